This design comes from an exercise in tuning for small area, a short achievable clock period and few clock cycles per item on the open sky130 flow, not from production work. RTL that was checked went through simulation tests only; none was proved equivalent to the original. Order is by start time. A run may have started before the one above it ended, and the first run may already hold edits. Not every run is shown, and edits may drop behaviour that the tests do not exercise. Only the layout flow was run in runs 2 and 10; the RTL was not checked for function there. Power and IR drop assume default switching activity.

==> flow/design.v <==
`default_nettype none
package axf_pkg;
        localparam int COORD_W   = 16;                   
        localparam int PROD_W    = 2 * COORD_W;          
        localparam int DATA_W    = 32;
        localparam int ADDR_W    = 6;
        localparam int FRAC_BITS = 8;
        localparam int CTRL_BITS = 3;
        localparam int MUL_STEPS = 4;                    
        localparam int STEP_W    = $clog2(MUL_STEPS);
        typedef logic signed [COORD_W-1:0] coord_t;
        typedef logic signed [PROD_W-1:0]  prod_t;
        typedef logic [DATA_W-1:0]         bus_data_t;
        typedef logic [ADDR_W-1:0]         reg_addr_t;
        typedef logic [1:0]                write_size_t;
        typedef logic [STEP_W-1:0]         step_t;
        localparam write_size_t NO_WRITE = 2'b11;
        localparam reg_addr_t ADDR_CONTROL = 6'h00;
        localparam reg_addr_t ADDR_STATUS  = 6'h04;
        localparam reg_addr_t ADDR_A       = 6'h08;
        localparam reg_addr_t ADDR_B       = 6'h0C;
        localparam reg_addr_t ADDR_D       = 6'h10;
        localparam reg_addr_t ADDR_E       = 6'h14;
        localparam reg_addr_t ADDR_TX      = 6'h18;
        localparam reg_addr_t ADDR_TY      = 6'h1C;
        localparam reg_addr_t ADDR_XIN     = 6'h20;
        localparam reg_addr_t ADDR_YIN     = 6'h24;
        localparam reg_addr_t ADDR_XOUT    = 6'h28;
        localparam reg_addr_t ADDR_YOUT    = 6'h2C;
        localparam int STAT_DONE_BIT = 0;
        localparam int STAT_BUSY_BIT = 1;
        typedef struct packed {
                coord_t a;
                coord_t b;
                coord_t d;
                coord_t e;
                coord_t tx;
                coord_t ty;
        } affine_coef_t;
        typedef struct packed {
                coord_t x;
                coord_t y;
        } point_t;
        typedef enum logic [1:0] {
                IDLE      = 2'd0,
                MULT      = 2'd1,
                ADD_SHIFT = 2'd2
        } eng_state_t;
endpackage
`default_nettype wire
`default_nettype none
module axf_regfile (
        input  logic               clk,
        input  logic               rst_n,
        input  axf_pkg::reg_addr_t          address_i,
        input  axf_pkg::bus_data_t          data_in_i,
        input  axf_pkg::write_size_t        data_write_n_i,
        output axf_pkg::affine_coef_t            coef_o,
        output axf_pkg::point_t                  point_o,
        output logic [axf_pkg::CTRL_BITS-1:0]    ctrl_o,
        output logic                    start_o
);
        logic           write_en;
        axf_pkg::coord_t         wr_val;          
        axf_pkg::affine_coef_t   coef_q;
        axf_pkg::point_t         point_q;
        logic [axf_pkg::CTRL_BITS-1:0] ctrl_q;
        assign write_en = (data_write_n_i != axf_pkg::NO_WRITE);
        assign wr_val   = data_in_i[axf_pkg::COORD_W-1:0];
        always_ff @(posedge clk or negedge rst_n) begin
                if (!rst_n) begin
                        coef_q  <= '0;
                        point_q <= '0;
                        ctrl_q  <= '0;
                end else if (write_en) begin
                        case (address_i)
                                axf_pkg::ADDR_CONTROL: ctrl_q     <= data_in_i[axf_pkg::CTRL_BITS-1:0];
                                axf_pkg::ADDR_A:       coef_q.a   <= wr_val;
                                axf_pkg::ADDR_B:       coef_q.b   <= wr_val;
                                axf_pkg::ADDR_D:       coef_q.d   <= wr_val;
                                axf_pkg::ADDR_E:       coef_q.e   <= wr_val;
                                axf_pkg::ADDR_TX:      coef_q.tx  <= wr_val;
                                axf_pkg::ADDR_TY:      coef_q.ty  <= wr_val;
                                axf_pkg::ADDR_XIN:     point_q.x  <= wr_val;
                                axf_pkg::ADDR_YIN:     point_q.y  <= wr_val;
                                default: ;               
                        endcase
                end
        end
        assign start_o = write_en && (address_i == axf_pkg::ADDR_CONTROL) && data_in_i[0];
        assign coef_o  = coef_q;
        assign point_o = point_q;
        assign ctrl_o  = ctrl_q;
endmodule
`default_nettype wire
`default_nettype none
module axf_engine (
        input  logic               clk,
        input  logic               rst_n,
        input  logic               start_i,
        input  axf_pkg::affine_coef_t       coef_i,
        input  axf_pkg::point_t             point_i,
        output logic                    busy_o,
        output axf_pkg::point_t                  result_o,
        output logic                    result_valid_o
);
        axf_pkg::eng_state_t     state_q;
        axf_pkg::eng_state_t     state_d;
        axf_pkg::step_t          step_q;
        logic           last_step;
        axf_pkg::coord_t         op_coef;         
        axf_pkg::coord_t         op_pt;
        axf_pkg::prod_t          mul_res;
        axf_pkg::prod_t          prod_q [axf_pkg::MUL_STEPS];
        axf_pkg::prod_t          sum_x;
        axf_pkg::prod_t          sum_y;
        assign last_step = (step_q == axf_pkg::STEP_W'(axf_pkg::MUL_STEPS - 1));
        always_comb begin
                state_d = state_q;
                case (state_q)
                        axf_pkg::IDLE: begin
                                if (start_i)
                                        state_d = axf_pkg::MULT;
                        end
                        axf_pkg::MULT: begin
                                if (last_step)
                                        state_d = axf_pkg::ADD_SHIFT;
                        end
                        axf_pkg::ADD_SHIFT: state_d = axf_pkg::IDLE;
                        default:   state_d = axf_pkg::IDLE;
                endcase
        end
        always_ff @(posedge clk or negedge rst_n) begin
                if (!rst_n) begin
                        state_q <= axf_pkg::IDLE;
                        step_q  <= '0;
                end else begin
                        state_q <= state_d;
                        if (state_q == axf_pkg::MULT)
                                step_q <= step_q + axf_pkg::STEP_W'(1);
                        else
                                step_q <= '0;    
                end
        end
        always_comb begin
                case (step_q)
                        axf_pkg::STEP_W'(0): op_coef = coef_i.a;
                        axf_pkg::STEP_W'(1): op_coef = coef_i.b;
                        axf_pkg::STEP_W'(2): op_coef = coef_i.d;
                        default:    op_coef = coef_i.e;
                endcase
                op_pt = step_q[0] ? point_i.y : point_i.x;
        end
        assign mul_res = $signed(op_coef) * $signed(op_pt);
        always_ff @(posedge clk) begin
                if (state_q == axf_pkg::MULT)
                        prod_q[step_q] <= mul_res;
        end
        assign sum_x = (prod_q[0] >>> axf_pkg::FRAC_BITS) + (prod_q[1] >>> axf_pkg::FRAC_BITS)
                     + axf_pkg::PROD_W'($signed(coef_i.tx));
        assign sum_y = (prod_q[2] >>> axf_pkg::FRAC_BITS) + (prod_q[3] >>> axf_pkg::FRAC_BITS)
                     + axf_pkg::PROD_W'($signed(coef_i.ty));
        assign result_o.x = sum_x[axf_pkg::COORD_W-1:0];
        assign result_o.y = sum_y[axf_pkg::COORD_W-1:0];
        assign result_valid_o = (state_q == axf_pkg::ADD_SHIFT);
        assign busy_o         = (state_q != axf_pkg::IDLE);
endmodule
`default_nettype wire
`default_nettype none
module axf_readback (
        input  logic               clk,
        input  logic               rst_n,
        input  axf_pkg::reg_addr_t          address_i,
        input  logic [axf_pkg::CTRL_BITS-1:0] ctrl_i,
        input  logic               busy_i,
        input  axf_pkg::point_t             result_i,
        input  logic               result_valid_i,
        output axf_pkg::bus_data_t               data_out_o
);
        axf_pkg::point_t         result_q;
        logic           done_q;
        axf_pkg::bus_data_t      status_word;
        always_ff @(posedge clk or negedge rst_n) begin
                if (!rst_n) begin
                        result_q <= '0;
                        done_q   <= 1'b0;
                end else if (result_valid_i) begin
                        result_q <= result_i;    
                        done_q   <= 1'b1;
                end else if (busy_i) begin
                        done_q   <= 1'b0;
                end
        end
        always_comb begin
                status_word                = '0;
                status_word[axf_pkg::STAT_DONE_BIT] = done_q && !busy_i;
                status_word[axf_pkg::STAT_BUSY_BIT] = busy_i;
        end
        always_comb begin
                case (address_i)
                        axf_pkg::ADDR_CONTROL: data_out_o = {{(axf_pkg::DATA_W - axf_pkg::CTRL_BITS){1'b0}}, ctrl_i};
                        axf_pkg::ADDR_STATUS:  data_out_o = status_word;
                        axf_pkg::ADDR_XOUT:    data_out_o = {{(axf_pkg::DATA_W - axf_pkg::COORD_W){result_q.x[axf_pkg::COORD_W-1]}},
                                                    result_q.x};
                        axf_pkg::ADDR_YOUT:    data_out_o = {{(axf_pkg::DATA_W - axf_pkg::COORD_W){result_q.y[axf_pkg::COORD_W-1]}},
                                                    result_q.y};
                        default:      data_out_o = '0;
                endcase
        end
endmodule
`default_nettype wire
`default_nettype none
module axf_top (
        input  logic               clk,
        input  logic               rst_n,
        input  axf_pkg::reg_addr_t          address_i,
        input  axf_pkg::bus_data_t          data_in_i,
        input  axf_pkg::write_size_t        data_write_n_i,
        output axf_pkg::bus_data_t               data_out_o
);
        axf_pkg::affine_coef_t           coef;
        axf_pkg::point_t                 point_in;
        logic [axf_pkg::CTRL_BITS-1:0]   ctrl;
        logic                   start;           
        logic                   busy;
        axf_pkg::point_t                 result;
        logic                   result_valid;    
        axf_regfile regfile_inst (
                .clk            (clk),
                .rst_n          (rst_n),
                .address_i      (address_i),
                .data_in_i      (data_in_i),
                .data_write_n_i (data_write_n_i),
                .coef_o         (coef),
                .point_o        (point_in),
                .ctrl_o         (ctrl),
                .start_o        (start)
        );
        axf_engine engine_inst (
                .clk            (clk),
                .rst_n          (rst_n),
                .start_i        (start),
                .coef_i         (coef),
                .point_i        (point_in),
                .busy_o         (busy),
                .result_o       (result),
                .result_valid_o (result_valid)
        );
        axf_readback readback_inst (
                .clk            (clk),
                .rst_n          (rst_n),
                .address_i      (address_i),
                .ctrl_i         (ctrl),
                .busy_i         (busy),
                .result_i       (result),
                .result_valid_i (result_valid),
                .data_out_o     (data_out_o)
        );
endmodule
`default_nettype wire
==> flow/run.sh <==
#!/bin/bash
# synth_recipe.tcl (not shown) runs the flow's synth.tcl, then flattens the netlist and writes it again
# the make line also repeats each setting of config.mk as NAME=value (left out here)
make -C /OpenROAD-flow-scripts/flow DESIGN_CONFIG=/design/flow/config.mk WORK_HOME=/design/flow/orfs CLKGATE_MAP_FILE= SYNTH_SCRIPT=/design/flow/synth_recipe.tcl finish
==> flow/config.mk <==
export PLATFORM = sky130hd
export DESIGN_NAME = axf_top
export DESIGN_NICKNAME = axf_top
export VERILOG_FILES = /design/flow/design.v
export SDC_FILE = /design/flow/constraint.sdc
export NUM_CORES = 4
export LEC_CHECK = 0
export CAP_MARGIN = 20
export CORE_MARGIN = 2
export CORE_UTILIZATION = 30
export SLEW_MARGIN = 20
==> flow/constraint.sdc <==
create_clock -name core_clock -period 10.0 [get_ports {clk}]
set_input_delay 2.0000 -clock core_clock [delete_from_list [all_inputs] [get_ports {clk}]]
set_output_delay 2.0000 -clock core_clock [all_outputs]
set_load 0.01 [all_outputs]
==> flow_summary.yaml, run 1 <==
detailed_routing:
  routed_wirelength_um: 44300
  dr.pass1.iters: 5
  ant_nets: 0
  drc_errors: 0
  wl_per_cell_um: 17.5
  viasPerCell: 4.74
  drt_iter0_markers: 502
  via_count: 11976
timing:
  tightest_slew_ns: 1.16
  finalCriticalPeriod_ns: 8.43
  holdWs_ns: 0.478
  fin_skew_ns: 0.0288
  fmax_ghz: 0.119
  hold_viol: 0
  slew_violations: 0
  rsz0062_at_grt: "no"
  setup_viol: 0
  fin_crit_sh: 0.843
  relSlewSlack: 0.211
  final.setup.tns_ns: 0
  setup_ws_ns: 1.57
synth:
  yosys.cell_count.top_type: "inv_1"
  ys_seq_area_frac: 0.333
  async_reset_ff_frac: 0.724
  synthDominantCellAreaShare: 0.237
  synth_edf_count: 64
  ys_warn_count: 3
  synthTopCellsByArea: "fa_1 24%, dfrtp_1 23%, edfxtp_1 10%, mux2_2 9.7%, ha_1 6.9%"
  synth_ff_type: "dfrtp_1"
  synth_fp_nets: 2044
  syn_avg_cell_area_um2: 10.9
  synth_common_cells: "272 x inv_1, 218 x fa_1, 181 x nand2_1"
  synth.ff_latch_count: 232
  synth_cell_type_count: 59
  netlist_instances: 1682
  yosys.area.top_type: "fa_1"
  synth_area_um2: 18400
cts:
  clockBufferDepth: 3
  cts_buffers: 24
  cts_tree: "built"
  cts_setup_buffers: 0
  cts.sinks: 232
  htree_levels: 1
  cts.reportedPaths.clkPinSlew_ns: 0.06
  cts_resized: 0
  hold_buffers: 0
  cts-root-buf: "clkbuf_16"
  clkLatencyLatePin_ns: 0.54
global_routing:
  grt_pass1_wl_um: 71300
  grt_pass1_vias: 13179
  overflow: 0
  grt_max_degree: 108
  antenna_found_initial: 1
  track_usage: 0.143
power:
  power_mw: 6.78
  power.density_nw_per_um2: 329
  p_leak_nw: 9.54
  peakVddDrop_mv: 0.274
place:
  dpl_cell_area_um2: 19800
  dp_slack_ns: 1.59
  hpwl_um: 34300
  io_buffers: 57
  dp_cells: 2480
  gp_congestion: 0.869
final_layout:
  fill_cells: 5993
  final_area_um2: 20600
  drive_above_1_share: 0.135
  antenna_cells: 0
  fin_cells: 2525
  area_growth_pct: 11.9
  post-route-util: 0.340
  finalNetCount: 2087
die:
  initial_core_util: 0.304
  die_y_um: 252
  io_pins: 74
  core_area_um2: 60500
  dieArea_um2: 63300
  fp-row-count: 90
  die_x_um: 252
setup_path:
  cpMaxStageDelayCell: "mux2i_1"
  worst-path-max-fanout: 28
  crit_arrival_ns: 8.70
  crit_top_cell: "fa_1"
  cpPeakStageDelay_ns: 0.68
  startpoint_type: "flip-flop"
  crit_type: "reg2reg"
  r2r_cells: 27
  worstPathRequired_ns: 10.27
  cp-end-kind: "flip-flop"
status:
  status: "timing/DRC/antenna clean"
job:
  cap_violations: 0
hold_path:
  hold_path.class: "reg2reg"
  hold_path_depth: 2
## final timing paths
path	startpoint	endpoint	slack [ns]
worst max-delay path	engine_inst.step_q[0]	engine_inst.prod_q[2][22]	1.57
max in group asynchronous	rst_n	regfile_inst.coef_q[30]	7.02
worst max register to register	engine_inst.step_q[0]	engine_inst.prod_q[2][22]	1.57
worst min-delay path	readback_inst.result_q[22]	readback_inst.result_q[22]	0.48
worst min register to register	readback_inst.result_q[22]	readback_inst.result_q[22]	0.48
min in group asynchronous	rst_n	readback_inst.done_q	1.57
## power breakdown
group | internal (mW) | switching, mW
Clock | 0.507 | 0.382
Combinational | 1.59 | 2.65
Sequential | 1.56 | 0.0886
Total | 3.66 | 3.12
## routing by layer
metal	vias to the layer above	wire length (um)	GRT usage
met2	274	21800	0.252
met4	0	1220	0.0483
li1	5471	-	-
met3	72	1910	0.0184
met5	-	0	0
met1	6159	19400	0.180
## sequential cells by signal (all words and copies together) (netlist names)
name	count
regfile_inst.point_q	32
readback_inst.done_q	1
engine_inst.state_q	2
regfile_inst.ctrl_q	3
regfile_inst.coef_q	96
readback_inst.result_q	32
engine_inst.step_q	2
engine_inst.prod_q	64
## logic make-up (layout without fill, tap and decap cells)
| logic type | after synthesis | after routing | share of synthesized area |
|---|---|---|---|
| and+or+nand+nor | 406 | 406 | 0.0920 |
| buffers and inverters | 331 | 392 | 0.0719 |
| adders and majority gates | 320 | 320 | 0.307 |
| DFF | 232 | 232 | 0.333 |
| muxes | 185 | 185 | 0.111 |
| AOI/OAI and AO/OA | 147 | 147 | 0.0557 |
| xor gates and xnor gates | 61 | 61 | 0.0291 |
## worst max-delay path: cells and delay by family (launching register included)
family / cells / cell delay (ns)
compound gates: 6 / 1.26
simple gates: 5 / 0.79
fa+ha+maj: 8 / 3.92
xor+xnor: 1 / 0.39
mux: 1 / 0.68
buf+inv: 6 / 0.74
flops: 1 / 0.32
## placed cells by master, fill, tap and decap left out, types with 12 or more instances in the layout
| cell | instances |
|---|---|
| inv_1 | 272 |
| fa_1 | 218 |
| nand2_1 | 181 |
| dfrtp_1 | 168 |
| mux2_2 | 158 |
| nor2_1 | 148 |
| ha_1 | 102 |
| edfxtp_1 | 64 |
| clkdlybuf4s50_1 | 56 |
| xnor2_1 | 47 |
| o21ai_0 | 40 |
| mux2i_1 | 25 |
| a21oi_1 | 25 |
| clkbuf_16 | 25 |
| buf_4 | 18 |
| nor3_1 | 16 |
| a22oi_1 | 15 |
| xor2_1 | 14 |
| a22o_1 | 13 |
| and2_1 | 12 |
## area by class of cell
cell class,instances,area [um2],share of cell area
multi-input combinational,1119,11000,0.533
sequential,232,6130,0.298
inverter,273,1020,0.0498
tap,782,978,0.0475
timing repair buffer,75,709,0.0345
clock buffer,32,682,0.0331
clock inverter,12,101,0.00492
Testbench counts, summed over its fixed seeds: cycles 12,960, transforms 1,152.
==> run 2, diff against run 1 <==
==> flow/design.v (replaced) <==
`default_nettype none
package axf_pkg;
        localparam int COORD_W   = 16;                   
        localparam int DATA_W    = 32;
        localparam int ADDR_W    = 6;
        localparam int CTRL_BITS = 3;
        localparam logic [5:0] ADDR_CONTROL = 6'h00;
        localparam logic [5:0] ADDR_STATUS  = 6'h04;
        localparam logic [5:0] ADDR_A       = 6'h08;
        localparam logic [5:0] ADDR_B       = 6'h0C;
        localparam logic [5:0] ADDR_D       = 6'h10;
        localparam logic [5:0] ADDR_E       = 6'h14;
        localparam logic [5:0] ADDR_TX      = 6'h18;
        localparam logic [5:0] ADDR_TY      = 6'h1C;
        localparam logic [5:0] ADDR_XIN     = 6'h20;
        localparam logic [5:0] ADDR_YIN     = 6'h24;
        localparam logic [5:0] ADDR_XOUT    = 6'h28;
        localparam logic [5:0] ADDR_YOUT    = 6'h2C;
endpackage
`default_nettype wire
`default_nettype none
module axf_regfile (
        input  logic        clk,
        input  logic        rst_n,
        input  logic [5:0]  address_i,
        input  logic [31:0] data_in_i,
        input  logic [1:0]  data_write_n_i,
        output logic [15:0] a_o, b_o, d_o, e_o, tx_o, ty_o, x_o, y_o,
        output logic [7:0]  set_o,           
        output logic [2:0]  ctrl_o,
        output logic        wr_by_o,         
        output logic        wr_dx_o,         
        output logic        start_o
);
        logic        write_en;
        logic [15:0] wr_val;
        logic [7:0]  wr_sel;
        logic [15:0] a_q, b_q, d_q, e_q, tx_q, ty_q, x_q, y_q;
        logic [7:0]  set_q;
        logic [2:0]  ctrl_q;
        assign write_en = (data_write_n_i != 2'b11);
        assign wr_val   = data_in_i[15:0];
        always_comb begin
                wr_sel = '0;
                if (write_en) begin
                        case (address_i)
                                axf_pkg::ADDR_A:   wr_sel[0] = 1'b1;
                                axf_pkg::ADDR_B:   wr_sel[1] = 1'b1;
                                axf_pkg::ADDR_D:   wr_sel[2] = 1'b1;
                                axf_pkg::ADDR_E:   wr_sel[3] = 1'b1;
                                axf_pkg::ADDR_TX:  wr_sel[4] = 1'b1;
                                axf_pkg::ADDR_TY:  wr_sel[5] = 1'b1;
                                axf_pkg::ADDR_XIN: wr_sel[6] = 1'b1;
                                axf_pkg::ADDR_YIN: wr_sel[7] = 1'b1;
                                default: ;
                        endcase
                end
        end
        always_ff @(posedge clk) begin
                if (wr_sel[0]) a_q  <= wr_val;
                if (wr_sel[1]) b_q  <= wr_val;
                if (wr_sel[2]) d_q  <= wr_val;
                if (wr_sel[3]) e_q  <= wr_val;
                if (wr_sel[4]) tx_q <= wr_val;
                if (wr_sel[5]) ty_q <= wr_val;
                if (wr_sel[6]) x_q  <= wr_val;
                if (wr_sel[7]) y_q  <= wr_val;
        end
        always_ff @(posedge clk or negedge rst_n) begin
                if (!rst_n) begin
                        set_q  <= '0;
                        ctrl_q <= '0;
                end else begin
                        set_q <= set_q | wr_sel;
                        if (write_en && address_i == axf_pkg::ADDR_CONTROL)
                                ctrl_q <= data_in_i[2:0];
                end
        end
        assign wr_by_o = wr_sel[1] | wr_sel[7] | wr_sel[4];
        assign wr_dx_o = wr_sel[2] | wr_sel[6] | wr_sel[5];
        assign start_o = write_en && (address_i == axf_pkg::ADDR_CONTROL) && data_in_i[0];
        assign a_o = a_q;  assign b_o = b_q;  assign d_o = d_q;  assign e_o = e_q;
        assign tx_o = tx_q; assign ty_o = ty_q; assign x_o = x_q; assign y_o = y_q;
        assign set_o  = set_q;
        assign ctrl_o = ctrl_q;
endmodule
`default_nettype wire
`default_nettype none
module axf_engine (
        input  logic        clk,
        input  logic        rst_n,
        input  logic        start_i,
        input  logic        wr_by_i,
        input  logic        wr_dx_i,
        input  logic [15:0] a_i, b_i, d_i, e_i, tx_i, ty_i, x_i, y_i,
        input  logic [7:0]  set_i,           
        output logic        busy_o,
        output logic [15:0] res_x_o,
        output logic [15:0] res_y_o
);
        logic        sx_stale_q, sy_stale_q;     
        logic [15:0] sx_q, sy_q;
        logic        busy_q, need_x_q;           
        logic [15:0] res_x_q, res_y_q;
        logic        do_sx, do_sy, do_x, do_y;
        logic [15:0] op_c, op_v, op_k, mac_p;
        assign do_sx = sx_stale_q;
        assign do_sy = !sx_stale_q && sy_stale_q;
        assign do_x  = !sx_stale_q && !sy_stale_q && busy_q && need_x_q;
        assign do_y  = !sx_stale_q && !sy_stale_q && busy_q && !need_x_q;
        assign op_c = ({16{do_sx && set_i[1]}} & b_i) | ({16{do_sy && set_i[2]}} & d_i)
                    | ({16{do_x  && set_i[0]}} & a_i) | ({16{do_y  && set_i[3]}} & e_i);
        assign op_v = ({16{(do_sx || do_y) && set_i[7]}} & y_i)
                    | ({16{(do_sy || do_x) && set_i[6]}} & x_i);
        assign op_k = ({16{do_sx && set_i[4]}} & tx_i) | ({16{do_sy && set_i[5]}} & ty_i)
                    | ({16{do_x}} & sx_q) | ({16{do_y}} & sy_q);
        axf_mac mac_inst (
                .c      (op_c),
                .v      (op_v),
                .k1     (op_k),
                .p      (mac_p)
        );
        always_ff @(posedge clk or negedge rst_n) begin
                if (!rst_n) begin
                        sx_stale_q <= 1'b1;
                        sy_stale_q <= 1'b1;
                        busy_q     <= 1'b0;
                        need_x_q   <= 1'b0;
                end else begin
                        sx_stale_q <= wr_by_i || (sx_stale_q && !do_sx);
                        sy_stale_q <= wr_dx_i || (sy_stale_q && !do_sy);
                        if (!busy_q && start_i) begin
                                busy_q   <= 1'b1;
                                need_x_q <= 1'b1;
                        end else begin
                                if (do_x)
                                        need_x_q <= 1'b0;
                                if (do_y)
                                        busy_q <= 1'b0;
                        end
                end
        end
        always_ff @(posedge clk) begin
                if (do_sx) sx_q <= mac_p;
                if (do_sy) sy_q <= mac_p;
                if (do_x)  res_x_q <= mac_p;
                if (do_y)  res_y_q <= mac_p;
        end
        assign busy_o  = busy_q;
        assign res_x_o = res_x_q;
        assign res_y_o = res_y_q;
endmodule
`default_nettype wire
`default_nettype none
module axf_mac (
        input  wire [15:0] c,
        input  wire [15:0] v,
        input  wire [15:0] k1,
        output wire [15:0] p
);
wire t_1 = (c[0] & v[12]) ^ (c[1] & v[11]);
wire t_2 = (c[0] & v[12]) & (c[1] & v[11]);
wire t_3 = (c[0] & v[13]) ^ (c[1] & v[12]) ^ (c[2] & v[11]);
wire t_4 = ((c[0] & v[13]) & (c[1] & v[12])) | ((c[0] & v[13]) & (c[2] & v[11])) | ((c[1] & v[12]) & (c[2] & v[11]));
wire t_5 = (c[3] & v[10]) ^ (c[4] & v[9]);
wire t_6 = (c[3] & v[10]) & (c[4] & v[9]);
wire t_7 = (c[0] & v[14]) ^ (c[1] & v[13]) ^ (c[2] & v[12]);
wire t_8 = ((c[0] & v[14]) & (c[1] & v[13])) | ((c[0] & v[14]) & (c[2] & v[12])) | ((c[1] & v[13]) & (c[2] & v[12]));
wire t_9 = (c[3] & v[11]) ^ (c[4] & v[10]) ^ (c[5] & v[9]);
wire t_10 = ((c[3] & v[11]) & (c[4] & v[10])) | ((c[3] & v[11]) & (c[5] & v[9])) | ((c[4] & v[10]) & (c[5] & v[9]));
wire t_11 = (c[6] & v[8]) ^ (c[7] & v[7]);
wire t_12 = (c[6] & v[8]) & (c[7] & v[7]);
wire t_13 = ~(c[0] & v[15]) ^ (c[1] & v[14]) ^ (c[2] & v[13]);
wire t_14 = (~(c[0] & v[15]) & (c[1] & v[14])) | (~(c[0] & v[15]) & (c[2] & v[13])) | ((c[1] & v[14]) & (c[2] & v[13]));
wire t_15 = (c[3] & v[12]) ^ (c[4] & v[11]) ^ (c[5] & v[10]);
wire t_16 = ((c[3] & v[12]) & (c[4] & v[11])) | ((c[3] & v[12]) & (c[5] & v[10])) | ((c[4] & v[11]) & (c[5] & v[10]));
wire t_17 = (c[6] & v[9]) ^ (c[7] & v[8]) ^ (c[8] & v[7]);
wire t_18 = ((c[6] & v[9]) & (c[7] & v[8])) | ((c[6] & v[9]) & (c[8] & v[7])) | ((c[7] & v[8]) & (c[8] & v[7]));
wire t_19 = (c[9] & v[6]) ^ (c[10] & v[5]);
wire t_20 = (c[9] & v[6]) & (c[10] & v[5]);
wire t_21 = 1'b1 ^ ~(c[1] & v[15]) ^ (c[2] & v[14]);
wire t_22 = (1'b1 & ~(c[1] & v[15])) | (1'b1 & (c[2] & v[14])) | (~(c[1] & v[15]) & (c[2] & v[14]));
wire t_23 = (c[3] & v[13]) ^ (c[4] & v[12]) ^ (c[5] & v[11]);
wire t_24 = ((c[3] & v[13]) & (c[4] & v[12])) | ((c[3] & v[13]) & (c[5] & v[11])) | ((c[4] & v[12]) & (c[5] & v[11]));
wire t_25 = (c[6] & v[10]) ^ (c[7] & v[9]) ^ (c[8] & v[8]);
wire t_26 = ((c[6] & v[10]) & (c[7] & v[9])) | ((c[6] & v[10]) & (c[8] & v[8])) | ((c[7] & v[9]) & (c[8] & v[8]));
wire t_27 = (c[9] & v[7]) ^ (c[10] & v[6]) ^ (c[11] & v[5]);
wire t_28 = ((c[9] & v[7]) & (c[10] & v[6])) | ((c[9] & v[7]) & (c[11] & v[5])) | ((c[10] & v[6]) & (c[11] & v[5]));
wire t_29 = ~(c[2] & v[15]) ^ (c[3] & v[14]) ^ (c[4] & v[13]);
wire t_30 = (~(c[2] & v[15]) & (c[3] & v[14])) | (~(c[2] & v[15]) & (c[4] & v[13])) | ((c[3] & v[14]) & (c[4] & v[13]));
wire t_31 = (c[5] & v[12]) ^ (c[6] & v[11]) ^ (c[7] & v[10]);
wire t_32 = ((c[5] & v[12]) & (c[6] & v[11])) | ((c[5] & v[12]) & (c[7] & v[10])) | ((c[6] & v[11]) & (c[7] & v[10]));
wire t_33 = (c[8] & v[9]) ^ (c[9] & v[8]) ^ (c[10] & v[7]);
wire t_34 = ((c[8] & v[9]) & (c[9] & v[8])) | ((c[8] & v[9]) & (c[10] & v[7])) | ((c[9] & v[8]) & (c[10] & v[7]));
wire t_35 = ~(c[3] & v[15]) ^ (c[4] & v[14]) ^ (c[5] & v[13]);
wire t_36 = (~(c[3] & v[15]) & (c[4] & v[14])) | (~(c[3] & v[15]) & (c[5] & v[13])) | ((c[4] & v[14]) & (c[5] & v[13]));
wire t_37 = (c[6] & v[12]) ^ (c[7] & v[11]) ^ (c[8] & v[10]);
wire t_38 = ((c[6] & v[12]) & (c[7] & v[11])) | ((c[6] & v[12]) & (c[8] & v[10])) | ((c[7] & v[11]) & (c[8] & v[10]));
wire t_39 = ~(c[4] & v[15]) ^ (c[5] & v[14]) ^ (c[6] & v[13]);
wire t_40 = (~(c[4] & v[15]) & (c[5] & v[14])) | (~(c[4] & v[15]) & (c[6] & v[13])) | ((c[5] & v[14]) & (c[6] & v[13]));
wire t_41 = (c[0] & v[8]) ^ (c[1] & v[7]);
wire t_42 = (c[0] & v[8]) & (c[1] & v[7]);
wire t_43 = (c[0] & v[9]) ^ (c[1] & v[8]) ^ (c[2] & v[7]);
wire t_44 = ((c[0] & v[9]) & (c[1] & v[8])) | ((c[0] & v[9]) & (c[2] & v[7])) | ((c[1] & v[8]) & (c[2] & v[7]));
wire t_45 = (c[3] & v[6]) ^ (c[4] & v[5]);
wire t_46 = (c[3] & v[6]) & (c[4] & v[5]);
wire t_47 = (c[0] & v[10]) ^ (c[1] & v[9]) ^ (c[2] & v[8]);
wire t_48 = ((c[0] & v[10]) & (c[1] & v[9])) | ((c[0] & v[10]) & (c[2] & v[8])) | ((c[1] & v[9]) & (c[2] & v[8]));
wire t_49 = (c[3] & v[7]) ^ (c[4] & v[6]) ^ (c[5] & v[5]);
wire t_50 = ((c[3] & v[7]) & (c[4] & v[6])) | ((c[3] & v[7]) & (c[5] & v[5])) | ((c[4] & v[6]) & (c[5] & v[5]));
wire t_51 = (c[6] & v[4]) ^ (c[7] & v[3]);
wire t_52 = (c[6] & v[4]) & (c[7] & v[3]);
wire t_53 = (c[0] & v[11]) ^ (c[1] & v[10]) ^ (c[2] & v[9]);
wire t_54 = ((c[0] & v[11]) & (c[1] & v[10])) | ((c[0] & v[11]) & (c[2] & v[9])) | ((c[1] & v[10]) & (c[2] & v[9]));
wire t_55 = (c[3] & v[8]) ^ (c[4] & v[7]) ^ (c[5] & v[6]);
wire t_56 = ((c[3] & v[8]) & (c[4] & v[7])) | ((c[3] & v[8]) & (c[5] & v[6])) | ((c[4] & v[7]) & (c[5] & v[6]));
wire t_57 = (c[6] & v[5]) ^ (c[7] & v[4]) ^ (c[8] & v[3]);
wire t_58 = ((c[6] & v[5]) & (c[7] & v[4])) | ((c[6] & v[5]) & (c[8] & v[3])) | ((c[7] & v[4]) & (c[8] & v[3]));
wire t_59 = (c[9] & v[2]) ^ (c[10] & v[1]);
wire t_60 = (c[9] & v[2]) & (c[10] & v[1]);
wire t_61 = (c[2] & v[10]) ^ (c[3] & v[9]) ^ (c[4] & v[8]);
wire t_62 = ((c[2] & v[10]) & (c[3] & v[9])) | ((c[2] & v[10]) & (c[4] & v[8])) | ((c[3] & v[9]) & (c[4] & v[8]));
wire t_63 = (c[5] & v[7]) ^ (c[6] & v[6]) ^ (c[7] & v[5]);
wire t_64 = ((c[5] & v[7]) & (c[6] & v[6])) | ((c[5] & v[7]) & (c[7] & v[5])) | ((c[6] & v[6]) & (c[7] & v[5]));
wire t_65 = (c[8] & v[4]) ^ (c[9] & v[3]) ^ (c[10] & v[2]);
wire t_66 = ((c[8] & v[4]) & (c[9] & v[3])) | ((c[8] & v[4]) & (c[10] & v[2])) | ((c[9] & v[3]) & (c[10] & v[2]));
wire t_67 = (c[11] & v[1]) ^ (c[12] & v[0]) ^ k1[4];
wire t_68 = ((c[11] & v[1]) & (c[12] & v[0])) | ((c[11] & v[1]) & k1[4]) | ((c[12] & v[0]) & k1[4]);
wire t_69 = (c[5] & v[8]) ^ (c[6] & v[7]) ^ (c[7] & v[6]);
wire t_70 = ((c[5] & v[8]) & (c[6] & v[7])) | ((c[5] & v[8]) & (c[7] & v[6])) | ((c[6] & v[7]) & (c[7] & v[6]));
wire t_71 = (c[8] & v[5]) ^ (c[9] & v[4]) ^ (c[10] & v[3]);
wire t_72 = ((c[8] & v[5]) & (c[9] & v[4])) | ((c[8] & v[5]) & (c[10] & v[3])) | ((c[9] & v[4]) & (c[10] & v[3]));
wire t_73 = (c[11] & v[2]) ^ (c[12] & v[1]) ^ (c[13] & v[0]);
wire t_74 = ((c[11] & v[2]) & (c[12] & v[1])) | ((c[11] & v[2]) & (c[13] & v[0])) | ((c[12] & v[1]) & (c[13] & v[0]));
wire t_75 = k1[5] ^ t_2 ^ t_5;
wire t_76 = (k1[5] & t_2) | (k1[5] & t_5) | (t_2 & t_5);
wire t_77 = (c[8] & v[6]) ^ (c[9] & v[5]) ^ (c[10] & v[4]);
wire t_78 = ((c[8] & v[6]) & (c[9] & v[5])) | ((c[8] & v[6]) & (c[10] & v[4])) | ((c[9] & v[5]) & (c[10] & v[4]));
wire t_79 = (c[11] & v[3]) ^ (c[12] & v[2]) ^ (c[13] & v[1]);
wire t_80 = ((c[11] & v[3]) & (c[12] & v[2])) | ((c[11] & v[3]) & (c[13] & v[1])) | ((c[12] & v[2]) & (c[13] & v[1]));
wire t_81 = (c[14] & v[0]) ^ k1[6] ^ t_6;
wire t_82 = ((c[14] & v[0]) & k1[6]) | ((c[14] & v[0]) & t_6) | (k1[6] & t_6);
wire t_83 = t_11 ^ t_4 ^ t_7;
wire t_84 = (t_11 & t_4) | (t_11 & t_7) | (t_4 & t_7);
wire t_85 = (c[11] & v[4]) ^ (c[12] & v[3]) ^ (c[13] & v[2]);
wire t_86 = ((c[11] & v[4]) & (c[12] & v[3])) | ((c[11] & v[4]) & (c[13] & v[2])) | ((c[12] & v[3]) & (c[13] & v[2]));
wire t_87 = (c[14] & v[1]) ^ ~(c[15] & v[0]) ^ k1[7];
wire t_88 = ((c[14] & v[1]) & ~(c[15] & v[0])) | ((c[14] & v[1]) & k1[7]) | (~(c[15] & v[0]) & k1[7]);
wire t_89 = t_12 ^ t_19 ^ t_8;
wire t_90 = (t_12 & t_19) | (t_12 & t_8) | (t_19 & t_8);
wire t_91 = t_10 ^ t_13 ^ t_15;
wire t_92 = (t_10 & t_13) | (t_10 & t_15) | (t_13 & t_15);
wire t_93 = (c[12] & v[4]) ^ (c[13] & v[3]) ^ (c[14] & v[2]);
wire t_94 = ((c[12] & v[4]) & (c[13] & v[3])) | ((c[12] & v[4]) & (c[14] & v[2])) | ((c[13] & v[3]) & (c[14] & v[2]));
wire t_95 = ~(c[15] & v[1]) ^ k1[8] ^ t_20;
wire t_96 = (~(c[15] & v[1]) & k1[8]) | (~(c[15] & v[1]) & t_20) | (k1[8] & t_20);
wire t_97 = t_14 ^ t_16 ^ t_18;
wire t_98 = (t_14 & t_16) | (t_14 & t_18) | (t_16 & t_18);
wire t_99 = t_21 ^ t_23 ^ t_25;
wire t_100 = (t_21 & t_23) | (t_21 & t_25) | (t_23 & t_25);
wire t_101 = (c[11] & v[6]) ^ (c[12] & v[5]) ^ (c[13] & v[4]);
wire t_102 = ((c[11] & v[6]) & (c[12] & v[5])) | ((c[11] & v[6]) & (c[13] & v[4])) | ((c[12] & v[5]) & (c[13] & v[4]));
wire t_103 = (c[14] & v[3]) ^ ~(c[15] & v[2]) ^ k1[9];
wire t_104 = ((c[14] & v[3]) & ~(c[15] & v[2])) | ((c[14] & v[3]) & k1[9]) | (~(c[15] & v[2]) & k1[9]);
wire t_105 = t_22 ^ t_24 ^ t_26;
wire t_106 = (t_22 & t_24) | (t_22 & t_26) | (t_24 & t_26);
wire t_107 = t_28 ^ t_29 ^ t_31;
wire t_108 = (t_28 & t_29) | (t_28 & t_31) | (t_29 & t_31);
wire t_109 = (c[9] & v[9]) ^ (c[10] & v[8]) ^ (c[11] & v[7]);
wire t_110 = ((c[9] & v[9]) & (c[10] & v[8])) | ((c[9] & v[9]) & (c[11] & v[7])) | ((c[10] & v[8]) & (c[11] & v[7]));
wire t_111 = (c[12] & v[6]) ^ (c[13] & v[5]) ^ (c[14] & v[4]);
wire t_112 = ((c[12] & v[6]) & (c[13] & v[5])) | ((c[12] & v[6]) & (c[14] & v[4])) | ((c[13] & v[5]) & (c[14] & v[4]));
wire t_113 = ~(c[15] & v[3]) ^ k1[10] ^ t_30;
wire t_114 = (~(c[15] & v[3]) & k1[10]) | (~(c[15] & v[3]) & t_30) | (k1[10] & t_30);
wire t_115 = t_32 ^ t_34 ^ t_35;
wire t_116 = (t_32 & t_34) | (t_32 & t_35) | (t_34 & t_35);
wire t_117 = (c[7] & v[12]) ^ (c[8] & v[11]) ^ (c[9] & v[10]);
wire t_118 = ((c[7] & v[12]) & (c[8] & v[11])) | ((c[7] & v[12]) & (c[9] & v[10])) | ((c[8] & v[11]) & (c[9] & v[10]));
wire t_119 = (c[10] & v[9]) ^ (c[11] & v[8]) ^ (c[12] & v[7]);
wire t_120 = ((c[10] & v[9]) & (c[11] & v[8])) | ((c[10] & v[9]) & (c[12] & v[7])) | ((c[11] & v[8]) & (c[12] & v[7]));
wire t_121 = (c[13] & v[6]) ^ (c[14] & v[5]) ^ ~(c[15] & v[4]);
wire t_122 = ((c[13] & v[6]) & (c[14] & v[5])) | ((c[13] & v[6]) & ~(c[15] & v[4])) | ((c[14] & v[5]) & ~(c[15] & v[4]));
wire t_123 = k1[11] ^ t_36 ^ t_38;
wire t_124 = (k1[11] & t_36) | (k1[11] & t_38) | (t_36 & t_38);
wire t_125 = ~(c[5] & v[15]) ^ (c[6] & v[14]) ^ (c[7] & v[13]);
wire t_126 = (~(c[5] & v[15]) & (c[6] & v[14])) | (~(c[5] & v[15]) & (c[7] & v[13])) | ((c[6] & v[14]) & (c[7] & v[13]));
wire t_127 = (c[8] & v[12]) ^ (c[9] & v[11]) ^ (c[10] & v[10]);
wire t_128 = ((c[8] & v[12]) & (c[9] & v[11])) | ((c[8] & v[12]) & (c[10] & v[10])) | ((c[9] & v[11]) & (c[10] & v[10]));
wire t_129 = (c[11] & v[9]) ^ (c[12] & v[8]) ^ (c[13] & v[7]);
wire t_130 = ((c[11] & v[9]) & (c[12] & v[8])) | ((c[11] & v[9]) & (c[13] & v[7])) | ((c[12] & v[8]) & (c[13] & v[7]));
wire t_131 = (c[14] & v[6]) ^ ~(c[15] & v[5]) ^ k1[12];
wire t_132 = ((c[14] & v[6]) & ~(c[15] & v[5])) | ((c[14] & v[6]) & k1[12]) | (~(c[15] & v[5]) & k1[12]);
wire t_133 = ~(c[6] & v[15]) ^ (c[7] & v[14]) ^ (c[8] & v[13]);
wire t_134 = (~(c[6] & v[15]) & (c[7] & v[14])) | (~(c[6] & v[15]) & (c[8] & v[13])) | ((c[7] & v[14]) & (c[8] & v[13]));
wire t_135 = (c[9] & v[12]) ^ (c[10] & v[11]) ^ (c[11] & v[10]);
wire t_136 = ((c[9] & v[12]) & (c[10] & v[11])) | ((c[9] & v[12]) & (c[11] & v[10])) | ((c[10] & v[11]) & (c[11] & v[10]));
wire t_137 = (c[12] & v[9]) ^ (c[13] & v[8]) ^ (c[14] & v[7]);
wire t_138 = ((c[12] & v[9]) & (c[13] & v[8])) | ((c[12] & v[9]) & (c[14] & v[7])) | ((c[13] & v[8]) & (c[14] & v[7]));
wire t_139 = ~(c[7] & v[15]) ^ (c[8] & v[14]) ^ (c[9] & v[13]);
wire t_140 = (~(c[7] & v[15]) & (c[8] & v[14])) | (~(c[7] & v[15]) & (c[9] & v[13])) | ((c[8] & v[14]) & (c[9] & v[13]));
wire t_141 = (c[10] & v[12]) ^ (c[11] & v[11]) ^ (c[12] & v[10]);
wire t_142 = ((c[10] & v[12]) & (c[11] & v[11])) | ((c[10] & v[12]) & (c[12] & v[10])) | ((c[11] & v[11]) & (c[12] & v[10]));
wire t_143 = ~(c[8] & v[15]) ^ (c[9] & v[14]) ^ (c[10] & v[13]);
wire t_144 = (~(c[8] & v[15]) & (c[9] & v[14])) | (~(c[8] & v[15]) & (c[10] & v[13])) | ((c[9] & v[14]) & (c[10] & v[13]));
wire t_145 = (c[0] & v[6]) ^ (c[1] & v[5]);
wire t_146 = (c[0] & v[6]) & (c[1] & v[5]);
wire t_147 = (c[0] & v[7]) ^ (c[1] & v[6]) ^ (c[2] & v[5]);
wire t_148 = ((c[0] & v[7]) & (c[1] & v[6])) | ((c[0] & v[7]) & (c[2] & v[5])) | ((c[1] & v[6]) & (c[2] & v[5]));
wire t_149 = (c[3] & v[4]) ^ (c[4] & v[3]);
wire t_150 = (c[3] & v[4]) & (c[4] & v[3]);
wire t_151 = (c[2] & v[6]) ^ (c[3] & v[5]) ^ (c[4] & v[4]);
wire t_152 = ((c[2] & v[6]) & (c[3] & v[5])) | ((c[2] & v[6]) & (c[4] & v[4])) | ((c[3] & v[5]) & (c[4] & v[4]));
wire t_153 = (c[5] & v[3]) ^ (c[6] & v[2]) ^ (c[7] & v[1]);
wire t_154 = ((c[5] & v[3]) & (c[6] & v[2])) | ((c[5] & v[3]) & (c[7] & v[1])) | ((c[6] & v[2]) & (c[7] & v[1]));
wire t_155 = (c[8] & v[0]) ^ k1[0];
wire t_156 = (c[8] & v[0]) & k1[0];
wire t_157 = (c[5] & v[4]) ^ (c[6] & v[3]) ^ (c[7] & v[2]);
wire t_158 = ((c[5] & v[4]) & (c[6] & v[3])) | ((c[5] & v[4]) & (c[7] & v[2])) | ((c[6] & v[3]) & (c[7] & v[2]));
wire t_159 = (c[8] & v[1]) ^ (c[9] & v[0]) ^ k1[1];
wire t_160 = ((c[8] & v[1]) & (c[9] & v[0])) | ((c[8] & v[1]) & k1[1]) | ((c[9] & v[0]) & k1[1]);
wire t_161 = t_42 ^ t_45 ^ t_43;
wire t_162 = (t_42 & t_45) | (t_42 & t_43) | (t_45 & t_43);
wire t_163 = (c[8] & v[2]) ^ (c[9] & v[1]) ^ (c[10] & v[0]);
wire t_164 = ((c[8] & v[2]) & (c[9] & v[1])) | ((c[8] & v[2]) & (c[10] & v[0])) | ((c[9] & v[1]) & (c[10] & v[0]));
wire t_165 = k1[2] ^ t_46 ^ t_51;
wire t_166 = (k1[2] & t_46) | (k1[2] & t_51) | (t_46 & t_51);
wire t_167 = t_44 ^ t_47 ^ t_49;
wire t_168 = (t_44 & t_47) | (t_44 & t_49) | (t_47 & t_49);
wire t_169 = (c[11] & v[0]) ^ k1[3] ^ t_52;
wire t_170 = ((c[11] & v[0]) & k1[3]) | ((c[11] & v[0]) & t_52) | (k1[3] & t_52);
wire t_171 = t_59 ^ t_48 ^ t_50;
wire t_172 = (t_59 & t_48) | (t_59 & t_50) | (t_48 & t_50);
wire t_173 = t_53 ^ t_55 ^ t_57;
wire t_174 = (t_53 & t_55) | (t_53 & t_57) | (t_55 & t_57);
wire t_175 = t_60 ^ t_1 ^ t_54;
wire t_176 = (t_60 & t_1) | (t_60 & t_54) | (t_1 & t_54);
wire t_177 = t_56 ^ t_58 ^ t_61;
wire t_178 = (t_56 & t_58) | (t_56 & t_61) | (t_58 & t_61);
wire t_179 = t_63 ^ t_65 ^ t_67;
wire t_180 = (t_63 & t_65) | (t_63 & t_67) | (t_65 & t_67);
wire t_181 = t_62 ^ t_64 ^ t_66;
wire t_182 = (t_62 & t_64) | (t_62 & t_66) | (t_64 & t_66);
wire t_183 = t_3 ^ t_69 ^ t_71;
wire t_184 = (t_3 & t_69) | (t_3 & t_71) | (t_69 & t_71);
wire t_185 = t_73 ^ t_68 ^ t_75;
wire t_186 = (t_73 & t_68) | (t_73 & t_75) | (t_68 & t_75);
wire t_187 = t_70 ^ t_72 ^ t_74;
wire t_188 = (t_70 & t_72) | (t_70 & t_74) | (t_72 & t_74);
wire t_189 = t_9 ^ t_77 ^ t_79;
wire t_190 = (t_9 & t_77) | (t_9 & t_79) | (t_77 & t_79);
wire t_191 = t_81 ^ t_76 ^ t_83;
wire t_192 = (t_81 & t_76) | (t_81 & t_83) | (t_76 & t_83);
wire t_193 = t_78 ^ t_80 ^ t_17;
wire t_194 = (t_78 & t_80) | (t_78 & t_17) | (t_80 & t_17);
wire t_195 = t_85 ^ t_87 ^ t_82;
wire t_196 = (t_85 & t_87) | (t_85 & t_82) | (t_87 & t_82);
wire t_197 = t_89 ^ t_84 ^ t_91;
wire t_198 = (t_89 & t_84) | (t_89 & t_91) | (t_84 & t_91);
wire t_199 = t_86 ^ t_27 ^ t_93;
wire t_200 = (t_86 & t_27) | (t_86 & t_93) | (t_27 & t_93);
wire t_201 = t_88 ^ t_95 ^ t_90;
wire t_202 = (t_88 & t_95) | (t_88 & t_90) | (t_95 & t_90);
wire t_203 = t_97 ^ t_92 ^ t_99;
wire t_204 = (t_97 & t_92) | (t_97 & t_99) | (t_92 & t_99);
wire t_205 = t_94 ^ t_33 ^ t_101;
wire t_206 = (t_94 & t_33) | (t_94 & t_101) | (t_33 & t_101);
wire t_207 = t_103 ^ t_96 ^ t_98;
wire t_208 = (t_103 & t_96) | (t_103 & t_98) | (t_96 & t_98);
wire t_209 = t_105 ^ t_100 ^ t_107;
wire t_210 = (t_105 & t_100) | (t_105 & t_107) | (t_100 & t_107);
wire t_211 = t_102 ^ t_37 ^ t_109;
wire t_212 = (t_102 & t_37) | (t_102 & t_109) | (t_37 & t_109);
wire t_213 = t_111 ^ t_104 ^ t_106;
wire t_214 = (t_111 & t_104) | (t_111 & t_106) | (t_104 & t_106);
wire t_215 = t_113 ^ t_108 ^ t_115;
wire t_216 = (t_113 & t_108) | (t_113 & t_115) | (t_108 & t_115);
wire t_217 = t_110 ^ t_112 ^ t_39;
wire t_218 = (t_110 & t_112) | (t_110 & t_39) | (t_112 & t_39);
wire t_219 = t_117 ^ t_119 ^ t_121;
wire t_220 = (t_117 & t_119) | (t_117 & t_121) | (t_119 & t_121);
wire t_221 = t_114 ^ t_123 ^ t_116;
wire t_222 = (t_114 & t_123) | (t_114 & t_116) | (t_123 & t_116);
wire t_223 = t_40 ^ t_118 ^ t_120;
wire t_224 = (t_40 & t_118) | (t_40 & t_120) | (t_118 & t_120);
wire t_225 = t_122 ^ t_125 ^ t_127;
wire t_226 = (t_122 & t_125) | (t_122 & t_127) | (t_125 & t_127);
wire t_227 = t_129 ^ t_131 ^ t_124;
wire t_228 = (t_129 & t_131) | (t_129 & t_124) | (t_131 & t_124);
wire t_229 = ~(c[15] & v[6]) ^ k1[13] ^ t_126;
wire t_230 = (~(c[15] & v[6]) & k1[13]) | (~(c[15] & v[6]) & t_126) | (k1[13] & t_126);
wire t_231 = t_128 ^ t_130 ^ t_133;
wire t_232 = (t_128 & t_130) | (t_128 & t_133) | (t_130 & t_133);
wire t_233 = t_135 ^ t_137 ^ t_132;
wire t_234 = (t_135 & t_137) | (t_135 & t_132) | (t_137 & t_132);
wire t_235 = (c[13] & v[9]) ^ (c[14] & v[8]) ^ ~(c[15] & v[7]);
wire t_236 = ((c[13] & v[9]) & (c[14] & v[8])) | ((c[13] & v[9]) & ~(c[15] & v[7])) | ((c[14] & v[8]) & ~(c[15] & v[7]));
wire t_237 = k1[14] ^ t_134 ^ t_136;
wire t_238 = (k1[14] & t_134) | (k1[14] & t_136) | (t_134 & t_136);
wire t_239 = t_138 ^ t_139 ^ t_141;
wire t_240 = (t_138 & t_139) | (t_138 & t_141) | (t_139 & t_141);
wire t_241 = (c[11] & v[12]) ^ (c[12] & v[11]) ^ (c[13] & v[10]);
wire t_242 = ((c[11] & v[12]) & (c[12] & v[11])) | ((c[11] & v[12]) & (c[13] & v[10])) | ((c[12] & v[11]) & (c[13] & v[10]));
wire t_243 = (c[14] & v[9]) ^ ~(c[15] & v[8]) ^ k1[15];
wire t_244 = ((c[14] & v[9]) & ~(c[15] & v[8])) | ((c[14] & v[9]) & k1[15]) | (~(c[15] & v[8]) & k1[15]);
wire t_245 = t_140 ^ t_142 ^ t_143;
wire t_246 = (t_140 & t_142) | (t_140 & t_143) | (t_142 & t_143);
wire t_247 = (c[0] & v[4]) ^ (c[1] & v[3]);
wire t_248 = (c[0] & v[4]) & (c[1] & v[3]);
wire t_249 = (c[0] & v[5]) ^ (c[1] & v[4]) ^ (c[2] & v[3]);
wire t_250 = ((c[0] & v[5]) & (c[1] & v[4])) | ((c[0] & v[5]) & (c[2] & v[3])) | ((c[1] & v[4]) & (c[2] & v[3]));
wire t_251 = (c[3] & v[2]) ^ (c[4] & v[1]);
wire t_252 = (c[3] & v[2]) & (c[4] & v[1]);
wire t_253 = (c[2] & v[4]) ^ (c[3] & v[3]) ^ (c[4] & v[2]);
wire t_254 = ((c[2] & v[4]) & (c[3] & v[3])) | ((c[2] & v[4]) & (c[4] & v[2])) | ((c[3] & v[3]) & (c[4] & v[2]));
wire t_255 = (c[5] & v[1]) ^ (c[6] & v[0]) ^ t_145;
wire t_256 = ((c[5] & v[1]) & (c[6] & v[0])) | ((c[5] & v[1]) & t_145) | ((c[6] & v[0]) & t_145);
wire t_257 = (c[5] & v[2]) ^ (c[6] & v[1]) ^ (c[7] & v[0]);
wire t_258 = ((c[5] & v[2]) & (c[6] & v[1])) | ((c[5] & v[2]) & (c[7] & v[0])) | ((c[6] & v[1]) & (c[7] & v[0]));
wire t_259 = t_146 ^ t_149 ^ t_147;
wire t_260 = (t_146 & t_149) | (t_146 & t_147) | (t_149 & t_147);
wire t_261 = t_150 ^ t_41 ^ t_148;
wire t_262 = (t_150 & t_41) | (t_150 & t_148) | (t_41 & t_148);
wire t_263 = t_151 ^ t_153 ^ t_155;
wire t_264 = (t_151 & t_153) | (t_151 & t_155) | (t_153 & t_155);
wire t_265 = t_152 ^ t_154 ^ t_157;
wire t_266 = (t_152 & t_154) | (t_152 & t_157) | (t_154 & t_157);
wire t_267 = t_156 ^ t_159 ^ t_161;
wire t_268 = (t_156 & t_159) | (t_156 & t_161) | (t_159 & t_161);
wire t_269 = t_158 ^ t_163 ^ t_160;
wire t_270 = (t_158 & t_163) | (t_158 & t_160) | (t_163 & t_160);
wire t_271 = t_165 ^ t_162 ^ t_167;
wire t_272 = (t_165 & t_162) | (t_165 & t_167) | (t_162 & t_167);
wire t_273 = t_164 ^ t_169 ^ t_166;
wire t_274 = (t_164 & t_169) | (t_164 & t_166) | (t_169 & t_166);
wire t_275 = t_171 ^ t_168 ^ t_173;
wire t_276 = (t_171 & t_168) | (t_171 & t_173) | (t_168 & t_173);
wire t_277 = t_170 ^ t_172 ^ t_175;
wire t_278 = (t_170 & t_172) | (t_170 & t_175) | (t_172 & t_175);
wire t_279 = t_174 ^ t_177 ^ t_179;
wire t_280 = (t_174 & t_177) | (t_174 & t_179) | (t_177 & t_179);
wire t_281 = t_176 ^ t_181 ^ t_178;
wire t_282 = (t_176 & t_181) | (t_176 & t_178) | (t_181 & t_178);
wire t_283 = t_183 ^ t_180 ^ t_185;
wire t_284 = (t_183 & t_180) | (t_183 & t_185) | (t_180 & t_185);
wire t_285 = t_182 ^ t_187 ^ t_184;
wire t_286 = (t_182 & t_187) | (t_182 & t_184) | (t_187 & t_184);
wire t_287 = t_189 ^ t_186 ^ t_191;
wire t_288 = (t_189 & t_186) | (t_189 & t_191) | (t_186 & t_191);
wire t_289 = t_188 ^ t_190 ^ t_193;
wire t_290 = (t_188 & t_190) | (t_188 & t_193) | (t_190 & t_193);
wire t_291 = t_195 ^ t_192 ^ t_197;
wire t_292 = (t_195 & t_192) | (t_195 & t_197) | (t_192 & t_197);
wire t_293 = t_194 ^ t_199 ^ t_196;
wire t_294 = (t_194 & t_199) | (t_194 & t_196) | (t_199 & t_196);
wire t_295 = t_201 ^ t_198 ^ t_203;
wire t_296 = (t_201 & t_198) | (t_201 & t_203) | (t_198 & t_203);
wire t_297 = t_200 ^ t_205 ^ t_202;
wire t_298 = (t_200 & t_205) | (t_200 & t_202) | (t_205 & t_202);
wire t_299 = t_207 ^ t_204 ^ t_209;
wire t_300 = (t_207 & t_204) | (t_207 & t_209) | (t_204 & t_209);
wire t_301 = t_206 ^ t_211 ^ t_208;
wire t_302 = (t_206 & t_211) | (t_206 & t_208) | (t_211 & t_208);
wire t_303 = t_213 ^ t_210 ^ t_215;
wire t_304 = (t_213 & t_210) | (t_213 & t_215) | (t_210 & t_215);
wire t_305 = t_212 ^ t_217 ^ t_219;
wire t_306 = (t_212 & t_217) | (t_212 & t_219) | (t_217 & t_219);
wire t_307 = t_214 ^ t_216 ^ t_221;
wire t_308 = (t_214 & t_216) | (t_214 & t_221) | (t_216 & t_221);
wire t_309 = t_223 ^ t_218 ^ t_220;
wire t_310 = (t_223 & t_218) | (t_223 & t_220) | (t_218 & t_220);
wire t_311 = t_225 ^ t_227 ^ t_222;
wire t_312 = (t_225 & t_227) | (t_225 & t_222) | (t_227 & t_222);
wire t_313 = t_224 ^ t_229 ^ t_226;
wire t_314 = (t_224 & t_229) | (t_224 & t_226) | (t_229 & t_226);
wire t_315 = t_231 ^ t_233 ^ t_228;
wire t_316 = (t_231 & t_233) | (t_231 & t_228) | (t_233 & t_228);
wire t_317 = t_235 ^ t_230 ^ t_237;
wire t_318 = (t_235 & t_230) | (t_235 & t_237) | (t_230 & t_237);
wire t_319 = t_232 ^ t_239 ^ t_234;
wire t_320 = (t_232 & t_239) | (t_232 & t_234) | (t_239 & t_234);
wire t_321 = t_236 ^ t_241 ^ t_243;
wire t_322 = (t_236 & t_241) | (t_236 & t_243) | (t_241 & t_243);
wire t_323 = t_238 ^ t_240 ^ t_245;
wire t_324 = (t_238 & t_240) | (t_238 & t_245) | (t_240 & t_245);
wire t_325 = (c[0] & v[3]) ^ (c[1] & v[2]);
wire t_326 = (c[0] & v[3]) & (c[1] & v[2]);
wire t_327 = (c[2] & v[2]) ^ (c[3] & v[1]) ^ (c[4] & v[0]);
wire t_328 = ((c[2] & v[2]) & (c[3] & v[1])) | ((c[2] & v[2]) & (c[4] & v[0])) | ((c[3] & v[1]) & (c[4] & v[0]));
wire t_329 = (c[5] & v[0]) ^ t_248 ^ t_251;
wire t_330 = ((c[5] & v[0]) & t_248) | ((c[5] & v[0]) & t_251) | (t_248 & t_251);
wire t_331 = t_252 ^ t_250 ^ t_253;
wire t_332 = (t_252 & t_250) | (t_252 & t_253) | (t_250 & t_253);
wire t_333 = t_254 ^ t_257 ^ t_256;
wire t_334 = (t_254 & t_257) | (t_254 & t_256) | (t_257 & t_256);
wire t_335 = t_258 ^ t_261 ^ t_260;
wire t_336 = (t_258 & t_261) | (t_258 & t_260) | (t_261 & t_260);
wire t_337 = t_262 ^ t_265 ^ t_264;
wire t_338 = (t_262 & t_265) | (t_262 & t_264) | (t_265 & t_264);
wire t_339 = t_266 ^ t_269 ^ t_268;
wire t_340 = (t_266 & t_269) | (t_266 & t_268) | (t_269 & t_268);
wire t_341 = t_270 ^ t_273 ^ t_272;
wire t_342 = (t_270 & t_273) | (t_270 & t_272) | (t_273 & t_272);
wire t_343 = t_274 ^ t_277 ^ t_276;
wire t_344 = (t_274 & t_277) | (t_274 & t_276) | (t_277 & t_276);
wire t_345 = t_278 ^ t_281 ^ t_280;
wire t_346 = (t_278 & t_281) | (t_278 & t_280) | (t_281 & t_280);
wire t_347 = t_282 ^ t_285 ^ t_284;
wire t_348 = (t_282 & t_285) | (t_282 & t_284) | (t_285 & t_284);
wire t_349 = t_286 ^ t_289 ^ t_288;
wire t_350 = (t_286 & t_289) | (t_286 & t_288) | (t_289 & t_288);
wire t_351 = t_290 ^ t_293 ^ t_292;
wire t_352 = (t_290 & t_293) | (t_290 & t_292) | (t_293 & t_292);
wire t_353 = t_294 ^ t_297 ^ t_296;
wire t_354 = (t_294 & t_297) | (t_294 & t_296) | (t_297 & t_296);
wire t_355 = t_298 ^ t_301 ^ t_300;
wire t_356 = (t_298 & t_301) | (t_298 & t_300) | (t_301 & t_300);
wire t_357 = t_305 ^ t_302 ^ t_307;
wire t_358 = (t_305 & t_302) | (t_305 & t_307) | (t_302 & t_307);
wire t_359 = t_306 ^ t_309 ^ t_311;
wire t_360 = (t_306 & t_309) | (t_306 & t_311) | (t_309 & t_311);
wire t_361 = t_310 ^ t_313 ^ t_315;
wire t_362 = (t_310 & t_313) | (t_310 & t_315) | (t_313 & t_315);
wire t_363 = t_314 ^ t_317 ^ t_319;
wire t_364 = (t_314 & t_317) | (t_314 & t_319) | (t_317 & t_319);
wire t_365 = t_321 ^ t_318 ^ t_323;
wire t_366 = (t_321 & t_318) | (t_321 & t_323) | (t_318 & t_323);
wire t_367 = (c[0] & v[2]) ^ (c[1] & v[1]);
wire t_368 = (c[0] & v[2]) & (c[1] & v[1]);
wire t_369 = (c[2] & v[1]) ^ (c[3] & v[0]) ^ t_325;
wire t_370 = ((c[2] & v[1]) & (c[3] & v[0])) | ((c[2] & v[1]) & t_325) | ((c[3] & v[0]) & t_325);
wire t_371 = t_326 ^ t_247 ^ t_327;
wire t_372 = (t_326 & t_247) | (t_326 & t_327) | (t_247 & t_327);
wire t_373 = t_328 ^ t_249 ^ t_329;
wire t_374 = (t_328 & t_249) | (t_328 & t_329) | (t_249 & t_329);
wire t_375 = t_330 ^ t_255 ^ t_331;
wire t_376 = (t_330 & t_255) | (t_330 & t_331) | (t_255 & t_331);
wire t_377 = t_332 ^ t_259 ^ t_333;
wire t_378 = (t_332 & t_259) | (t_332 & t_333) | (t_259 & t_333);
wire t_379 = t_263 ^ t_334 ^ t_335;
wire t_380 = (t_263 & t_334) | (t_263 & t_335) | (t_334 & t_335);
wire t_381 = t_336 ^ t_267 ^ t_337;
wire t_382 = (t_336 & t_267) | (t_336 & t_337) | (t_267 & t_337);
wire t_383 = t_338 ^ t_271 ^ t_339;
wire t_384 = (t_338 & t_271) | (t_338 & t_339) | (t_271 & t_339);
wire t_385 = t_275 ^ t_340 ^ t_341;
wire t_386 = (t_275 & t_340) | (t_275 & t_341) | (t_340 & t_341);
wire t_387 = t_279 ^ t_342 ^ t_343;
wire t_388 = (t_279 & t_342) | (t_279 & t_343) | (t_342 & t_343);
wire t_389 = t_283 ^ t_344 ^ t_345;
wire t_390 = (t_283 & t_344) | (t_283 & t_345) | (t_344 & t_345);
wire t_391 = t_287 ^ t_346 ^ t_347;
wire t_392 = (t_287 & t_346) | (t_287 & t_347) | (t_346 & t_347);
wire t_393 = t_291 ^ t_348 ^ t_349;
wire t_394 = (t_291 & t_348) | (t_291 & t_349) | (t_348 & t_349);
wire t_395 = t_295 ^ t_350 ^ t_351;
wire t_396 = (t_295 & t_350) | (t_295 & t_351) | (t_350 & t_351);
wire t_397 = t_299 ^ t_352 ^ t_353;
wire t_398 = (t_299 & t_352) | (t_299 & t_353) | (t_352 & t_353);
wire t_399 = t_303 ^ t_354 ^ t_355;
wire t_400 = (t_303 & t_354) | (t_303 & t_355) | (t_354 & t_355);
wire t_401 = t_304 ^ t_356 ^ t_357;
wire t_402 = (t_304 & t_356) | (t_304 & t_357) | (t_356 & t_357);
wire t_403 = t_308 ^ t_359 ^ t_358;
wire t_404 = (t_308 & t_359) | (t_308 & t_358) | (t_359 & t_358);
wire t_405 = t_312 ^ t_361 ^ t_360;
wire t_406 = (t_312 & t_361) | (t_312 & t_360) | (t_361 & t_360);
wire t_407 = t_316 ^ t_363 ^ t_362;
wire t_408 = (t_316 & t_363) | (t_316 & t_362) | (t_363 & t_362);
wire t_409 = t_320 ^ t_365 ^ t_364;
wire t_410 = (t_320 & t_365) | (t_320 & t_364) | (t_365 & t_364);
wire [23:0] r0 = {t_409, t_407, t_405, t_403, t_401, t_399, t_397, t_395, t_393, t_391, t_389, t_387, t_385, t_383, t_381, t_379, t_377, t_375, t_373, t_371, t_369, (c[2] & v[0]), (c[0] & v[1]), (c[0] & v[0])};
wire [23:0] r1 = {t_408, t_406, t_404, t_402, t_400, t_398, t_396, t_394, t_392, t_390, t_388, t_386, t_384, t_382, t_380, t_378, t_376, t_374, t_372, t_370, t_368, t_367, (c[1] & v[0]), 1'b0};
wire [23:0] s = r0 + r1;
assign p = s[23:8];
endmodule
`default_nettype wire
`default_nettype none
module axf_readback (
        input  logic        clk,
        input  logic        rst_n,
        input  logic [5:0]  address_i,
        input  logic [2:0]  ctrl_i,
        input  logic        start_i,
        input  logic        busy_i,
        input  logic [15:0] res_x_i,
        input  logic [15:0] res_y_i,
        output logic [31:0] data_out_o
);
        logic done_q;
        logic done;
        logic sel_x, sel_y;
        always_ff @(posedge clk or negedge rst_n) begin
                if (!rst_n)
                        done_q <= 1'b0;
                else if (start_i && !busy_i)
                        done_q <= 1'b0;
                else if (busy_i)
                        done_q <= 1'b1;
        end
        assign done = done_q && !busy_i;
        assign sel_x = (address_i == axf_pkg::ADDR_XOUT) && done;
        assign sel_y = (address_i == axf_pkg::ADDR_YOUT) && done;
        always_comb begin
                data_out_o = '0;
                if (address_i == axf_pkg::ADDR_CONTROL)
                        data_out_o[2:0] = ctrl_i;
                if (address_i == axf_pkg::ADDR_STATUS)
                        data_out_o[1:0] = {busy_i, done};
                data_out_o = data_out_o
                           | ({32{sel_x}} & {{16{res_x_i[15]}}, res_x_i})
                           | ({32{sel_y}} & {{16{res_y_i[15]}}, res_y_i});
        end
endmodule
`default_nettype wire
`default_nettype none
module axf_top (
        input  logic        clk,
        input  logic        rst_n,
        input  logic [5:0]  address_i,
        input  logic [31:0] data_in_i,
        input  logic [1:0]  data_write_n_i,
        output logic [31:0] data_out_o
);
        logic [15:0] a, b, d, e, tx, ty, x, y;
        logic [2:0]  ctrl;
        logic [7:0]  set;
        logic        wr_by, wr_dx, start;
        logic        busy;
        logic [15:0] res_x, res_y;
        axf_regfile regfile_inst (
                .clk            (clk),
                .rst_n          (rst_n),
                .address_i      (address_i),
                .data_in_i      (data_in_i),
                .data_write_n_i (data_write_n_i),
                .a_o (a), .b_o (b), .d_o (d), .e_o (e),
                .tx_o (tx), .ty_o (ty), .x_o (x), .y_o (y),
                .set_o          (set),
                .ctrl_o         (ctrl),
                .wr_by_o        (wr_by),
                .wr_dx_o        (wr_dx),
                .start_o        (start)
        );
        axf_engine engine_inst (
                .clk            (clk),
                .rst_n          (rst_n),
                .start_i        (start),
                .wr_by_i        (wr_by),
                .wr_dx_i        (wr_dx),
                .a_i (a), .b_i (b), .d_i (d), .e_i (e),
                .tx_i (tx), .ty_i (ty), .x_i (x), .y_i (y),
                .set_i          (set),
                .busy_o         (busy),
                .res_x_o        (res_x),
                .res_y_o        (res_y)
        );
        axf_readback readback_inst (
                .clk            (clk),
                .rst_n          (rst_n),
                .address_i      (address_i),
                .ctrl_i         (ctrl),
                .start_i        (start),
                .busy_i         (busy),
                .res_x_i        (res_x),
                .res_y_i        (res_y),
                .data_out_o     (data_out_o)
        );
endmodule
`default_nettype wire
==> flow_summary.yaml, run 2 <==
cts:
  clkLatencyLatePin_ns: 0.54
  cts_setup_buffers: 0
  hold_buffers: 0
  cts.sinks: 208
  cts_resized: 0
  cts.reportedPaths.clkPinSlew_ns: 0.06
  cts_tree: "built"
  cts-root-buf: "clkbuf_16"
  cts_buffers: 22
  clockBufferDepth: 3
  htree_levels: 1
detailed_routing:
  drt_iter0_markers: 745
  wl_per_cell_um: 20.1
  routed_wirelength_um: 37700
  drc_errors: 0
  ant_nets: 0
  viasPerCell: 4.95
  via_count: 9308
  dr.pass1.iters: 8
timing:
  setup_ws_ns: 1.72
  hold_viol: 0
  fin_crit_sh: 0.828
  fin_skew_ns: 0.0361
  final.setup.tns_ns: 0
  slew_violations: 0
  fmax_ghz: 0.121
  setup_viol: 0
  tightest_slew_ns: 1.15
  rsz0062_at_grt: "no"
  finalCriticalPeriod_ns: 8.28
  relSlewSlack: 0.233
place:
  dp_slack_ns: 1.76
  io_buffers: 57
  hpwl_um: 28600
  dp_cells: 1838
  gp_congestion: 0.894
setup_path:
  crit_start: "engine_inst.sx_stale_q"
  rr_startpoint: "engine_inst.sx_stale_q"
  endpoint: "engine_inst.res_x_q[12]"
  r2r-end: "engine_inst.res_x_q[12]"
  startpoint_type: "flip-flop"
  crit_arrival_ns: 8.44
  r2r_slack_ns: 1.72
  r2r_cells: 22
  worstPathRequired_ns: 10.17
  cp-end-kind: "flip-flop"
  worst-path-max-fanout: 32
  crit_type: "reg2reg"
synth:
  yosys.area.top_type: "edfxtp_1"
  ys_seq_area_frac: 0.426
  synthTopCellsByArea: "edfxtp_1 40%, fa_1 25%, inv_1 5.0%, nor2_1 3.7%, ha_1 3.2%"
  synth_edf_count: 192
  synth_cell_type_count: 64
  synth_ff_type: "edfxtp_1"
  synthDominantCellAreaShare: 0.398
  netlist_instances: 1188
  synth_fp_nets: 1448
  syn_avg_cell_area_um2: 12.2
  synth_area_um2: 14500
  synth.ff_latch_count: 208
  ys_warn_count: 3
  async_reset_ff_frac: 0.0769
  synth_common_cells: "192 x edfxtp_1, 192 x inv_1, 181 x fa_1"
global_routing:
  grt_pass1_wl_um: 57800
  grt_max_degree: 35
  overflow: 0
  antenna_found_initial: 1
  grt_pass1_vias: 9864
  track_usage: 0.153
hold_path:
  hold_path.class: "reg2reg"
die:
  fp-row-count: 80
  die_y_um: 224
  io_pins: 74
  core_area_um2: 47600
  die_x_um: 224
  dieArea_um2: 50000
  initial_core_util: 0.304
power:
  p_int_mw: 1.88
  pwr-share-clk: 0.248
  power_mw: 2.98
  power.density_nw_per_um2: 181
  net-switching-power_mw: 1.10
  peakVddDrop_mv: 0.152
  p_leak_nw: 6.08
  switching_share: 0.369
  seqPwrFrac: 0.393
  comb_power_share: 0.359
final_layout:
  drive_above_1_share: 0.0815
  final_cell_mix: "192 x inv_1, 192 x edfxtp_1, 181 x fa_1"
  finalNetCount: 1508
  area_growth_pct: 13.8
  antenna_cells: 0
  fin_cells: 1879
job:
  cap_violations: 0
status:
  status: "timing/DRC/antenna clean"
## run 2: power by group through the flow
stage | Sequential (mW) | Combinational [mW] | Clock (mW)
2_1_floorplan | 1.17 | 0.615 | 0
3_3_place_gp | 1.19 | 1.05 | 0
3_5_place_dp | 1.19 | 1.07 | 0
4_1_cts | 1.17 | 1.08 | 0.751
5_1_grt | 1.18 | 1.14 | 0.790
6_report | 1.17 | 1.07 | 0.738
## run 2: kinds of logic (layout without fill, tap and decap cells)
group                      count (synthesis)  after routing  synth area share
buffers and inverters                    246            322            0.0696
xor gates and xnor gates                  32             32            0.0194
DFF                                      208            208             0.426
AOI/OAI and AO/OA                        160            160             0.102
muxes                                      3              3           0.00225
and+or+nand+nor                          321            321            0.0976
adders and majority gates                218            218             0.282
## run 2: worst min path at each step
stage | start | slack, ns | cells after the start | end
after floorplan | regfile_inst.set_q[1] | 0.43 | 1 | regfile_inst.set_q[1]
after global placement | regfile_inst.set_q[4] | 0.44 | 1 | regfile_inst.set_q[4]
after detailed placement | regfile_inst.set_q[4] | 0.44 | 1 | regfile_inst.set_q[4]
after CTS | regfile_inst.set_q[4] | 0.46 | 1 | regfile_inst.set_q[4]
after global routing | regfile_inst.set_q[0] | 0.49 | 1 | regfile_inst.set_q[0]
final | regfile_inst.set_q[4] | 0.46 | 1 | regfile_inst.set_q[4]
## run 2: through the flow
step	util	hold WS, ns	instance area (um2)
3_5_place_dp	0.331	0.444	15800
2_1_floorplan	-	0.430	14500
6_report	0.346	0.459	16500
3_3_place_gp	0.331	0.443	15800
5_1_grt	0.346	0.490	16500
4_1_cts	0.345	0.459	16500
## run 2: per-layer routing
metal / vias up / global-route usage / routed length, um
met2: 373 / 0.249 / 17700
met1: 4757 / 0.200 / 15400
li1: 4099 / - / -
met4: 0 / 0.0669 / 1740
met3: 79 / 0.0299 / 2830
met5: - / 0 / 0
## run 2: layout make-up
type | count | area [um2]
fill | 4713 | 31200
timing repair buffer | 90 | 818
sequential | 208 | 6170
clock buffer | 26 | 566
tap | 615 | 769
inverter | 192 | 721
multi-input combinational | 734 | 7320
clock inverter | 14 | 97.6
## run 2: critical path: stages, from the launching register on
cell and delay (ns):
dfstp_2 1.04, nor4b_4 0.11, and2_1 0.19, buf_4 0.25
a221oi_1 0.92, buf_4 0.33, nor2_1 0.07, ha_1 0.22
fa_1 0.48, fa_1 0.49, inv_1 0.05, fa_1 0.35
inv_1 0.08, fa_1 0.42, fa_1 0.46, ha_1 0.33
or2_2 0.31, a21oi_1 0.17, a21oi_1 0.08, a22o_1 0.30
nor3_4 0.32, nor2_1 0.10, xnor2_1 0.79
==> run 3, diff against run 2 <==
--- a/flow/design.v
+++ b/flow/design.v
@@ -27,9 +27,9 @@
         input  logic [1:0]  data_write_n_i,
         output logic [15:0] a_o, b_o, d_o, e_o, tx_o, ty_o, x_o, y_o,
         output logic [7:0]  set_o,           
+        output logic [7:0]  wr_sel_o,        
+        output logic [15:0] wr_val_o,        
         output logic [2:0]  ctrl_o,
-        output logic        wr_by_o,         
-        output logic        wr_dx_o,         
         output logic        start_o
 );
         logic        write_en;
@@ -76,13 +76,13 @@
                                 ctrl_q <= data_in_i[2:0];
                 end
         end
-        assign wr_by_o = wr_sel[1] | wr_sel[7] | wr_sel[4];
-        assign wr_dx_o = wr_sel[2] | wr_sel[6] | wr_sel[5];
         assign start_o = write_en && (address_i == axf_pkg::ADDR_CONTROL) && data_in_i[0];
         assign a_o = a_q;  assign b_o = b_q;  assign d_o = d_q;  assign e_o = e_q;
         assign tx_o = tx_q; assign ty_o = ty_q; assign x_o = x_q; assign y_o = y_q;
-        assign set_o  = set_q;
-        assign ctrl_o = ctrl_q;
+        assign set_o    = set_q;
+        assign wr_sel_o = wr_sel;
+        assign wr_val_o = wr_val;
+        assign ctrl_o   = ctrl_q;
 endmodule
 `default_nettype wire
 `default_nettype none
@@ -90,61 +90,91 @@
         input  logic        clk,
         input  logic        rst_n,
         input  logic        start_i,
-        input  logic        wr_by_i,
-        input  logic        wr_dx_i,
+        input  logic [7:0]  wr_sel_i,        
+        input  logic [15:0] wr_val_i,
         input  logic [15:0] a_i, b_i, d_i, e_i, tx_i, ty_i, x_i, y_i,
         input  logic [7:0]  set_i,           
         output logic        busy_o,
         output logic [15:0] res_x_o,
         output logic [15:0] res_y_o
 );
+        logic        op_sx_q, op_sy_q, op_x_q, op_y_q;
+        logic        op_sx_d, op_sy_d, op_x_d, op_y_d;
+        logic [15:0] opc_q, opv_q;               
+        logic        k_tx_q, k_ty_q;             
         logic        sx_stale_q, sy_stale_q;     
+        logic        sx_stale_d, sy_stale_d;
         logic [15:0] sx_q, sy_q;
         logic        busy_q, need_x_q;           
+        logic        busy_d, need_x_d;
         logic [15:0] res_x_q, res_y_q;
-        logic        do_sx, do_sy, do_x, do_y;
-        logic [15:0] op_c, op_v, op_k, mac_p;
-        assign do_sx = sx_stale_q;
-        assign do_sy = !sx_stale_q && sy_stale_q;
-        assign do_x  = !sx_stale_q && !sy_stale_q && busy_q && need_x_q;
-        assign do_y  = !sx_stale_q && !sy_stale_q && busy_q && !need_x_q;
-        assign op_c = ({16{do_sx && set_i[1]}} & b_i) | ({16{do_sy && set_i[2]}} & d_i)
-                    | ({16{do_x  && set_i[0]}} & a_i) | ({16{do_y  && set_i[3]}} & e_i);
-        assign op_v = ({16{(do_sx || do_y) && set_i[7]}} & y_i)
-                    | ({16{(do_sy || do_x) && set_i[6]}} & x_i);
-        assign op_k = ({16{do_sx && set_i[4]}} & tx_i) | ({16{do_sy && set_i[5]}} & ty_i)
-                    | ({16{do_x}} & sx_q) | ({16{do_y}} & sy_q);
-        axf_mac mac_inst (
-                .c      (op_c),
-                .v      (op_v),
-                .k1     (op_k),
-                .p      (mac_p)
-        );
+        logic        wr_by, wr_dx, run;
+        logic [7:0]  set_d;
+        logic [15:0] c_reg, v_reg, opc_d, opv_d, op_k, mac_p;
+        logic        c_new, v_new;
+        assign wr_by = wr_sel_i[1] | wr_sel_i[7] | wr_sel_i[4];
+        assign wr_dx = wr_sel_i[2] | wr_sel_i[6] | wr_sel_i[5];
+        assign sx_stale_d = wr_by || (sx_stale_q && !op_sx_q);
+        assign sy_stale_d = wr_dx || (sy_stale_q && !op_sy_q);
+        assign busy_d     = busy_q ? !op_y_q : start_i;
+        assign need_x_d   = busy_q ? (need_x_q && !op_x_q) : start_i;
+        assign set_d      = set_i | wr_sel_i;
+        assign run     = busy_d && !sx_stale_d && !sy_stale_d;
+        assign op_sx_d = sx_stale_d;
+        assign op_sy_d = !sx_stale_d && sy_stale_d;
+        assign op_x_d  = run && need_x_d;
+        assign op_y_d  = run && !need_x_d;
+        assign c_reg = ({16{op_sx_d && set_d[1]}} & b_i) | ({16{op_sy_d && set_d[2]}} & d_i)
+                     | ({16{op_x_d  && set_d[0]}} & a_i) | ({16{op_y_d  && set_d[3]}} & e_i);
+        assign c_new = (op_sx_d && wr_sel_i[1]) || (op_sy_d && wr_sel_i[2])
+                     || (op_x_d && wr_sel_i[0]) || (op_y_d && wr_sel_i[3]);
+        assign opc_d = c_new ? wr_val_i : c_reg;
+        assign v_reg = ({16{(op_sx_d || op_y_d) && set_d[7]}} & y_i)
+                     | ({16{(op_sy_d || op_x_d) && set_d[6]}} & x_i);
+        assign v_new = ((op_sx_d || op_y_d) && wr_sel_i[7]) || ((op_sy_d || op_x_d) && wr_sel_i[6]);
+        assign opv_d = v_new ? wr_val_i : v_reg;
+        always_ff @(posedge clk) begin
+                opc_q <= opc_d;
+                opv_q <= opv_d;
+        end
         always_ff @(posedge clk or negedge rst_n) begin
                 if (!rst_n) begin
+                        op_sx_q    <= 1'b0;
+                        op_sy_q    <= 1'b0;
+                        op_x_q     <= 1'b0;
+                        op_y_q     <= 1'b0;
+                        k_tx_q     <= 1'b0;
+                        k_ty_q     <= 1'b0;
                         sx_stale_q <= 1'b1;
                         sy_stale_q <= 1'b1;
                         busy_q     <= 1'b0;
                         need_x_q   <= 1'b0;
                 end else begin
-                        sx_stale_q <= wr_by_i || (sx_stale_q && !do_sx);
-                        sy_stale_q <= wr_dx_i || (sy_stale_q && !do_sy);
-                        if (!busy_q && start_i) begin
-                                busy_q   <= 1'b1;
-                                need_x_q <= 1'b1;
-                        end else begin
-                                if (do_x)
-                                        need_x_q <= 1'b0;
-                                if (do_y)
-                                        busy_q <= 1'b0;
-                        end
+                        op_sx_q    <= op_sx_d;
+                        op_sy_q    <= op_sy_d;
+                        op_x_q     <= op_x_d;
+                        op_y_q     <= op_y_d;
+                        k_tx_q     <= op_sx_d && set_d[4];
+                        k_ty_q     <= op_sy_d && set_d[5];
+                        sx_stale_q <= sx_stale_d;
+                        sy_stale_q <= sy_stale_d;
+                        busy_q     <= busy_d;
+                        need_x_q   <= need_x_d;
                 end
         end
+        assign op_k = ({16{k_tx_q}} & tx_i) | ({16{k_ty_q}} & ty_i)
+                    | ({16{op_x_q}} & sx_q) | ({16{op_y_q}} & sy_q);
+        axf_mac mac_inst (
+                .c      (opc_q),
+                .v      (opv_q),
+                .k1     (op_k),
+                .p      (mac_p)
+        );
         always_ff @(posedge clk) begin
-                if (do_sx) sx_q <= mac_p;
-                if (do_sy) sy_q <= mac_p;
-                if (do_x)  res_x_q <= mac_p;
-                if (do_y)  res_y_q <= mac_p;
+                if (op_sx_q) sx_q <= mac_p;
+                if (op_sy_q) sy_q <= mac_p;
+                if (op_x_q)  res_x_q <= mac_p;
+                if (op_y_q)  res_y_q <= mac_p;
         end
         assign busy_o  = busy_q;
         assign res_x_o = res_x_q;
@@ -624,7 +654,9 @@
         logic [15:0] a, b, d, e, tx, ty, x, y;
         logic [2:0]  ctrl;
         logic [7:0]  set;
-        logic        wr_by, wr_dx, start;
+        logic [7:0]  wr_sel;
+        logic [15:0] wr_val;
+        logic        start;
         logic        busy;
         logic [15:0] res_x, res_y;
         axf_regfile regfile_inst (
@@ -637,16 +669,16 @@
                 .tx_o (tx), .ty_o (ty), .x_o (x), .y_o (y),
                 .set_o          (set),
                 .ctrl_o         (ctrl),
-                .wr_by_o        (wr_by),
-                .wr_dx_o        (wr_dx),
+                .wr_sel_o       (wr_sel),
+                .wr_val_o       (wr_val),
                 .start_o        (start)
         );
         axf_engine engine_inst (
                 .clk            (clk),
                 .rst_n          (rst_n),
                 .start_i        (start),
-                .wr_by_i        (wr_by),
-                .wr_dx_i        (wr_dx),
+                .wr_sel_i       (wr_sel),
+                .wr_val_i       (wr_val),
                 .a_i (a), .b_i (b), .d_i (d), .e_i (e),
                 .tx_i (tx), .ty_i (ty), .x_i (x), .y_i (y),
                 .set_i          (set),
--- a/flow/config.mk
+++ b/flow/config.mk
@@ -8,4 +8,5 @@
 export CAP_MARGIN = 20
 export CORE_MARGIN = 2
 export CORE_UTILIZATION = 30
+export SETUP_SLACK_MARGIN = 4.5
 export SLEW_MARGIN = 20
==> flow_summary.yaml, run 3 <==
job:
  cap_violations: 0
timing:
  slew_violations: 0
  fin_skew_ns: 0.0332
  setup_viol: 0
  rsz0062_at_grt: "yes"
  holdWs_ns: 0.446
  final.setup.tns_ns: 0
  tightest_slew_ns: 1.09
  fmax_ghz: 0.182
  finalCriticalPeriod_ns: 5.48
  fin_crit_sh: 0.548
  hold_viol: 0
  relSlewSlack: 0.276
synth:
  synth_cell_type_count: 68
  async_reset_ff_frac: 0.0894
  synth_edf_count: 192
  yosys.cell_count.top_type: "edfxtp_1"
  synth.ff_latch_count: 246
  yosys.area.top_type: "edfxtp_1"
  synth_area_um2: 15700
  ys_warn_count: 3
  synthTopCellsByArea: "edfxtp_1 37%, fa_1 23%, and2_1 5.2%, inv_1 4.1%, dfxtp_1 4.1%"
  ys_seq_area_frac: 0.444
  netlist_instances: 1259
  synth_fp_nets: 1519
  synthDominantCellAreaShare: 0.368
  synth_common_cells: "192 x edfxtp_1, 181 x fa_1, 171 x inv_1"
  syn_avg_cell_area_um2: 12.5
  synth_ff_type: "edfxtp_1"
setup_path:
  worstPathRequired_ns: 8.00
  rr_startpoint: "engine_inst.k_ty_q"
  startpoint_type: "primary input"
  cp_top_family: "simple AND/OR/NAND/NOR gates"
  cpMaxStageDelayCell: "or4b_4"
  worst-path-max-fanout: 7
  critPathBufInv: 4
  crit_start: "address_i[0]"
  cp-end-kind: "output pin"
  crit_type: "in2out"
  path_cells: "buf_4, or4b_4, nor2_4, buf_6, bufbuf_16, a22o_1, buf_2"
  crit_arrival_ns: 3.48
  cpPeakStageDelay_ns: 0.57
power:
  p_int_mw: 2.97
  power.density_nw_per_um2: 265
  seqPwrFrac: 0.351
  net-switching-power_mw: 1.85
  comb_power_share: 0.458
  p_leak_nw: 7.21
  peakVddDrop_mv: 0.350
  pwr-share-clk: 0.191
  switching_share: 0.384
hold_path:
  min_from: "regfile_inst.set_q[2]"
  hold_path.class: "reg2reg"
place:
  io_buffers: 57
  hpwl_um: 25500
  gp_congestion: 0.801
final_layout:
  multi_input_area_um2: 7950
  final_common_cell: "edfxtp_1"
  finalNetCount: 1571
  fill_cells: 5057
  register_area_um2: 7040
  antenna_cells: 0
  area_growth_pct: 15.8
  final_cell_mix: "192 x edfxtp_1, 179 x fa_1, 171 x inv_1"
  drive_above_1_share: 0.156
detailed_routing:
  ant_nets: 0
  viasPerCell: 4.73
  wl_per_cell_um: 18.4
  via_count: 9501
  drt_iter0_markers: 641
  drc_errors: 0
  dr.pass1.iters: 5
  routed_wirelength_um: 37000
global_routing:
  grt_pass1_wl_um: 57900
  grt_pass1_vias: 10106
  grt_max_degree: 35
  overflow: 0
  antenna_found_initial: 0
  track_usage: 0.139
cts:
  cts_tree: "built"
  cts_buffers: 25
  cts-root-buf: "clkbuf_16"
  clockBufferDepth: 3
  hold_buffers: 0
  cts.sinks: 246
  cts.reportedPaths.clkPinSlew_ns: 0.06
  clkLatencyLatePin_ns: 0.54
  htree_levels: 1
die:
  initial_core_util: 0.305
  die_x_um: 233
  die_y_um: 233
  core_area_um2: 51500
  fp-row-count: 83
  dieArea_um2: 54100
  io_pins: 74
status:
  status: "timing/DRC/antenna clean"
## run 3: cell types whose count changed in the layout (fill, tap and decap cells not counted), sizes merged, moves of 21 or more
cell / before / now
and2: 7 / 132
dfxtp: 0 / 32
nor2: 142 / 26
buf: 32 / 53
clkdlybuf4s50: 57 / 18
## run 3: metrics by stage
step                      setup slack, ns  area [um2]  std cells  total power, mW  utilization
final                                4.52       18200       2010             4.82        0.353
after global routing                 4.45       18200       2010             5.10        0.353
after CTS                            4.51       17800       1987             4.55        0.346
after detailed placement             2.84       16800       1927             3.41        0.326
after global placement               2.99       16800       1927             3.36        0.325
after floorplan                      4.62       15700       1259             2.77            -
## run 3: layout make-up
type	instances	share of cell area
Multi-Input combinational cell	765	0.437
Sequential cell	246	0.387
Clock inverter	9	0.00503
Inverter	174	0.0359
Timing Repair Buffer	99	0.0476
Tap cell	680	0.0468
Clock buffer	37	0.0402
## run 3: worst register-to-register path: cells and delay by family (launching register included)
family          cells  cell delay, ns
fa+ha+maj           6            2.54
compound gates      7            1.48
flops               1            0.53
buf+inv             3            0.42
xor+xnor            1            0.16
## run 3: power by group through the flow
stage	logic, mW	clock network [mW]	registers [mW]
finish	2.21	0.923	1.69
global route	2.41	0.982	1.71
CTS	1.91	0.941	1.71
detailed placement	1.69	0	1.72
global placement	1.64	0	1.72
floorplan	1.20	0	1.57
## run 3: final timing paths
kind | to | slack [ns] | depth (start not counted)
max in group asynchronous | engine_inst.k_tx_q | 8.23 | 1
min reg2reg | regfile_inst.set_q[2] | 0.45 | 1
min | regfile_inst.set_q[2] | 0.45 | 1
min in group asynchronous | regfile_inst.ctrl_q[0] | 1.41 | 1
max | data_out_o[8] | 4.52 | 7
max reg2reg | engine_inst.sy_q[15] | 4.62 | 17
## run 3: cell families after synthesis
group                      Yosys count  share of synthesized area
xor gates and xnor gates            32                     0.0179
adders and majority gates          218                      0.260
buffers and inverters              248                     0.0666
AOI/OAI and AO/OA                  167                     0.0825
DFF                                246                      0.444
muxes                               18                     0.0153
and+or+nand+nor                    330                      0.114
## run 3: timing repair
action / in CTS / in global routing
pin swaps: 9 / 10
setup buffers: 13 / 23
endpoints found under the hold margin: 0 / 0
setup endpoints to repair: 66 / 33
gates resized for setup: 137 / 51
gates cloned: 1 / 0
## run 3: layer usage
metal / vias up / track usage / part of all wire / wire length, um
li1: 4290 / - / - / -
met1: 4957 / 0.192 / 0.45 / 16600
met2: 199 / 0.231 / 0.49 / 18000
met3: 55 / 0.0146 / 0.041 / 1510
met4: 0 / 0.0386 / 0.025 / 911
met5: - / 0 / 0 / 0
Testbench counts for the RTL of run 3, summed over its fixed seeds: cycles 9,504, transforms 1,152.
==> run 4, diff against run 3 <==
--- a/flow/config.mk
+++ b/flow/config.mk
@@ -7,6 +7,6 @@
 export LEC_CHECK = 0
 export CAP_MARGIN = 20
 export CORE_MARGIN = 2
-export CORE_UTILIZATION = 30
+export CORE_UTILIZATION = 50
 export SETUP_SLACK_MARGIN = 4.5
 export SLEW_MARGIN = 20
==> flow_summary.yaml, run 4 <==
status:
  status: "timing/DRC/antenna clean"
die:
  initial_core_util: 0.510
  io_pins: 74
  die_x_um: 181
  fp-row-count: 64
  dieArea_um2: 32800
  die_y_um: 181
  core_area_um2: 30700
cts:
  cts_tree: "built"
  cts.sinks: 246
  clkLatencyLatePin_ns: 0.52
  cts_buffers: 24
  hold_buffers: 0
  cts-root-buf: "clkbuf_16"
  clockBufferDepth: 3
  htree_levels: 1
  cts.reportedPaths.clkPinSlew_ns: 0.06
timing:
  slew_violations: 0
  finalCriticalPeriod_ns: 5.52
  relSlewSlack: 0.390
  fin_skew_ns: 0.0249
  hold_viol: 0
  setup_viol: 0
  final.setup.tns_ns: 0
  fin_crit_sh: 0.552
  fmax_ghz: 0.181
  tightest_slew_ns: 0.915
  rsz0062_at_grt: "yes"
power:
  peakVddDrop_mv: 0.419
  p_leak_nw: 7.22
  power.density_nw_per_um2: 285
final_layout:
  finalNetCount: 1584
  multi_input_area_um2: 7990
  post-route-util: 0.583
  area_growth_pct: 14.2
  drive_above_1_share: 0.165
  final_cell_mix: "192 x edfxtp_1, 180 x fa_1, 170 x inv_1"
  final_common_cell: "edfxtp_1"
  fill_cells: 2521
  fin_cells: 1740
  register_area_um2: 7020
detailed_routing:
  drt_iter0_markers: 653
  via_count: 9648
  drc_errors: 0
  ant_nets: 0
  routed_wirelength_um: 37500
  viasPerCell: 5.54
  wl_per_cell_um: 21.5
  dr.pass1.iters: 5
global_routing:
  track_usage: 0.237
  antenna_found_initial: 2
  grt_max_degree: 33
  grt_pass1_wl_um: 59100
  overflow: 0
  grt_pass1_vias: 10253
setup_path:
  crit_type: "in2out"
  cp-end-kind: "output pin"
  crit_arrival_ns: 3.52
  path_cells: "buf_2, or4bb_4, nor2_4, buf_6, buf_4, a22o_4, clkdlybuf4s15_2"
  startpoint_type: "primary input"
  cpPeakStageDelay_ns: 0.58
  worstPathRequired_ns: 8.00
  worst-path-max-fanout: 5
  cpMaxStageDelayCell: "or4bb_4"
  r2r_cells: 16
synth:
  synthMuxAreaShare: 0.0153
  synthAdderAreaFrac: 0.260
  synthXorXnorAreaFrac: 0.0179
  ys_seq_area_frac: 0.444
  synth_area_um2: 15700
  synth_ff_type: "edfxtp_1"
  synth_compound_area_frac: 0.0825
  synth_fp_nets: 1519
  synthSimpleGateAreaFrac: 0.114
  async_reset_ff_frac: 0.0894
  yosys.area.top_type: "edfxtp_1"
  synth_comb_area_leader: "adder cells"
  synth_cell_type_count: 68
  synth_common_cells: "192 x edfxtp_1, 181 x fa_1, 171 x inv_1"
  synthDominantCellAreaShare: 0.368
  synthTopCellsByArea: "edfxtp_1 37%, fa_1 23%, and2_1 5.2%, inv_1 4.1%, dfxtp_1 4.1%"
  syn_avg_cell_area_um2: 12.5
  ys_warn_count: 3
  netlist_instances: 1259
  synth_edf_count: 192
  synth.ff_latch_count: 246
  yosys.cell_count.top_type: "edfxtp_1"
place:
  dp_cells: 1655
  io_buffers: 57
  gp_congestion: 0.809
  hpwl_um: 25600
job:
  cap_violations: 0
hold_path:
  hold_path_depth: 1
  hold_path.class: "reg2reg"
[run 4: area by class of cell]
cell class	instances	area share
multi-input combinational	767	0.446
timing repair buffer	111	0.0552
clock buffer	35	0.0381
inverter	174	0.0365
sequential	246	0.392
tap	396	0.0277
clock inverter	9	0.00440
antenna	2	0.000279
[run 4: path summary, 6_finish.rpt]
path / from / endpoint / slack (ns)
worst max register to register: engine_inst.k_tx_q / engine_inst.sy_q[15] / 4.59
worst min register to register: regfile_inst.set_q[1] / regfile_inst.set_q[1] / 0.45
min in group asynchronous: rst_n / readback_inst.done_q / 1.44
worst max-delay path: address_i[1] / data_out_o[19] / 4.48
max in group asynchronous: rst_n / engine_inst.k_tx_q / 8.17
worst min-delay path: regfile_inst.set_q[1] / regfile_inst.set_q[1] / 0.45
[run 4: critical path, delay by kind of cell]
kind | cells | cell delay [ns]
AND/OR/NAND/NOR | 2 | 0.69
AO/OA/AOI/OAI | 1 | 0.17
buffers and inverters | 4 | 0.67
[run 4: routing by layer]
layer | global-route usage | share of wire | vias to the layer above
li1 | - | - | 4326
met1 | 0.323 | 0.42 | 5028
met2 | 0.407 | 0.51 | 250
met3 | 0.0314 | 0.053 | 44
met4 | 0.0566 | 0.019 | 0
met5 | 0 | 0 | -
[run 4: power breakdown]
group | internal [mW] | leakage [nW] | switching [mW]
logic | 1.10 | 4.56 | 1.46
clock network | 0.499 | 0.368 | 0.355
registers | 1.51 | 2.29 | 0.174
total | 3.12 | 7.22 | 1.99
[run 4: cells by family after synthesis]
logic type / count (synthesis)
compound gates: 167
xor+xnor: 32
fa+ha+maj: 218
buf+inv: 248
flops: 246
mux: 18
simple gates: 330
[run 4: timing repair]
action	CTS	global route
endpoints found under the setup margin	72	66
gates resized for setup	138	77
pin swaps	12	16
setup buffers	14	21
cloned	4	0
[run 4: metrics by stage]
step                hold WS, ns  power, mW  instance area, um2  setup slack (ns)
finish                    0.448       5.10               17900              4.48
global route              0.455       5.37               17900              4.41
CTS                       0.449       4.86               17600              4.50
detailed placement        0.434       3.49               16500              3.52
global placement          0.433       3.45               16500              3.60
floorplan                 0.421       2.77               15700              4.62
==> run 5, diff against run 4 <==
--- a/flow/config.mk
+++ b/flow/config.mk
@@ -7,6 +7,6 @@
 export LEC_CHECK = 0
 export CAP_MARGIN = 20
 export CORE_MARGIN = 2
-export CORE_UTILIZATION = 50
-export SETUP_SLACK_MARGIN = 4.5
+export CORE_UTILIZATION = 30
+export SETUP_SLACK_MARGIN = 5.0
 export SLEW_MARGIN = 20
==> flow_summary.yaml, run 5 <==
die:
  die_y_um: 233
  core_area_um2: 51500
  initial_core_util: 0.305
  io_pins: 74
  dieArea_um2: 54100
  fp-row-count: 83
  die_x_um: 233
synth:
  syn_avg_cell_area_um2: 12.5
  async_reset_ff_frac: 0.0894
  ys_warn_count: 3
  ys_seq_area_frac: 0.444
  synth_fp_nets: 1519
  synth_cell_type_count: 68
  synth_edf_count: 192
  synth_ff_type: "edfxtp_1"
  synthTopCellsByArea: "edfxtp_1 37%, fa_1 23%, and2_1 5.2%, inv_1 4.1%, dfxtp_1 4.1%"
  yosys.cell_count.top_type: "edfxtp_1"
  yosys.area.top_type: "edfxtp_1"
  synth_area_um2: 15700
  synthDominantCellAreaShare: 0.368
  netlist_instances: 1259
  synth.ff_latch_count: 246
  synth_common_cells: "192 x edfxtp_1, 181 x fa_1, 171 x inv_1"
setup_path:
  startpoint_type: "primary input"
  crit_arrival_ns: 3.33
  cpPeakStageDelay_ns: 0.55
  critPathBufInv: 4
  crit_top_cell: "buf_8"
  crit_type: "in2out"
  cp_top_family: "simple AND/OR/NAND/NOR gates"
  worstPathRequired_ns: 8.00
  cpMaxStageDelayCell: "or4bb_4"
  path_cells: "buf_8, or4bb_4, nor2_4, buf_12, buf_8, a22o_1, buf_2"
  worst-path-max-fanout: 5
  cp-end-kind: "output pin"
detailed_routing:
  drt_iter0_markers: 602
  via_count: 10012
  wl_per_cell_um: 19.2
  routed_wirelength_um: 39800
  ant_nets: 0
  drc_errors: 0
  viasPerCell: 4.83
  dr.pass1.iters: 5
power:
  net-switching-power_mw: 2.06
  p_int_mw: 3.35
  comb_power_share: 0.512
  power.density_nw_per_um2: 280
  p_leak_nw: 7.60
  pwr-share-clk: 0.176
  peakVddDrop_mv: 0.398
  switching_share: 0.381
  seqPwrFrac: 0.312
global_routing:
  antenna_found_initial: 1
  grt_pass1_vias: 10640
  grt_max_degree: 33
  track_usage: 0.150
  grt_pass1_wl_um: 62000
  overflow: 0
final_layout:
  fin_cells: 2071
  final_cell_mix: "192 x edfxtp_1, 169 x fa_1, 160 x inv_1"
  final_area_um2: 19300
  finalNetCount: 1631
  final_common_cell: "edfxtp_1"
  drive_above_1_share: 0.249
  antenna_cells: 0
  area_growth_pct: 23.2
timing:
  holdWs_ns: 0.446
  setup_ws_ns: 4.67
  final.setup.tns_ns: 0
  rsz0062_at_grt: "yes"
  setup_viol: 0
  fmax_ghz: 0.187
  hold_viol: 0
  fin_crit_sh: 0.533
  relSlewSlack: 0.363
  fin_skew_ns: 0.0393
  slew_violations: 0
  tightest_slew_ns: 0.953
  finalCriticalPeriod_ns: 5.33
cts:
  cts.sinks: 246
  htree_levels: 1
  cts.reportedPaths.clkPinSlew_ns: 0.06
  cts_tree: "built"
  clkLatencyLatePin_ns: 0.55
  clockBufferDepth: 3
  cts-root-buf: "clkbuf_16"
  cts_buffers: 26
hold_path:
  hold_path.class: "reg2reg"
place:
  dp_slack_ns: 3.57
  hpwl_um: 25700
  io_buffers: 57
  dpl_cell_area_um2: 16800
  dp_cells: 1928
  gp_congestion: 0.804
job:
  cap_violations: 0
status:
  status: "timing/DRC/antenna clean"
==> run 5: cell count changes in the layout (fill, tap and decap cells not counted), moves of 6 or more <==
cell,before,now
fa_1,180,169
buf_4,37,64
clkdlybuf4s15_2,8,0
buf_2,7,15
inv_2,4,14
fa_2,1,12
inv_1,170,160
buf_8,2,8
dfxtp_4,10,18
ha_1,35,26
clkbuf_2,15,1
dlygate4sd2_1,7,0
buf_6,9,37
ha_4,2,9
==> run 5: per-stage QoR <==
stage          total power, mW  utilization
2_1_floorplan             2.83            -
3_3_place_gp              3.42        0.327
3_5_place_dp              3.47        0.327
4_1_cts                   5.28        0.368
5_1_grt                   5.69        0.375
6_report                  5.42        0.375
==> run 5: worst paths after layout <==
check / startpoint / endpoint / slack (ns) / cells past startpoint
min: regfile_inst.set_q[2] / regfile_inst.set_q[2] / 0.45 / 1
max reg2reg: engine_inst.opc_q[2] / engine_inst.res_x_q[15] / 4.69 / 19
max: address_i[0] / data_out_o[9] / 4.67 / 7
max in group asynchronous: rst_n / engine_inst.op_x_q / 7.32 / 1
min in group asynchronous: rst_n / regfile_inst.set_q[7] / 1.99 / 1
min reg2reg: regfile_inst.set_q[2] / regfile_inst.set_q[2] / 0.45 / 1
==> run 5: power groups by stage <==
stage	sequential (mW)	combinational, mW	clock [mW]
detailed placement	1.73	1.74	0
CTS	1.68	2.63	0.969
global route	1.70	2.98	1.01
global placement	1.73	1.69	0
finish	1.69	2.77	0.954
floorplan	1.57	1.26	0
==> run 5: logic make-up after synthesis <==
| family | count (synthesis) | share of synthesized area |
|---|---|---|
| adder cells (fa/ha/maj) | 218 | 0.260 |
| AO/OA/AOI/OAI | 167 | 0.0825 |
| buffers and inverters | 248 | 0.0666 |
| flip-flops | 246 | 0.444 |
| XOR/XNOR | 32 | 0.0179 |
| multiplexers | 18 | 0.0153 |
| AND/OR/NAND/NOR | 330 | 0.114 |
==> run 5: area by class of cell <==
| type | count | area, um2 |
|---|---|---|
| fillers | 4955 | 32200 |
| multi-input cells | 767 | 8350 |
| flip-flops and latches | 246 | 7050 |
| repair buffers | 156 | 1540 |
| well taps | 680 | 851 |
| clock buffers | 37 | 773 |
| inverters | 174 | 653 |
| clock inverters | 11 | 108 |
==> run 5: timing repair <==
item	4_1_cts	5_1_grt
setup endpoints to repair	112	79
pin swaps	68	39
hold buffers	0	0
gates cloned	3	0
setup buffers	74	18
resized for setup	317	54
==> run 5: routing by layer <==
layer / global-route usage / vias up / part of all wire
met5: 0 / - / 0.00028
met4: 0.0356 / 2 / 0.021
met3: 0.0244 / 60 / 0.061
met2: 0.254 / 305 / 0.49
met1: 0.200 / 5231 / 0.43
li1: - / 4414 / -
==> run 6, diff against run 5 <==
--- a/flow/design.v
+++ b/flow/design.v
@@ -254,72 +254,72 @@
 wire t_64 = ((c[5] & v[7]) & (c[6] & v[6])) | ((c[5] & v[7]) & (c[7] & v[5])) | ((c[6] & v[6]) & (c[7] & v[5]));
 wire t_65 = (c[8] & v[4]) ^ (c[9] & v[3]) ^ (c[10] & v[2]);
 wire t_66 = ((c[8] & v[4]) & (c[9] & v[3])) | ((c[8] & v[4]) & (c[10] & v[2])) | ((c[9] & v[3]) & (c[10] & v[2]));
-wire t_67 = (c[11] & v[1]) ^ (c[12] & v[0]) ^ k1[4];
-wire t_68 = ((c[11] & v[1]) & (c[12] & v[0])) | ((c[11] & v[1]) & k1[4]) | ((c[12] & v[0]) & k1[4]);
+wire t_67 = (c[11] & v[1]) ^ (c[12] & v[0]) ^ t_1;
+wire t_68 = ((c[11] & v[1]) & (c[12] & v[0])) | ((c[11] & v[1]) & t_1) | ((c[12] & v[0]) & t_1);
 wire t_69 = (c[5] & v[8]) ^ (c[6] & v[7]) ^ (c[7] & v[6]);
 wire t_70 = ((c[5] & v[8]) & (c[6] & v[7])) | ((c[5] & v[8]) & (c[7] & v[6])) | ((c[6] & v[7]) & (c[7] & v[6]));
 wire t_71 = (c[8] & v[5]) ^ (c[9] & v[4]) ^ (c[10] & v[3]);
 wire t_72 = ((c[8] & v[5]) & (c[9] & v[4])) | ((c[8] & v[5]) & (c[10] & v[3])) | ((c[9] & v[4]) & (c[10] & v[3]));
 wire t_73 = (c[11] & v[2]) ^ (c[12] & v[1]) ^ (c[13] & v[0]);
 wire t_74 = ((c[11] & v[2]) & (c[12] & v[1])) | ((c[11] & v[2]) & (c[13] & v[0])) | ((c[12] & v[1]) & (c[13] & v[0]));
-wire t_75 = k1[5] ^ t_2 ^ t_5;
-wire t_76 = (k1[5] & t_2) | (k1[5] & t_5) | (t_2 & t_5);
+wire t_75 = t_2 ^ t_5 ^ t_3;
+wire t_76 = (t_2 & t_5) | (t_2 & t_3) | (t_5 & t_3);
 wire t_77 = (c[8] & v[6]) ^ (c[9] & v[5]) ^ (c[10] & v[4]);
 wire t_78 = ((c[8] & v[6]) & (c[9] & v[5])) | ((c[8] & v[6]) & (c[10] & v[4])) | ((c[9] & v[5]) & (c[10] & v[4]));
 wire t_79 = (c[11] & v[3]) ^ (c[12] & v[2]) ^ (c[13] & v[1]);
 wire t_80 = ((c[11] & v[3]) & (c[12] & v[2])) | ((c[11] & v[3]) & (c[13] & v[1])) | ((c[12] & v[2]) & (c[13] & v[1]));
-wire t_81 = (c[14] & v[0]) ^ k1[6] ^ t_6;
-wire t_82 = ((c[14] & v[0]) & k1[6]) | ((c[14] & v[0]) & t_6) | (k1[6] & t_6);
-wire t_83 = t_11 ^ t_4 ^ t_7;
-wire t_84 = (t_11 & t_4) | (t_11 & t_7) | (t_4 & t_7);
+wire t_81 = (c[14] & v[0]) ^ t_6 ^ t_11;
+wire t_82 = ((c[14] & v[0]) & t_6) | ((c[14] & v[0]) & t_11) | (t_6 & t_11);
+wire t_83 = t_4 ^ t_7 ^ t_9;
+wire t_84 = (t_4 & t_7) | (t_4 & t_9) | (t_7 & t_9);
 wire t_85 = (c[11] & v[4]) ^ (c[12] & v[3]) ^ (c[13] & v[2]);
 wire t_86 = ((c[11] & v[4]) & (c[12] & v[3])) | ((c[11] & v[4]) & (c[13] & v[2])) | ((c[12] & v[3]) & (c[13] & v[2]));
-wire t_87 = (c[14] & v[1]) ^ ~(c[15] & v[0]) ^ k1[7];
-wire t_88 = ((c[14] & v[1]) & ~(c[15] & v[0])) | ((c[14] & v[1]) & k1[7]) | (~(c[15] & v[0]) & k1[7]);
-wire t_89 = t_12 ^ t_19 ^ t_8;
-wire t_90 = (t_12 & t_19) | (t_12 & t_8) | (t_19 & t_8);
-wire t_91 = t_10 ^ t_13 ^ t_15;
-wire t_92 = (t_10 & t_13) | (t_10 & t_15) | (t_13 & t_15);
+wire t_87 = (c[14] & v[1]) ^ ~(c[15] & v[0]) ^ t_12;
+wire t_88 = ((c[14] & v[1]) & ~(c[15] & v[0])) | ((c[14] & v[1]) & t_12) | (~(c[15] & v[0]) & t_12);
+wire t_89 = t_19 ^ t_8 ^ t_10;
+wire t_90 = (t_19 & t_8) | (t_19 & t_10) | (t_8 & t_10);
+wire t_91 = t_13 ^ t_15 ^ t_17;
+wire t_92 = (t_13 & t_15) | (t_13 & t_17) | (t_15 & t_17);
 wire t_93 = (c[12] & v[4]) ^ (c[13] & v[3]) ^ (c[14] & v[2]);
 wire t_94 = ((c[12] & v[4]) & (c[13] & v[3])) | ((c[12] & v[4]) & (c[14] & v[2])) | ((c[13] & v[3]) & (c[14] & v[2]));
-wire t_95 = ~(c[15] & v[1]) ^ k1[8] ^ t_20;
-wire t_96 = (~(c[15] & v[1]) & k1[8]) | (~(c[15] & v[1]) & t_20) | (k1[8] & t_20);
-wire t_97 = t_14 ^ t_16 ^ t_18;
-wire t_98 = (t_14 & t_16) | (t_14 & t_18) | (t_16 & t_18);
-wire t_99 = t_21 ^ t_23 ^ t_25;
-wire t_100 = (t_21 & t_23) | (t_21 & t_25) | (t_23 & t_25);
+wire t_95 = ~(c[15] & v[1]) ^ t_20 ^ t_14;
+wire t_96 = (~(c[15] & v[1]) & t_20) | (~(c[15] & v[1]) & t_14) | (t_20 & t_14);
+wire t_97 = t_16 ^ t_18 ^ t_21;
+wire t_98 = (t_16 & t_18) | (t_16 & t_21) | (t_18 & t_21);
+wire t_99 = t_23 ^ t_25 ^ t_27;
+wire t_100 = (t_23 & t_25) | (t_23 & t_27) | (t_25 & t_27);
 wire t_101 = (c[11] & v[6]) ^ (c[12] & v[5]) ^ (c[13] & v[4]);
 wire t_102 = ((c[11] & v[6]) & (c[12] & v[5])) | ((c[11] & v[6]) & (c[13] & v[4])) | ((c[12] & v[5]) & (c[13] & v[4]));
-wire t_103 = (c[14] & v[3]) ^ ~(c[15] & v[2]) ^ k1[9];
-wire t_104 = ((c[14] & v[3]) & ~(c[15] & v[2])) | ((c[14] & v[3]) & k1[9]) | (~(c[15] & v[2]) & k1[9]);
-wire t_105 = t_22 ^ t_24 ^ t_26;
-wire t_106 = (t_22 & t_24) | (t_22 & t_26) | (t_24 & t_26);
-wire t_107 = t_28 ^ t_29 ^ t_31;
-wire t_108 = (t_28 & t_29) | (t_28 & t_31) | (t_29 & t_31);
+wire t_103 = (c[14] & v[3]) ^ ~(c[15] & v[2]) ^ t_22;
+wire t_104 = ((c[14] & v[3]) & ~(c[15] & v[2])) | ((c[14] & v[3]) & t_22) | (~(c[15] & v[2]) & t_22);
+wire t_105 = t_24 ^ t_26 ^ t_28;
+wire t_106 = (t_24 & t_26) | (t_24 & t_28) | (t_26 & t_28);
+wire t_107 = t_29 ^ t_31 ^ t_33;
+wire t_108 = (t_29 & t_31) | (t_29 & t_33) | (t_31 & t_33);
 wire t_109 = (c[9] & v[9]) ^ (c[10] & v[8]) ^ (c[11] & v[7]);
 wire t_110 = ((c[9] & v[9]) & (c[10] & v[8])) | ((c[9] & v[9]) & (c[11] & v[7])) | ((c[10] & v[8]) & (c[11] & v[7]));
 wire t_111 = (c[12] & v[6]) ^ (c[13] & v[5]) ^ (c[14] & v[4]);
 wire t_112 = ((c[12] & v[6]) & (c[13] & v[5])) | ((c[12] & v[6]) & (c[14] & v[4])) | ((c[13] & v[5]) & (c[14] & v[4]));
-wire t_113 = ~(c[15] & v[3]) ^ k1[10] ^ t_30;
-wire t_114 = (~(c[15] & v[3]) & k1[10]) | (~(c[15] & v[3]) & t_30) | (k1[10] & t_30);
-wire t_115 = t_32 ^ t_34 ^ t_35;
-wire t_116 = (t_32 & t_34) | (t_32 & t_35) | (t_34 & t_35);
+wire t_113 = ~(c[15] & v[3]) ^ t_30 ^ t_32;
+wire t_114 = (~(c[15] & v[3]) & t_30) | (~(c[15] & v[3]) & t_32) | (t_30 & t_32);
+wire t_115 = t_34 ^ t_35 ^ t_37;
+wire t_116 = (t_34 & t_35) | (t_34 & t_37) | (t_35 & t_37);
 wire t_117 = (c[7] & v[12]) ^ (c[8] & v[11]) ^ (c[9] & v[10]);
 wire t_118 = ((c[7] & v[12]) & (c[8] & v[11])) | ((c[7] & v[12]) & (c[9] & v[10])) | ((c[8] & v[11]) & (c[9] & v[10]));
 wire t_119 = (c[10] & v[9]) ^ (c[11] & v[8]) ^ (c[12] & v[7]);
 wire t_120 = ((c[10] & v[9]) & (c[11] & v[8])) | ((c[10] & v[9]) & (c[12] & v[7])) | ((c[11] & v[8]) & (c[12] & v[7]));
 wire t_121 = (c[13] & v[6]) ^ (c[14] & v[5]) ^ ~(c[15] & v[4]);
 wire t_122 = ((c[13] & v[6]) & (c[14] & v[5])) | ((c[13] & v[6]) & ~(c[15] & v[4])) | ((c[14] & v[5]) & ~(c[15] & v[4]));
-wire t_123 = k1[11] ^ t_36 ^ t_38;
-wire t_124 = (k1[11] & t_36) | (k1[11] & t_38) | (t_36 & t_38);
+wire t_123 = t_36 ^ t_38 ^ t_39;
+wire t_124 = (t_36 & t_38) | (t_36 & t_39) | (t_38 & t_39);
 wire t_125 = ~(c[5] & v[15]) ^ (c[6] & v[14]) ^ (c[7] & v[13]);
 wire t_126 = (~(c[5] & v[15]) & (c[6] & v[14])) | (~(c[5] & v[15]) & (c[7] & v[13])) | ((c[6] & v[14]) & (c[7] & v[13]));
 wire t_127 = (c[8] & v[12]) ^ (c[9] & v[11]) ^ (c[10] & v[10]);
 wire t_128 = ((c[8] & v[12]) & (c[9] & v[11])) | ((c[8] & v[12]) & (c[10] & v[10])) | ((c[9] & v[11]) & (c[10] & v[10]));
 wire t_129 = (c[11] & v[9]) ^ (c[12] & v[8]) ^ (c[13] & v[7]);
 wire t_130 = ((c[11] & v[9]) & (c[12] & v[8])) | ((c[11] & v[9]) & (c[13] & v[7])) | ((c[12] & v[8]) & (c[13] & v[7]));
-wire t_131 = (c[14] & v[6]) ^ ~(c[15] & v[5]) ^ k1[12];
-wire t_132 = ((c[14] & v[6]) & ~(c[15] & v[5])) | ((c[14] & v[6]) & k1[12]) | (~(c[15] & v[5]) & k1[12]);
+wire t_131 = (c[14] & v[6]) ^ ~(c[15] & v[5]) ^ t_40;
+wire t_132 = ((c[14] & v[6]) & ~(c[15] & v[5])) | ((c[14] & v[6]) & t_40) | (~(c[15] & v[5]) & t_40);
 wire t_133 = ~(c[6] & v[15]) ^ (c[7] & v[14]) ^ (c[8] & v[13]);
 wire t_134 = (~(c[6] & v[15]) & (c[7] & v[14])) | (~(c[6] & v[15]) & (c[8] & v[13])) | ((c[7] & v[14]) & (c[8] & v[13]));
 wire t_135 = (c[9] & v[12]) ^ (c[10] & v[11]) ^ (c[11] & v[10]);
@@ -342,98 +342,98 @@
 wire t_152 = ((c[2] & v[6]) & (c[3] & v[5])) | ((c[2] & v[6]) & (c[4] & v[4])) | ((c[3] & v[5]) & (c[4] & v[4]));
 wire t_153 = (c[5] & v[3]) ^ (c[6] & v[2]) ^ (c[7] & v[1]);
 wire t_154 = ((c[5] & v[3]) & (c[6] & v[2])) | ((c[5] & v[3]) & (c[7] & v[1])) | ((c[6] & v[2]) & (c[7] & v[1]));
-wire t_155 = (c[8] & v[0]) ^ k1[0];
-wire t_156 = (c[8] & v[0]) & k1[0];
+wire t_155 = (c[8] & v[0]) ^ t_41;
+wire t_156 = (c[8] & v[0]) & t_41;
 wire t_157 = (c[5] & v[4]) ^ (c[6] & v[3]) ^ (c[7] & v[2]);
 wire t_158 = ((c[5] & v[4]) & (c[6] & v[3])) | ((c[5] & v[4]) & (c[7] & v[2])) | ((c[6] & v[3]) & (c[7] & v[2]));
-wire t_159 = (c[8] & v[1]) ^ (c[9] & v[0]) ^ k1[1];
-wire t_160 = ((c[8] & v[1]) & (c[9] & v[0])) | ((c[8] & v[1]) & k1[1]) | ((c[9] & v[0]) & k1[1]);
-wire t_161 = t_42 ^ t_45 ^ t_43;
-wire t_162 = (t_42 & t_45) | (t_42 & t_43) | (t_45 & t_43);
+wire t_159 = (c[8] & v[1]) ^ (c[9] & v[0]) ^ t_42;
+wire t_160 = ((c[8] & v[1]) & (c[9] & v[0])) | ((c[8] & v[1]) & t_42) | ((c[9] & v[0]) & t_42);
+wire t_161 = t_45 ^ t_43 ^ k1[1];
+wire t_162 = (t_45 & t_43) | (t_45 & k1[1]) | (t_43 & k1[1]);
 wire t_163 = (c[8] & v[2]) ^ (c[9] & v[1]) ^ (c[10] & v[0]);
 wire t_164 = ((c[8] & v[2]) & (c[9] & v[1])) | ((c[8] & v[2]) & (c[10] & v[0])) | ((c[9] & v[1]) & (c[10] & v[0]));
-wire t_165 = k1[2] ^ t_46 ^ t_51;
-wire t_166 = (k1[2] & t_46) | (k1[2] & t_51) | (t_46 & t_51);
-wire t_167 = t_44 ^ t_47 ^ t_49;
-wire t_168 = (t_44 & t_47) | (t_44 & t_49) | (t_47 & t_49);
-wire t_169 = (c[11] & v[0]) ^ k1[3] ^ t_52;
-wire t_170 = ((c[11] & v[0]) & k1[3]) | ((c[11] & v[0]) & t_52) | (k1[3] & t_52);
-wire t_171 = t_59 ^ t_48 ^ t_50;
-wire t_172 = (t_59 & t_48) | (t_59 & t_50) | (t_48 & t_50);
-wire t_173 = t_53 ^ t_55 ^ t_57;
-wire t_174 = (t_53 & t_55) | (t_53 & t_57) | (t_55 & t_57);
-wire t_175 = t_60 ^ t_1 ^ t_54;
-wire t_176 = (t_60 & t_1) | (t_60 & t_54) | (t_1 & t_54);
-wire t_177 = t_56 ^ t_58 ^ t_61;
-wire t_178 = (t_56 & t_58) | (t_56 & t_61) | (t_58 & t_61);
-wire t_179 = t_63 ^ t_65 ^ t_67;
-wire t_180 = (t_63 & t_65) | (t_63 & t_67) | (t_65 & t_67);
+wire t_165 = t_46 ^ t_51 ^ t_44;
+wire t_166 = (t_46 & t_51) | (t_46 & t_44) | (t_51 & t_44);
+wire t_167 = t_47 ^ t_49 ^ k1[2];
+wire t_168 = (t_47 & t_49) | (t_47 & k1[2]) | (t_49 & k1[2]);
+wire t_169 = (c[11] & v[0]) ^ t_52 ^ t_59;
+wire t_170 = ((c[11] & v[0]) & t_52) | ((c[11] & v[0]) & t_59) | (t_52 & t_59);
+wire t_171 = t_48 ^ t_50 ^ t_53;
+wire t_172 = (t_48 & t_50) | (t_48 & t_53) | (t_50 & t_53);
+wire t_173 = t_55 ^ t_57 ^ k1[3];
+wire t_174 = (t_55 & t_57) | (t_55 & k1[3]) | (t_57 & k1[3]);
+wire t_175 = t_60 ^ t_54 ^ t_56;
+wire t_176 = (t_60 & t_54) | (t_60 & t_56) | (t_54 & t_56);
+wire t_177 = t_58 ^ t_61 ^ t_63;
+wire t_178 = (t_58 & t_61) | (t_58 & t_63) | (t_61 & t_63);
+wire t_179 = t_65 ^ t_67 ^ k1[4];
+wire t_180 = (t_65 & t_67) | (t_65 & k1[4]) | (t_67 & k1[4]);
 wire t_181 = t_62 ^ t_64 ^ t_66;
 wire t_182 = (t_62 & t_64) | (t_62 & t_66) | (t_64 & t_66);
-wire t_183 = t_3 ^ t_69 ^ t_71;
-wire t_184 = (t_3 & t_69) | (t_3 & t_71) | (t_69 & t_71);
-wire t_185 = t_73 ^ t_68 ^ t_75;
-wire t_186 = (t_73 & t_68) | (t_73 & t_75) | (t_68 & t_75);
+wire t_183 = t_69 ^ t_71 ^ t_73;
+wire t_184 = (t_69 & t_71) | (t_69 & t_73) | (t_71 & t_73);
+wire t_185 = t_68 ^ k1[5] ^ t_75;
+wire t_186 = (t_68 & k1[5]) | (t_68 & t_75) | (k1[5] & t_75);
 wire t_187 = t_70 ^ t_72 ^ t_74;
 wire t_188 = (t_70 & t_72) | (t_70 & t_74) | (t_72 & t_74);
-wire t_189 = t_9 ^ t_77 ^ t_79;
-wire t_190 = (t_9 & t_77) | (t_9 & t_79) | (t_77 & t_79);
-wire t_191 = t_81 ^ t_76 ^ t_83;
-wire t_192 = (t_81 & t_76) | (t_81 & t_83) | (t_76 & t_83);
-wire t_193 = t_78 ^ t_80 ^ t_17;
-wire t_194 = (t_78 & t_80) | (t_78 & t_17) | (t_80 & t_17);
-wire t_195 = t_85 ^ t_87 ^ t_82;
-wire t_196 = (t_85 & t_87) | (t_85 & t_82) | (t_87 & t_82);
-wire t_197 = t_89 ^ t_84 ^ t_91;
-wire t_198 = (t_89 & t_84) | (t_89 & t_91) | (t_84 & t_91);
-wire t_199 = t_86 ^ t_27 ^ t_93;
-wire t_200 = (t_86 & t_27) | (t_86 & t_93) | (t_27 & t_93);
-wire t_201 = t_88 ^ t_95 ^ t_90;
-wire t_202 = (t_88 & t_95) | (t_88 & t_90) | (t_95 & t_90);
-wire t_203 = t_97 ^ t_92 ^ t_99;
-wire t_204 = (t_97 & t_92) | (t_97 & t_99) | (t_92 & t_99);
-wire t_205 = t_94 ^ t_33 ^ t_101;
-wire t_206 = (t_94 & t_33) | (t_94 & t_101) | (t_33 & t_101);
-wire t_207 = t_103 ^ t_96 ^ t_98;
-wire t_208 = (t_103 & t_96) | (t_103 & t_98) | (t_96 & t_98);
-wire t_209 = t_105 ^ t_100 ^ t_107;
-wire t_210 = (t_105 & t_100) | (t_105 & t_107) | (t_100 & t_107);
-wire t_211 = t_102 ^ t_37 ^ t_109;
-wire t_212 = (t_102 & t_37) | (t_102 & t_109) | (t_37 & t_109);
-wire t_213 = t_111 ^ t_104 ^ t_106;
-wire t_214 = (t_111 & t_104) | (t_111 & t_106) | (t_104 & t_106);
-wire t_215 = t_113 ^ t_108 ^ t_115;
-wire t_216 = (t_113 & t_108) | (t_113 & t_115) | (t_108 & t_115);
-wire t_217 = t_110 ^ t_112 ^ t_39;
-wire t_218 = (t_110 & t_112) | (t_110 & t_39) | (t_112 & t_39);
-wire t_219 = t_117 ^ t_119 ^ t_121;
-wire t_220 = (t_117 & t_119) | (t_117 & t_121) | (t_119 & t_121);
-wire t_221 = t_114 ^ t_123 ^ t_116;
-wire t_222 = (t_114 & t_123) | (t_114 & t_116) | (t_123 & t_116);
-wire t_223 = t_40 ^ t_118 ^ t_120;
-wire t_224 = (t_40 & t_118) | (t_40 & t_120) | (t_118 & t_120);
-wire t_225 = t_122 ^ t_125 ^ t_127;
-wire t_226 = (t_122 & t_125) | (t_122 & t_127) | (t_125 & t_127);
-wire t_227 = t_129 ^ t_131 ^ t_124;
-wire t_228 = (t_129 & t_131) | (t_129 & t_124) | (t_131 & t_124);
-wire t_229 = ~(c[15] & v[6]) ^ k1[13] ^ t_126;
-wire t_230 = (~(c[15] & v[6]) & k1[13]) | (~(c[15] & v[6]) & t_126) | (k1[13] & t_126);
-wire t_231 = t_128 ^ t_130 ^ t_133;
-wire t_232 = (t_128 & t_130) | (t_128 & t_133) | (t_130 & t_133);
-wire t_233 = t_135 ^ t_137 ^ t_132;
-wire t_234 = (t_135 & t_137) | (t_135 & t_132) | (t_137 & t_132);
+wire t_189 = t_77 ^ t_79 ^ t_81;
+wire t_190 = (t_77 & t_79) | (t_77 & t_81) | (t_79 & t_81);
+wire t_191 = t_76 ^ k1[6] ^ t_83;
+wire t_192 = (t_76 & k1[6]) | (t_76 & t_83) | (k1[6] & t_83);
+wire t_193 = t_78 ^ t_80 ^ t_85;
+wire t_194 = (t_78 & t_80) | (t_78 & t_85) | (t_80 & t_85);
+wire t_195 = t_87 ^ t_82 ^ t_89;
+wire t_196 = (t_87 & t_82) | (t_87 & t_89) | (t_82 & t_89);
+wire t_197 = t_84 ^ k1[7] ^ t_91;
+wire t_198 = (t_84 & k1[7]) | (t_84 & t_91) | (k1[7] & t_91);
+wire t_199 = t_86 ^ t_93 ^ t_88;
+wire t_200 = (t_86 & t_93) | (t_86 & t_88) | (t_93 & t_88);
+wire t_201 = t_90 ^ t_95 ^ t_92;
+wire t_202 = (t_90 & t_95) | (t_90 & t_92) | (t_95 & t_92);
+wire t_203 = k1[8] ^ t_97 ^ t_99;
+wire t_204 = (k1[8] & t_97) | (k1[8] & t_99) | (t_97 & t_99);
+wire t_205 = t_94 ^ t_101 ^ t_96;
+wire t_206 = (t_94 & t_101) | (t_94 & t_96) | (t_101 & t_96);
+wire t_207 = t_103 ^ t_105 ^ t_98;
+wire t_208 = (t_103 & t_105) | (t_103 & t_98) | (t_105 & t_98);
+wire t_209 = t_100 ^ k1[9] ^ t_107;
+wire t_210 = (t_100 & k1[9]) | (t_100 & t_107) | (k1[9] & t_107);
+wire t_211 = t_102 ^ t_109 ^ t_111;
+wire t_212 = (t_102 & t_109) | (t_102 & t_111) | (t_109 & t_111);
+wire t_213 = t_104 ^ t_106 ^ t_113;
+wire t_214 = (t_104 & t_106) | (t_104 & t_113) | (t_106 & t_113);
+wire t_215 = t_108 ^ k1[10] ^ t_115;
+wire t_216 = (t_108 & k1[10]) | (t_108 & t_115) | (k1[10] & t_115);
+wire t_217 = t_110 ^ t_112 ^ t_117;
+wire t_218 = (t_110 & t_112) | (t_110 & t_117) | (t_112 & t_117);
+wire t_219 = t_119 ^ t_121 ^ t_114;
+wire t_220 = (t_119 & t_121) | (t_119 & t_114) | (t_121 & t_114);
+wire t_221 = t_116 ^ k1[11] ^ t_123;
+wire t_222 = (t_116 & k1[11]) | (t_116 & t_123) | (k1[11] & t_123);
+wire t_223 = t_118 ^ t_120 ^ t_122;
+wire t_224 = (t_118 & t_120) | (t_118 & t_122) | (t_120 & t_122);
+wire t_225 = t_125 ^ t_127 ^ t_129;
+wire t_226 = (t_125 & t_127) | (t_125 & t_129) | (t_127 & t_129);
+wire t_227 = t_131 ^ t_124 ^ k1[12];
+wire t_228 = (t_131 & t_124) | (t_131 & k1[12]) | (t_124 & k1[12]);
+wire t_229 = ~(c[15] & v[6]) ^ t_126 ^ t_128;
+wire t_230 = (~(c[15] & v[6]) & t_126) | (~(c[15] & v[6]) & t_128) | (t_126 & t_128);
+wire t_231 = t_130 ^ t_133 ^ t_135;
+wire t_232 = (t_130 & t_133) | (t_130 & t_135) | (t_133 & t_135);
+wire t_233 = t_137 ^ t_132 ^ k1[13];
+wire t_234 = (t_137 & t_132) | (t_137 & k1[13]) | (t_132 & k1[13]);
 wire t_235 = (c[13] & v[9]) ^ (c[14] & v[8]) ^ ~(c[15] & v[7]);
 wire t_236 = ((c[13] & v[9]) & (c[14] & v[8])) | ((c[13] & v[9]) & ~(c[15] & v[7])) | ((c[14] & v[8]) & ~(c[15] & v[7]));
-wire t_237 = k1[14] ^ t_134 ^ t_136;
-wire t_238 = (k1[14] & t_134) | (k1[14] & t_136) | (t_134 & t_136);
-wire t_239 = t_138 ^ t_139 ^ t_141;
-wire t_240 = (t_138 & t_139) | (t_138 & t_141) | (t_139 & t_141);
+wire t_237 = t_134 ^ t_136 ^ t_138;
+wire t_238 = (t_134 & t_136) | (t_134 & t_138) | (t_136 & t_138);
+wire t_239 = t_139 ^ t_141 ^ k1[14];
+wire t_240 = (t_139 & t_141) | (t_139 & k1[14]) | (t_141 & k1[14]);
 wire t_241 = (c[11] & v[12]) ^ (c[12] & v[11]) ^ (c[13] & v[10]);
 wire t_242 = ((c[11] & v[12]) & (c[12] & v[11])) | ((c[11] & v[12]) & (c[13] & v[10])) | ((c[12] & v[11]) & (c[13] & v[10]));
-wire t_243 = (c[14] & v[9]) ^ ~(c[15] & v[8]) ^ k1[15];
-wire t_244 = ((c[14] & v[9]) & ~(c[15] & v[8])) | ((c[14] & v[9]) & k1[15]) | (~(c[15] & v[8]) & k1[15]);
-wire t_245 = t_140 ^ t_142 ^ t_143;
-wire t_246 = (t_140 & t_142) | (t_140 & t_143) | (t_142 & t_143);
+wire t_243 = (c[14] & v[9]) ^ ~(c[15] & v[8]) ^ t_140;
+wire t_244 = ((c[14] & v[9]) & ~(c[15] & v[8])) | ((c[14] & v[9]) & t_140) | (~(c[15] & v[8]) & t_140);
+wire t_245 = t_142 ^ t_143 ^ k1[15];
+wire t_246 = (t_142 & t_143) | (t_142 & k1[15]) | (t_143 & k1[15]);
 wire t_247 = (c[0] & v[4]) ^ (c[1] & v[3]);
 wire t_248 = (c[0] & v[4]) & (c[1] & v[3]);
 wire t_249 = (c[0] & v[5]) ^ (c[1] & v[4]) ^ (c[2] & v[3]);
@@ -448,10 +448,10 @@
 wire t_258 = ((c[5] & v[2]) & (c[6] & v[1])) | ((c[5] & v[2]) & (c[7] & v[0])) | ((c[6] & v[1]) & (c[7] & v[0]));
 wire t_259 = t_146 ^ t_149 ^ t_147;
 wire t_260 = (t_146 & t_149) | (t_146 & t_147) | (t_149 & t_147);
-wire t_261 = t_150 ^ t_41 ^ t_148;
-wire t_262 = (t_150 & t_41) | (t_150 & t_148) | (t_41 & t_148);
-wire t_263 = t_151 ^ t_153 ^ t_155;
-wire t_264 = (t_151 & t_153) | (t_151 & t_155) | (t_153 & t_155);
+wire t_261 = t_150 ^ t_148 ^ t_151;
+wire t_262 = (t_150 & t_148) | (t_150 & t_151) | (t_148 & t_151);
+wire t_263 = t_153 ^ t_155 ^ k1[0];
+wire t_264 = (t_153 & t_155) | (t_153 & k1[0]) | (t_155 & k1[0]);
 wire t_265 = t_152 ^ t_154 ^ t_157;
 wire t_266 = (t_152 & t_154) | (t_152 & t_157) | (t_154 & t_157);
 wire t_267 = t_156 ^ t_159 ^ t_161;
@@ -464,10 +464,10 @@
 wire t_274 = (t_164 & t_169) | (t_164 & t_166) | (t_169 & t_166);
 wire t_275 = t_171 ^ t_168 ^ t_173;
 wire t_276 = (t_171 & t_168) | (t_171 & t_173) | (t_168 & t_173);
-wire t_277 = t_170 ^ t_172 ^ t_175;
-wire t_278 = (t_170 & t_172) | (t_170 & t_175) | (t_172 & t_175);
-wire t_279 = t_174 ^ t_177 ^ t_179;
-wire t_280 = (t_174 & t_177) | (t_174 & t_179) | (t_177 & t_179);
+wire t_277 = t_170 ^ t_175 ^ t_172;
+wire t_278 = (t_170 & t_175) | (t_170 & t_172) | (t_175 & t_172);
+wire t_279 = t_177 ^ t_174 ^ t_179;
+wire t_280 = (t_177 & t_174) | (t_177 & t_179) | (t_174 & t_179);
 wire t_281 = t_176 ^ t_181 ^ t_178;
 wire t_282 = (t_176 & t_181) | (t_176 & t_178) | (t_181 & t_178);
 wire t_283 = t_183 ^ t_180 ^ t_185;
@@ -476,42 +476,42 @@
 wire t_286 = (t_182 & t_187) | (t_182 & t_184) | (t_187 & t_184);
 wire t_287 = t_189 ^ t_186 ^ t_191;
 wire t_288 = (t_189 & t_186) | (t_189 & t_191) | (t_186 & t_191);
-wire t_289 = t_188 ^ t_190 ^ t_193;
-wire t_290 = (t_188 & t_190) | (t_188 & t_193) | (t_190 & t_193);
+wire t_289 = t_188 ^ t_193 ^ t_190;
+wire t_290 = (t_188 & t_193) | (t_188 & t_190) | (t_193 & t_190);
 wire t_291 = t_195 ^ t_192 ^ t_197;
 wire t_292 = (t_195 & t_192) | (t_195 & t_197) | (t_192 & t_197);
 wire t_293 = t_194 ^ t_199 ^ t_196;
 wire t_294 = (t_194 & t_199) | (t_194 & t_196) | (t_199 & t_196);
-wire t_295 = t_201 ^ t_198 ^ t_203;
-wire t_296 = (t_201 & t_198) | (t_201 & t_203) | (t_198 & t_203);
+wire t_295 = t_198 ^ t_201 ^ t_203;
+wire t_296 = (t_198 & t_201) | (t_198 & t_203) | (t_201 & t_203);
 wire t_297 = t_200 ^ t_205 ^ t_202;
 wire t_298 = (t_200 & t_205) | (t_200 & t_202) | (t_205 & t_202);
-wire t_299 = t_207 ^ t_204 ^ t_209;
-wire t_300 = (t_207 & t_204) | (t_207 & t_209) | (t_204 & t_209);
-wire t_301 = t_206 ^ t_211 ^ t_208;
-wire t_302 = (t_206 & t_211) | (t_206 & t_208) | (t_211 & t_208);
+wire t_299 = t_204 ^ t_207 ^ t_209;
+wire t_300 = (t_204 & t_207) | (t_204 & t_209) | (t_207 & t_209);
+wire t_301 = t_211 ^ t_206 ^ t_208;
+wire t_302 = (t_211 & t_206) | (t_211 & t_208) | (t_206 & t_208);
 wire t_303 = t_213 ^ t_210 ^ t_215;
 wire t_304 = (t_213 & t_210) | (t_213 & t_215) | (t_210 & t_215);
 wire t_305 = t_212 ^ t_217 ^ t_219;
 wire t_306 = (t_212 & t_217) | (t_212 & t_219) | (t_217 & t_219);
 wire t_307 = t_214 ^ t_216 ^ t_221;
 wire t_308 = (t_214 & t_216) | (t_214 & t_221) | (t_216 & t_221);
-wire t_309 = t_223 ^ t_218 ^ t_220;
-wire t_310 = (t_223 & t_218) | (t_223 & t_220) | (t_218 & t_220);
-wire t_311 = t_225 ^ t_227 ^ t_222;
-wire t_312 = (t_225 & t_227) | (t_225 & t_222) | (t_227 & t_222);
+wire t_309 = t_223 ^ t_218 ^ t_225;
+wire t_310 = (t_223 & t_218) | (t_223 & t_225) | (t_218 & t_225);
+wire t_311 = t_220 ^ t_222 ^ t_227;
+wire t_312 = (t_220 & t_222) | (t_220 & t_227) | (t_222 & t_227);
 wire t_313 = t_224 ^ t_229 ^ t_226;
 wire t_314 = (t_224 & t_229) | (t_224 & t_226) | (t_229 & t_226);
-wire t_315 = t_231 ^ t_233 ^ t_228;
-wire t_316 = (t_231 & t_233) | (t_231 & t_228) | (t_233 & t_228);
+wire t_315 = t_231 ^ t_228 ^ t_233;
+wire t_316 = (t_231 & t_228) | (t_231 & t_233) | (t_228 & t_233);
 wire t_317 = t_235 ^ t_230 ^ t_237;
 wire t_318 = (t_235 & t_230) | (t_235 & t_237) | (t_230 & t_237);
-wire t_319 = t_232 ^ t_239 ^ t_234;
-wire t_320 = (t_232 & t_239) | (t_232 & t_234) | (t_239 & t_234);
-wire t_321 = t_236 ^ t_241 ^ t_243;
-wire t_322 = (t_236 & t_241) | (t_236 & t_243) | (t_241 & t_243);
-wire t_323 = t_238 ^ t_240 ^ t_245;
-wire t_324 = (t_238 & t_240) | (t_238 & t_245) | (t_240 & t_245);
+wire t_319 = t_232 ^ t_234 ^ t_239;
+wire t_320 = (t_232 & t_234) | (t_232 & t_239) | (t_234 & t_239);
+wire t_321 = t_236 ^ t_241 ^ t_238;
+wire t_322 = (t_236 & t_241) | (t_236 & t_238) | (t_241 & t_238);
+wire t_323 = t_243 ^ t_240 ^ t_245;
+wire t_324 = (t_243 & t_240) | (t_243 & t_245) | (t_240 & t_245);
 wire t_325 = (c[0] & v[3]) ^ (c[1] & v[2]);
 wire t_326 = (c[0] & v[3]) & (c[1] & v[2]);
 wire t_327 = (c[2] & v[2]) ^ (c[3] & v[1]) ^ (c[4] & v[0]);
@@ -522,8 +522,8 @@
 wire t_332 = (t_252 & t_250) | (t_252 & t_253) | (t_250 & t_253);
 wire t_333 = t_254 ^ t_257 ^ t_256;
 wire t_334 = (t_254 & t_257) | (t_254 & t_256) | (t_257 & t_256);
-wire t_335 = t_258 ^ t_261 ^ t_260;
-wire t_336 = (t_258 & t_261) | (t_258 & t_260) | (t_261 & t_260);
+wire t_335 = t_258 ^ t_260 ^ t_261;
+wire t_336 = (t_258 & t_260) | (t_258 & t_261) | (t_260 & t_261);
 wire t_337 = t_262 ^ t_265 ^ t_264;
 wire t_338 = (t_262 & t_265) | (t_262 & t_264) | (t_265 & t_264);
 wire t_339 = t_266 ^ t_269 ^ t_268;
@@ -544,16 +544,16 @@
 wire t_354 = (t_294 & t_297) | (t_294 & t_296) | (t_297 & t_296);
 wire t_355 = t_298 ^ t_301 ^ t_300;
 wire t_356 = (t_298 & t_301) | (t_298 & t_300) | (t_301 & t_300);
-wire t_357 = t_305 ^ t_302 ^ t_307;
-wire t_358 = (t_305 & t_302) | (t_305 & t_307) | (t_302 & t_307);
-wire t_359 = t_306 ^ t_309 ^ t_311;
-wire t_360 = (t_306 & t_309) | (t_306 & t_311) | (t_309 & t_311);
-wire t_361 = t_310 ^ t_313 ^ t_315;
-wire t_362 = (t_310 & t_313) | (t_310 & t_315) | (t_313 & t_315);
-wire t_363 = t_314 ^ t_317 ^ t_319;
-wire t_364 = (t_314 & t_317) | (t_314 & t_319) | (t_317 & t_319);
-wire t_365 = t_321 ^ t_318 ^ t_323;
-wire t_366 = (t_321 & t_318) | (t_321 & t_323) | (t_318 & t_323);
+wire t_357 = t_302 ^ t_305 ^ t_304;
+wire t_358 = (t_302 & t_305) | (t_302 & t_304) | (t_305 & t_304);
+wire t_359 = t_309 ^ t_306 ^ t_308;
+wire t_360 = (t_309 & t_306) | (t_309 & t_308) | (t_306 & t_308);
+wire t_361 = t_310 ^ t_313 ^ t_312;
+wire t_362 = (t_310 & t_313) | (t_310 & t_312) | (t_313 & t_312);
+wire t_363 = t_314 ^ t_317 ^ t_316;
+wire t_364 = (t_314 & t_317) | (t_314 & t_316) | (t_317 & t_316);
+wire t_365 = t_321 ^ t_318 ^ t_320;
+wire t_366 = (t_321 & t_318) | (t_321 & t_320) | (t_318 & t_320);
 wire t_367 = (c[0] & v[2]) ^ (c[1] & v[1]);
 wire t_368 = (c[0] & v[2]) & (c[1] & v[1]);
 wire t_369 = (c[2] & v[1]) ^ (c[3] & v[0]) ^ t_325;
@@ -566,10 +566,10 @@
 wire t_376 = (t_330 & t_255) | (t_330 & t_331) | (t_255 & t_331);
 wire t_377 = t_332 ^ t_259 ^ t_333;
 wire t_378 = (t_332 & t_259) | (t_332 & t_333) | (t_259 & t_333);
-wire t_379 = t_263 ^ t_334 ^ t_335;
-wire t_380 = (t_263 & t_334) | (t_263 & t_335) | (t_334 & t_335);
-wire t_381 = t_336 ^ t_267 ^ t_337;
-wire t_382 = (t_336 & t_267) | (t_336 & t_337) | (t_267 & t_337);
+wire t_379 = t_334 ^ t_263 ^ t_335;
+wire t_380 = (t_334 & t_263) | (t_334 & t_335) | (t_263 & t_335);
+wire t_381 = t_336 ^ t_337 ^ t_267;
+wire t_382 = (t_336 & t_337) | (t_336 & t_267) | (t_337 & t_267);
 wire t_383 = t_338 ^ t_271 ^ t_339;
 wire t_384 = (t_338 & t_271) | (t_338 & t_339) | (t_271 & t_339);
 wire t_385 = t_275 ^ t_340 ^ t_341;
@@ -588,16 +588,16 @@
 wire t_398 = (t_299 & t_352) | (t_299 & t_353) | (t_352 & t_353);
 wire t_399 = t_303 ^ t_354 ^ t_355;
 wire t_400 = (t_303 & t_354) | (t_303 & t_355) | (t_354 & t_355);
-wire t_401 = t_304 ^ t_356 ^ t_357;
-wire t_402 = (t_304 & t_356) | (t_304 & t_357) | (t_356 & t_357);
-wire t_403 = t_308 ^ t_359 ^ t_358;
-wire t_404 = (t_308 & t_359) | (t_308 & t_358) | (t_359 & t_358);
-wire t_405 = t_312 ^ t_361 ^ t_360;
-wire t_406 = (t_312 & t_361) | (t_312 & t_360) | (t_361 & t_360);
-wire t_407 = t_316 ^ t_363 ^ t_362;
-wire t_408 = (t_316 & t_363) | (t_316 & t_362) | (t_363 & t_362);
-wire t_409 = t_320 ^ t_365 ^ t_364;
-wire t_410 = (t_320 & t_365) | (t_320 & t_364) | (t_365 & t_364);
+wire t_401 = t_307 ^ t_356 ^ t_357;
+wire t_402 = (t_307 & t_356) | (t_307 & t_357) | (t_356 & t_357);
+wire t_403 = t_311 ^ t_358 ^ t_359;
+wire t_404 = (t_311 & t_358) | (t_311 & t_359) | (t_358 & t_359);
+wire t_405 = t_315 ^ t_360 ^ t_361;
+wire t_406 = (t_315 & t_360) | (t_315 & t_361) | (t_360 & t_361);
+wire t_407 = t_319 ^ t_362 ^ t_363;
+wire t_408 = (t_319 & t_362) | (t_319 & t_363) | (t_362 & t_363);
+wire t_409 = t_323 ^ t_364 ^ t_365;
+wire t_410 = (t_323 & t_364) | (t_323 & t_365) | (t_364 & t_365);
 wire [23:0] r0 = {t_409, t_407, t_405, t_403, t_401, t_399, t_397, t_395, t_393, t_391, t_389, t_387, t_385, t_383, t_381, t_379, t_377, t_375, t_373, t_371, t_369, (c[2] & v[0]), (c[0] & v[1]), (c[0] & v[0])};
 wire [23:0] r1 = {t_408, t_406, t_404, t_402, t_400, t_398, t_396, t_394, t_392, t_390, t_388, t_386, t_384, t_382, t_380, t_378, t_376, t_374, t_372, t_370, t_368, t_367, (c[1] & v[0]), 1'b0};
 wire [23:0] s = r0 + r1;
--- a/flow/config.mk
+++ b/flow/config.mk
@@ -8,5 +8,5 @@
 export CAP_MARGIN = 20
 export CORE_MARGIN = 2
 export CORE_UTILIZATION = 30
-export SETUP_SLACK_MARGIN = 5.0
+export SETUP_SLACK_MARGIN = 4.5
 export SLEW_MARGIN = 20
==> flow_summary.yaml, run 6 <==
setup_path:
  worstPathRequired_ns: 8.00
  crit_arrival_ns: 3.46
  startpoint_type: "primary input"
  crit_type: "in2out"
  worst-path-max-fanout: 5
  cp-end-kind: "output pin"
final_layout:
  antenna_cells: 0
  drive_above_1_share: 0.174
  finalNetCount: 1605
  fin_cells: 2044
  final_common_cell: "inv_1"
  multi_input_area_um2: 8030
  area_growth_pct: 17.3
  fill_cells: 4916
  register_area_um2: 7050
  post-route-util: 0.357
  final_area_um2: 18400
  final_cell_mix: "196 x inv_1, 192 x edfxtp_1, 179 x fa_1"
die:
  die_x_um: 233
  fp-row-count: 83
  initial_core_util: 0.305
  dieArea_um2: 54300
  core_area_um2: 51600
  io_pins: 74
  die_y_um: 233
place:
  dp_cells: 1957
  hpwl_um: 26200
  dpl_cell_area_um2: 16900
  gp_congestion: 0.812
  io_buffers: 57
timing:
  final.setup.tns_ns: 0
  fin_skew_ns: 0.0165
  rsz0062_at_grt: "yes"
  fin_crit_sh: 0.546
  setup_viol: 0
  slew_violations: 0
  hold_viol: 0
  holdWs_ns: 0.455
  tightest_slew_ns: 1.10
  relSlewSlack: 0.266
  finalCriticalPeriod_ns: 5.46
  fmax_ghz: 0.183
synth:
  async_reset_ff_frac: 0.0894
  synth_cell_type_count: 63
  synth_fp_nets: 1540
  synth.ff_latch_count: 246
  netlist_instances: 1280
  synthSimpleGateAreaFrac: 0.115
  synthMuxAreaShare: 0.0159
  synth_edf_count: 192
  synthXorXnorAreaFrac: 0.0173
  synth_ff_type: "edfxtp_1"
  synth_comb_area_leader: "adder cells"
  synth_compound_area_frac: 0.0809
  syn_avg_cell_area_um2: 12.3
  yosys.cell_count.top_type: "inv_1"
  synthAdderAreaFrac: 0.259
  yosys.area.top_type: "edfxtp_1"
  ys_seq_area_frac: 0.442
  synth_area_um2: 15700
  synthDominantCellAreaShare: 0.367
  ys_warn_count: 3
  synthTopCellsByArea: "edfxtp_1 37%, fa_1 23%, and2_1 5.4%, inv_1 4.7%, dfxtp_1 4.1%"
  synth_common_cells: "199 x inv_1, 192 x edfxtp_1, 180 x fa_1"
hold_path:
  hold_path.class: "reg2reg"
job:
  cap_violations: 0
status:
  status: "timing/DRC/antenna clean"
cts:
  clockBufferDepth: 3
  cts_tree: "built"
  htree_levels: 1
  cts_buffers: 25
  clkLatencyLatePin_ns: 0.54
  cts.sinks: 246
  cts-root-buf: "clkbuf_16"
  cts.reportedPaths.clkPinSlew_ns: 0.06
power:
  p_leak_nw: 7.33
  power.density_nw_per_um2: 358
  peakVddDrop_mv: 0.509
detailed_routing:
  wl_per_cell_um: 18.7
  routed_wirelength_um: 38200
  viasPerCell: 4.74
  ant_nets: 0
  drc_errors: 0
  via_count: 9697
  drt_iter0_markers: 680
  dr.pass1.iters: 5
global_routing:
  track_usage: 0.142
  grt_max_degree: 34
  antenna_found_initial: 1
  grt_pass1_vias: 10302
  overflow: 0
  grt_pass1_wl_um: 59300
-- run 6: cell count changes after synthesis, sizes merged, moves of 3 or more --
cell	change
nor2	+4
o211ai	-3
buf	-3
and2	+6
nand3	-3
inv	+25
clkbuf	-3
o21a	-3
nor3	+4
-- run 6: cells by family (layout without fill, tap and decap cells) --
group                    Yosys count  after routing
AND/OR/NAND/NOR                  336            336
AO/OA/AOI/OAI                    162            164
multiplexers                      19             19
flip-flops                       246            246
XOR/XNOR                          31             31
buffers and inverters            268            350
adder cells (fa/ha/maj)          218            218
-- run 6: power by group --
part	switching (mW)	leakage (nW)	internal, mW	total (mW)
combinational	2.07	4.61	1.44	3.51
clock	0.384	0.418	0.592	0.976
sequential	0.300	2.30	1.82	2.12
-- run 6: path summary, 6_finish.rpt --
check / startpoint / cells after the start / end / slack, ns
worst max-delay path: address_i[0] / 7 / data_out_o[19] / 4.54
worst min-delay path: regfile_inst.set_q[4] / 1 / regfile_inst.set_q[4] / 0.45
worst max register to register: engine_inst.opv_q[11] / 17 / engine_inst.res_x_q[8] / 4.65
worst min register to register: regfile_inst.set_q[4] / 1 / regfile_inst.set_q[4] / 0.45
max in group asynchronous: rst_n / 1 / engine_inst.sx_stale_q / 8.22
min in group asynchronous: rst_n / 1 / regfile_inst.set_q[3] / 1.42
-- run 6: what timing repair did --
item	in CTS	in global routing
setup buffers	23	15
endpoints found under the hold margin	0	0
hold buffers	0	0
endpoints found under the setup margin	68	60
cloned	1	2
pin swaps	15	19
resized for setup	184	64
-- run 6: area by class of cell --
type                    instances  share of cell area
clock buffers                  35              0.0376
clock inverters                11             0.00963
inverters                     200              0.0410
multi-input cells             768               0.435
flip-flops and latches        246               0.382
well taps                     680              0.0461
repair buffers                104              0.0482
-- run 6: worst max-delay path: stages --
cell,delay (ns)
buf_2,0.15
or4b_4,0.58
nor2_4,0.12
buf_6,0.13
buf_6,0.11
a22o_4,0.13
clkdlybuf4s15_2,0.23
-- run 6: per-stage QoR --
step                worst slack (ns)  total power [mW]
finish                          4.54              6.61
global route                    4.47              7.03
CTS                             4.46              6.39
detailed placement              3.15              5.08
global placement                2.97              5.01
floorplan                       4.62              4.07
-- run 6: metal layers --
metal,vias up,wire (um),global-route usage
met5,-,0,0
met4,0,1030,0.0392
met3,56,2050,0.0212
met2,277,18600,0.237
met1,5008,16500,0.193
li1,4356,-,-
Testbench counts for the RTL of run 6, summed over its fixed seeds: cycles 9,504, transforms 1,152.
==> run 7, diff against run 6 <==
--- a/flow/config.mk
+++ b/flow/config.mk
@@ -8,5 +8,5 @@
 export CAP_MARGIN = 20
 export CORE_MARGIN = 2
 export CORE_UTILIZATION = 30
-export SETUP_SLACK_MARGIN = 4.5
+export SETUP_SLACK_MARGIN = 4.8
 export SLEW_MARGIN = 20
==> flow_summary.yaml, run 7 <==
synth:
  yosys.cell_count.top_type: "inv_1"
  synthTopCellsByArea: "edfxtp_1 37%, fa_1 23%, and2_1 5.4%, inv_1 4.7%, dfxtp_1 4.1%"
  synth_cell_type_count: 63
  synth_fp_nets: 1540
  yosys.area.top_type: "edfxtp_1"
  async_reset_ff_frac: 0.0894
  netlist_instances: 1280
  synthDominantCellAreaShare: 0.367
  synth_common_cells: "199 x inv_1, 192 x edfxtp_1, 180 x fa_1"
  syn_avg_cell_area_um2: 12.3
  synth_area_um2: 15700
  synth_ff_type: "edfxtp_1"
  ys_seq_area_frac: 0.442
  ys_warn_count: 3
  synth_edf_count: 192
  synth.ff_latch_count: 246
global_routing:
  grt_pass1_wl_um: 61500
  track_usage: 0.148
  overflow: 0
  grt_pass1_vias: 10797
  grt_max_degree: 34
  antenna_found_initial: 1
die:
  initial_core_util: 0.305
  die_y_um: 233
  fp-row-count: 83
  core_area_um2: 51600
  io_pins: 74
  die_x_um: 233
  dieArea_um2: 54300
power:
  p_leak_nw: 7.65
  switching_share: 0.421
  power.density_nw_per_um2: 386
  comb_power_share: 0.604
  net-switching-power_mw: 3.11
  power_mw: 7.40
  peakVddDrop_mv: 0.532
  p_int_mw: 4.29
  pwr-share-clk: 0.120
  seqPwrFrac: 0.276
place:
  hpwl_um: 26600
  dp_cells: 1959
  io_buffers: 57
  gp_congestion: 0.829
setup_path:
  worstPathRequired_ns: 10.30
  r2r_slack_ns: 4.60
  crit_type: "reg2reg"
  cp-end-kind: "flip-flop"
  worst-path-max-fanout: 5
  crit_arrival_ns: 5.70
  startpoint_type: "flip-flop"
status:
  status: "timing/DRC/antenna clean"
timing:
  fmax_ghz: 0.185
  setup_viol: 0
  rsz0062_at_grt: "yes"
  fin_skew_ns: 0.0208
  relSlewSlack: 0.280
  hold_viol: 0
  slew_violations: 0
  tightest_slew_ns: 1.08
  finalCriticalPeriod_ns: 5.40
  fin_crit_sh: 0.540
  holdWs_ns: 0.447
  final.setup.tns_ns: 0
final_layout:
  final_common_cell: "edfxtp_1"
  register_area_um2: 7040
  final_cell_mix: "192 x edfxtp_1, 177 x inv_1, 165 x fa_1"
  drive_above_1_share: 0.243
  multi_input_area_um2: 8290
  finalNetCount: 1654
  fill_cells: 4870
  fin_cells: 2093
  antenna_cells: 0
  area_growth_pct: 21.8
hold_path:
  hold_path.class: "reg2reg"
cts:
  clkLatencyLatePin_ns: 0.53
  hold_buffers: 0
  clockBufferDepth: 3
  htree_levels: 1
  cts.sinks: 246
  cts_buffers: 25
  cts.reportedPaths.clkPinSlew_ns: 0.06
  cts_tree: "built"
  cts-root-buf: "clkbuf_16"
detailed_routing:
  ant_nets: 0
  drc_errors: 0
  dr.pass1.iters: 5
  via_count: 10044
  wl_per_cell_um: 19.0
  drt_iter0_markers: 681
  routed_wirelength_um: 39700
  viasPerCell: 4.80
job:
  cap_violations: 0
-- run 7: routing by layer --
metal	share of wire	wire, um	track usage	up-vias
met2	0.49	19300	0.247	274
met4	0.033	1310	0.0531	2
met5	0.00045	18	0	-
met3	0.048	1920	0.0214	80
li1	-	-	-	4456
met1	0.43	17100	0.196	5232
-- run 7: path summary, 6_finish.rpt --
kind	startpoint	end	cells after the start
max	engine_inst.opv_q[9]	engine_inst.sx_q[13]	17
min	regfile_inst.set_q[4]	regfile_inst.set_q[4]	1
max reg2reg	engine_inst.opv_q[9]	engine_inst.sx_q[13]	17
min reg2reg	regfile_inst.set_q[4]	regfile_inst.set_q[4]	1
max in group asynchronous	rst_n	engine_inst.sy_stale_q	1
min in group asynchronous	rst_n	engine_inst.need_x_q	1
-- run 7: area by class of cell --
| type | count | share of cell area |
|---|---|---|
| clock buffer | 32 | 0.0351 |
| multi-input combinational | 768 | 0.433 |
| tap | 680 | 0.0444 |
| inverter | 200 | 0.0395 |
| timing repair buffer | 153 | 0.0745 |
| sequential | 246 | 0.368 |
| clock inverter | 14 | 0.00594 |
-- run 7: critical path, cell delays in order, from the launching register on --
cell and delay [ns]:
dfxtp_4 0.37, buf_8 0.14, and2_4 0.16, fa_1 0.52, inv_2 0.04, fa_1 0.52
fa_1 0.46, fa_2 0.38, inv_2 0.06, fa_1 0.44, fa_1 0.54, ha_4 0.31
and4_4 0.28, nand2_4 0.08, buf_4 0.14, o311ai_4 0.33, a21oi_2 0.11, xnor2_2 0.30
-- run 7: power by group through the flow --
stage | Clock [mW] | Combinational (mW) | Sequential [mW]
global route | 0.946 | 4.84 | 2.06
global placement | 0 | 2.92 | 2.12
floorplan | 0 | 2.18 | 1.90
detailed placement | 0 | 3.03 | 2.13
finish | 0.888 | 4.47 | 2.04
CTS | 0.903 | 3.90 | 2.07
-- run 7: cell families (layout without fill, tap and decap cells) --
logic type	after synthesis	count (layout)	synth area share
AO/OA/AOI/OAI	162	164	0.0809
XOR/XNOR	31	31	0.0173
adder cells (fa/ha/maj)	218	218	0.259
buffers and inverters	268	399	0.0696
flip-flops	246	246	0.442
multiplexers	19	19	0.0159
AND/OR/NAND/NOR	336	336	0.115
-- run 7: through the flow --
stage	util	worst slack [ns]	instance area, um2
floorplan	-	4.80	15800
global placement	0.328	3.43	16900
detailed placement	0.328	3.38	16900
CTS	0.360	4.60	18600
global route	0.371	4.47	19200
finish	0.371	4.60	19200
-- run 7: timing repair --
| item | in CTS | in global routing |
|---|---|---|
| pin swaps | 50 | 57 |
| gates cloned | 3 | 0 |
| setup buffers | 49 | 36 |
| endpoints found under the setup margin | 105 | 78 |
| gates resized for setup | 291 | 87 |
==> run 8, diff against run 7 <==
--- a/flow/config.mk
+++ b/flow/config.mk
@@ -8,5 +8,6 @@
 export CAP_MARGIN = 20
 export CORE_MARGIN = 2
 export CORE_UTILIZATION = 30
-export SETUP_SLACK_MARGIN = 4.8
+export CTS_BUF_LIST = sky130_fd_sc_hd__clkbuf_4 sky130_fd_sc_hd__clkbuf_8
+export SETUP_SLACK_MARGIN = 4.5
 export SLEW_MARGIN = 20
==> flow_summary.yaml, run 8 <==
place:
  hpwl_um: 26200
  dpl_cell_area_um2: 16900
  dp_cells: 1957
  gp_congestion: 0.812
  io_buffers: 57
final_layout:
  finalNetCount: 1621
  final_cell_mix: "195 x inv_1, 192 x edfxtp_1, 179 x fa_1"
  antenna_cells: 0
  fill_cells: 4947
  drive_above_1_share: 0.193
  fin_cells: 2073
  final_common_cell: "inv_1"
  final_area_um2: 18400
  area_growth_pct: 16.8
setup_path:
  r2r_slack_ns: 4.60
  cpPeakStageDelay_ns: 0.58
  worst-path-max-fanout: 8
  crit_top_cell: "buf_6"
  worstPathRequired_ns: 8.00
  r2r_cells: 21
  crit_arrival_ns: 3.48
  r2r-end: "engine_inst.res_x_q[14]"
  rr_startpoint: "engine_inst.opc_q[3]"
  cp-end-kind: "output pin"
  cpMaxStageDelayCell: "or4b_4"
  crit_start: "address_i[0]"
  path_cells: "buf_2, or4b_4, nor2_4, buf_6, buf_6, a22o_4, clkdlybuf4s15_2"
  startpoint_type: "primary input"
  crit_type: "in2out"
timing:
  holdWs_ns: 0.448
  rsz0062_at_grt: "yes"
  finalCriticalPeriod_ns: 5.48
  fin_crit_sh: 0.548
  fmax_ghz: 0.183
  final.setup.tns_ns: 0
  relSlewSlack: 0.276
  fin_skew_ns: 0.0236
  setup_viol: 0
  tightest_slew_ns: 1.09
  slew_violations: 0
  hold_viol: 0
cts:
  cts.reportedPaths.clkPinSlew_ns: 0.06
  cts-root-buf: "clkbuf_8"
  clockBufferDepth: 3
  cts_tree: "built"
  htree_levels: 2
  cts.sinks: 246
  cts_buffers: 40
  clkLatencyLatePin_ns: 0.54
  hold_buffers: 0
synth:
  synth_common_cells: "199 x inv_1, 192 x edfxtp_1, 180 x fa_1"
  synth.ff_latch_count: 246
  synth_edf_count: 192
  syn_avg_cell_area_um2: 12.3
  synth_cell_type_count: 63
  synthDominantCellAreaShare: 0.367
  ys_seq_area_frac: 0.442
  synth_ff_type: "edfxtp_1"
  synthTopCellsByArea: "edfxtp_1 37%, fa_1 23%, and2_1 5.4%, inv_1 4.7%, dfxtp_1 4.1%"
  synth_area_um2: 15700
  ys_warn_count: 3
  yosys.cell_count.top_type: "inv_1"
  async_reset_ff_frac: 0.0894
  yosys.area.top_type: "edfxtp_1"
  netlist_instances: 1280
  synth_fp_nets: 1540
die:
  fp-row-count: 83
  die_y_um: 233
  core_area_um2: 51600
  initial_core_util: 0.305
  dieArea_um2: 54300
  io_pins: 74
  die_x_um: 233
hold_path:
  hold_path_end: "regfile_inst.set_q[4]"
  hold_path.class: "reg2reg"
  hold_path_depth: 1
  min_from: "regfile_inst.set_q[4]"
global_routing:
  overflow: 0
  antenna_found_initial: 1
  grt_pass1_wl_um: 60100
  track_usage: 0.145
  grt_pass1_vias: 10549
  grt_max_degree: 34
detailed_routing:
  drc_errors: 0
  route.top_layer_used: "met4"
  wl_met2_um: 19000
  wl_met1_um: 16800
  via_count: 9809
  wl_per_cell_um: 18.7
  viasPerCell: 4.73
  routed_wirelength_um: 38800
  ant_nets: 0
  dr.pass1.iters: 5
  drt_iter0_markers: 674
  routed-wl-met3_um: 1980
status:
  status: "timing/DRC/antenna clean"
power:
  peakVddDrop_mv: 0.517
  p_leak_nw: 7.33
  power_mw: 6.90
  power.density_nw_per_um2: 376
job:
  cap_violations: 0
## run 8: timing repair
item	in CTS	in global routing
gates resized for setup	193	56
cloned	2	1
setup buffers	20	19
pin swaps	18	17
endpoints found under the setup margin	68	54
## run 8: cell type report
class	instances	area [um2]	share of cell area
Clock buffer	61	708	0.0386
Clock inverter	13	82.6	0.00450
Tap cell	680	851	0.0463
Timing Repair Buffer	105	868	0.0473
Inverter	200	756	0.0411
Sequential cell	246	7050	0.384
Multi-Input combinational cell	768	8050	0.438
## run 8: kinds of logic (layout without fill, tap and decap cells)
logic type,count (synthesis),count (layout),share of synthesized area
muxes,19,19,0.0159
AOI/OAI and AO/OA,162,164,0.0809
DFF,246,246,0.442
xor gates and xnor gates,31,31,0.0173
adders and majority gates,218,218,0.259
buffers and inverters,268,379,0.0696
and+or+nand+nor,336,336,0.115
## run 8: worst max path at each step
stage                                   end  slack (ns)  cells after the start
detailed placement           data_out_o[17]        3.15                      5
finish                       data_out_o[29]        4.52                      7
global route        engine_inst.res_x_q[14]        4.43                     21
CTS                          data_out_o[17]        4.48                      7
floorplan                    data_out_o[16]        4.62                      4
global placement             data_out_o[25]        2.97                      5
## run 8: worst max-delay path, delay by kind of cell
kind / cells / cell delay (ns)
simple gates: 2 / 0.71
buf+inv: 4 / 0.61
compound gates: 1 / 0.14
## run 8: layer usage
layer	GRT usage	up-vias
met4	0.0470	0
li1	-	4391
met3	0.0221	63
met2	0.241	266
met5	0	-
met1	0.193	5089
## run 8: through the flow
stage,utilization,setup slack [ns]
3_5_place_dp,0.327,3.15
4_1_cts,0.350,4.48
6_report,0.356,4.52
3_3_place_gp,0.327,2.97
2_1_floorplan,-,4.62
5_1_grt,0.356,4.43
## run 8: power breakdown
part           switching, mW  internal (mW)  leakage (nW)  total [mW]
logic                   2.28           1.63          4.61        3.92
registers              0.308           1.82          2.30        2.13
clock network          0.393          0.458         0.424       0.851
total                   2.98           3.92          7.33        6.90
==> run 9, diff against run 8 <==
--- a/flow/config.mk
+++ b/flow/config.mk
@@ -8,6 +8,8 @@
 export CAP_MARGIN = 20
 export CORE_MARGIN = 2
 export CORE_UTILIZATION = 30
-export CTS_BUF_LIST = sky130_fd_sc_hd__clkbuf_4 sky130_fd_sc_hd__clkbuf_8
+export CTS_BUF_LIST = sky130_fd_sc_hd__clkbuf_8
+export CTS_CLUSTER_DIAMETER = 50
+export CTS_CLUSTER_SIZE = 16
 export SETUP_SLACK_MARGIN = 4.5
 export SLEW_MARGIN = 20
==> flow_summary.yaml, run 9 <==
status:
  status: "timing/DRC/antenna clean"
final_layout:
  multi_input_area_um2: 8050
  fin_cells: 2037
  final_area_um2: 18000
  final_common_cell: "inv_1"
  fill_cells: 4956
  drive_above_1_share: 0.167
  register_area_um2: 7050
  final_cell_mix: "202 x inv_1, 192 x edfxtp_1, 178 x fa_1"
  finalNetCount: 1599
  area_growth_pct: 14.7
setup_path:
  cp-end-kind: "output pin"
  path_cells: "clkbuf_4, or4b_4, nor2_4, buf_6, buf_6, a22o_4, clkdlybuf4s15_2"
  worstPathRequired_ns: 8.00
  crit_top_cell: "buf_6"
  critPathBufInv: 4
  crit_type: "in2out"
  crit_arrival_ns: 3.46
  worst-path-max-fanout: 5
  cpPeakStageDelay_ns: 0.58
  cpMaxStageDelayCell: "or4b_4"
  startpoint_type: "primary input"
  cp_top_family: "simple AND/OR/NAND/NOR gates"
synth:
  synth_edf_count: 192
  async_reset_ff_frac: 0.0894
  syn_avg_cell_area_um2: 12.3
  ys_warn_count: 3
  synthDominantCellAreaShare: 0.367
  synth.ff_latch_count: 246
  yosys.cell_count.top_type: "inv_1"
  synth_ff_type: "edfxtp_1"
  yosys.area.top_type: "edfxtp_1"
  ys_seq_area_frac: 0.442
  netlist_instances: 1280
  synth_area_um2: 15700
  synthTopCellsByArea: "edfxtp_1 37%, fa_1 23%, and2_1 5.4%, inv_1 4.7%, dfxtp_1 4.1%"
  synth_cell_type_count: 63
  synth_common_cells: "199 x inv_1, 192 x edfxtp_1, 180 x fa_1"
  synth_fp_nets: 1540
timing:
  fmax_ghz: 0.183
  setup_ws_ns: 4.54
  hold_viol: 0
  final.setup.tns_ns: 0
  finalCriticalPeriod_ns: 5.46
  relSlewSlack: 0.293
  fin_skew_ns: 0.0280
  rsz0062_at_grt: "yes"
  tightest_slew_ns: 1.06
  fin_crit_sh: 0.546
  slew_violations: 0
  setup_viol: 0
detailed_routing:
  drc_errors: 0
  ant_nets: 0
  viasPerCell: 4.74
  wl_per_cell_um: 18.6
  drt_iter0_markers: 605
  routed_wirelength_um: 37800
  via_count: 9663
  dr.pass1.iters: 5
global_routing:
  grt_pass1_wl_um: 58900
  overflow: 0
  grt_pass1_vias: 10297
  antenna_found_initial: 2
  track_usage: 0.142
  grt_max_degree: 34
die:
  die_x_um: 233
  die_y_um: 233
  core_area_um2: 51600
  fp-row-count: 83
  dieArea_um2: 54300
  initial_core_util: 0.305
  io_pins: 74
cts:
  clkLatencyLatePin_ns: 0.55
  clockBufferDepth: 3
  cts_buffers: 23
  cts.reportedPaths.clkPinSlew_ns: 0.09
  cts.sinks: 246
  cts-root-buf: "clkbuf_8"
  htree_levels: 1
  cts_tree: "built"
  hold_buffers: 0
place:
  hpwl_um: 26200
  gp_congestion: 0.812
  io_buffers: 57
  dpl_cell_area_um2: 16900
  dp_cells: 1957
  dp_slack_ns: 3.15
power:
  p_leak_nw: 7.17
  power.density_nw_per_um2: 353
  power_mw: 6.37
  peakVddDrop_mv: 0.545
hold_path:
  hold_path.class: "reg2reg"
job:
  cap_violations: 0
==> run 9: cell types whose count changed in the layout (fill, tap and decap cells not counted), moves of 3 or more <==
cell / before / now
clkbuf_8: 40 / 23
buf_4: 39 / 36
clkinv_1: 6 / 2
inv_1: 195 / 202
clkbuf_4: 21 / 1
==> run 9: cell families after synthesis <==
family	share of synthesized area
and+or+nand+nor	0.115
buffers and inverters	0.0696
DFF	0.442
adders and majority gates	0.259
AOI/OAI and AO/OA	0.0809
xor gates and xnor gates	0.0173
muxes	0.0159
==> run 9: final timing paths <==
| kind | from | to | slack, ns | cells after the start |
|---|---|---|---|---|
| max | address_i[0] | data_out_o[23] | 4.54 | 7 |
| min reg2reg | regfile_inst.set_q[4] | regfile_inst.set_q[4] | 0.46 | 1 |
| max reg2reg | engine_inst.opc_q[0] | engine_inst.res_y_q[14] | 4.63 | 21 |
| min in group asynchronous | rst_n | regfile_inst.set_q[0] | 1.40 | 1 |
| min | regfile_inst.set_q[4] | regfile_inst.set_q[4] | 0.46 | 1 |
| max in group asynchronous | rst_n | engine_inst.sx_stale_q | 8.23 | 1 |
==> run 9: metrics by stage <==
step / util / hold WS, ns
2_1_floorplan: - / 0.420
3_3_place_gp: 0.327 / 0.433
3_5_place_dp: 0.327 / 0.434
4_1_cts: 0.344 / 0.459
5_1_grt: 0.350 / 0.471
6_report: 0.350 / 0.458
==> run 9: repair_timing <==
| item | 4_1_cts | 5_1_grt |
|---|---|---|
| pin swaps | 13 | 16 |
| gates cloned | 1 | 1 |
| gates resized for setup | 181 | 70 |
| endpoints found under the setup margin | 68 | 64 |
| setup buffers | 16 | 19 |
==> run 9: report_power, final <==
part / internal [mW] / total [mW] / switching, mW / leakage (nW)
Clock: 0.280 / 0.633 / 0.353 / 0.262
Combinational: 1.49 / 3.61 / 2.11 / 4.61
Sequential: 1.82 / 2.13 / 0.304 / 2.30
==> run 9: layer usage <==
metal  up-vias  GRT usage  part of all wire
li1       4331          -                 -
met2       259      0.236              0.49
met1      5016      0.192              0.44
met4         0     0.0410             0.027
met3        57     0.0199             0.045
met5         -          0                 0
==> run 9: layout make-up <==
type / count / share of cell area
Sequential cell: 246 / 0.391
Multi-Input combinational cell: 768 / 0.446
Tap cell: 680 / 0.0471
Inverter: 200 / 0.0419
Clock inverter: 19 / 0.00998
Antenna cell: 1 / 0.000139
Timing Repair Buffer: 100 / 0.0469
Clock buffer: 23 / 0.0175
==> run 10, diff against run 9 <==
--- a/flow/design.v
+++ b/flow/design.v
@@ -100,7 +100,8 @@
 );
         logic        op_sx_q, op_sy_q, op_x_q, op_y_q;
         logic        op_sx_d, op_sy_d, op_x_d, op_y_d;
-        logic [15:0] opc_q, opv_q;               
+        logic [3:0]  c_sel_q;                    
+        logic [1:0]  v_sel_q;                    
         logic        k_tx_q, k_ty_q;             
         logic        sx_stale_q, sy_stale_q;     
         logic        sx_stale_d, sy_stale_d;
@@ -110,8 +111,7 @@
         logic [15:0] res_x_q, res_y_q;
         logic        wr_by, wr_dx, run;
         logic [7:0]  set_d;
-        logic [15:0] c_reg, v_reg, opc_d, opv_d, op_k, mac_p;
-        logic        c_new, v_new;
+        logic [15:0] opc, opv, op_k, mac_p;
         assign wr_by = wr_sel_i[1] | wr_sel_i[7] | wr_sel_i[4];
         assign wr_dx = wr_sel_i[2] | wr_sel_i[6] | wr_sel_i[5];
         assign sx_stale_d = wr_by || (sx_stale_q && !op_sx_q);
@@ -124,19 +124,19 @@
         assign op_sy_d = !sx_stale_d && sy_stale_d;
         assign op_x_d  = run && need_x_d;
         assign op_y_d  = run && !need_x_d;
-        assign c_reg = ({16{op_sx_d && set_d[1]}} & b_i) | ({16{op_sy_d && set_d[2]}} & d_i)
-                     | ({16{op_x_d  && set_d[0]}} & a_i) | ({16{op_y_d  && set_d[3]}} & e_i);
-        assign c_new = (op_sx_d && wr_sel_i[1]) || (op_sy_d && wr_sel_i[2])
-                     || (op_x_d && wr_sel_i[0]) || (op_y_d && wr_sel_i[3]);
-        assign opc_d = c_new ? wr_val_i : c_reg;
-        assign v_reg = ({16{(op_sx_d || op_y_d) && set_d[7]}} & y_i)
-                     | ({16{(op_sy_d || op_x_d) && set_d[6]}} & x_i);
-        assign v_new = ((op_sx_d || op_y_d) && wr_sel_i[7]) || ((op_sy_d || op_x_d) && wr_sel_i[6]);
-        assign opv_d = v_new ? wr_val_i : v_reg;
-        always_ff @(posedge clk) begin
-                opc_q <= opc_d;
-                opv_q <= opv_d;
+        always_ff @(posedge clk or negedge rst_n) begin
+                if (!rst_n) begin
+                        c_sel_q <= '0;
+                        v_sel_q <= '0;
+                end else begin
+                        c_sel_q <= {op_y_d && set_d[3], op_x_d && set_d[0],
+                                    op_sy_d && set_d[2], op_sx_d && set_d[1]};
+                        v_sel_q <= {(op_sy_d || op_x_d) && set_d[6], (op_sx_d || op_y_d) && set_d[7]};
+                end
         end
+        assign opc = ({16{c_sel_q[0]}} & b_i) | ({16{c_sel_q[1]}} & d_i)
+                   | ({16{c_sel_q[2]}} & a_i) | ({16{c_sel_q[3]}} & e_i);
+        assign opv = ({16{v_sel_q[0]}} & y_i) | ({16{v_sel_q[1]}} & x_i);
         always_ff @(posedge clk or negedge rst_n) begin
                 if (!rst_n) begin
                         op_sx_q    <= 1'b0;
@@ -165,8 +165,8 @@
         assign op_k = ({16{k_tx_q}} & tx_i) | ({16{k_ty_q}} & ty_i)
                     | ({16{op_x_q}} & sx_q) | ({16{op_y_q}} & sy_q);
         axf_mac mac_inst (
-                .c      (opc_q),
-                .v      (opv_q),
+                .c      (opc),
+                .v      (opv),
                 .k1     (op_k),
                 .p      (mac_p)
         );
--- a/flow/config.mk
+++ b/flow/config.mk
@@ -8,8 +8,8 @@
 export CAP_MARGIN = 20
 export CORE_MARGIN = 2
 export CORE_UTILIZATION = 30
-export CTS_BUF_LIST = sky130_fd_sc_hd__clkbuf_8
-export CTS_CLUSTER_DIAMETER = 50
-export CTS_CLUSTER_SIZE = 16
+export CTS_BUF_LIST = sky130_fd_sc_hd__clkbuf_16
+export CTS_CLUSTER_DIAMETER = 80
+export CTS_CLUSTER_SIZE = 24
 export SETUP_SLACK_MARGIN = 4.5
 export SLEW_MARGIN = 20
==> flow_summary.yaml, run 10 <==
timing:
  final.setup.tns_ns: 0
  slew_violations: 0
  tightest_slew_ns: 0.839
  setup_ws_ns: 3.95
  fin_crit_sh: 0.605
  rsz0062_at_grt: "yes"
  fmax_ghz: 0.165
  setup_viol: 0
  finalCriticalPeriod_ns: 6.05
  fin_skew_ns: 0.0409
  hold_viol: 0
  relSlewSlack: 0.441
setup_path:
  startpoint_type: "flip-flop"
  crit_arrival_ns: 6.29
  r2r_slack_ns: 3.95
  cp_top_family: "adder cells"
  critPathBufInv: 9
  worstPathRequired_ns: 10.25
  cpMaxStageDelayCell: "dfrtp_4"
  crit_type: "reg2reg"
  worst-path-max-fanout: 8
  cp-end-kind: "flip-flop"
  crit_start: "engine_inst.c_sel_q[0]"
  crit_top_cell: "fa_1"
  rr_startpoint: "engine_inst.c_sel_q[0]"
  cpPeakStageDelay_ns: 0.50
synth:
  synthAdderAreaFrac: 0.278
  synth_area_um2: 14700
  synth.ff_latch_count: 220
  synth_compound_area_frac: 0.0860
  syn_avg_cell_area_um2: 11.9
  synth_comb_area_leader: "adder cells"
  synthMuxAreaShare: 0.00230
  synth_edf_count: 192
  ys_seq_area_frac: 0.440
  yosys.cell_count.top_type: "inv_1"
  yosys.area.top_type: "edfxtp_1"
  synthXorXnorAreaFrac: 0.0190
  synth_ff_type: "edfxtp_1"
  synthSimpleGateAreaFrac: 0.0988
  netlist_instances: 1231
  async_reset_ff_frac: 0.127
  synth_common_cells: "208 x inv_1, 192 x edfxtp_1, 181 x fa_1"
  synth_fp_nets: 1491
  ys_warn_count: 3
  synthDominantCellAreaShare: 0.393
  synthTopCellsByArea: "edfxtp_1 39%, fa_1 25%, inv_1 5.3%, dfrtp_1 4.4%, nor2_1 4.0%"
  synth_cell_type_count: 54
place:
  dp_cells: 1879
  dp_slack_ns: 3.32
  gp_congestion: 0.895
  hpwl_um: 28100
  io_buffers: 57
  dpl_cell_area_um2: 16000
final_layout:
  antenna_cells: 0
  drive_above_1_share: 0.210
  final_common_cell: "inv_1"
  multi_input_area_um2: 7700
  area_growth_pct: 19.7
  final_area_um2: 17600
  finalNetCount: 1613
  fin_cells: 1980
  register_area_um2: 6480
  final_cell_mix: "203 x inv_1, 192 x edfxtp_1, 167 x fa_1"
  fill_cells: 4753
detailed_routing:
  ant_nets: 0
  via_count: 9625
  viasPerCell: 4.86
  routed_wirelength_um: 39900
  wl_per_cell_um: 20.1
  dr.pass1.iters: 5
  drc_errors: 0
  drt_iter0_markers: 849
job:
  cap_violations: 0
cts:
  htree_levels: 1
  clkLatencyLatePin_ns: 0.50
  cts_tree: "built"
  cts_buffers: 13
  hold_buffers: 0
  cts.reportedPaths.clkPinSlew_ns: 0.09
  cts-root-buf: "clkbuf_16"
  clockBufferDepth: 3
  cts.sinks: 220
global_routing:
  antenna_found_initial: 0
  grt_max_degree: 34
  grt_pass1_vias: 10298
  track_usage: 0.161
  grt_pass1_wl_um: 61000
  overflow: 0
die:
  die_y_um: 225
  initial_core_util: 0.302
  core_area_um2: 48600
  io_pins: 74
  die_x_um: 225
  dieArea_um2: 50700
  fp-row-count: 81
power:
  peakVddDrop_mv: 0.569
  power.density_nw_per_um2: 316
  p_leak_nw: 6.93
  power_mw: 5.56
status:
  status: "timing/DRC/antenna clean"
hold_path:
  min_from: "regfile_inst.set_q[3]"
  hold_path.class: "reg2reg"
[run 10: changes by cell type after synthesis, sizes merged, moves of 12 or more]
cell and delta:
and2 -124, a21oi -18, nor2 +126, or2 +13, mux2 -15, nand2 -18
clkbuf -12, dfxtp -32, a221o -16, a22oi +16
[run 10: cell type report]
type	count	share of cell area
flip-flops and latches	220	0.369
multi-input cells	742	0.438
clock buffers	13	0.0185
inverters	208	0.0446
well taps	622	0.0443
clock inverters	7	0.00270
repair buffers	168	0.0835
[run 10: worst paths after layout]
| kind | end | depth (start not counted) |
|---|---|---|
| min in group asynchronous | engine_inst.op_sy_q | 2 |
| min | regfile_inst.set_q[3] | 1 |
| max | engine_inst.sy_q[15] | 27 |
| max in group asynchronous | engine_inst.sx_stale_q | 2 |
| min reg2reg | regfile_inst.set_q[3] | 1 |
| max reg2reg | engine_inst.sy_q[15] | 27 |
[run 10: power breakdown]
group	internal [mW]	switching [mW]	leakage [nW]
clock network	0.244	0.294	0.197
registers	1.53	0.0949	2.09
logic	1.51	1.88	4.64
[run 10: repair_timing]
item,in CTS,in global routing
setup buffers,62,13
setup endpoints to repair,92,88
cloned,5,1
pin swaps,68,33
gates resized for setup,165,54
[run 10: stage by stage]
step | utilization | hold slack, ns
final | 0.361 | 0.453
after global routing | 0.361 | 0.477
after CTS | 0.359 | 0.455
after detailed placement | 0.330 | 0.433
after global placement | 0.330 | 0.431
after floorplan | - | 0.421
[run 10: layer usage]
layer  share of wire  GRT usage
met5               0          0
met4           0.037     0.0502
met3           0.080     0.0329
met2            0.48      0.267
met1            0.41      0.211
[run 10: kinds of logic (layout without fill, tap and decap cells)]
logic type	count (synthesis)	after routing
buffers and inverters	271	396
XOR/XNOR	31	31
flip-flops	220	220
AND/OR/NAND/NOR	332	332
multiplexers	3	3
adder cells (fa/ha/maj)	218	218
AO/OA/AOI/OAI	156	158
==> run 11, diff against run 10 <==
==> flow/design.v: back to that of run 6 <==
--- a/flow/config.mk
+++ b/flow/config.mk
@@ -9,7 +9,7 @@
 export CORE_MARGIN = 2
 export CORE_UTILIZATION = 30
 export CTS_BUF_LIST = sky130_fd_sc_hd__clkbuf_16
-export CTS_CLUSTER_DIAMETER = 80
-export CTS_CLUSTER_SIZE = 24
+export CTS_CLUSTER_DIAMETER = 100
+export CTS_CLUSTER_SIZE = 32
 export SETUP_SLACK_MARGIN = 4.5
 export SLEW_MARGIN = 20
==> flow_summary.yaml, run 11 <==
status:
  status: "timing/DRC/antenna clean"
global_routing:
  track_usage: 0.141
  grt_pass1_wl_um: 58800
  grt_max_degree: 34
  antenna_found_initial: 0
  overflow: 0
  grt_pass1_vias: 10211
synth:
  syn_avg_cell_area_um2: 12.3
  synth_ff_type: "edfxtp_1"
  synth_fp_nets: 1540
  synth.ff_latch_count: 246
  ys_warn_count: 3
  async_reset_ff_frac: 0.0894
  ys_seq_area_frac: 0.442
  netlist_instances: 1280
  synthTopCellsByArea: "edfxtp_1 37%, fa_1 23%, and2_1 5.4%, inv_1 4.7%, dfxtp_1 4.1%"
  yosys.cell_count.top_type: "inv_1"
  synth_common_cells: "199 x inv_1, 192 x edfxtp_1, 180 x fa_1"
  synth_edf_count: 192
  synthDominantCellAreaShare: 0.367
  synth_area_um2: 15700
  synth_cell_type_count: 63
  yosys.area.top_type: "edfxtp_1"
power:
  pwr-share-clk: 0.088
  comb_power_share: 0.575
  peakVddDrop_mv: 0.483
  switching_share: 0.438
  net-switching-power_mw: 2.76
  power.density_nw_per_um2: 354
  p_leak_nw: 7.07
  seqPwrFrac: 0.337
  p_int_mw: 3.55
timing:
  slew_violations: 0
  setup_viol: 0
  relSlewSlack: 0.272
  holdWs_ns: 0.467
  fmax_ghz: 0.182
  hold_viol: 0
  rsz0062_at_grt: "yes"
  tightest_slew_ns: 1.09
  finalCriticalPeriod_ns: 5.48
  fin_crit_sh: 0.548
  fin_skew_ns: 0.0351
  final.setup.tns_ns: 0
detailed_routing:
  ant_nets: 0
  drt_iter0_markers: 578
  wl_per_cell_um: 18.8
  viasPerCell: 4.77
  routed_wirelength_um: 37700
  dr.pass1.iters: 5
  drc_errors: 0
  via_count: 9582
die:
  io_pins: 74
  core_area_um2: 51600
  die_x_um: 233
  dieArea_um2: 54300
  initial_core_util: 0.305
  fp-row-count: 83
  die_y_um: 233
final_layout:
  final_common_cell: "inv_1"
  area_growth_pct: 13.4
  finalNetCount: 1583
  drive_above_1_share: 0.153
  fill_cells: 4984
  final_cell_mix: "200 x inv_1, 192 x edfxtp_1, 180 x fa_1"
  antenna_cells: 0
cts:
  cts_tree: "built"
  htree_levels: 1
  cts.sinks: 246
  clkLatencyLatePin_ns: 0.51
  cts_buffers: 12
  cts-root-buf: "clkbuf_16"
  cts.reportedPaths.clkPinSlew_ns: 0.11
  clockBufferDepth: 3
hold_path:
  hold_path.class: "reg2reg"
setup_path:
  cp-end-kind: "output pin"
  crit_arrival_ns: 3.48
  startpoint_type: "primary input"
  crit_type: "in2out"
  worst-path-max-fanout: 5
  worstPathRequired_ns: 8.00
place:
  io_buffers: 57
  gp_congestion: 0.812
  hpwl_um: 26200
job:
  cap_violations: 0
[run 11: per-layer routing]
| layer | vias up | track usage | share of wire |
|---|---|---|---|
| met1 | 4990 | 0.190 | 0.44 |
| met4 | 0 | 0.0376 | 0.026 |
| met3 | 57 | 0.0183 | 0.044 |
| li1 | 4290 | - | - |
| met5 | - | 0 | 0 |
| met2 | 245 | 0.238 | 0.49 |
[run 11: logic make-up after synthesis]
| logic type | synth area share |
|---|---|
| AOI/OAI and AO/OA | 0.0809 |
| muxes | 0.0159 |
| buffers and inverters | 0.0696 |
| adders and majority gates | 0.259 |
| and+or+nand+nor | 0.115 |
| xor gates and xnor gates | 0.0173 |
| DFF | 0.442 |
[run 11: power by group through the flow]
| stage | logic (mW) | clock network, mW | registers [mW] |
|---|---|---|---|
| floorplan | 2.17 | 0 | 1.90 |
| global placement | 2.86 | 0 | 2.15 |
| detailed placement | 2.93 | 0 | 2.15 |
| CTS | 3.27 | 0.569 | 2.13 |
| global route | 3.96 | 0.604 | 2.15 |
| finish | 3.63 | 0.555 | 2.13 |
[run 11: path summary, 6_finish.rpt]
path / slack, ns / from / end / cells after the start
max: 4.52 / address_i[0] / data_out_o[23] / 7
min: 0.47 / regfile_inst.set_q[4] / regfile_inst.set_q[4] / 1
max reg2reg: 4.56 / engine_inst.opc_q[4] / engine_inst.sx_q[14] / 21
min reg2reg: 0.47 / regfile_inst.set_q[4] / regfile_inst.set_q[4] / 1
max in group asynchronous: 8.20 / rst_n / engine_inst.sx_stale_q / 1
min in group asynchronous: 1.44 / rst_n / engine_inst.need_x_q / 1
[run 11: final cells by class]
| class | instances | area (um2) | share of cell area |
|---|---|---|---|
| sequential | 246 | 7050 | 0.395 |
| timing repair buffer | 95 | 772 | 0.0433 |
| multi-input combinational | 768 | 8040 | 0.451 |
| clock inverter | 8 | 77.6 | 0.00435 |
| inverter | 200 | 756 | 0.0424 |
| tap | 680 | 851 | 0.0477 |
| clock buffer | 12 | 300 | 0.0168 |
[run 11: through the flow]
step,cells,total power [mW],instance area [um2],worst slack (ns),utilization
after detailed placement,1957,5.08,16900,3.15,0.327
final,2009,6.31,17800,4.52,0.346
after global placement,1956,5.01,16900,2.97,0.327
after floorplan,1280,4.07,15700,4.62,-
after CTS,1998,5.97,17700,4.46,0.342
after global routing,2009,6.72,17800,4.37,0.346
[run 11: worst max-delay path: stages]
cell and delay (ns):
clkbuf_4 0.16, or4b_4 0.58, nor2_4 0.12, buf_6 0.14, buf_6 0.12, a22o_4 0.13, clkdlybuf4s15_2 0.23
[run 11: what timing repair did]
item	CTS	global route
setup endpoints to repair	72	60
hold buffers	0	0
cloned	1	2
setup buffers	20	9
gates resized for setup	186	66
pin swaps	13	13
Testbench counts for the RTL of run 11, summed over its fixed seeds: cycles 9,504, transforms 1,152.
==> run 12, diff against run 11 <==
--- a/flow/config.mk
+++ b/flow/config.mk
@@ -9,7 +9,7 @@
 export CORE_MARGIN = 2
 export CORE_UTILIZATION = 30
 export CTS_BUF_LIST = sky130_fd_sc_hd__clkbuf_16
-export CTS_CLUSTER_DIAMETER = 100
-export CTS_CLUSTER_SIZE = 32
+export CTS_CLUSTER_DIAMETER = 80
+export CTS_CLUSTER_SIZE = 24
 export SETUP_SLACK_MARGIN = 4.5
 export SLEW_MARGIN = 20
==> flow_summary.yaml, run 12 <==
status:
  status: "timing/DRC/antenna clean"
cts:
  cts-root-buf: "clkbuf_16"
  clkLatencyLatePin_ns: 0.51
  cts.sinks: 246
  cts_tree: "built"
  htree_levels: 1
  clockBufferDepth: 3
  hold_buffers: 0
  cts.reportedPaths.clkPinSlew_ns: 0.09
  cts_buffers: 14
synth:
  synthDominantCellAreaShare: 0.367
  synthTopCellsByArea: "edfxtp_1 37%, fa_1 23%, and2_1 5.4%, inv_1 4.7%, dfxtp_1 4.1%"
  synth.ff_latch_count: 246
  yosys.cell_count.top_type: "inv_1"
  ys_warn_count: 3
  synth_ff_type: "edfxtp_1"
  synth_area_um2: 15700
  async_reset_ff_frac: 0.0894
  syn_avg_cell_area_um2: 12.3
  ys_seq_area_frac: 0.442
  netlist_instances: 1280
  synth_common_cells: "199 x inv_1, 192 x edfxtp_1, 180 x fa_1"
  yosys.area.top_type: "edfxtp_1"
  synth_cell_type_count: 63
  synth_edf_count: 192
  synth_fp_nets: 1540
die:
  dieArea_um2: 54300
  core_area_um2: 51600
  die_x_um: 233
  die_y_um: 233
  fp-row-count: 83
  io_pins: 74
  initial_core_util: 0.305
detailed_routing:
  wl_per_cell_um: 18.7
  drc_errors: 0
  drt_iter0_markers: 586
  ant_nets: 0
  viasPerCell: 4.75
  via_count: 9593
  dr.pass1.iters: 6
  routed_wirelength_um: 37800
place:
  gp_congestion: 0.812
  hpwl_um: 26200
  dp_cells: 1957
  dpl_cell_area_um2: 16900
  io_buffers: 57
setup_path:
  crit_type: "in2out"
  startpoint_type: "primary input"
  worst-path-max-fanout: 5
  crit_arrival_ns: 3.46
  worstPathRequired_ns: 8.00
  r2r_slack_ns: 4.59
  cp-end-kind: "output pin"
power:
  power_mw: 6.36
  peakVddDrop_mv: 0.518
  p_leak_nw: 7.14
  power.density_nw_per_um2: 354
final_layout:
  final_common_cell: "inv_1"
  antenna_cells: 0
  finalNetCount: 1592
  fill_cells: 4967
  drive_above_1_share: 0.163
  final_cell_mix: "201 x inv_1, 192 x edfxtp_1, 178 x fa_1"
  register_area_um2: 7050
  fin_cells: 2020
  area_growth_pct: 14.3
  multi_input_area_um2: 8060
  final_area_um2: 18000
timing:
  setup_viol: 0
  hold_viol: 0
  finalCriticalPeriod_ns: 5.46
  rsz0062_at_grt: "yes"
  fmax_ghz: 0.183
  fin_skew_ns: 0.0415
  relSlewSlack: 0.274
  tightest_slew_ns: 1.09
  fin_crit_sh: 0.546
  slew_violations: 0
  final.setup.tns_ns: 0
hold_path:
  hold_path.class: "reg2reg"
global_routing:
  grt_pass1_vias: 10207
  antenna_found_initial: 1
  grt_max_degree: 34
  track_usage: 0.141
  overflow: 0
  grt_pass1_wl_um: 58700
job:
  cap_violations: 0
[run 12: cells by family (layout without fill, tap and decap cells)]
kind of cell	after synthesis	after routing	synth area share
xor gates and xnor gates	31	31	0.0173
AOI/OAI and AO/OA	162	164	0.0809
and+or+nand+nor	336	336	0.115
DFF	246	246	0.442
buffers and inverters	268	326	0.0696
adders and majority gates	218	218	0.259
muxes	19	19	0.0159
[run 12: area by class of cell]
type	instances	area share
well taps	680	0.0473
clock buffers	14	0.0195
inverters	200	0.0420
flip-flops and latches	246	0.392
clock inverters	10	0.00355
multi-input cells	768	0.448
repair buffers	102	0.0470
[run 12: timing repair]
| action | CTS | global route |
|---|---|---|
| endpoints found under the setup margin | 73 | 65 |
| resized for setup | 187 | 68 |
| setup buffers | 18 | 19 |
| pin swaps | 17 | 19 |
| gates cloned | 1 | 1 |
[run 12: where the power goes]
part,switching (mW),internal [mW],leakage [nW]
Sequential,0.303,1.82,2.30
Clock,0.323,0.264,0.225
Combinational,2.14,1.51,4.62
Total,2.77,3.59,7.14
[run 12: path summary, 6_finish.rpt]
path	from	end	depth (start not counted)
setup / recovery	address_i[0]	data_out_o[23]	7
hold / removal	regfile_inst.set_q[4]	regfile_inst.set_q[4]	1
setup reg to reg	engine_inst.opv_q[10]	engine_inst.res_y_q[8]	18
hold reg to reg	regfile_inst.set_q[4]	regfile_inst.set_q[4]	1
max in group asynchronous	rst_n	engine_inst.sx_stale_q	1
min in group asynchronous	rst_n	engine_inst.need_x_q	1
[run 12: worst max-delay path, cell delays in order]
cell             delay [ns]
clkbuf_4               0.16
or4b_4                 0.58
nor2_4                 0.12
buf_6                  0.12
buf_6                  0.11
a22o_4                 0.14
clkdlybuf4s15_2        0.23
[run 12: routing by layer]
layer | track usage | part of all wire
met4 | 0.0408 | 0.026
met2 | 0.237 | 0.49
met3 | 0.0174 | 0.046
met5 | 0 | 0
met1 | 0.191 | 0.44
[run 12: stage by stage]
stage	setup slack [ns]	hold slack, ns	util
2_1_floorplan	4.62	0.420	-
4_1_cts	4.46	0.455	0.343
3_3_place_gp	2.97	0.433	0.327
6_report	4.54	0.462	0.348
3_5_place_dp	3.15	0.434	0.327
5_1_grt	4.43	0.472	0.348
==> run 13, diff against run 12 <==
--- a/flow/config.mk
+++ b/flow/config.mk
@@ -11,5 +11,5 @@
 export CTS_BUF_LIST = sky130_fd_sc_hd__clkbuf_16
 export CTS_CLUSTER_DIAMETER = 80
 export CTS_CLUSTER_SIZE = 24
-export SETUP_SLACK_MARGIN = 4.5
+export SETUP_SLACK_MARGIN = 4.2
 export SLEW_MARGIN = 20
==> flow_summary.yaml, run 13 <==
die:
  core_area_um2: 51600
  fp-row-count: 83
  io_pins: 74
  initial_core_util: 0.305
  die_y_um: 233
  dieArea_um2: 54300
  die_x_um: 233
cts:
  clockBufferDepth: 3
  cts_tree: "built"
  cts.reportedPaths.clkPinSlew_ns: 0.09
  cts-root-buf: "clkbuf_16"
  clkLatencyLatePin_ns: 0.49
  cts.sinks: 246
  htree_levels: 1
  cts_buffers: 14
setup_path:
  r2r-end: "engine_inst.sy_q[15]"
  crit_top_cell: "dlygate4sd2_1"
  rr_startpoint: "engine_inst.opv_q[4]"
  cpMaxStageDelayCell: "or4b_4"
  critPathBufInv: 4
  path_cells: "dlygate4sd2_1, or4b_4, nor2_4, buf_8, buf_4, a22o_1, dlygate4sd2_1"
  worst-path-max-fanout: 9
  startpoint_type: "primary input"
  cpPeakStageDelay_ns: 0.53
  r2r_cells: 16
  cp-end-kind: "output pin"
  worstPathRequired_ns: 8.00
  crit_type: "in2out"
  cp_top_family: "buffers and inverters"
  r2r_slack_ns: 4.38
  crit_arrival_ns: 3.68
detailed_routing:
  ant_nets: 0
  drt_iter0_markers: 666
  dr.pass1.iters: 4
  wl_per_cell_um: 18.5
  via_count: 9492
  routed_wirelength_um: 36800
  viasPerCell: 4.77
  drc_errors: 0
hold_path:
  hold_path.class: "reg2reg"
  min_from: "regfile_inst.set_q[1]"
  hold_path_depth: 1
  hold_path_end: "regfile_inst.set_q[1]"
place:
  dpl_cell_area_um2: 16900
  hpwl_um: 26300
  gp_congestion: 0.829
  dp_cells: 1957
  io_buffers: 57
synth:
  synth_common_cells: "199 x inv_1, 192 x edfxtp_1, 180 x fa_1"
  syn_avg_cell_area_um2: 12.3
  synth_ff_type: "edfxtp_1"
  synthDominantCellAreaShare: 0.367
  synth_fp_nets: 1540
  yosys.cell_count.top_type: "inv_1"
  synthTopCellsByArea: "edfxtp_1 37%, fa_1 23%, and2_1 5.4%, inv_1 4.7%, dfxtp_1 4.1%"
  synth_cell_type_count: 63
  yosys.area.top_type: "edfxtp_1"
  synth_edf_count: 192
  synth_comb_area_leader: "adder cells"
  synth_compound_area_frac: 0.0809
  async_reset_ff_frac: 0.0894
  synthXorXnorAreaFrac: 0.0173
  synthAdderAreaFrac: 0.259
  ys_warn_count: 3
  netlist_instances: 1280
  synth.ff_latch_count: 246
  synthSimpleGateAreaFrac: 0.115
  synthMuxAreaShare: 0.0159
  ys_seq_area_frac: 0.442
  synth_area_um2: 15700
global_routing:
  grt_max_degree: 34
  track_usage: 0.139
  grtUsageMet3: 0.0158
  overflow: 0
  grt-busiest-layer: "met2"
  grt_util_met1: 0.195
  grt_pass1_wl_um: 57600
  grt_pass1_vias: 9984
  antenna_found_initial: 0
  use_met2: 0.228
job:
  cap_violations: 0
timing:
  hold_viol: 0
  rsz0062_at_grt: "no"
  fin_crit_sh: 0.568
  fin_skew_ns: 0.0263
  tightest_slew_ns: 1.07
  setup_viol: 0
  finalCriticalPeriod_ns: 5.68
  relSlewSlack: 0.285
  slew_violations: 0
  final.setup.tns_ns: 0
  fmax_ghz: 0.176
  holdWs_ns: 0.456
final_layout:
  fin_cells: 1991
  register_area_um2: 7020
  drive_above_1_share: 0.0931
  fill_cells: 5092
  final_area_um2: 17500
  finalNetCount: 1563
  final_cell_mix: "205 x inv_1, 192 x edfxtp_1, 180 x fa_1"
  final_common_cell: "inv_1"
  area_growth_pct: 11.4
  antenna_cells: 0
  multi_input_area_um2: 7800
status:
  status: "timing/DRC/antenna clean"
power:
  power_mw: 6.00
  p_leak_nw: 7.09
  power.density_nw_per_um2: 342
  peakVddDrop_mv: 0.478
-- run 13: cell counts after synthesis --
Identical to the previous run, type by type.
-- run 13: repair_timing --
action | in CTS | in global routing
setup buffers | 7 | 3
pin swaps | 7 | 6
endpoints found under the setup margin | 56 | 29
hold buffers | 0 | 0
resized for setup | 82 | 24
-- run 13: final cells by class --
type | count | share of cell area
Clock buffer | 14 | 0.0200
Tap cell | 680 | 0.0485
Multi-Input combinational cell | 766 | 0.445
Sequential cell | 246 | 0.400
Clock inverter | 10 | 0.00364
Timing Repair Buffer | 75 | 0.0392
Inverter | 200 | 0.0431
-- run 13: kinds of logic (layout without fill, tap and decap cells) --
logic type,count (synthesis),count (layout)
multiplexers,19,19
XOR/XNOR,31,31
AO/OA/AOI/OAI,162,162
flip-flops,246,246
adder cells (fa/ha/maj),218,218
buffers and inverters,268,299
AND/OR/NAND/NOR,336,336
-- run 13: worst max path at each step --
stage | endpoint | cells after the start | startpoint
final | data_out_o[8] | 7 | address_i[2]
after CTS | engine_inst.sy_q[15] | 15 | engine_inst.opc_q[8]
after global placement | data_out_o[18] | 5 | address_i[2]
after floorplan | data_out_o[16] | 4 | address_i[2]
after global routing | engine_inst.res_x_q[13] | 21 | engine_inst.opc_q[3]
after detailed placement | data_out_o[28] | 5 | address_i[2]
-- run 13: per-layer routing --
layer / share of wire / wire length, um
met4: 0.023 / 846
met3: 0.044 / 1610
met5: 0 / 0
met2: 0.49 / 18000
met1: 0.45 / 16400
-- run 13: metrics by stage --
stage               setup slack [ns]   util
detailed placement              2.80  0.327
floorplan                       4.46      -
global route                    4.20  0.340
global placement                2.87  0.327
CTS                             4.20  0.338
finish                          4.32  0.340
-- run 13: report_power, final --
group / switching, mW / internal, mW
clock network: 0.319 / 0.263
logic: 1.92 / 1.36
registers: 0.323 / 1.81
total: 2.57 / 3.44
==> run 14, diff against run 13 <==
--- a/flow/config.mk
+++ b/flow/config.mk
@@ -7,9 +7,9 @@
 export LEC_CHECK = 0
 export CAP_MARGIN = 20
 export CORE_MARGIN = 2
-export CORE_UTILIZATION = 30
+export CORE_UTILIZATION = 20
 export CTS_BUF_LIST = sky130_fd_sc_hd__clkbuf_16
 export CTS_CLUSTER_DIAMETER = 80
 export CTS_CLUSTER_SIZE = 24
-export SETUP_SLACK_MARGIN = 4.2
+export SETUP_SLACK_MARGIN = 4.5
 export SLEW_MARGIN = 20
==> flow_summary.yaml, run 14 <==
detailed_routing:
  via_count: 9772
  wl_per_cell_um: 16.3
  drc_errors: 0
  drt_iter0_markers: 634
  dr.pass1.iters: 5
  routed_wirelength_um: 39000
  ant_nets: 0
  viasPerCell: 4.09
global_routing:
  track_usage: 0.0944
  grt_pass1_vias: 10435
  antenna_found_initial: 1
  overflow: 0
  grt_pass1_wl_um: 60100
  grt_max_degree: 34
final_layout:
  final_cell_mix: "201 x inv_1, 192 x edfxtp_1, 178 x fa_1"
  fill_cells: 8245
  area_growth_pct: 17.9
  multi_input_area_um2: 8030
  register_area_um2: 7040
  final_area_um2: 18500
  post-route-util: 0.239
  fin_cells: 2392
  final_common_cell: "inv_1"
  drive_above_1_share: 0.152
  antenna_cells: 0
  finalNetCount: 1604
setup_path:
  crit_type: "in2out"
  worst-path-max-fanout: 17
  crit_arrival_ns: 3.45
  worstPathRequired_ns: 8.00
  startpoint_type: "primary input"
  cp-end-kind: "output pin"
synth:
  async_reset_ff_frac: 0.0894
  netlist_instances: 1280
  synth_cell_type_count: 63
  synth_ff_type: "edfxtp_1"
  synthDominantCellAreaShare: 0.367
  synth_area_um2: 15700
  synth_edf_count: 192
  ys_warn_count: 3
  yosys.area.top_type: "edfxtp_1"
  synthTopCellsByArea: "edfxtp_1 37%, fa_1 23%, and2_1 5.4%, inv_1 4.7%, dfxtp_1 4.1%"
  synth_fp_nets: 1540
  syn_avg_cell_area_um2: 12.3
  yosys.cell_count.top_type: "inv_1"
  synth_common_cells: "199 x inv_1, 192 x edfxtp_1, 180 x fa_1"
  synth.ff_latch_count: 246
  ys_seq_area_frac: 0.442
timing:
  fin_crit_sh: 0.545
  final.setup.tns_ns: 0
  fmax_ghz: 0.183
  fin_skew_ns: 0.0330
  rsz0062_at_grt: "yes"
  hold_viol: 0
  finalCriticalPeriod_ns: 5.45
  slew_violations: 0
  setup_viol: 0
  relSlewSlack: 0.334
  tightest_slew_ns: 0.996
power:
  peakVddDrop_mv: 0.717
  power.density_nw_per_um2: 363
  p_leak_nw: 7.25
cts:
  clockBufferDepth: 3
  cts-root-buf: "clkbuf_16"
  cts.reportedPaths.clkPinSlew_ns: 0.10
  cts_buffers: 14
  cts.sinks: 246
  htree_levels: 1
  cts_tree: "built"
  clkLatencyLatePin_ns: 0.51
die:
  dieArea_um2: 80900
  core_area_um2: 77600
  die_x_um: 284
  initial_core_util: 0.203
  fp-row-count: 102
  die_y_um: 284
  io_pins: 74
hold_path:
  hold_path.class: "reg2reg"
job:
  cap_violations: 0
place:
  dpl_cell_area_um2: 17400
  io_buffers: 57
  gp_congestion: 0.825
  dp_cells: 2319
  hpwl_um: 27000
status:
  status: "timing/DRC/antenna clean"
-- run 14: cell counts after synthesis --
Identical to the previous run, type by type.
-- run 14: what timing repair did --
| action | CTS | global route |
|---|---|---|
| hold buffers | 0 | 0 |
| gates resized for setup | 147 | 53 |
| endpoints found under the setup margin | 84 | 48 |
| pin swaps | 13 | 25 |
| setup buffers | 18 | 30 |
| cloned | 1 | 0 |
-- run 14: final cells by class --
| type | instances | share of cell area |
|---|---|---|
| Multi-Input combinational cell | 766 | 0.433 |
| Sequential cell | 246 | 0.380 |
| Tap cell | 1040 | 0.0702 |
| Inverter | 200 | 0.0407 |
| Clock buffer | 14 | 0.0189 |
| Clock inverter | 10 | 0.00351 |
| Timing Repair Buffer | 116 | 0.0544 |
-- run 14: where the power goes --
part	total (mW)	internal, mW	switching, mW
Combinational	4.05	1.76	2.29
Sequential	2.09	1.82	0.271
Clock	0.588	0.265	0.324
-- run 14: worst paths after layout --
check,start,endpoint,slack (ns),depth (start not counted)
worst max-delay path,address_i[1],data_out_o[23],4.55,6
worst min-delay path,regfile_inst.set_q[0],regfile_inst.set_q[0],0.47,1
worst max register to register,engine_inst.opv_q[11],engine_inst.res_y_q[15],4.59,19
worst min register to register,regfile_inst.set_q[0],regfile_inst.set_q[0],0.47,1
max in group asynchronous,rst_n,engine_inst.k_ty_q,7.30,1
min in group asynchronous,rst_n,engine_inst.busy_q,2.03,1
-- run 14: logic make-up (layout without fill, tap and decap cells) --
group | after synthesis | count (layout) | synth area share
AO/OA/AOI/OAI | 162 | 162 | 0.0809
XOR/XNOR | 31 | 31 | 0.0173
adder cells (fa/ha/maj) | 218 | 218 | 0.259
buffers and inverters | 268 | 340 | 0.0696
flip-flops | 246 | 246 | 0.442
multiplexers | 19 | 19 | 0.0159
AND/OR/NAND/NOR | 336 | 336 | 0.115
-- run 14: critical path, stage by stage --
cell	delay, ns
buf_6	0.12
or4b_4	0.56
nor2_4	0.18
buf_4	0.13
a22o_4	0.17
dlygate4sd2_1	0.29
-- run 14: through the flow --
| step | hold WS (ns) | power (mW) | setup slack, ns |
|---|---|---|---|
| 2_1_floorplan | 0.420 | 4.07 | 4.62 |
| 3_3_place_gp | 0.433 | 5.05 | 3.03 |
| 3_5_place_dp | 0.433 | 5.13 | 2.90 |
| 4_1_cts | 0.455 | 6.16 | 4.51 |
| 5_1_grt | 0.476 | 7.14 | 4.44 |
| 6_report | 0.466 | 6.73 | 4.55 |
-- run 14: metal layers --
metal / routed length (um) / global-route usage
met2: 19500 / 0.162
met3: 1820 / 0.0136
met4: 768 / 0.0218
met5: 0 / 0
met1: 17000 / 0.125
==> run 15, diff against run 14 <==
--- a/flow/config.mk
+++ b/flow/config.mk
@@ -7,7 +7,7 @@
 export LEC_CHECK = 0
 export CAP_MARGIN = 20
 export CORE_MARGIN = 2
-export CORE_UTILIZATION = 20
+export CORE_UTILIZATION = 45
 export CTS_BUF_LIST = sky130_fd_sc_hd__clkbuf_16
 export CTS_CLUSTER_DIAMETER = 80
 export CTS_CLUSTER_SIZE = 24
==> flow_summary.yaml, run 15 <==
status:
  status: "timing/DRC/antenna clean"
place:
  gp_congestion: 0.811
  dpl_cell_area_um2: 16700
  io_buffers: 57
  hpwl_um: 25900
  dp_slack_ns: 3.03
global_routing:
  grt_pass1_wl_um: 59000
  overflow: 0
  antenna_found_initial: 2
  track_usage: 0.215
  grt_max_degree: 34
  grt_pass1_vias: 10116
timing:
  fin_crit_sh: 0.552
  setup_viol: 0
  final.setup.tns_ns: 0
  setup_ws_ns: 4.48
  slew_violations: 0
  rsz0062_at_grt: "yes"
  fmax_ghz: 0.181
  relSlewSlack: 0.305
  hold_viol: 0
  finalCriticalPeriod_ns: 5.52
  tightest_slew_ns: 1.04
  fin_skew_ns: 0.0341
synth:
  synth_edf_count: 192
  yosys.area.top_type: "edfxtp_1"
  async_reset_ff_frac: 0.0894
  syn_avg_cell_area_um2: 12.3
  synth_area_um2: 15700
  synth_fp_nets: 1540
  yosys.cell_count.top_type: "inv_1"
  ys_warn_count: 3
  synth_ff_type: "edfxtp_1"
  ys_seq_area_frac: 0.442
  synth_common_cells: "199 x inv_1, 192 x edfxtp_1, 180 x fa_1"
  netlist_instances: 1280
  synth.ff_latch_count: 246
  synth_cell_type_count: 63
  synthDominantCellAreaShare: 0.367
  synthTopCellsByArea: "edfxtp_1 37%, fa_1 23%, and2_1 5.4%, inv_1 4.7%, dfxtp_1 4.1%"
setup_path:
  r2r_slack_ns: 4.60
  startpoint_type: "primary input"
  rr_startpoint: "engine_inst.opv_q[11]"
  worst-path-max-fanout: 5
  worstPathRequired_ns: 8.00
  crit_type: "in2out"
  r2r_cells: 19
  cp-end-kind: "output pin"
  r2r-end: "engine_inst.res_x_q[15]"
  crit_arrival_ns: 3.52
cts:
  clockBufferDepth: 3
  cts_tree: "built"
  clkLatencyLatePin_ns: 0.49
  cts.sinks: 246
  htree_levels: 1
  cts_buffers: 15
  cts-root-buf: "clkbuf_16"
  cts.reportedPaths.clkPinSlew_ns: 0.07
final_layout:
  final_cell_mix: "199 x inv_1, 192 x edfxtp_1, 178 x fa_1"
  finalNetCount: 1609
  multi_input_area_um2: 8040
  area_growth_pct: 12.9
  antenna_cells: 0
  post-route-util: 0.516
  drive_above_1_share: 0.167
  final_common_cell: "inv_1"
  fill_cells: 2955
  register_area_um2: 7030
  final_area_um2: 17800
detailed_routing:
  routed_wirelength_um: 38300
  drt_iter0_markers: 602
  via_count: 9818
  wl_per_cell_um: 21.2
  ant_nets: 0
  dr.pass1.iters: 5
  drc_errors: 0
  viasPerCell: 5.42
die:
  die_y_um: 191
  die_x_um: 191
  dieArea_um2: 36500
  initial_core_util: 0.456
  fp-row-count: 68
  io_pins: 74
  core_area_um2: 34500
hold_path:
  hold_path_depth: 1
  hold_path_end: "regfile_inst.set_q[1]"
  hold_path.class: "reg2reg"
  min_from: "regfile_inst.set_q[1]"
power:
  p_leak_nw: 7.22
  power.density_nw_per_um2: 381
  peakVddDrop_mv: 0.650
  power_mw: 6.77
job:
  cap_violations: 0
==> run 15: cells by family after synthesis <==
logic type | synth area share
and+or+nand+nor | 0.115
buffers and inverters | 0.0696
DFF | 0.442
adders and majority gates | 0.259
AOI/OAI and AO/OA | 0.0809
xor gates and xnor gates | 0.0173
muxes | 0.0159
==> run 15: metal layers <==
metal / track usage / vias to the layer above / part of all wire
met4: 0.0420 / 0 / 0.015
met1: 0.299 / 5177 / 0.43
met3: 0.0198 / 34 / 0.045
met2: 0.370 / 243 / 0.51
li1: - / 4364 / -
met5: 0 / - / 0
==> run 15: how the worst max path moves through the flow <==
stage	startpoint	end	slack [ns]	cells past startpoint
CTS	address_i[2]	data_out_o[19]	4.47	7
global route	engine_inst.opc_q[7]	engine_inst.res_x_q[14]	4.41	21
finish	address_i[2]	data_out_o[29]	4.48	7
detailed placement	address_i[3]	data_out_o[19]	3.03	5
global placement	address_i[3]	data_out_o[16]	3.12	5
floorplan	address_i[2]	data_out_o[16]	4.62	4
==> run 15: area by class of cell <==
class	instances	area share
Clock buffer	15	0.0211
Timing Repair Buffer	116	0.0517
Multi-Input combinational cell	770	0.453
Sequential cell	246	0.396
Clock inverter	10	0.00451
Inverter	200	0.0425
Tap cell	455	0.0320
==> run 15: through the flow <==
stage	hold slack (ns)	cells
global route	0.476	1812
CTS	0.454	1792
floorplan	0.420	1280
detailed placement	0.433	1739
finish	0.458	1812
global placement	0.432	1739
==> run 15: report_power, final <==
group,internal (mW),switching [mW]
clock network,0.287,0.330
registers,1.82,0.250
logic,1.73,2.36
==> run 15: critical path, stage by stage <==
cell and delay [ns]:
clkdlybuf4s15_2 0.23, or4b_4 0.52, nor2_4 0.11, buf_4 0.14
buf_6 0.12, a22o_4 0.15, clkdlybuf4s15_2 0.24
==> run 15: what timing repair did <==
action / in CTS / in global routing
gates resized for setup: 184 / 58
endpoints found under the setup margin: 82 / 48
pin swaps: 15 / 25
setup buffers: 22 / 20
cloned: 6 / 0
hold buffers: 0 / 0
==> run 16, diff against run 15 <==
==> flow/config.mk (replaced) <==
export PLATFORM = sky130hd
export DESIGN_NAME = axf_top
export DESIGN_NICKNAME = axf_top
export VERILOG_FILES = /design/flow/design.v
export SDC_FILE = /design/flow/constraint.sdc
export NUM_CORES = 4
export LEC_CHECK = 0
export CAP_MARGIN = 5
export CORE_MARGIN = 2
export CORE_UTILIZATION = 30
export CTS_BUF_LIST = sky130_fd_sc_hd__clkbuf_16
export CTS_CLUSTER_DIAMETER = 80
export CTS_CLUSTER_SIZE = 24
export SETUP_SLACK_MARGIN = 4.5
export SLEW_MARGIN = 5
==> flow_summary.yaml, run 16 <==
die:
  initial_core_util: 0.305
  die_x_um: 233
  dieArea_um2: 54300
  core_area_um2: 51600
  fp-row-count: 83
  io_pins: 74
  die_y_um: 233
synth:
  ys_seq_area_frac: 0.442
  ys_warn_count: 3
  yosys.area.top_type: "edfxtp_1"
  netlist_instances: 1280
  syn_avg_cell_area_um2: 12.3
  synth_edf_count: 192
  async_reset_ff_frac: 0.0894
  synth_cell_type_count: 63
  synth_fp_nets: 1540
  synth.ff_latch_count: 246
  yosys.cell_count.top_type: "inv_1"
  synthTopCellsByArea: "edfxtp_1 37%, fa_1 23%, and2_1 5.4%, inv_1 4.7%, dfxtp_1 4.1%"
  synth_ff_type: "edfxtp_1"
  synthDominantCellAreaShare: 0.367
  synth_common_cells: "199 x inv_1, 192 x edfxtp_1, 180 x fa_1"
  synth_area_um2: 15700
detailed_routing:
  routed_wirelength_um: 38900
  drc_errors: 0
  drt_iter0_markers: 683
  viasPerCell: 4.82
  wl_per_cell_um: 19.1
  via_count: 9828
  dr.pass1.iters: 5
  ant_nets: 0
final_layout:
  final_common_cell: "inv_1"
  fill_cells: 4963
  final_area_um2: 18200
  antenna_cells: 0
  register_area_um2: 7060
  fin_cells: 2039
  area_growth_pct: 15.8
  drive_above_1_share: 0.169
  finalNetCount: 1611
  final_cell_mix: "199 x inv_1, 192 x edfxtp_1, 177 x fa_1"
  multi_input_area_um2: 8030
  post-route-util: 0.353
timing:
  fin_skew_ns: 0.0282
  fmax_ghz: 0.182
  final.setup.tns_ns: 0
  finalCriticalPeriod_ns: 5.49
  relSlewSlack: 0.216
  rsz0062_at_grt: "yes"
  fin_crit_sh: 0.549
  slew_violations: 0
  tightest_slew_ns: 1.17
  setup_viol: 0
  setup_ws_ns: 4.51
  holdWs_ns: 0.464
  hold_viol: 0
global_routing:
  track_usage: 0.142
  grt_max_degree: 34
  overflow: 0
  grt_pass1_vias: 10144
  antenna_found_initial: 1
  grt_pass1_wl_um: 59100
setup_path:
  worst-path-max-fanout: 8
  crit_top_cell: "clkdlybuf4s15_2"
  crit_arrival_ns: 3.49
  cpMaxStageDelayCell: "or4b_4"
  startpoint_type: "primary input"
  path_cells: "clkdlybuf4s15_2, or4b_4, nor2_4, buf_6, buf_12, a22o_1, clkdlybuf4s15_2"
  worstPathRequired_ns: 8.00
  cpPeakStageDelay_ns: 0.52
  crit_type: "in2out"
  cp-end-kind: "output pin"
power:
  peakVddDrop_mv: 0.521
  switching_share: 0.431
  p_int_mw: 3.65
  p_leak_nw: 7.31
  seqPwrFrac: 0.326
  net-switching-power_mw: 2.77
  power_mw: 6.43
  power.density_nw_per_um2: 353
  comb_power_share: 0.583
  pwr-share-clk: 0.091
job:
  cap_violations: 0
place:
  dp_slack_ns: 2.92
  dp_cells: 1956
  gp_congestion: 0.812
  hpwl_um: 26300
  io_buffers: 57
  dpl_cell_area_um2: 16900
hold_path:
  hold_path.class: "reg2reg"
cts:
  cts_tree: "built"
  htree_levels: 1
  clockBufferDepth: 3
  cts.sinks: 246
  cts.reportedPaths.clkPinSlew_ns: 0.09
  hold_buffers: 0
  clkLatencyLatePin_ns: 0.51
  cts_buffers: 14
  cts-root-buf: "clkbuf_16"
status:
  status: "timing/DRC/antenna clean"
[run 16: cell type report]
class                           count  share of cell area
Timing Repair Buffer              122              0.0611
Inverter                          200              0.0415
Clock buffer                       14              0.0192
Clock inverter                     10             0.00343
Sequential cell                   246               0.387
Multi-Input combinational cell    767               0.441
Tap cell                          680              0.0467
[run 16: path summary, 6_finish.rpt]
path,end,slack (ns),cells past startpoint,from
hold reg to reg,regfile_inst.set_q[4],0.46,1,regfile_inst.set_q[4]
max in group asynchronous,regfile_inst.ctrl_q[1],7.36,1,rst_n
setup / recovery,data_out_o[6],4.51,7,address_i[2]
min in group asynchronous,engine_inst.busy_q,2.03,1,rst_n
hold / removal,regfile_inst.set_q[4],0.46,1,regfile_inst.set_q[4]
setup reg to reg,engine_inst.sy_q[13],4.58,17,engine_inst.opv_q[9]
[run 16: routing by layer]
layer	vias to the layer above	part of all wire	track usage
met5	-	0	0
met4	0	0.021	0.0318
met3	48	0.048	0.0176
met2	248	0.49	0.236
met1	5185	0.44	0.198
li1	4347	-	-
[run 16: cells by family (layout without fill, tap and decap cells)]
| group | count (synthesis) | count (layout) | synth area share |
|---|---|---|---|
| adder cells (fa/ha/maj) | 218 | 218 | 0.259 |
| AO/OA/AOI/OAI | 162 | 163 | 0.0809 |
| buffers and inverters | 268 | 346 | 0.0696 |
| XOR/XNOR | 31 | 31 | 0.0173 |
| flip-flops | 246 | 246 | 0.442 |
| AND/OR/NAND/NOR | 336 | 336 | 0.115 |
| multiplexers | 19 | 19 | 0.0159 |
[run 16: power by group through the flow]
stage | sequential, mW | combinational, mW | clock, mW
floorplan | 1.90 | 2.17 | 0
global placement | 2.15 | 2.86 | 0
finish | 2.10 | 3.75 | 0.585
CTS | 2.14 | 3.23 | 0.599
global route | 2.12 | 4.08 | 0.634
detailed placement | 2.16 | 2.93 | 0
[run 16: timing repair]
item	in CTS	in global routing
cloned	1	1
gates resized for setup	142	73
pin swaps	11	27
setup endpoints to repair	77	50
setup buffers	19	38
[run 16: critical path: cells and delay by family]
| kind | cells | cell delay (ns) |
|---|---|---|
| AO/OA/AOI/OAI | 1 | 0.13 |
| buffers and inverters | 4 | 0.71 |
| AND/OR/NAND/NOR | 2 | 0.65 |
==> run 17, diff against run 16 <==
==> flow/config.mk (replaced) <==
export PLATFORM = sky130hd
export DESIGN_NAME = axf_top
export DESIGN_NICKNAME = axf_top
export VERILOG_FILES = /design/flow/design.v
export SDC_FILE = /design/flow/constraint.sdc
export NUM_CORES = 4
export LEC_CHECK = 0
export CAP_MARGIN = 20
export CORE_MARGIN = 2
export CORE_UTILIZATION = 30
export CTS_BUF_LIST = sky130_fd_sc_hd__clkbuf_16
export CTS_CLUSTER_DIAMETER = 80
export CTS_CLUSTER_SIZE = 24
export SETUP_SLACK_MARGIN = 4.65
export SLEW_MARGIN = 20
==> flow_summary.yaml, run 17 <==
power:
  peakVddDrop_mv: 0.456
  power_mw: 6.46
  p_leak_nw: 7.31
  power.density_nw_per_um2: 354
setup_path:
  crit_top_cell: "buf_6"
  worst-path-max-fanout: 8
  critPathBufInv: 4
  crit_type: "in2out"
  cpPeakStageDelay_ns: 0.57
  cp-end-kind: "output pin"
  startpoint_type: "primary input"
  cp_top_family: "simple AND/OR/NAND/NOR gates"
  r2r_slack_ns: 4.63
  path_cells: "buf_12, or4b_4, nor2_4, buf_6, buf_6, a22o_4, buf_6"
  cpMaxStageDelayCell: "or4b_4"
  worstPathRequired_ns: 8.00
  crit_arrival_ns: 3.39
place:
  hpwl_um: 26200
  gp_congestion: 0.812
  io_buffers: 57
  dp_cells: 1957
  dp_slack_ns: 3.15
detailed_routing:
  via_count: 9759
  drc_errors: 0
  dr.pass1.iters: 6
  wl_per_cell_um: 18.8
  ant_nets: 0
  viasPerCell: 4.78
  routed_wirelength_um: 38400
  drt_iter0_markers: 597
die:
  dieArea_um2: 54300
  die_x_um: 233
  io_pins: 74
  core_area_um2: 51600
  die_y_um: 233
  fp-row-count: 83
  initial_core_util: 0.305
final_layout:
  final_cell_mix: "197 x inv_1, 192 x edfxtp_1, 177 x fa_1"
  fill_cells: 4952
  post-route-util: 0.354
  finalNetCount: 1615
  fin_cells: 2043
  antenna_cells: 0
  multi_input_area_um2: 8090
  register_area_um2: 7050
  area_growth_pct: 16.0
  drive_above_1_share: 0.187
  final_common_cell: "inv_1"
timing:
  setup_ws_ns: 4.61
  fmax_ghz: 0.185
  final.setup.tns_ns: 0
  relSlewSlack: 0.278
  fin_skew_ns: 0.0378
  hold_viol: 0
  tightest_slew_ns: 1.08
  fin_crit_sh: 0.539
  rsz0062_at_grt: "yes"
  finalCriticalPeriod_ns: 5.39
  setup_viol: 0
  slew_violations: 0
global_routing:
  antenna_found_initial: 1
  grt_max_degree: 34
  grt_pass1_wl_um: 59300
  track_usage: 0.143
  grt_pass1_vias: 10252
  overflow: 0
synth:
  yosys.area.top_type: "edfxtp_1"
  synthDominantCellAreaShare: 0.367
  synth.ff_latch_count: 246
  syn_avg_cell_area_um2: 12.3
  ys_seq_area_frac: 0.442
  synth_common_cells: "199 x inv_1, 192 x edfxtp_1, 180 x fa_1"
  async_reset_ff_frac: 0.0894
  synth_ff_type: "edfxtp_1"
  netlist_instances: 1280
  synth_area_um2: 15700
  synth_fp_nets: 1540
  ys_warn_count: 3
  synth_edf_count: 192
  synthTopCellsByArea: "edfxtp_1 37%, fa_1 23%, and2_1 5.4%, inv_1 4.7%, dfxtp_1 4.1%"
  synth_cell_type_count: 63
  yosys.cell_count.top_type: "inv_1"
cts:
  cts.reportedPaths.clkPinSlew_ns: 0.09
  cts_buffers: 14
  clockBufferDepth: 3
  cts.sinks: 246
  htree_levels: 1
  cts-root-buf: "clkbuf_16"
  clkLatencyLatePin_ns: 0.50
  cts_tree: "built"
status:
  status: "timing/DRC/antenna clean"
hold_path:
  hold_path.class: "reg2reg"
job:
  cap_violations: 0
run 17: final cells by class:
cell class              instances  area share
multi-input cells             768       0.443
flip-flops and latches        246       0.387
repair buffers                125      0.0594
well taps                     680      0.0466
inverters                     200      0.0414
clock buffers                  14      0.0192
clock inverters                10     0.00350
run 17: worst reg2reg max path, cell delays in order (launching register included):
cell and delay, ns:
dfxtp_4 0.39, and2_1 0.18, fa_1 0.54, inv_1 0.07, fa_1 0.56, fa_1 0.45, fa_2 0.37, inv_2 0.06
fa_1 0.44, fa_1 0.54, ha_4 0.32, and4_4 0.26, nand2_4 0.08, o311a_1 0.36, nor3_2 0.25, xor2_2 0.28
run 17: through the flow:
stage                     instance area (um2)  hold slack (ns)
after floorplan                         15700            0.420
after global placement                  16900            0.433
after detailed placement                16900            0.434
after CTS                               17700            0.455
after global routing                    18300            0.472
final                                   18300            0.463
run 17: cell families (layout without fill, tap and decap cells):
kind of cell             after synthesis  count (layout)  synth area share
flip-flops                           246             246             0.442
AO/OA/AOI/OAI                        162             164            0.0809
XOR/XNOR                              31              31            0.0173
buffers and inverters                268             349            0.0696
multiplexers                          19              19            0.0159
adder cells (fa/ha/maj)              218             218             0.259
AND/OR/NAND/NOR                      336             336             0.115
run 17: routing by layer:
| layer | track usage | routed length [um] |
|---|---|---|
| met1 | 0.195 | 16800 |
| met4 | 0.0414 | 1020 |
| met5 | 0 | 0 |
| met2 | 0.238 | 18800 |
| met3 | 0.0175 | 1780 |
run 17: final timing paths:
check / to / from / depth (start not counted)
hold reg to reg: regfile_inst.set_q[4] / regfile_inst.set_q[4] / 1
setup reg to reg: engine_inst.res_y_q[14] / engine_inst.opv_q[13] / 15
setup / recovery: data_out_o[30] / address_i[1] / 7
max in group asynchronous: engine_inst.sx_stale_q / rst_n / 1
min in group asynchronous: engine_inst.need_x_q / rst_n / 1
hold / removal: regfile_inst.set_q[4] / regfile_inst.set_q[4] / 1
run 17: power breakdown:
part | switching [mW] | internal (mW) | total, mW
sequential | 0.277 | 1.82 | 2.10
combinational | 2.18 | 1.60 | 3.78
clock | 0.323 | 0.264 | 0.587
run 17: timing repair:
action,4_1_cts,5_1_grt
gates cloned,3,0
pin swaps,20,33
hold buffers,0,0
gates resized for setup,253,58
setup buffers,22,37
setup endpoints to repair,96,76

## what the ideal ports hide
The flow's constraints put no driver on any port. The routed layouts listed below were extracted and timed again, unchanged, in two steps.
Step 1: set_driving_cell puts a clkbuf_16 on clk and a buf_2 on each other input, an assumption about the parent block.
Step 2 moves the port delays by t, midway between the first and last clock arrival at a register: inputs arrive t later, outputs are due t later. That takes back most of the time a late clock gives input paths.
Slacks: ideal / step 1 / step 2; pairs: ideal / step 1.
run | shift t [ns] | setup slack, ns | worst setup path at the end | worst register clock-pin slew, ns
run 1 | 0.577 | 1.567 / 1.567 / 1.567 | register to register | 0.07 / 0.07
run 2 | 0.565 | 1.725 / 1.725 / 1.725 | register to register | 0.06 / 0.06
run 3 | 0.576 | 4.516 / 4.484 / 4.461 | input to register | 0.06 / 0.06
run 4 | 0.553 | 4.483 / 4.461 / 4.415 | input to register | 0.07 / 0.07
run 5 | 0.575 | 4.666 / 4.628 / 4.628 | input to output | 0.07 / 0.07
run 6 | 0.579 | 4.545 / 4.526 / 4.277 | input to register | 0.06 / 0.06
run 7 | 0.573 | 4.599 / 4.572 / 4.572 | input to output | 0.06 / 0.06
run 8 | 0.582 | 4.523 / 4.504 / 4.308 | input to register | 0.07 / 0.07
run 9 | 0.593 | 4.537 / 4.517 / 4.345 | input to register | 0.10 / 0.10
run 10 | 0.526 | 3.955 / 3.955 / 3.955 | register to register | 0.10 / 0.10
run 11 | 0.539 | 4.517 / 4.497 / 4.336 | input to register | 0.12 / 0.12
run 12 | 0.536 | 4.544 / 4.523 / 4.332 | input to register | 0.10 / 0.10
run 13 | 0.530 | 4.316 / 4.292 / 4.292 | input to output | 0.09 / 0.09
run 14 | 0.546 | 4.548 / 4.517 / 4.517 | input to output | 0.10 / 0.10
run 15 | 0.524 | 4.478 / 4.455 / 4.357 | input to register | 0.10 / 0.10
run 16 | 0.539 | 4.508 / 4.479 / 4.231 | input to register | 0.09 / 0.09
run 17 | 0.534 | 4.606 / 4.553 / 4.553 | input to output | 0.09 / 0.09
After both steps setup and hold are still met in every run listed. For run 16, which loses most, drivers alone change the setup slack by -0.029 ns; drivers and shift together by -0.277 ns.
